What follows belongs to an exercise in optimizing a design on an open flow for small area and a short achievable clock period; a production flow would make more cautious choices.
Where RTL was checked, it was by simulation tests only, not by an equivalence proof against the original.
Order is by start time. A run may have started before the one above it ended, and the first run may already hold edits.
The series may have gaps, and a smaller design here may also do less where the tests do not look.
No functional check of the RTL was part of runs 3 to 7, 10, 13 and 14.
Power and IR drop assume default switching activity.

==> design.v <==
package axi_lite_pkg;
  localparam int REG_ADDR_W   = 7;                      
  localparam int DATA_W       = 32;                     
  localparam int STRB_W       = DATA_W / 8;             
  localparam int REG_CNT      = 32;                     
  localparam int REG_IDX_W    = $clog2(REG_CNT);        
  localparam int REG_RW_LAST  = 15;                     
  localparam int REG_RW_IDX_W = $clog2(REG_RW_LAST + 1);
  localparam int REG_CTRL     = 0;                      
  localparam int CTRL_OUT_EN  = 0;                      
  localparam int REG_PKT_LEN  = 1;                      
  localparam int REG_MIRROR_A     = 16;                 
  localparam int REG_MIRROR_B     = 17;                 
  localparam int REG_MIRROR_A_SRC = 2;
  localparam int REG_MIRROR_B_SRC = 3;
  localparam int REG_LEVEL        = 18;                 
  localparam int REG_SENT         = 19;                 
  localparam logic [1:0] RESP_OKAY   = 2'b00;
  localparam logic [1:0] RESP_SLVERR = 2'b10;           
endpackage
package axi_stream_pkg;
  localparam int BUF_DEPTH = 8;                         
  localparam int PTR_W     = $clog2(BUF_DEPTH);         
  localparam int LEVEL_W   = PTR_W + 1;                 
  typedef struct packed {
    logic [31:0]           data;                 
    logic [3:0]            strb;                 
    logic              last;                            
  } stream_beat_t;
endpackage
`timescale 1ns/10ps
import axi_lite_pkg::*;
import axi_stream_pkg::*;
module axi_lite_regs (
  input  logic                  aclk,
  input  logic                  rst_n,
  input  logic [REG_ADDR_W-1:0] s_axi_lite_awaddr,
  input  logic                  s_axi_lite_awvalid,
  output logic                  s_axi_lite_awready,
  input  logic [DATA_W-1:0]     s_axi_lite_wdata,
  input  logic [STRB_W-1:0]     s_axi_lite_wstrb,
  input  logic                  s_axi_lite_wvalid,
  output logic                  s_axi_lite_wready,
  output logic [1:0]            s_axi_lite_bresp,
  output logic                  s_axi_lite_bvalid,
  input  logic                  s_axi_lite_bready,
  input  logic [REG_ADDR_W-1:0] s_axi_lite_araddr,
  input  logic                  s_axi_lite_arvalid,
  output logic                  s_axi_lite_arready,
  output logic [DATA_W-1:0]     s_axi_lite_rdata,
  output logic [1:0]            s_axi_lite_rresp,
  output logic                  s_axi_lite_rvalid,
  input  logic                  s_axi_lite_rready,
  input  logic [LEVEL_W-1:0]    level,
  input  logic [DATA_W-1:0]     sent_count,
  output logic                  out_en,
  output logic [DATA_W-1:0]     pkt_len
);
  logic [DATA_W-1:0]    bank_q [0:REG_RW_LAST];         
  logic                 awready_q;                      
  logic                 bvalid_q;
  logic [1:0]           bresp_q;
  logic                 arready_q;
  logic                 rvalid_q;
  logic [DATA_W-1:0]    rdata_q;                        
  logic [REG_IDX_W-1:0] wr_idx;
  logic [REG_IDX_W-1:0] rd_idx;
  logic                 wr_hs;
  logic                 rd_hs;
  logic                 wr_ok;
  logic [DATA_W-1:0]    rd_word;
  assign wr_idx = s_axi_lite_awaddr[REG_ADDR_W-1 -: REG_IDX_W];   
  assign rd_idx = s_axi_lite_araddr[REG_ADDR_W-1 -: REG_IDX_W];
  assign wr_hs  = s_axi_lite_awvalid && awready_q;     
  assign rd_hs  = s_axi_lite_arvalid && arready_q;
  assign wr_ok  = (wr_idx <= REG_IDX_W'(REG_RW_LAST));  
  assign s_axi_lite_awready = awready_q;
  assign s_axi_lite_wready  = awready_q;
  assign s_axi_lite_bvalid  = bvalid_q;
  assign s_axi_lite_bresp   = bresp_q;
  assign s_axi_lite_arready = arready_q;
  assign s_axi_lite_rvalid  = rvalid_q;
  assign s_axi_lite_rdata   = rdata_q;
  assign s_axi_lite_rresp   = RESP_OKAY;                
  assign out_en  = bank_q[REG_CTRL][CTRL_OUT_EN];
  assign pkt_len = bank_q[REG_PKT_LEN];
  always_ff @(posedge aclk or negedge rst_n) begin
    if (!rst_n) begin
      awready_q <= 1'b0;
      bvalid_q  <= 1'b0;
    end else begin
      awready_q <= !awready_q && !bvalid_q &&
                   s_axi_lite_awvalid && s_axi_lite_wvalid;   
      if (wr_hs) begin
        bvalid_q <= 1'b1;                               
      end else if (bvalid_q && s_axi_lite_bready) begin
        bvalid_q <= 1'b0;
      end
    end
  end
  always_ff @(posedge aclk or negedge rst_n) begin
    if (!rst_n) begin
      arready_q <= 1'b0;
      rvalid_q  <= 1'b0;
    end else begin
      arready_q <= !arready_q && !rvalid_q && s_axi_lite_arvalid;
      if (rd_hs) begin
        rvalid_q <= 1'b1;
      end else if (rvalid_q && s_axi_lite_rready) begin
        rvalid_q <= 1'b0;
      end
    end
  end
  always_ff @(posedge aclk) begin
    if (wr_hs) begin
      bresp_q <= wr_ok ? RESP_OKAY : RESP_SLVERR;
    end
    if (rd_hs) begin
      rdata_q <= rd_word;                               
    end
  end
  always_ff @(posedge aclk or negedge rst_n) begin
    if (!rst_n) begin
      for (int i = 0; i <= REG_RW_LAST; i++) begin
        bank_q[i] <= '0;
      end
    end else if (wr_hs && wr_ok) begin
      for (int b = 0; b < STRB_W; b++) begin
        if (s_axi_lite_wstrb[b]) begin
          bank_q[wr_idx[REG_RW_IDX_W-1:0]][8*b +: 8] <= s_axi_lite_wdata[8*b +: 8];
        end
      end
    end
  end
  always_comb begin
    rd_word = '0;                                       
    if (rd_idx <= REG_IDX_W'(REG_RW_LAST)) begin
      rd_word = bank_q[rd_idx[REG_RW_IDX_W-1:0]];
    end else begin
      case (rd_idx)
        REG_IDX_W'(REG_MIRROR_A): rd_word = bank_q[REG_MIRROR_A_SRC];
        REG_IDX_W'(REG_MIRROR_B): rd_word = bank_q[REG_MIRROR_B_SRC];
        REG_IDX_W'(REG_LEVEL):    rd_word = DATA_W'(level);   
        REG_IDX_W'(REG_SENT):     rd_word = sent_count;
        default:                  rd_word = '0;
      endcase
    end
  end
endmodule
`timescale 1ns/10ps
import axi_lite_pkg::*;
import axi_stream_pkg::*;
module axi_stream_buf (
  input  logic               aclk,
  input  logic               rst_n,
  input  logic [DATA_W-1:0]  s_axi_stream_tdata,
  input  logic [STRB_W-1:0]  s_axi_stream_tstrb,
  input  logic               s_axi_stream_tlast,
  input  logic               s_axi_stream_tvalid,
  output logic               s_axi_stream_tready,
  input  logic               buf_re,                
  output axi_stream_pkg::stream_beat_t buf_data,             
  output logic [LEVEL_W-1:0] level
);
  logic [36:0]        mem_q [0:BUF_DEPTH-1];        
  logic [PTR_W-1:0]   wr_ptr_q;
  logic [PTR_W-1:0]   rd_ptr_q;
  logic [LEVEL_W-1:0] level_q;                      
  logic               full;
  logic               empty;
  logic               push;
  logic               pop;
  assign full  = (level_q == LEVEL_W'(BUF_DEPTH));
  assign empty = (level_q == '0);
  assign push  = s_axi_stream_tvalid && !full;      
  assign pop   = buf_re && !empty;                  
  assign s_axi_stream_tready = !full;               
  assign level               = level_q;
  assign buf_data            = empty ? '0 : mem_q[rd_ptr_q];
  always_ff @(posedge aclk) begin
    if (push) begin
      mem_q[wr_ptr_q] <= {s_axi_stream_tdata,      
                          s_axi_stream_tstrb,
                          s_axi_stream_tlast};
    end
  end
  always_ff @(posedge aclk or negedge rst_n) begin
    if (!rst_n) begin
      wr_ptr_q <= '0;
      rd_ptr_q <= '0;
      level_q  <= '0;
    end else begin
      if (push) begin
        wr_ptr_q <= wr_ptr_q + 1'b1;                
      end
      if (pop) begin
        rd_ptr_q <= rd_ptr_q + 1'b1;
      end
      case ({push, pop})
        2'b10:   level_q <= level_q + 1'b1;
        2'b01:   level_q <= level_q - 1'b1;
        default: level_q <= level_q;                
      endcase
    end
  end
endmodule
`timescale 1ns/10ps
import axi_lite_pkg::*;
import axi_stream_pkg::*;
module axi_stream_out (
  input  logic               aclk,
  input  logic               rst_n,
  input  axi_stream_pkg::stream_beat_t buf_data,              
  input  logic [LEVEL_W-1:0] level,
  output logic               buf_re,                
  input  logic               out_en,
  input  logic [DATA_W-1:0]  pkt_len,
  output logic [DATA_W-1:0]  sent_count,
  output logic [DATA_W-1:0]  m_axi_stream_tdata,
  output logic [STRB_W-1:0]  m_axi_stream_tstrb,
  output logic               m_axi_stream_tlast,
  output logic               m_axi_stream_tvalid,
  input  logic               m_axi_stream_tready
);
  logic [DATA_W-1:0] pkt_cnt_q;                     
  logic [DATA_W-1:0] sent_q;                        
  logic              hold_q;                        
  logic              have_beat;
  logic              hs;
  logic              pkt_end;
  assign have_beat = (level != '0);
  assign m_axi_stream_tvalid = (out_en || hold_q) && have_beat;
  assign hs                  = m_axi_stream_tvalid && m_axi_stream_tready;
  assign buf_re              = hs;                  
  assign pkt_end = (pkt_len != '0) && (pkt_cnt_q + 1'b1 == pkt_len);   
  assign m_axi_stream_tdata = buf_data.data;        
  assign m_axi_stream_tstrb = buf_data.strb;
  assign m_axi_stream_tlast = buf_data.last || pkt_end;
  assign sent_count         = sent_q;
  always_ff @(posedge aclk or negedge rst_n) begin
    if (!rst_n) begin
      pkt_cnt_q <= '0;
      sent_q    <= '0;
      hold_q    <= 1'b0;
    end else begin
      hold_q <= m_axi_stream_tvalid && !m_axi_stream_tready;
      if (hs) begin
        sent_q <= sent_q + 1'b1;
        if (m_axi_stream_tlast) begin
          pkt_cnt_q <= '0;                          
        end else begin
          pkt_cnt_q <= pkt_cnt_q + 1'b1;
        end
      end
    end
  end
endmodule
`timescale 1ns/10ps
import axi_lite_pkg::*;
import axi_stream_pkg::*;
module axi_top (
  input  logic                  aclk,
  input  logic                  rst_n,
  input  logic [REG_ADDR_W-1:0] s_axi_lite_awaddr,
  input  logic                  s_axi_lite_awvalid,
  output logic                  s_axi_lite_awready,
  input  logic [DATA_W-1:0]     s_axi_lite_wdata,
  input  logic [STRB_W-1:0]     s_axi_lite_wstrb,
  input  logic                  s_axi_lite_wvalid,
  output logic                  s_axi_lite_wready,
  output logic [1:0]            s_axi_lite_bresp,
  output logic                  s_axi_lite_bvalid,
  input  logic                  s_axi_lite_bready,
  input  logic [REG_ADDR_W-1:0] s_axi_lite_araddr,
  input  logic                  s_axi_lite_arvalid,
  output logic                  s_axi_lite_arready,
  output logic [DATA_W-1:0]     s_axi_lite_rdata,
  output logic [1:0]            s_axi_lite_rresp,
  output logic                  s_axi_lite_rvalid,
  input  logic                  s_axi_lite_rready,
  input  logic [DATA_W-1:0]     s_axi_stream_tdata,
  input  logic [STRB_W-1:0]     s_axi_stream_tstrb,
  input  logic                  s_axi_stream_tlast,
  input  logic                  s_axi_stream_tvalid,
  output logic                  s_axi_stream_tready,
  output logic [DATA_W-1:0]     m_axi_stream_tdata,
  output logic [STRB_W-1:0]     m_axi_stream_tstrb,
  output logic                  m_axi_stream_tlast,
  output logic                  m_axi_stream_tvalid,
  input  logic                  m_axi_stream_tready
);
  axi_stream_pkg::stream_beat_t buf_data;                    
  logic [LEVEL_W-1:0] level;                        
  logic               buf_re;
  logic               out_en;
  logic [DATA_W-1:0]  pkt_len;
  logic [DATA_W-1:0]  sent_count;
  axi_lite_regs regs_inst (
    .aclk               (aclk),
    .rst_n              (rst_n),
    .s_axi_lite_awaddr  (s_axi_lite_awaddr),
    .s_axi_lite_awvalid (s_axi_lite_awvalid),
    .s_axi_lite_awready (s_axi_lite_awready),
    .s_axi_lite_wdata   (s_axi_lite_wdata),
    .s_axi_lite_wstrb   (s_axi_lite_wstrb),
    .s_axi_lite_wvalid  (s_axi_lite_wvalid),
    .s_axi_lite_wready  (s_axi_lite_wready),
    .s_axi_lite_bresp   (s_axi_lite_bresp),
    .s_axi_lite_bvalid  (s_axi_lite_bvalid),
    .s_axi_lite_bready  (s_axi_lite_bready),
    .s_axi_lite_araddr  (s_axi_lite_araddr),
    .s_axi_lite_arvalid (s_axi_lite_arvalid),
    .s_axi_lite_arready (s_axi_lite_arready),
    .s_axi_lite_rdata   (s_axi_lite_rdata),
    .s_axi_lite_rresp   (s_axi_lite_rresp),
    .s_axi_lite_rvalid  (s_axi_lite_rvalid),
    .s_axi_lite_rready  (s_axi_lite_rready),
    .level              (level),
    .sent_count         (sent_count),
    .out_en             (out_en),
    .pkt_len            (pkt_len)
  );
  axi_stream_buf buf_inst (
    .aclk                (aclk),
    .rst_n               (rst_n),
    .s_axi_stream_tdata  (s_axi_stream_tdata),
    .s_axi_stream_tstrb  (s_axi_stream_tstrb),
    .s_axi_stream_tlast  (s_axi_stream_tlast),
    .s_axi_stream_tvalid (s_axi_stream_tvalid),
    .s_axi_stream_tready (s_axi_stream_tready),
    .buf_re              (buf_re),
    .buf_data            (buf_data),
    .level               (level)
  );
  axi_stream_out out_inst (
    .aclk                (aclk),
    .rst_n               (rst_n),
    .buf_data            (buf_data),
    .level               (level),
    .buf_re              (buf_re),
    .out_en              (out_en),
    .pkt_len             (pkt_len),
    .sent_count          (sent_count),
    .m_axi_stream_tdata  (m_axi_stream_tdata),
    .m_axi_stream_tstrb  (m_axi_stream_tstrb),
    .m_axi_stream_tlast  (m_axi_stream_tlast),
    .m_axi_stream_tvalid (m_axi_stream_tvalid),
    .m_axi_stream_tready (m_axi_stream_tready)
  );
endmodule
==> run.sh <==
#!/bin/bash
# synth_recipe.tcl (not shown) runs the flow's synth.tcl, then flattens the netlist and writes it again
# the make line also repeats each setting of config.mk as NAME=value (left out here)
make -C /OpenROAD-flow-scripts/flow DESIGN_CONFIG=/design/flow/config.mk WORK_HOME=/design/flow/orfs CLKGATE_MAP_FILE= SYNTH_SCRIPT=/design/flow/synth_recipe.tcl finish
==> config.mk <==
export PLATFORM = sky130hd
export DESIGN_NAME = axi_top
export DESIGN_NICKNAME = axi_top
export VERILOG_FILES = /design/flow/design.v
export SDC_FILE = /design/flow/constraint.sdc
export NUM_CORES = 4
export LEC_CHECK = 0
export CAP_MARGIN = 20
export CORE_MARGIN = 2
export CORE_UTILIZATION = 40
export SETUP_SLACK_MARGIN = 1.0
export SLEW_MARGIN = 20
==> constraint.sdc <==
create_clock -name core_clock -period 4.2 [get_ports {aclk}]
set_input_delay 0.8400 -clock core_clock [delete_from_list [all_inputs] [get_ports {aclk}]]
set_output_delay 0.8400 -clock core_clock [all_outputs]
set_load 0.01 [all_outputs]
==> reports/summary.txt, run 1 <==
FFs w/ async S/R, synth -> 64.24%
ANT cells -> 0
post-synth top area share -> 36.84%
filler cell count -> 8,543
port bufs -> 168
Clock transition at path regs -> 60 ps
status -> finished clean
crit-path max cell delay -> 610 ps
CTS tree -> built
worst endpoint data arrival time -> 3150 ps
vias in the first global route -> 27,692
layout overhead on the synthesized area -> 21.23%
skew final -> 34.08 ps
GRT Residual Overflow -> 0
# IOs -> 176
class of the worst hold path -> input pin to async pin
Tcrit/Tclk final -> 94.96%
worst setup margin -> 211.7 ps
top cells by area, synth -> dfrtp_1 37%, edfxtp_1 25%, mux2_2 14%, mux4_2 4.3%, a22oi_1 3.3%
max_slew headroom -> 37.70%
Die W -> 320.8 um
routed length per instance -> 26.42 um
via/cell ratio -> 5.897
Yosys warnings -> 4
Yosys cell types -> 75
clock latency on the worst-skew pair -> 700 ps
CORE AREA -> 0.09986 mm2
Worst Tran Pin Value -> 934.5 ps
Multi-input gate area -> 0.01523 mm2
CTS max path bufs -> 3
CTS Sinks -> 920
Worst setup EP type -> output pin
PwrDens -> 496.6 mW/mm2
Initial Utilization -> 40.21%
Post-synth EDFFs -> 329
area leader, netlist -> dfrtp_1
gr usage total -> 23.05%
Max-cap violations -> 0
initial antenna violation count -> 4
Post-Place Setup Slack -> -10.83 ps
share of cells above drive strength 1 -> 33.63%
via count -> 26,712
worst path required time -> 3360 ps
Crit Path Class -> flip-flop to output pin
Detail Placement HPWL -> 73.89 mm
first-pass GRT wire length -> 178.2 mm
Total Wirelength -> 119.7 mm
Cells after Synth -> 2,826
Initial DRC Count -> 2,295
Avg Cell Area, Syn -> 14.21 um2
Top delay family on crit path -> simple AND/OR/NAND/NOR gates
Std-Cell Rows -> 116
Final Setup Violations -> 0
top_reg_cell synth -> dfrtp_1
deepest level of the CTS H-tree -> 3
CP max FO -> 5
largest net degree at the start of global routing -> 125
RSZ-0062 raised after global routing -> true
fin crit period -> 3988 ps
Final Hold Vio Count -> 0
sequential share of the synthesized area -> 61.44%
Final Total Pwr -> 24.17 mW
FF+latch area -> 0.02468 mm2
commonest non-fill, non-tap cells in the layout -> 582 x dfrtp_1, 513 x mux2_2, 329 x edfxtp_1
Root Driver -> clkbuf_16
leak pwr -> 20.50 nW
CTS Buf Count -> 100
sum of negative setup slack -> 0 ps
fmax -> 250.7 MHz
DRC -> 0
die span in y -> 320.8 um
#FFs+latches synth -> 920
max-slew violations -> 0
number of nets with antenna violations after routing -> 0
CP Launch Type -> flip-flop
CP bufs+invs -> 2
Post-Syn Area -> 0.04015 mm2
Placer Congestion -> 0.8570
CP max stage cell -> or4_4
worst path cell trace -> ha_4 > nand4_4 > or4_4 > o21ai_2 > o311ai_2 > a31o_1 > nor4bb_4 > a21oi_2 > inv_2 > buf_6
Die Area -> 0.1029 mm2
Pre-Repair DR Iteration Count -> 6
worst vdd ir -> 337.4 uV
most common cell after layout, fill and taps aside -> dfrtp_1
fin nets -> 3,252
cells in the mapped netlist (3+ instances only):
| cell | count |
|---|---|
| inv_1 | 20 |
| clkbuf_1 | 124 |
| and4_1 | 6 |
| o22ai_1 | 10 |
| a31oi_1 | 4 |
| xnor2_1 | 54 |
| ha_1 | 7 |
| or2_2 | 4 |
| edfxtp_1 | 329 |
| a22o_1 | 33 |
| dfrtp_1 | 591 |
| nand4_1 | 65 |
| o31ai_1 | 3 |
| or4_1 | 3 |
| buf_2 | 8 |
| nor4_1 | 19 |
| nor2_1 | 191 |
| nand2_1 | 109 |
| nand2b_1 | 15 |
| or3_1 | 5 |
| a22oi_1 | 174 |
| o21ai_0 | 19 |
| mux2i_1 | 72 |
| and2_1 | 11 |
| o21ai_1 | 9 |
| xor2_1 | 21 |
| mux4_2 | 77 |
| a21oi_1 | 75 |
| buf_6 | 3 |
| nor3b_1 | 3 |
| mux2_2 | 513 |
| nor3_1 | 28 |
| a21o_1 | 10 |
| nand3_1 | 64 |
| and3_1 | 16 |
| a221oi_1 | 26 |
| o32ai_1 | 28 |
| buf_4 | 5 |
| a221o_1 | 4 |
| buf_1 | 25 |
power by group:
part           internal (mW)  switching (mW)  total, mW
registers               10.1           0.432       10.5
clock network           5.15            3.70       8.85
logic                   2.33            2.48       4.81
registers in the layout (all words and copies together), names as in the netlist, 3 cells and up:
| register | flops |
|---|---|
| buf_inst.level_q | 4 |
| buf_inst.rd_ptr_q | 3 |
| regs_inst.bank_q | 512 |
| out_inst.pkt_cnt_q | 32 |
| out_inst.sent_q | 32 |
| buf_inst.wr_ptr_q | 3 |
| buf_inst.mem_q | 296 |
| regs_inst.rdata_q | 32 |
area by class of cell:
cell class | instances | area share, %
clock inverters | 40 | 0.8894
clock buffers | 146 | 5.933
well taps | 1298 | 3.337
inverters | 21 | 0.1619
repair buffers | 382 | 7.673
multi-input cells | 1723 | 31.29
flip-flops and latches | 920 | 50.71
per-layer routing:
metal	vias to the layer above	share of wire [%]	global-route usage (%)
met5	-	0.042	0
met4	8	3.2	8.089
met3	239	5.7	4.338
met2	928	49	38.01
met1	14098	42	30.55
li1	11439	-	-
metrics by stage:
step / instances / util [%] / hold slack (ps) / area (um2)
finish: 4530 / 48.74 / 82.97 / 48670
CTS: 4503 / 48.24 / 78.52 / 48170
detailed placement: 4256 / 44.22 / 448.6 / 44150
floorplan: 2828 / - / 445.7 / 40200
global placement: 4256 / 44.22 / 436.9 / 44150
global route: 4530 / 48.74 / 94.93 / 48670
worst register-to-register path, stage by stage (launching register included):
cell	delay (ps)
dfrtp_2	440
nand4_1	230
nor4_4	330
buf_6	170
nand4_1	170
buf_4	190
buf_6	110
buf_6	100
buf_6	100
buf_6	100
buf_6	100
buf_6	100
buf_6	100
buf_6	110
buf_6	100
buf_6	100
buf_6	100
buf_6	110
buf_6	100
buf_6	100
buf_6	100
buf_6	100
buf_6	100
or4_1	480
o21ai_1	110
path summary, 6_finish.rpt:
path,cells past startpoint,to,slack [ps],startpoint
min,1,regs_inst.bank_q[15][28],80,rst_n
max,10,m_axi_stream_tlast,210,out_inst.pkt_cnt_q[0]
max reg2reg,24,out_inst.pkt_cnt_q[30],240,out_inst.pkt_cnt_q[10]
min in group core_clock,1,regs_inst.arready_q,450,regs_inst.arready_q
min reg2reg,1,regs_inst.arready_q,450,regs_inst.arready_q
max in group asynchronous,2,regs_inst.bank_q[11][1],2960,rst_n
repair_timing:
action / CTS / global route
hold buffers: 0 / 0
gates resized for setup: 202 / 76
cloned: 4 / 3
setup endpoints to repair: 67 / 57
setup buffers: 57 / 24
pin swaps: 24 / 38
kinds of logic (layout without fill, tap and decap cells):
group | after synthesis | count (layout) | share of synthesized area (%)
compound gates | 418 | 418 | 7.501
xor+xnor | 75 | 75 | 1.636
fa+ha+maj | 8 | 8 | 0.2680
buf+inv | 186 | 589 | 1.867
flops | 920 | 920 | 61.44
mux | 662 | 662 | 20.50
other cells | 1 | 3 | 0.009340
simple gates | 556 | 557 | 6.775
==> run 2, diff against run 1 <==
--- a/design.v
+++ b/design.v
@@ -56,22 +56,20 @@
   output logic                  out_en,
-  output logic [DATA_W-1:0]     pkt_len
+  output logic                  out_en_nx,         
+  output logic [DATA_W-1:0]     pkt_len_nx         
 );
-  logic [DATA_W-1:0]    bank_q [0:REG_RW_LAST];         
-  logic                 awready_q;                      
+  logic [DATA_W-1:0]    bank_q [0:REG_RW_LAST];
+  logic [REG_RW_LAST:2] wrt_q;                      
+  logic                 awready_q;
   logic                 bvalid_q;
-  logic [1:0]           bresp_q;
+  logic                 berr_q;
   logic                 arready_q;
   logic                 rvalid_q;
-  logic [DATA_W-1:0]    rdata_q;                        
+  logic [DATA_W-1:0]    rdata_q;
   logic [REG_IDX_W-1:0] wr_idx;
   logic [REG_IDX_W-1:0] rd_idx;
-  logic                 wr_hs;
-  logic                 rd_hs;
-  logic                 wr_ok;
+  logic [DATA_W-1:0]    wfill;                      
   logic [DATA_W-1:0]    rd_word;
-  assign wr_idx = s_axi_lite_awaddr[REG_ADDR_W-1 -: REG_IDX_W];   
+  logic [DATA_W-1:0]    len_nx;
+  assign wr_idx = s_axi_lite_awaddr[REG_ADDR_W-1 -: REG_IDX_W];
   assign rd_idx = s_axi_lite_araddr[REG_ADDR_W-1 -: REG_IDX_W];
-  assign wr_hs  = s_axi_lite_awvalid && awready_q;     
-  assign rd_hs  = s_axi_lite_arvalid && arready_q;
-  assign wr_ok  = (wr_idx <= REG_IDX_W'(REG_RW_LAST));  
   assign s_axi_lite_awready = awready_q;
@@ -79,3 +77,3 @@
   assign s_axi_lite_bvalid  = bvalid_q;
-  assign s_axi_lite_bresp   = bresp_q;
+  assign s_axi_lite_bresp   = {berr_q, 1'b0};
   assign s_axi_lite_arready = arready_q;
@@ -83,17 +81,6 @@
   assign s_axi_lite_rdata   = rdata_q;
-  assign s_axi_lite_rresp   = RESP_OKAY;                
-  assign out_en  = bank_q[REG_CTRL][CTRL_OUT_EN];
-  assign pkt_len = bank_q[REG_PKT_LEN];
-  always_ff @(posedge aclk or negedge rst_n) begin
-    if (!rst_n) begin
-      awready_q <= 1'b0;
-      bvalid_q  <= 1'b0;
-    end else begin
-      awready_q <= !awready_q && !bvalid_q &&
-                   s_axi_lite_awvalid && s_axi_lite_wvalid;   
-      if (wr_hs) begin
-        bvalid_q <= 1'b1;                               
-      end else if (bvalid_q && s_axi_lite_bready) begin
-        bvalid_q <= 1'b0;
-      end
+  assign s_axi_lite_rresp   = RESP_OKAY;
+  always_comb begin
+    for (int b = 0; b < STRB_W; b++) begin
+      wfill[8*b +: 8] = s_axi_lite_wstrb[b] ? s_axi_lite_wdata[8*b +: 8] : 8'h00;
     end
@@ -102,2 +89,4 @@
     if (!rst_n) begin
+      awready_q <= 1'b0;
+      bvalid_q  <= 1'b0;
       arready_q <= 1'b0;
@@ -105,8 +94,6 @@
     end else begin
+      awready_q <= !awready_q && !bvalid_q && s_axi_lite_awvalid && s_axi_lite_wvalid;
+      bvalid_q  <= awready_q || (bvalid_q && !s_axi_lite_bready);
       arready_q <= !arready_q && !rvalid_q && s_axi_lite_arvalid;
-      if (rd_hs) begin
-        rvalid_q <= 1'b1;
-      end else if (rvalid_q && s_axi_lite_rready) begin
-        rvalid_q <= 1'b0;
-      end
+      rvalid_q  <= arready_q || (rvalid_q && !s_axi_lite_rready);
     end
@@ -114,7 +101,7 @@
   always_ff @(posedge aclk) begin
-    if (wr_hs) begin
-      bresp_q <= wr_ok ? RESP_OKAY : RESP_SLVERR;
+    if (awready_q) begin
+      berr_q <= s_axi_lite_awaddr[REG_ADDR_W-1];    
     end
-    if (rd_hs) begin
-      rdata_q <= rd_word;                               
+    if (arready_q) begin
+      rdata_q <= rd_word;
     end
@@ -123,9 +110,9 @@
     if (!rst_n) begin
-      for (int i = 0; i <= REG_RW_LAST; i++) begin
-        bank_q[i] <= '0;
-      end
-    end else if (wr_hs && wr_ok) begin
-      for (int b = 0; b < STRB_W; b++) begin
-        if (s_axi_lite_wstrb[b]) begin
-          bank_q[wr_idx[REG_RW_IDX_W-1:0]][8*b +: 8] <= s_axi_lite_wdata[8*b +: 8];
+      bank_q[0] <= '0;
+      bank_q[1] <= '0;
+    end else begin
+      bank_q[1] <= len_nx;
+      if (awready_q && wr_idx == REG_IDX_W'(0)) begin
+        for (int b = 0; b < STRB_W; b++) begin
+          if (s_axi_lite_wstrb[b]) bank_q[0][8*b +: 8] <= s_axi_lite_wdata[8*b +: 8];
         end
@@ -135,15 +122,47 @@
   always_comb begin
-    rd_word = '0;                                       
-    if (rd_idx <= REG_IDX_W'(REG_RW_LAST)) begin
-      rd_word = bank_q[rd_idx[REG_RW_IDX_W-1:0]];
+    len_nx = bank_q[1];
+    if (awready_q && wr_idx == REG_IDX_W'(1)) begin
+      for (int b = 0; b < STRB_W; b++) begin
+        if (s_axi_lite_wstrb[b]) len_nx[8*b +: 8] = s_axi_lite_wdata[8*b +: 8];
+      end
+    end
+  end
+  assign out_en     = bank_q[0][CTRL_OUT_EN];
+  assign out_en_nx  = (awready_q && wr_idx == REG_IDX_W'(0) && s_axi_lite_wstrb[0]) ?
+                      s_axi_lite_wdata[CTRL_OUT_EN] : bank_q[0][CTRL_OUT_EN];
+  assign pkt_len_nx = len_nx;
+  always_ff @(posedge aclk or negedge rst_n) begin
+    if (!rst_n) begin
+      wrt_q <= '0;
     end else begin
-      case (rd_idx)
-        REG_IDX_W'(REG_MIRROR_A): rd_word = bank_q[REG_MIRROR_A_SRC];
-        REG_IDX_W'(REG_MIRROR_B): rd_word = bank_q[REG_MIRROR_B_SRC];
-        REG_IDX_W'(REG_LEVEL):    rd_word = DATA_W'(level);   
-        REG_IDX_W'(REG_SENT):     rd_word = sent_count;
-        default:                  rd_word = '0;
-      endcase
+      for (int w = 2; w <= REG_RW_LAST; w++) begin
+        if (awready_q && wr_idx == REG_IDX_W'(w)) wrt_q[w] <= 1'b1;
+      end
     end
   end
+  always_ff @(posedge aclk) begin
+    for (int w = 2; w <= REG_RW_LAST; w++) begin
+      if (awready_q && wr_idx == REG_IDX_W'(w)) begin
+        for (int b = 0; b < STRB_W; b++) begin
+          if (s_axi_lite_wstrb[b] || !wrt_q[w]) bank_q[w][8*b +: 8] <= wfill[8*b +: 8];
+        end
+      end
+    end
+  end
+  always_comb begin
+    rd_word = '0;
+    case (rd_idx)
+      5'd0:  rd_word = bank_q[0];
+      5'd1:  rd_word = bank_q[1];
+      5'd16: rd_word = wrt_q[2] ? bank_q[2] : '0;
+      5'd17: rd_word = wrt_q[3] ? bank_q[3] : '0;
+      5'd18: rd_word = DATA_W'(level);
+      5'd19: rd_word = sent_count;
+      default: begin
+        for (int w = 2; w <= REG_RW_LAST; w++) begin
+          if (rd_idx == REG_IDX_W'(w) && wrt_q[w]) rd_word = bank_q[w];
+        end
+      end
+    endcase
+  end
 endmodule
@@ -160,26 +179,55 @@
   output logic               s_axi_stream_tready,
-  input  logic               buf_re,                
-  output axi_stream_pkg::stream_beat_t buf_data,             
+  input  logic               pop,                  
+  output logic [36:0]        head,                 
+  output logic               head_last_nx,         
+  output logic               nempty_nx,            
   output logic [LEVEL_W-1:0] level
 );
-  logic [36:0]        mem_q [0:BUF_DEPTH-1];        
-  logic [PTR_W-1:0]   wr_ptr_q;
-  logic [PTR_W-1:0]   rd_ptr_q;
-  logic [LEVEL_W-1:0] level_q;                      
-  logic               full;
-  logic               empty;
+  localparam int TAIL = BUF_DEPTH - 1;
+  logic [36:0]        tail_q [0:TAIL-1];
+  logic [TAIL-1:0]    wr_oh_q;
+  logic [TAIL-1:0]    rd_oh_q;
+  logic [LEVEL_W-1:0] level_q;
+  logic               nfull_q;
+  logic [36:0]        head_q;
+  logic [36:0]        head_nx;
+  logic [36:0]        din;
+  logic [36:0]        tail_rd;
   logic               push;
-  logic               pop;
-  assign full  = (level_q == LEVEL_W'(BUF_DEPTH));
-  assign empty = (level_q == '0);
-  assign push  = s_axi_stream_tvalid && !full;      
-  assign pop   = buf_re && !empty;                  
-  assign s_axi_stream_tready = !full;               
+  logic               lvl0;
+  logic               lvl1;
+  logic [LEVEL_W-1:0] level_nx;
+  assign din  = {s_axi_stream_tdata, s_axi_stream_tstrb, s_axi_stream_tlast};
+  assign lvl0 = (level_q == LEVEL_W'(0));
+  assign lvl1 = (level_q == LEVEL_W'(1));
+  assign push = s_axi_stream_tvalid && nfull_q;
+  assign s_axi_stream_tready = nfull_q;
   assign level               = level_q;
-  assign buf_data            = empty ? '0 : mem_q[rd_ptr_q];
+  assign head                = head_q;
+  assign head_last_nx        = head_nx[0];
+  always_comb begin
+    tail_rd = '0;
+    for (int i = 0; i < TAIL; i++) begin
+      tail_rd = tail_rd | ({37{rd_oh_q[i]}} & tail_q[i]);
+    end
+  end
+  always_comb begin
+    head_nx = head_q;
+    if (lvl0 || pop) begin
+      head_nx = (lvl0 || lvl1) ? din : tail_rd;
+    end
+  end
+  always_comb begin
+    level_nx = level_q;
+    case ({push, pop})
+      2'b10:   level_nx = level_q + 1'b1;
+      2'b01:   level_nx = level_q - 1'b1;
+      default: level_nx = level_q;
+    endcase
+  end
+  assign nempty_nx = (level_nx != '0);
   always_ff @(posedge aclk) begin
-    if (push) begin
-      mem_q[wr_ptr_q] <= {s_axi_stream_tdata,      
-                          s_axi_stream_tstrb,
-                          s_axi_stream_tlast};
+    head_q <= head_nx;
+    for (int i = 0; i < TAIL; i++) begin
+      if (nfull_q && wr_oh_q[i]) tail_q[i] <= din;
     end
@@ -188,17 +236,15 @@
     if (!rst_n) begin
-      wr_ptr_q <= '0;
-      rd_ptr_q <= '0;
-      level_q  <= '0;
+      wr_oh_q <= TAIL'(1);
+      rd_oh_q <= TAIL'(1);
+      level_q <= '0;
+      nfull_q <= 1'b1;
     end else begin
-      if (push) begin
-        wr_ptr_q <= wr_ptr_q + 1'b1;                
+      if (push && !(lvl0 || (lvl1 && pop))) begin
+        wr_oh_q <= {wr_oh_q[TAIL-2:0], wr_oh_q[TAIL-1]};
       end
-      if (pop) begin
-        rd_ptr_q <= rd_ptr_q + 1'b1;
+      if (pop && !(lvl0 || lvl1)) begin
+        rd_oh_q <= {rd_oh_q[TAIL-2:0], rd_oh_q[TAIL-1]};
       end
-      case ({push, pop})
-        2'b10:   level_q <= level_q + 1'b1;
-        2'b01:   level_q <= level_q - 1'b1;
-        default: level_q <= level_q;                
-      endcase
+      level_q <= level_nx;
+      nfull_q <= (level_nx != LEVEL_W'(BUF_DEPTH));
     end
@@ -212,7 +258,8 @@
   input  logic               rst_n,
-  input  axi_stream_pkg::stream_beat_t buf_data,              
-  input  logic [LEVEL_W-1:0] level,
-  output logic               buf_re,                
-  input  logic               out_en,
-  input  logic [DATA_W-1:0]  pkt_len,
+  input  logic [36:0]        head,
+  input  logic               head_last_nx,
+  input  logic               nempty_nx,
+  output logic               pop,
+  input  logic               out_en_nx,
+  input  logic [DATA_W-1:0]  pkt_len_nx,
   output logic [DATA_W-1:0]  sent_count,
@@ -224,34 +271,35 @@
 );
-  logic [DATA_W-1:0] pkt_cnt_q;                     
-  logic [DATA_W-1:0] sent_q;                        
-  logic              hold_q;                        
-  logic              have_beat;
+  logic [DATA_W-1:0] cnt1_q;                        
+  logic [DATA_W-1:0] sent_q;
+  logic              tvalid_q;
+  logic              pkt_end_q;
+  logic              tlast_q;
   logic              hs;
-  logic              pkt_end;
-  assign have_beat = (level != '0);
-  assign m_axi_stream_tvalid = (out_en || hold_q) && have_beat;
-  assign hs                  = m_axi_stream_tvalid && m_axi_stream_tready;
-  assign buf_re              = hs;                  
-  assign pkt_end = (pkt_len != '0) && (pkt_cnt_q + 1'b1 == pkt_len);   
-  assign m_axi_stream_tdata = buf_data.data;        
-  assign m_axi_stream_tstrb = buf_data.strb;
-  assign m_axi_stream_tlast = buf_data.last || pkt_end;
-  assign sent_count         = sent_q;
+  logic [DATA_W-1:0] cnt1_nx;
+  logic              pkt_end_nx;
+  assign hs  = tvalid_q && m_axi_stream_tready;
+  assign pop = hs;
+  assign m_axi_stream_tdata  = head[36:5];
+  assign m_axi_stream_tstrb  = head[4:1];
+  assign m_axi_stream_tlast  = tlast_q;
+  assign m_axi_stream_tvalid = tvalid_q;
+  assign sent_count          = sent_q;
+  assign cnt1_nx    = hs ? (tlast_q ? DATA_W'(1) : cnt1_q + 1'b1) : cnt1_q;
+  assign pkt_end_nx = (pkt_len_nx != '0) && (cnt1_nx == pkt_len_nx);
   always_ff @(posedge aclk or negedge rst_n) begin
     if (!rst_n) begin
-      pkt_cnt_q <= '0;
+      cnt1_q    <= DATA_W'(1);
       sent_q    <= '0;
-      hold_q    <= 1'b0;
+      tvalid_q  <= 1'b0;
+      pkt_end_q <= 1'b0;
     end else begin
-      hold_q <= m_axi_stream_tvalid && !m_axi_stream_tready;
-      if (hs) begin
-        sent_q <= sent_q + 1'b1;
-        if (m_axi_stream_tlast) begin
-          pkt_cnt_q <= '0;                          
-        end else begin
-          pkt_cnt_q <= pkt_cnt_q + 1'b1;
-        end
-      end
+      tvalid_q  <= (out_en_nx || (tvalid_q && !m_axi_stream_tready)) && nempty_nx;
+      cnt1_q    <= cnt1_nx;
+      pkt_end_q <= pkt_end_nx;
+      if (hs) sent_q <= sent_q + 1'b1;
     end
   end
+  always_ff @(posedge aclk) begin
+    tlast_q <= head_last_nx || pkt_end_nx;
+  end
 endmodule
@@ -291,7 +339,10 @@
 );
-  axi_stream_pkg::stream_beat_t buf_data;                    
-  logic [LEVEL_W-1:0] level;                        
-  logic               buf_re;
+  logic [36:0]        head;                         
+  logic               head_last_nx;
+  logic               nempty_nx;
+  logic [LEVEL_W-1:0] level;
+  logic               pop;
   logic               out_en;
-  logic [DATA_W-1:0]  pkt_len;
+  logic               out_en_nx;
+  logic [DATA_W-1:0]  pkt_len_nx;
   logic [DATA_W-1:0]  sent_count;
@@ -320,3 +371,4 @@
     .out_en             (out_en),
-    .pkt_len            (pkt_len)
+    .out_en_nx          (out_en_nx),
+    .pkt_len_nx         (pkt_len_nx)
   );
@@ -330,4 +382,6 @@
     .s_axi_stream_tready (s_axi_stream_tready),
-    .buf_re              (buf_re),
-    .buf_data            (buf_data),
+    .pop                 (pop),
+    .head                (head),
+    .head_last_nx        (head_last_nx),
+    .nempty_nx           (nempty_nx),
     .level               (level)
@@ -337,7 +391,8 @@
     .rst_n               (rst_n),
-    .buf_data            (buf_data),
-    .level               (level),
-    .buf_re              (buf_re),
-    .out_en              (out_en),
-    .pkt_len             (pkt_len),
+    .head                (head),
+    .head_last_nx        (head_last_nx),
+    .nempty_nx           (nempty_nx),
+    .pop                 (pop),
+    .out_en_nx           (out_en_nx),
+    .pkt_len_nx          (pkt_len_nx),
     .sent_count          (sent_count),
==> run 2 against run 1 <==
Compared with the run above: critical path type is now flip-flop to flip-flop; synthesized area is 6.1% lower; cell area is 7.9% lower; critical path depth is 1 lower; clock skew increased by 13 ps; routed wire length decreased by 7.5%.
==> reports/summary.txt, run 2 <==
status -> finished clean
top_reg_cell synth -> edfxtp_1
crit-path max cell delay -> 600 ps
share of cells above drive strength 1 -> 15.34%
Avg Cell Area, Syn -> 14.91 um2
Root Driver -> clkbuf_16
Initial Utilization -> 40.38%
Yosys warnings -> 5
Crit Path Class -> flip-flop to flip-flop
gr usage total -> 22.32%
Tcrit/Tclk final -> 76.85%
filler cell count -> 8,020
worst r2r dst -> out_inst.tlast_q
Post-Syn Area -> 0.03768 mm2
fin nets -> 2,923
worst r2r src -> out_inst.cnt1_q[0]
fmax -> 309.8 MHz
RSZ-0062 raised after global routing -> true
die span in y -> 310.9 um
adder-cell share of the synthesized area -> 0.2656%
most common cell after layout, fill and taps aside -> edfxtp_1
complex-gate fraction of the synthesized area -> 12.62%
commonest non-fill, non-tap cells in the layout -> 776 x edfxtp_1, 196 x buf_4, 162 x clkdlybuf4s50_1
number of nets with antenna violations after routing -> 0
first-pass GRT wire length -> 161.3 mm
CTS max path bufs -> 3
vias in the first global route -> 24,130
Max-cap violations -> 0
CP bufs+invs -> 0
CP Launch Type -> flip-flop
max_slew headroom -> 28.12%
max-slew violations -> 0
Placer Congestion -> 0.9118
GRT Residual Overflow -> 0
xor/xnor share of the synthesized area -> 1.371%
Final Hold Vio Count -> 0
worst path cell trace -> ha_1 > nand4_2 > or4_4 > or4_4 > a21oi_4 > xnor2_1 > nor4_1 > nand4_1 > o21bai_1
via count -> 24,704
Critical path origin -> out_inst.cnt1_q[0]
deepest level of the CTS H-tree -> 3
# IOs -> 176
PwrDens -> 483.4 mW/mm2
largest net degree at the start of global routing -> 74
largest family of logic cells by synthesized area -> compound AO/OA/AOI/OAI gates
multiplexer share of the synthesized area -> 2.374%
skew final -> 46.87 ps
CTS Buf Count -> 98
leak pwr -> 15.94 nW
initial antenna violation count -> 12
worst endpoint data arrival time -> 3830 ps
Post-synth EDFFs -> 776
largest register by flop count -> regs_inst.bank_q
Placed Area -> 0.04174 mm2
Die W -> 310.9 um
layout overhead on the synthesized area -> 19.02%
Final Setup Violations -> 0
via/cell ratio -> 5.944
sequential share of the synthesized area -> 72.98%
commonest cells in the netlist -> 776 x edfxtp_1, 162 x dfrtp_1, 146 x nor2_1, 128 x a22oi_1, 122 x clkbuf_1
CP Depth -> 9
Worst Tran Pin Value -> 1074 ps
Std-Cell Rows -> 112
Largest regs -> regs_inst.bank_q x512, buf_inst.tail_q x259, buf_inst.head_q x37
#FFs+latches synth -> 944
Clock transition at path regs -> 60 ps
Cells after Synth -> 2,528
DRC -> 0
CTS Sinks -> 944
hold_ws -> 199.6 ps
Die Area -> 0.09668 mm2
Top delay family on crit path -> simple AND/OR/NAND/NOR gates
clock latency on the worst-skew pair -> 670 ps
most frequent CP cell -> or4_4
post-synth top area share -> 61.83%
Final Cell Area -> 0.04485 mm2
area leader, netlist -> edfxtp_1
CTS tree -> built
most numerous cell in the Yosys netlist -> edfxtp_1
fin crit period -> 3228 ps
CP max FO -> 7
top cells by area, synth -> edfxtp_1 62%, dfrtp_1 11%, a22oi_1 2.5%, mux2_2 2.0%, a222oi_1 1.8%
r2r worst-path depth -> 9
Initial DRC Count -> 3,400
FFs w/ async S/R, synth -> 17.58%
CP max stage cell -> or4_4
Largest register FFs -> 512
Hold-fix buffers, CTS -> 0
Pre-Repair DR Iteration Count -> 7
worst vdd ir -> 351.4 uV
sum of negative setup slack -> 0 ps
CP endpoint -> out_inst.tlast_q
port bufs -> 168
Total Wirelength -> 110.7 mm
Worst setup EP type -> flip-flop
CORE AREA -> 0.09333 mm2
class of the worst hold path -> input pin to async pin
R2R Setup Slk -> 970 ps
routed length per instance -> 26.64 um
Yosys cell types -> 73
worst path required time -> 4800 ps
post-synthesis simple-gate area fraction -> 7.799%
Detail Placement HPWL -> 75.78 mm
run 2: cell count changes after synthesis, sizes merged, moves of 46 or more:
cell    change
a22oi      -46
mux4       -77
mux2      -446
a222oi     +69
a31oi      +59
mux2i      -58
edfxtp    +447
dfrtp     -429
run 2: worst min path at each step:
stage / from / end / cells after the start
final: rst_n / regs_inst.arready_q / 1
after global routing: rst_n / regs_inst.arready_q / 1
after global placement: regs_inst.bvalid_q / regs_inst.awready_q / 1
after CTS: rst_n / regs_inst.wrt_q[8] / 1
after floorplan: buf_inst.head_q[0] / buf_inst.head_q[0] / 2
after detailed placement: regs_inst.bvalid_q / regs_inst.awready_q / 1
run 2: report_power, final:
part           switching [mW]  total, mW  internal (mW)  leakage (nW)
registers               0.270       11.0           10.7          9.36
clock network            3.58       8.15           4.57          1.46
logic                    1.54       2.51          0.973          5.12
total                    5.39       21.7           16.3          15.9
run 2: cell families (layout without fill, tap and decap cells):
logic type                 after synthesis  in the layout
buffers and inverters                  215            586
and+or+nand+nor                        571            571
muxes                                   81             81
other                                    1              4
DFF                                    944            944
AOI/OAI and AO/OA                      649            649
xor gates and xnor gates                59             59
adders and majority gates                8              8
run 2: timing repair:
item | CTS | global route
pin swaps | 0 | 4
setup endpoints to repair | 12 | 19
gates resized for setup | 10 | 11
setup buffers | 0 | 5
run 2: cell type report:
type | instances | area, um2 | share of cell area (%)
clock buffer | 139 | 2669 | 5.950
multi-input combinational | 1371 | 9329 | 20.80
sequential | 944 | 27510 | 61.33
inverter | 32 | 120.1 | 0.2678
antenna | 1 | 2.502 | 0.005579
tap | 1254 | 1569 | 3.498
timing repair buffer | 372 | 3316 | 7.393
clock inverter | 43 | 340.3 | 0.7588
run 2: layer usage:
metal / GRT usage, % / wire, um
met1: 31.39 / 46250
met2: 35.78 / 52110
met3: 3.959 / 9602
met4: 6.137 / 2644
met5: 0 / 106
run 2: stage by stage:
| step | worst slack (ps) | power, mW | instances | utilization, % |
|---|---|---|---|---|
| 2_1_floorplan | 1167 | 12.57 | 2530 | - |
| 3_3_place_gp | 94.16 | 13.67 | 3968 | 44.72 |
| 3_5_place_dp | 78.94 | 13.72 | 3968 | 44.72 |
| 4_1_cts | 930.2 | 21.83 | 4150 | 47.97 |
| 5_1_grt | 854.5 | 22.42 | 4156 | 48.06 |
| 6_report | 972.3 | 21.68 | 4156 | 48.06 |
==> run 3, diff against run 2 <==
--- a/design.v
+++ b/design.v
@@ -286,4 +286,19 @@
   assign sent_count          = sent_q;
-  assign cnt1_nx    = hs ? (tlast_q ? DATA_W'(1) : cnt1_q + 1'b1) : cnt1_q;
-  assign pkt_end_nx = (pkt_len_nx != '0) && (cnt1_nx == pkt_len_nx);
+  assign cnt1_nx = hs ? (tlast_q ? DATA_W'(1) : cnt1_q + 1'b1) : cnt1_q;
+  logic [DATA_W-1:0] d;
+  logic              eq_hold;                       
+  logic              eq_inc;                        
+  logic              eq_one;                        
+  logic              len_nz;
+  assign d       = cnt1_q ^ pkt_len_nx;
+  assign eq_hold = (d == '0);
+  always_comb begin
+    eq_inc = d[0];
+    for (int i = 1; i < DATA_W; i++) begin
+      eq_inc = eq_inc && (d[i] == (d[i-1] && cnt1_q[i-1]));
+    end
+  end
+  assign eq_one     = (pkt_len_nx[DATA_W-1:1] == '0) && pkt_len_nx[0];
+  assign len_nz     = (pkt_len_nx != '0);
+  assign pkt_end_nx = len_nz && (hs ? (tlast_q ? eq_one : eq_inc) : eq_hold);
   always_ff @(posedge aclk or negedge rst_n) begin
==> run 3 against run 2 <==
Compared with the run above: non-clock buffer count increased by 1; die area grew 0.86%; combinational power is 3% higher; synthesized area up 0.87%; sequential power about the same; register-to-register slack better by 70 ps; highest routed layer unchanged; clock power rose by 5.0%; first-iteration DRC count grew 0.44%; still clean on timing, DRC and antenna; clock skew is 7.4 ps higher; cell count grew 0.75%; critical path depth increased by 4.
==> reports/summary.txt, run 3 <==
Placed Cells -> 3,998
max_slew headroom -> 30.74%
worst path required time -> 4840 ps
Cells after Synth -> 2,543
port bufs -> 168
CTS max path bufs -> 3
Final Cell Area -> 0.04526 mm2
Largest register FFs -> 512
Die Area -> 0.09751 mm2
commonest cells in the netlist -> 776 x edfxtp_1, 162 x dfrtp_1, 141 x nor2_1, 125 x clkbuf_1, 103 x nand2_1
fmax -> 307.1 MHz
Max-cap violations -> 0
Die W -> 312.3 um
Critical path origin -> s_axi_lite_awaddr[6]
via/cell ratio -> 5.965
Detail Placement HPWL -> 79.42 mm
CP max FO -> 8
initial antenna violation count -> 10
max-slew violations -> 0
gr usage total -> 23.58%
Crit Path Class -> input pin to flip-flop
via count -> 24,977
most used routing layer -> met2
Std-Cell Rows -> 113
class of the worst hold path -> input pin to async pin
Final Setup Violations -> 0
CTS Buf Count -> 97
most numerous cell in the Yosys netlist -> edfxtp_1
deepest level of the CTS H-tree -> 3
Initial DRC Count -> 3,415
Final Hold Vio Count -> 0
met3 Use GR -> 5.083%
Largest regs -> regs_inst.bank_q x512, buf_inst.tail_q x259, buf_inst.head_q x37
Worst Tran Pin Value -> 1039 ps
largest register by flop count -> regs_inst.bank_q
routed length per instance -> 28.04 um
Post-Syn Area -> 0.03801 mm2
Total Wirelength -> 117.4 mm
worst r2r src -> regs_inst.awready_q
most common cell after layout, fill and taps aside -> edfxtp_1
first-pass GRT wire length -> 168.0 mm
Placer Congestion -> 0.9564
GRT Residual Overflow -> 0
Tcrit/Tclk final -> 77.53%
DRC -> 0
Root Driver -> clkbuf_16
number of nets with antenna violations after routing -> 0
layout overhead on the synthesized area -> 19.07%
worst vdd ir -> 590.9 uV
status -> finished clean
Post-synth EDFFs -> 776
worst endpoint data arrival time -> 3890 ps
top_reg_cell synth -> edfxtp_1
Clock transition at path regs -> 60 ps
Avg Cell Area, Syn -> 14.95 um2
Placed Area -> 0.04202 mm2
leak pwr -> 16.55 nW
worst setup margin -> 943.7 ps
final non-filler cell total -> 4,187
CTS Sinks -> 944
fin nets -> 2,971
Yosys cell types -> 71
Yosys warnings -> 5
clock latency on the worst-skew pair -> 700 ps
Worst setup EP type -> flip-flop
sequential share of the synthesized area -> 72.35%
die span in y -> 312.3 um
Initial Utilization -> 40.19%
post-synth top area share -> 61.30%
largest net degree at the start of global routing -> 108
vias in the first global route -> 24,506
FFs w/ async S/R, synth -> 17.58%
Pre-Repair DR Iteration Count -> 9
sum of negative setup slack -> 0 ps
fin crit period -> 3256 ps
area leader, netlist -> edfxtp_1
Post-Place Setup Slack -> -45.86 ps
CORE AREA -> 0.09459 mm2
PwrDens -> 490.4 mW/mm2
RSZ-0062 raised after global routing -> true
Final Total Pwr -> 22.19 mW
top cells by area, synth -> edfxtp_1 61%, dfrtp_1 11%, a222oi_1 2.1%, a22oi_1 1.7%, mux2_2 1.7%
met2 usage -> 37.19%
share of cells above drive strength 1 -> 14.80%
skew final -> 54.24 ps
CTS tree -> built
# IOs -> 176
grt met1 use -> 32.65%
CP Launch Type -> input pin
commonest non-fill, non-tap cells in the layout -> 776 x edfxtp_1, 200 x buf_4, 164 x clkdlybuf4s50_1
#FFs+latches synth -> 944
-- run 3: cell count changes after synthesis, moves of 17 or more --
cell     delta
ha_1       +29
and3_1     +24
mux2i_1    +20
o22ai_1    +45
a22oi_1    -44
a21oi_1    -29
nand3_1    -19
xor2_1     +31
a31oi_1    -17
inv_1      +21
-- run 3: cell families (layout without fill, tap and decap cells) --
logic type | Yosys count | after routing | share of synthesized area [%]
flip-flops | 944 | 944 | 72.35
AO/OA/AOI/OAI | 581 | 581 | 11.28
AND/OR/NAND/NOR | 571 | 571 | 7.840
buffers and inverters | 232 | 605 | 2.745
multiplexers | 90 | 90 | 2.554
XOR/XNOR | 87 | 87 | 2.005
adder cells (fa/ha/maj) | 37 | 37 | 1.218
other | 1 | 7 | 0.009865
-- run 3: layout make-up --
cell class / instances / area, um2
tap: 1265 / 1583
clock inverter: 57 / 575.6
multi-input combinational: 1369 / 9545
clock buffer: 122 / 2564
sequential: 944 / 27500
timing repair buffer: 373 / 3283
fill: 8132 / 49320
inverter: 53 / 198.9
antenna: 4 / 10.01
-- run 3: metrics by stage --
step	utilization, %	hold slack [ps]
2_1_floorplan	-	441.8
3_3_place_gp	44.43	444.8
3_5_place_dp	44.43	456.0
4_1_cts	47.77	194.2
5_1_grt	47.84	222.9
6_report	47.85	164.1
-- run 3: worst paths after layout --
check	endpoint	slack, ps	depth (start not counted)
max	out_inst.tlast_q	940	13
min	out_inst.cnt1_q[18]	160	2
max reg2reg	out_inst.tlast_q	1040	12
min reg2reg	regs_inst.arready_q	460	1
max in group asynchronous	buf_inst.wr_oh_q[6]	3380	2
min in group core_clock	regs_inst.arready_q	460	1
-- run 3: power breakdown --
part / total (mW) / switching [mW] / internal (mW)
Clock: 8.56 / 3.66 / 4.90
Combinational: 2.59 / 1.58 / 1.01
Sequential: 11.0 / 0.305 / 10.7
Total: 22.2 / 5.54 / 16.7
-- run 3: worst max-delay path, stage by stage --
cell	delay, ps
clkdlybuf4s50_1	420
and4bb_4	480
nand3_1	160
buf_4	220
mux2i_2	240
ha_1	290
xor2_1	160
buf_4	150
nand4_1	130
nor4_1	290
o2111a_1	240
a211o_1	120
o211a_1	150
-- run 3: per-layer routing --
layer | wire (um) | vias up
met5 | 45 | -
met4 | 3542 | 8
met3 | 12180 | 226
met2 | 54510 | 1387
met1 | 47130 | 12655
li1 | - | 10701
-- run 3: what timing repair did --
| action | in CTS | in global routing |
|---|---|---|
| setup buffers | 0 | 6 |
| hold buffers | 0 | 0 |
| gates resized for setup | 8 | 9 |
| setup endpoints to repair | 19 | 25 |
| hold endpoints to repair | 0 | 0 |
| pin swaps | 0 | 2 |
==> run 4, diff against run 3 <==
--- a/config.mk
+++ b/config.mk
@@ -9,4 +9,4 @@
 export CORE_MARGIN = 2
-export CORE_UTILIZATION = 40
-export SETUP_SLACK_MARGIN = 1.0
+export CORE_UTILIZATION = 55
+export SETUP_SLACK_MARGIN = 2.2
 export SLEW_MARGIN = 20
==> run 4 against run 3 <==
Compared with the run above: clock power fell by 2.5%; sequential share of layout area fell by 4.6 points; clock skew fell by 30 ps; cell count fell by 6.0%; still clean.
==> reports/summary.txt, run 4 <==
status -> finished clean
gr usage total -> 33.34%
largest net degree at the start of global routing -> 97
worst path required time -> 4740 ps
Multi-input gate area -> 0.01220 mm2
DRC -> 0
number of nets with antenna violations after routing -> 0
Post-synth EDFFs -> 776
first-pass GRT wire length -> 171.9 mm
Worst setup EP type -> flip-flop
most frequent CP cell -> or4_4
worst r2r dst -> out_inst.tlast_q
Clock transition at path regs -> 60 ps
# IOs -> 176
post-synth top area share -> 61.30%
initial antenna violation count -> 10
PwrDens -> 461.9 mW/mm2
Largest register FFs -> 512
commonest non-fill, non-tap cells in the layout -> 776 x edfxtp_1, 221 x buf_4, 138 x dfrtp_1
vias in the first global route -> 25,329
class of the worst hold path -> input pin to async pin
most common cell after layout, fill and taps aside -> edfxtp_1
RSZ-0062 raised after global routing -> true
Final Setup Violations -> 0
Root Driver -> clkbuf_16
CTS Buf Count -> 94
deepest level of the CTS H-tree -> 3
sequential share of the synthesized area -> 72.35%
sum of negative setup slack -> 0 ps
die span in y -> 266.9 um
Post-Syn Area -> 0.03801 mm2
worst path cell trace -> buf_4 > or4_4 > or4_4 > a222oi_1 > nand4_1 > or4_1 > o211a_1
Critical path origin -> s_axi_lite_wdata[25]
FF+latch area -> 0.02753 mm2
GRT Residual Overflow -> 0
fin nets -> 3,110
Worst Tran Pin Value -> 797.1 ps
CP Launch Type -> input pin
most numerous cell in the Yosys netlist -> edfxtp_1
Std-Cell Rows -> 96
port bufs -> 168
area leader, netlist -> edfxtp_1
CP max stage cell -> or4_4
CTS max path bufs -> 3
layout overhead on the synthesized area -> 28.95%
via count -> 25,960
Placer Congestion -> 0.8979
top cells by area, synth -> edfxtp_1 61%, dfrtp_1 11%, a222oi_1 2.1%, a22oi_1 1.7%, mux2_2 1.7%
fmax -> 369.9 MHz
Initial Utilization -> 55.52%
CP max FO -> 4
CP endpoint -> out_inst.tlast_q
hold_ws -> 113.0 ps
Pre-Repair DR Iteration Count -> 6
Total Wirelength -> 120.5 mm
max_slew headroom -> 46.86%
share of cells above drive strength 1 -> 33.40%
r2r worst-path depth -> 12
CTS Sinks -> 944
R2R Setup Slk -> 1530 ps
CTS tree -> built
skew final -> 24.11 ps
Yosys warnings -> 5
crit-path max cell delay -> 550 ps
via/cell ratio -> 6.597
worst r2r src -> regs_inst.awready_q
max-slew violations -> 0
#FFs+latches synth -> 944
worst endpoint data arrival time -> 3240 ps
Largest regs -> regs_inst.bank_q x512, buf_inst.tail_q x259, buf_inst.head_q x37
largest register by flop count -> regs_inst.bank_q
Final Hold Vio Count -> 0
Cells after Synth -> 2,543
Die W -> 266.9 um
Die Area -> 0.07123 mm2
Tcrit/Tclk final -> 64.37%
clock latency on the worst-skew pair -> 660 ps
Max-cap violations -> 0
filler cell count -> 4,471
worst vdd ir -> 475.3 uV
Crit Path Class -> input pin to flip-flop
top_reg_cell synth -> edfxtp_1
leak pwr -> 17.92 nW
commonest cells in the netlist -> 776 x edfxtp_1, 162 x dfrtp_1, 141 x nor2_1, 125 x clkbuf_1, 103 x nand2_1
Avg Cell Area, Syn -> 14.95 um2
CORE AREA -> 0.06847 mm2
FFs w/ async S/R, synth -> 17.58%
fin crit period -> 2703 ps
Detail Placement HPWL -> 77.37 mm
Initial DRC Count -> 3,640
routed length per instance -> 30.62 um
Yosys cell types -> 71
==> run 4: cell counts after synthesis <==
No cell type changed its count.
==> run 4: how the worst min path moves through the flow <==
stage / startpoint / endpoint / slack [ps] / depth (start not counted)
finish: rst_n / out_inst.sent_q[18] / 110 / 1
global route: rst_n / out_inst.sent_q[18] / 110 / 1
CTS: rst_n / regs_inst.wrt_q[8] / 100 / 1
detailed placement: regs_inst.rvalid_q / regs_inst.arready_q / 450 / 1
global placement: regs_inst.bvalid_q / regs_inst.awready_q / 440 / 1
floorplan: out_inst.sent_q[31] / out_inst.sent_q[31] / 440 / 1
==> run 4: logic make-up (layout without fill, tap and decap cells) <==
group	Yosys count	after routing	synth area share, %
other	1	5	0.009865
buffers and inverters	232	729	2.745
adders and majority gates	37	37	1.218
muxes	90	90	2.554
and+or+nand+nor	571	579	7.840
AOI/OAI and AO/OA	581	582	11.28
DFF	944	944	72.35
xor gates and xnor gates	87	87	2.005
==> run 4: metal layers <==
layer	part of all wire [%]	GRT usage, %
met2	47	52.64
met5	0.087	0
met3	10	6.154
met1	40	48.10
met4	2.8	8.807
==> run 4: cell type report <==
cell class / instances / area share, %
Antenna cell: 2 / 0.01021
Clock buffer: 121 / 5.171
Clock inverter: 49 / 1.052
Inverter: 53 / 0.4646
Multi-Input combinational cell: 1378 / 24.88
Sequential cell: 944 / 56.17
Tap cell: 882 / 2.251
Timing Repair Buffer: 505 / 9.985
Timing Repair inverter: 1 / 0.01532
==> run 4: power breakdown <==
group          switching [mW]  internal, mW  leakage [nW]
clock network            3.58          4.77          1.49
registers               0.281          10.7          9.33
logic                    2.02          1.25          7.09
==> run 4: what timing repair did <==
action,in CTS,in global routing
hold buffers,0,0
setup buffers,140,64
cloned,18,4
setup endpoints to repair,795,477
gates resized for setup,682,144
pin swaps,154,93
hold endpoints to repair,0,0
==> run 4: metrics by stage <==
| step | worst slack [ps] | area [um2] | total power, mW | util (%) | std cells |
|---|---|---|---|---|---|
| floorplan | 1244 | 39750 | 12.75 | - | 2545 |
| global placement | 258.6 | 42270 | 13.84 | 61.73 | 3537 |
| detailed placement | 241.5 | 42270 | 13.90 | 61.73 | 3537 |
| CTS | 1516 | 47690 | 22.47 | 69.66 | 3865 |
| global route | 1412 | 49020 | 23.32 | 71.60 | 3935 |
| finish | 1497 | 49020 | 22.64 | 71.60 | 3935 |
==> run 4: worst max-delay path, delay by kind of cell <==
family,cells,cell delay (ps)
buffers and inverters,1,130
AND/OR/NAND/NOR,4,1750
AO/OA/AOI/OAI,2,510
==> run 5, diff against run 4 <==
--- a/design.v
+++ b/design.v
@@ -72,4 +72,6 @@
   logic [DATA_W-1:0]    len_nx;
-  assign wr_idx = s_axi_lite_awaddr[REG_ADDR_W-1 -: REG_IDX_W];
-  assign rd_idx = s_axi_lite_araddr[REG_ADDR_W-1 -: REG_IDX_W];
+  always_ff @(posedge aclk) begin
+    wr_idx <= s_axi_lite_awaddr[REG_ADDR_W-1 -: REG_IDX_W];
+    rd_idx <= s_axi_lite_araddr[REG_ADDR_W-1 -: REG_IDX_W];
+  end
   assign s_axi_lite_awready = awready_q;
@@ -102,3 +104,3 @@
     if (awready_q) begin
-      berr_q <= s_axi_lite_awaddr[REG_ADDR_W-1];    
+      berr_q <= wr_idx[REG_IDX_W-1];    
     end
==> run 5 against run 4 <==
Compared with the run above: still clean on timing, DRC and antenna; hold slack improved by 110 ps; global-route usage up 0.49 points; cell area rose by 3.2%; clock power decreased by 0.6%; register-to-register slack got worse by 140 ps; via count rose by 2.4%; routed wire length up 5.0%; cell count up 3.2%; first-iteration DRC count down 5.6%.
==> reports/summary.txt, run 5 <==
Largest register FFs -> 512
clock latency on the worst-skew pair -> 670 ps
Int Pwr -> 16.72 mW
routed length per instance -> 31.15 um
adder-cell share of the synthesized area -> 1.210%
Placer Congestion -> 0.8981
max_slew headroom -> 45.26%
worst setup margin -> 1388 ps
Total Wirelength -> 126.5 mm
complex-gate fraction of the synthesized area -> 11.58%
R2R Setup Slk -> 1390 ps
share of cells above drive strength 1 -> 34.90%
GRT Residual Overflow -> 0
worst path required time -> 4770 ps
Final Setup Violations -> 0
Post-Syn Area -> 0.03826 mm2
Worst setup EP type -> flip-flop
Post-synth EDFFs -> 776
post-synthesis simple-gate area fraction -> 7.457%
CORE AREA -> 0.06871 mm2
xor/xnor share of the synthesized area -> 2.073%
Sw Pwr -> 5.877 mW
hold_ws -> 225.1 ps
Tcrit/Tclk final -> 66.95%
most common cell after layout, fill and taps aside -> edfxtp_1
gr usage total -> 33.83%
Die W -> 267.7 um
Worst Tran Pin Value -> 821.1 ps
CTS tree -> built
fin nets -> 3,180
most numerous cell in the Yosys netlist -> edfxtp_1
Net Sw Frac -> 26.01%
Max-cap violations -> 0
Initial Utilization -> 55.68%
Avg Cell Area, Syn -> 15.07 um2
fin crit period -> 2812 ps
#FFs+latches synth -> 954
max-slew violations -> 0
Std-Cell Rows -> 96
first-pass GRT wire length -> 174.9 mm
multiplexer share of the synthesized area -> 2.459%
commonest cells in the netlist -> 776 x edfxtp_1, 162 x dfrtp_1, 118 x a22oi_1, 115 x nor2_1, 111 x nand2_1
Die Area -> 0.07168 mm2
filler cell count -> 4,223
post-synth top area share -> 60.91%
commonest non-fill, non-tap cells in the layout -> 776 x edfxtp_1, 225 x buf_4, 145 x dfrtp_1
Detail Placement HPWL -> 75.30 mm
Final Total Pwr -> 22.59 mW
RSZ-0062 raised after global routing -> true
Clock transition at path regs -> 60 ps
port bufs -> 168
Root Driver -> clkbuf_16
via count -> 26,593
Yosys cell types -> 73
Sequential Power Share -> 49.5%
DRC -> 0
combinational group share of total power -> 13.8%
Hold-fix buffers, CTS -> 0
CTS Sinks -> 954
via/cell ratio -> 6.550
skew final -> 48.22 ps
worst endpoint data arrival time -> 3380 ps
initial antenna violation count -> 7
deepest level of the CTS H-tree -> 3
Pre-Repair DR Iteration Count -> 7
largest net degree at the start of global routing -> 73
Initial DRC Count -> 3,436
utilization after layout -> 73.62%
die span in y -> 267.7 um
Cells after Synth -> 2,539
CTS Buf Count -> 95
Final Hold Vio Count -> 0
PwrDens -> 446.7 mW/mm2
largest family of logic cells by synthesized area -> compound AO/OA/AOI/OAI gates
clock power share -> 36.7%
top_reg_cell synth -> edfxtp_1
CTS max path bufs -> 3
fmax -> 355.6 MHz
top cells by area, synth -> edfxtp_1 61%, dfrtp_1 11%, a22oi_1 2.3%, a222oi_1 1.9%, a221oi_1 1.7%
Largest regs -> regs_inst.bank_q x512, buf_inst.tail_q x259, buf_inst.head_q x37
status -> finished clean
layout overhead on the synthesized area -> 32.20%
FFs w/ async S/R, synth -> 17.40%
Crit Path Class -> flip-flop to flip-flop
class of the worst hold path -> input pin to async pin
CP max FO -> 6
# IOs -> 176
sequential share of the synthesized area -> 72.41%
Yosys warnings -> 5
leak pwr -> 18.46 nW
largest register by flop count -> regs_inst.bank_q
area leader, netlist -> edfxtp_1
worst vdd ir -> 442.6 uV
CP Launch Type -> flip-flop
vias in the first global route -> 25,932
Post-Place Setup Slack -> 450.0 ps
number of nets with antenna violations after routing -> 0
sum of negative setup slack -> 0 ps
-- run 5: cell types whose count changed after synthesis, moves of 11 or more --
cell / before / now
xnor2_1: 27 / 42
xor2_1: 60 / 46
clkbuf_1: 125 / 99
a21oi_1: 81 / 99
o221ai_1: 3 / 21
buf_2: 3 / 21
o22ai_1: 61 / 22
nor2_1: 141 / 115
a22oi_1: 84 / 118
o21ai_0: 55 / 37
a211oi_1: 1 / 12
-- run 5: path summary, 6_finish.rpt --
kind | startpoint | end | cells after the start
max | regs_inst.wr_idx[4] | out_inst.tlast_q | 11
min | rst_n | regs_inst.bank_q[0][19] | 1
max reg2reg | regs_inst.wr_idx[4] | out_inst.tlast_q | 11
min reg2reg | out_inst.sent_q[31] | out_inst.sent_q[31] | 1
max in group asynchronous | rst_n | out_inst.cnt1_q[0] | 2
min in group core_clock | out_inst.sent_q[31] | out_inst.sent_q[31] | 1
-- run 5: power by group through the flow --
| stage | clock [mW] | sequential, mW | combinational, mW |
|---|---|---|---|
| 2_1_floorplan | 0 | 11.3 | 1.62 |
| 3_3_place_gp | 0 | 11.3 | 2.64 |
| 3_5_place_dp | 0 | 11.4 | 2.67 |
| 4_1_cts | 8.31 | 11.2 | 2.96 |
| 5_1_grt | 8.70 | 11.2 | 3.34 |
| 6_report | 8.30 | 11.2 | 3.11 |
-- run 5: kinds of logic (layout without fill, tap and decap cells) --
family                     after synthesis  after routing
and+or+nand+nor                        543            552
muxes                                   87             87
other                                    1              6
buffers and inverters                  233            809
xor gates and xnor gates                89             89
DFF                                    954            954
adders and majority gates               37             37
AOI/OAI and AO/OA                      595            595
-- run 5: metrics by stage --
| step | area (um2) | std cells |
|---|---|---|
| after global routing | 50570 | 4058 |
| after global placement | 41660 | 3554 |
| after floorplan | 39050 | 2541 |
| final | 50580 | 4060 |
| after CTS | 48800 | 3968 |
| after detailed placement | 41670 | 3554 |
-- run 5: what timing repair did --
action                                  4_1_cts  5_1_grt
cloned                                       14        3
endpoints found under the setup margin      742      662
endpoints found under the hold margin         0        0
gates resized for setup                     738      188
setup buffers                               224       86
pin swaps                                   173      118
-- run 5: critical path: stages, from the launching register on --
cell and delay [ps]:
dfxtp_4 350, and4bb_4 450, nand3_4 190, buf_6 180, mux2i_4 190, ha_4 300
buf_4 110, nand4_1 110, nor4_2 330, nand2_1 160, o31ai_2 200, o211a_1 160
-- run 5: final cells by class --
class / instances / area [um2] / share of cell area, %
Multi-Input combinational cell: 1363 / 12420 / 24.56
Clock buffer: 129 / 2585 / 5.111
Sequential cell: 954 / 27750 / 54.87
Timing Repair Buffer: 575 / 5982 / 11.83
Inverter: 58 / 244.0 / 0.4824
Antenna cell: 3 / 7.507 / 0.01484
Clock inverter: 47 / 420.4 / 0.8312
Tap cell: 931 / 1165 / 2.303
-- run 5: layer usage --
| metal | vias to the layer above | share of wire, % | global-route usage (%) |
|---|---|---|---|
| met4 | 8 | 6.4 | 15.54 |
| li1 | 11146 | - | - |
| met2 | 1732 | 48 | 55.65 |
| met1 | 13260 | 36 | 44.06 |
| met3 | 447 | 9.5 | 6.314 |
| met5 | - | 0.043 | 0 |
==> run 6, diff against run 5 <==
--- a/design.v
+++ b/design.v
@@ -55,8 +55,8 @@
   input  logic [DATA_W-1:0]     sent_count,
-  output logic                  out_en,
   output logic                  out_en_nx,         
-  output logic [DATA_W-1:0]     pkt_len_nx         
+  output logic [DATA_W-1:0]     pkt_len_nx,        
+  output logic                  pkt_len_ok_nx      
 );
   logic [DATA_W-1:0]    bank_q [0:REG_RW_LAST];
-  logic [REG_RW_LAST:2] wrt_q;                      
+  logic [REG_RW_LAST:0] wrt_q;                      
   logic                 awready_q;
@@ -67,10 +67,36 @@
   logic [DATA_W-1:0]    rdata_q;
-  logic [REG_IDX_W-1:0] wr_idx;
-  logic [REG_IDX_W-1:0] rd_idx;
+  logic                 awready_nx;
+  logic [REG_IDX_W-1:0] aw_idx;
+  logic [REG_IDX_W-1:0] ar_idx;
+  logic [REG_RW_LAST:0] wsel;                       
+  localparam int RSEL_LEVEL = REG_RW_LAST + 1;      
+  localparam int RSEL_SENT  = REG_RW_LAST + 2;
+  logic [RSEL_SENT:0]   rsel_q;                     
   logic [DATA_W-1:0]    wfill;                      
   logic [DATA_W-1:0]    rd_word;
-  logic [DATA_W-1:0]    len_nx;
+  assign aw_idx     = s_axi_lite_awaddr[REG_ADDR_W-1 -: REG_IDX_W];
+  assign ar_idx     = s_axi_lite_araddr[REG_ADDR_W-1 -: REG_IDX_W];
+  assign awready_nx = !awready_q && !bvalid_q && s_axi_lite_awvalid && s_axi_lite_wvalid;
+  always_ff @(posedge aclk or negedge rst_n) begin
+    if (!rst_n) begin
+      wsel <= '0;
+    end else begin
+      for (int w = 0; w <= REG_RW_LAST; w++) begin
+        wsel[w] <= awready_nx && (aw_idx == REG_IDX_W'(w));
+      end
+    end
+  end
   always_ff @(posedge aclk) begin
-    wr_idx <= s_axi_lite_awaddr[REG_ADDR_W-1 -: REG_IDX_W];
-    rd_idx <= s_axi_lite_araddr[REG_ADDR_W-1 -: REG_IDX_W];
+    if (awready_nx) begin
+      berr_q <= aw_idx[REG_IDX_W-1];                
+    end
+    for (int w = 0; w <= REG_RW_LAST; w++) begin
+      rsel_q[w] <= (ar_idx == REG_IDX_W'(w));
+    end
+    rsel_q[REG_MIRROR_A_SRC] <= (ar_idx == REG_IDX_W'(REG_MIRROR_A_SRC)) ||
+                                (ar_idx == REG_IDX_W'(REG_MIRROR_A));
+    rsel_q[REG_MIRROR_B_SRC] <= (ar_idx == REG_IDX_W'(REG_MIRROR_B_SRC)) ||
+                                (ar_idx == REG_IDX_W'(REG_MIRROR_B));
+    rsel_q[RSEL_LEVEL]       <= (ar_idx == REG_IDX_W'(REG_LEVEL));
+    rsel_q[RSEL_SENT]        <= (ar_idx == REG_IDX_W'(REG_SENT));
   end
@@ -96,3 +122,3 @@
     end else begin
-      awready_q <= !awready_q && !bvalid_q && s_axi_lite_awvalid && s_axi_lite_wvalid;
+      awready_q <= awready_nx;
       bvalid_q  <= awready_q || (bvalid_q && !s_axi_lite_bready);
@@ -103,5 +129,2 @@
   always_ff @(posedge aclk) begin
-    if (awready_q) begin
-      berr_q <= wr_idx[REG_IDX_W-1];    
-    end
     if (arready_q) begin
@@ -110,11 +133,9 @@
   end
-  always_ff @(posedge aclk or negedge rst_n) begin
-    if (!rst_n) begin
-      bank_q[0] <= '0;
-      bank_q[1] <= '0;
-    end else begin
-      bank_q[1] <= len_nx;
-      if (awready_q && wr_idx == REG_IDX_W'(0)) begin
+  logic [DATA_W-1:0]    bank_nx [0:REG_RW_LAST];
+  always_comb begin
+    for (int w = 0; w <= REG_RW_LAST; w++) begin
+      bank_nx[w] = bank_q[w];
+      if (wsel[w]) begin
         for (int b = 0; b < STRB_W; b++) begin
-          if (s_axi_lite_wstrb[b]) bank_q[0][8*b +: 8] <= s_axi_lite_wdata[8*b +: 8];
+          if (s_axi_lite_wstrb[b] || !wrt_q[w]) bank_nx[w][8*b +: 8] = wfill[8*b +: 8];
         end
@@ -123,14 +144,2 @@
   end
-  always_comb begin
-    len_nx = bank_q[1];
-    if (awready_q && wr_idx == REG_IDX_W'(1)) begin
-      for (int b = 0; b < STRB_W; b++) begin
-        if (s_axi_lite_wstrb[b]) len_nx[8*b +: 8] = s_axi_lite_wdata[8*b +: 8];
-      end
-    end
-  end
-  assign out_en     = bank_q[0][CTRL_OUT_EN];
-  assign out_en_nx  = (awready_q && wr_idx == REG_IDX_W'(0) && s_axi_lite_wstrb[0]) ?
-                      s_axi_lite_wdata[CTRL_OUT_EN] : bank_q[0][CTRL_OUT_EN];
-  assign pkt_len_nx = len_nx;
   always_ff @(posedge aclk or negedge rst_n) begin
@@ -139,5 +148,3 @@
     end else begin
-      for (int w = 2; w <= REG_RW_LAST; w++) begin
-        if (awready_q && wr_idx == REG_IDX_W'(w)) wrt_q[w] <= 1'b1;
-      end
+      wrt_q <= wrt_q | wsel;
     end
@@ -145,25 +152,16 @@
   always_ff @(posedge aclk) begin
-    for (int w = 2; w <= REG_RW_LAST; w++) begin
-      if (awready_q && wr_idx == REG_IDX_W'(w)) begin
-        for (int b = 0; b < STRB_W; b++) begin
-          if (s_axi_lite_wstrb[b] || !wrt_q[w]) bank_q[w][8*b +: 8] <= wfill[8*b +: 8];
-        end
-      end
+    for (int w = 0; w <= REG_RW_LAST; w++) begin
+      bank_q[w] <= bank_nx[w];
     end
   end
+  assign out_en_nx  = (wrt_q[REG_CTRL] || wsel[REG_CTRL]) && bank_nx[REG_CTRL][CTRL_OUT_EN];
+  assign pkt_len_nx = bank_nx[REG_PKT_LEN];
+  assign pkt_len_ok_nx = wrt_q[REG_PKT_LEN] || wsel[REG_PKT_LEN];
   always_comb begin
     rd_word = '0;
-    case (rd_idx)
-      5'd0:  rd_word = bank_q[0];
-      5'd1:  rd_word = bank_q[1];
-      5'd16: rd_word = wrt_q[2] ? bank_q[2] : '0;
-      5'd17: rd_word = wrt_q[3] ? bank_q[3] : '0;
-      5'd18: rd_word = DATA_W'(level);
-      5'd19: rd_word = sent_count;
-      default: begin
-        for (int w = 2; w <= REG_RW_LAST; w++) begin
-          if (rd_idx == REG_IDX_W'(w) && wrt_q[w]) rd_word = bank_q[w];
-        end
-      end
-    endcase
+    for (int w = 0; w <= REG_RW_LAST; w++) begin
+      if (rsel_q[w] && wrt_q[w]) rd_word = rd_word | bank_q[w];
+    end
+    if (rsel_q[RSEL_LEVEL]) rd_word = rd_word | DATA_W'(level);
+    if (rsel_q[RSEL_SENT])  rd_word = rd_word | sent_count;
   end
@@ -266,2 +264,3 @@
   input  logic [DATA_W-1:0]  pkt_len_nx,
+  input  logic               pkt_len_ok_nx,
   output logic [DATA_W-1:0]  sent_count,
@@ -304,3 +303,3 @@
   assign len_nz     = (pkt_len_nx != '0);
-  assign pkt_end_nx = len_nz && (hs ? (tlast_q ? eq_one : eq_inc) : eq_hold);
+  assign pkt_end_nx = pkt_len_ok_nx && len_nz && (hs ? (tlast_q ? eq_one : eq_inc) : eq_hold);
   always_ff @(posedge aclk or negedge rst_n) begin
@@ -361,3 +360,3 @@
   logic               pop;
-  logic               out_en;
+  logic               pkt_len_ok_nx;
   logic               out_en_nx;
@@ -387,5 +386,5 @@
     .sent_count         (sent_count),
-    .out_en             (out_en),
     .out_en_nx          (out_en_nx),
-    .pkt_len_nx         (pkt_len_nx)
+    .pkt_len_nx         (pkt_len_nx),
+    .pkt_len_ok_nx      (pkt_len_ok_nx)
   );
@@ -414,2 +413,3 @@
     .pkt_len_nx          (pkt_len_nx),
+    .pkt_len_ok_nx       (pkt_len_ok_nx),
     .sent_count          (sent_count),
==> flow/run.sh (new file) <==
#!/bin/bash
# Standard layout, with the port buffers made from plain buffers
export BUFFER_PORTS_ARGS="-buffer_cell sky130_fd_sc_hd__buf_2"
bash standard.sh > standard_run.log 2>&1
==> standard.sh (new file) <==
#!/bin/bash
# synth_recipe.tcl (not shown) runs the flow's synth.tcl, then flattens the netlist and writes it again
# the make line also repeats each setting of config.mk as NAME=value (left out here)
make -C /OpenROAD-flow-scripts/flow DESIGN_CONFIG=/design/flow/config.mk WORK_HOME=/design/flow/orfs CLKGATE_MAP_FILE= SYNTH_SCRIPT=/design/flow/synth_recipe.tcl "${@:-finish}"
--- a/config.mk
+++ b/config.mk
@@ -10,3 +10,3 @@
 export CORE_UTILIZATION = 55
-export SETUP_SLACK_MARGIN = 2.2
+export SETUP_SLACK_MARGIN = 2.0
 export SLEW_MARGIN = 20
removed: run.sh
==> run 6 against run 5 <==
Compared with the run above: flip-flop and latch count increased by 26; still clean; die area decreased by 1.6%; cell area decreased by 13%; setup slack improved by 160 ps; critical endpoint unchanged; register-to-register slack improved by 160 ps; sequential share of layout area increased by 9.2 points; count of clock-buffer cells in the layout decreased by 4; utilization decreased by 8.2 points; sequential power about the same; clock skew decreased by 13 ps; synthesized area decreased by 1.6%.
==> reports/summary.txt, run 6 <==
Placer Congestion -> 0.9242
leak pwr -> 16.02 nW
most common cell after layout, fill and taps aside -> edfxtp_1
via count -> 23,487
top_reg_cell synth -> edfxtp_1
Initial Utilization -> 55.76%
worst endpoint data arrival time -> 3260 ps
CTS max path bufs -> 3
CP max stage cell -> dfrtp_2
R2R Setup Slk -> 1550 ps
Yosys warnings -> 6
top cells by area, synth -> edfxtp_1 64%, dfrtp_1 7.7%, a22oi_1 4.1%, dfxtp_1 2.8%, a222oi_1 2.0%
commonest cells in the netlist -> 807 x edfxtp_1, 206 x a22oi_1, 131 x nor2_1, 117 x clkbuf_1, 116 x dfrtp_1
worst vdd ir -> 485.2 uV
# IOs -> 176
r2r worst-path depth -> 13
#FFs+latches synth -> 980
area leader, netlist -> edfxtp_1
PwrDens -> 493.8 mW/mm2
Largest regs -> regs_inst.bank_q x512, buf_inst.tail_q x259, buf_inst.head_q x37
RSZ-0062 raised after global routing -> true
CP Launch Type -> flip-flop
CP bufs+invs -> 3
most frequent CP cell -> nor4_2
Max-cap violations -> 0
largest net degree at the start of global routing -> 86
Post-synth EDFFs -> 807
fin nets -> 2,814
CTS Sinks -> 980
crit-path max cell delay -> 370 ps
Final Hold Vio Count -> 0
routed length per instance -> 29.83 um
Avg Cell Area, Syn -> 15.64 um2
largest register by flop count -> regs_inst.bank_q
Tcrit/Tclk final -> 63.03%
vias in the first global route -> 23,048
initial antenna violation count -> 9
Die Area -> 0.07055 mm2
worst r2r src -> regs_inst.wsel[1]
skew final -> 35.00 ps
GRT Residual Overflow -> 0
worst setup margin -> 1553 ps
gr usage total -> 30.77%
first-pass GRT wire length -> 155.6 mm
clock latency on the worst-skew pair -> 670 ps
hold_ws -> 231.7 ps
post-synth top area share -> 64.38%
worst r2r dst -> out_inst.tlast_q
Root Driver -> clkbuf_16
FFs w/ async S/R, synth -> 12.24%
DRC -> 0
Largest register FFs -> 512
status -> finished clean
sequential share of the synthesized area -> 75.18%
sum of negative setup slack -> 0 ps
Cells after Synth -> 2,407
Total Wirelength -> 108.8 mm
CORE AREA -> 0.06751 mm2
Die W -> 265.6 um
fmax -> 377.8 MHz
fin crit period -> 2647 ps
share of cells above drive strength 1 -> 23.83%
class of the worst hold path -> input pin to async pin
worst path required time -> 4810 ps
CP Depth -> 13
Std-Cell Rows -> 95
layout overhead on the synthesized area -> 17.36%
Worst Tran Pin Value -> 1209 ps
CTS Buf Count -> 97
Worst setup EP type -> flip-flop
Final Setup Violations -> 0
Detail Placement HPWL -> 67.36 mm
Pre-Repair DR Iteration Count -> 6
number of nets with antenna violations after routing -> 0
max-slew violations -> 0
Post-Place Setup Slack -> 862.1 ps
Post-Syn Area -> 0.03764 mm2
max_slew headroom -> 19.23%
worst path cell trace -> buf_12 > buf_8 > o21ai_4 > buf_4 > a22oi_2 > ha_1 > xnor2_2 > nor4_2 > nand4_1 > nor4_2 > a21oi_1 > o21ai_1 > a31o_1
CP max FO -> 6
commonest non-fill, non-tap cells in the layout -> 807 x edfxtp_1, 196 x a22oi_1, 164 x buf_2
Final Total Pwr -> 21.81 mW
deepest level of the CTS H-tree -> 3
Crit Path Class -> flip-flop to flip-flop
Initial DRC Count -> 2,927
via/cell ratio -> 6.440
Top delay family on crit path -> compound AO/OA/AOI/OAI gates
Yosys cell types -> 52
Clock transition at path regs -> 70 ps
port bufs -> 168
CTS tree -> built
most numerous cell in the Yosys netlist -> edfxtp_1
die span in y -> 265.6 um
## run 6: cell count changes after synthesis, sizes merged, moves of 36 or more
cell,previous run,this run
dfxtp,12,53
mux2,53,17
a21boi,0,59
a21oi,99,11
a22oi,118,206
dfrtp,162,116
## run 6: repair_timing
action / CTS / global route
setup endpoints to repair: 96 / 143
hold buffers: 0 / 0
pin swaps: 23 / 35
cloned: 2 / 0
gates resized for setup: 98 / 67
setup buffers: 38 / 30
## run 6: cell families (layout without fill, tap and decap cells)
| group | after synthesis | after routing | share of synthesized area (%) |
|---|---|---|---|
| other cells | 1 | 12 | 0.009962 |
| flops | 980 | 980 | 75.18 |
| mux | 19 | 19 | 0.5617 |
| simple gates | 527 | 527 | 7.223 |
| compound gates | 529 | 530 | 10.97 |
| fa+ha+maj | 38 | 38 | 1.263 |
| xor+xnor | 89 | 89 | 2.071 |
| buf+inv | 224 | 579 | 2.716 |
## run 6: worst max path at each step
stage,from,slack (ps),endpoint
2_1_floorplan,s_axi_lite_wstrb[2],1470,out_inst.tlast_q
3_3_place_gp,s_axi_lite_wstrb[0],790,out_inst.tlast_q
3_5_place_dp,s_axi_lite_wstrb[0],860,out_inst.tlast_q
4_1_cts,regs_inst.wrt_q[1],1640,out_inst.tlast_q
5_1_grt,regs_inst.wsel[1],1470,out_inst.tlast_q
6_report,regs_inst.wsel[1],1550,out_inst.tlast_q
## run 6: where the power goes
group | internal, mW | switching [mW]
clock | 5.01 | 3.70
combinational | 0.645 | 1.21
sequential | 11.0 | 0.259
## run 6: layout make-up
class                   count  area (um2)
repair buffers            339        2340
multi-input cells        1206        8905
clock buffers             125        2665
fillers                  4837       23340
diodes                      9       22.52
flip-flops and latches    980       28320
clock inverters            59       590.6
inverters                  56       244.0
well taps                 873        1092
## run 6: per-stage QoR
step / cell area (um2) / instances / utilization, %
3_5_place_dp: 39770 / 3384 / 58.91
2_1_floorplan: 37840 / 2409 / -
5_1_grt: 44170 / 3645 / 65.43
3_3_place_gp: 39760 / 3384 / 58.89
6_report: 44180 / 3647 / 65.44
4_1_cts: 43660 / 3608 / 64.67
## run 6: worst reg2reg max path, stage by stage (launching register included)
cell	delay (ps)
dfrtp_2	370
buf_12	150
buf_8	140
o21ai_4	70
buf_4	160
a22oi_2	260
ha_1	330
xnor2_2	160
nor4_2	250
nand4_1	140
nor4_2	160
a21oi_1	110
o21ai_1	150
a31o_1	150
## run 6: layer usage
metal,wire (um),global-route usage [%],vias to the layer above
met5,12,0,-
met4,3657,11.16,2
met3,10490,6.989,213
met2,49870,46.87,1239
met1,44750,43.92,12000
li1,-,-,10033
==> run 7, diff against run 6 <==
--- a/config.mk
+++ b/config.mk
@@ -10,3 +10,5 @@
 export CORE_UTILIZATION = 55
-export SETUP_SLACK_MARGIN = 2.0
+export CTS_CLUSTER_DIAMETER = 120
+export CTS_CLUSTER_SIZE = 30
+export SETUP_SLACK_MARGIN = 1.6
 export SLEW_MARGIN = 20
==> run 7 against run 6 <==
Compared with the run above: still clean; global-route usage fell by 0.95 points; first-iteration DRC count rose by 12%; synthesized area did not move; setup slack got worse by 110 ps; via count fell by 3.7%; critical path depth fell by 1; combinational power fell by 6%; clock skew fell by 9.4 ps; critical endpoint unchanged; largest power group unchanged.
==> reports/summary.txt, run 7 <==
CTS Buf Count -> 38
Initial Utilization -> 55.76%
Detail Placement HPWL -> 67.94 mm
sum of negative setup slack -> 0 ps
Crit Path Class -> flip-flop to flip-flop
fin crit period -> 2752 ps
fin nets -> 2,706
Post-Syn Area -> 0.03764 mm2
utilization after layout -> 60.90%
sequential share of the synthesized area -> 75.18%
Final Total Pwr -> 17.61 mW
hold_ws -> 254.8 ps
die span in y -> 265.6 um
Tcrit/Tclk final -> 65.53%
class of the worst hold path -> input pin to async pin
RSZ-0062 raised after global routing -> true
vias in the first global route -> 21,455
Hold-fix buffers, CTS -> 0
post-synth top area share -> 64.38%
worst vdd ir -> 336.1 uV
largest net degree at the start of global routing -> 73
CTS tree -> built
top cells by area, synth -> edfxtp_1 64%, dfrtp_1 7.7%, a22oi_1 4.1%, dfxtp_1 2.8%, a222oi_1 2.0%
FFs w/ async S/R, synth -> 12.24%
Final Setup Violations -> 0
Yosys warnings -> 6
leak pwr -> 14.52 nW
final non-filler cell total -> 3,481
gr usage total -> 29.82%
deepest level of the CTS H-tree -> 2
skew final -> 25.62 ps
worst endpoint data arrival time -> 3310 ps
CTS Sinks -> 980
Pre-Repair DR Iteration Count -> 6
Worst setup EP type -> flip-flop
worst path cell trace -> inv_4 > o21ai_4 > buf_4 > a22oi_1 > ha_1 > xnor2_1 > nor4_1 > nand4_1 > nor4_2 > a21oi_1 > o21ai_1 > a31o_1
area leader, netlist -> edfxtp_1
Top delay family on crit path -> compound AO/OA/AOI/OAI gates
#FFs+latches synth -> 980
max_slew headroom -> 26.05%
DRC -> 0
CP max FO -> 5
clock latency on the worst-skew pair -> 630 ps
CP Launch Type -> flip-flop
routed length per instance -> 30.42 um
Die W -> 265.6 um
top_reg_cell synth -> edfxtp_1
GRT Residual Overflow -> 0
Placed Area -> 0.03971 mm2
first-pass GRT wire length -> 151.0 mm
Avg Cell Area, Syn -> 15.64 um2
commonest cells in the netlist -> 807 x edfxtp_1, 206 x a22oi_1, 131 x nor2_1, 117 x clkbuf_1, 116 x dfrtp_1
worst path required time -> 4760 ps
Root Driver -> clkbuf_16
Largest regs -> regs_inst.bank_q x512, buf_inst.tail_q x259, buf_inst.head_q x37
most numerous cell in the Yosys netlist -> edfxtp_1
crit-path max cell delay -> 500 ps
CP max stage cell -> dfrtp_2
via/cell ratio -> 6.500
Largest register FFs -> 512
Placed Cells -> 3,388
status -> finished clean
Total Wirelength -> 105.9 mm
Worst Tran Pin Value -> 1109 ps
CORE AREA -> 0.06751 mm2
fmax -> 363.3 MHz
number of nets with antenna violations after routing -> 0
Placer Congestion -> 0.9613
commonest non-fill, non-tap cells in the layout -> 807 x edfxtp_1, 200 x a22oi_1, 166 x buf_2
Std-Cell Rows -> 95
Initial DRC Count -> 3,264
layout overhead on the synthesized area -> 9.233%
via count -> 22,625
Max-cap violations -> 0
Cells after Synth -> 2,407
most common cell after layout, fill and taps aside -> edfxtp_1
PwrDens -> 428.3 mW/mm2
max-slew violations -> 0
CP bufs+invs -> 2
# IOs -> 176
Die Area -> 0.07055 mm2
CTS max path bufs -> 3
Post-synth EDFFs -> 807
Yosys cell types -> 52
Post-Place Setup Slack -> 662.8 ps
port bufs -> 168
worst setup margin -> 1448 ps
Clock transition at path regs -> 110 ps
share of cells above drive strength 1 -> 16.69%
initial antenna violation count -> 7
Final Cell Area -> 0.04112 mm2
largest register by flop count -> regs_inst.bank_q
Final Hold Vio Count -> 0
-- run 7: power breakdown --
group | switching, mW | total [mW] | internal, mW
combinational | 1.15 | 1.73 | 0.589
sequential | 0.258 | 11.2 | 11.0
clock | 2.86 | 4.65 | 1.79
total | 4.26 | 17.6 | 13.4
-- run 7: cell type report --
type                    count  area (um2)
flip-flops and latches    980       28310
repair inverters            1       6.256
fillers                  5063       26400
repair buffers            290        1819
well taps                 873        1092
clock buffers              66        1077
multi-input cells        1205        8547
clock inverters             3       23.77
diodes                      7       17.52
inverters                  56       227.7
-- run 7: what timing repair did --
item,4_1_cts,5_1_grt
pin swaps,6,6
setup endpoints to repair,14,28
gates cloned,1,0
gates resized for setup,27,11
setup buffers,5,11
-- run 7: cells by family (layout without fill, tap and decap cells) --
group                    count (synthesis)  count (layout)  share of synthesized area, %
AO/OA/AOI/OAI                          529             529                         10.97
XOR/XNOR                                89              89                         2.071
adder cells (fa/ha/maj)                 38              38                         1.263
buffers and inverters                  224             416                         2.716
flip-flops                             980             980                         75.18
multiplexers                            19              19                        0.5617
other                                    1              10                      0.009962
AND/OR/NAND/NOR                        527             527                         7.223
-- run 7: worst paths after layout --
| check | endpoint | depth (start not counted) | slack (ps) | from |
|---|---|---|---|---|
| max in group asynchronous | regs_inst.wsel[2] | 2 | 3130 | rst_n |
| hold / removal | buf_inst.wr_oh_q[6] | 1 | 250 | rst_n |
| hold reg to reg | regs_inst.arready_q | 1 | 460 | regs_inst.rvalid_q |
| min in group core_clock | regs_inst.berr_q | 1 | 420 | s_axi_lite_awaddr[6] |
| setup / recovery | out_inst.tlast_q | 12 | 1450 | regs_inst.wrt_q[1] |
| setup reg to reg | out_inst.tlast_q | 12 | 1450 | regs_inst.wrt_q[1] |
-- run 7: layer usage --
layer	wire length (um)	up-vias	share of wire, %	global-route usage, %
li1	-	9729	-	-
met1	45880	11618	43	46.82
met2	47480	1175	45	44.87
met3	10440	103	9.9	4.221
met4	2077	0	2.0	6.286
met5	0	-	0	0
==> run 8, diff against run 7 <==
--- a/design.v
+++ b/design.v
@@ -79,5 +79,7 @@
   assign awready_nx = !awready_q && !bvalid_q && s_axi_lite_awvalid && s_axi_lite_wvalid;
+  logic [STRB_W-1:0]    len_en;
   always_ff @(posedge aclk or negedge rst_n) begin
     if (!rst_n) begin
-      wsel <= '0;
+      wsel   <= '0;
+      len_en <= '0;
     end else begin
@@ -86,2 +88,6 @@
       end
+      for (int b = 0; b < STRB_W; b++) begin
+        len_en[b] <= awready_nx && (aw_idx == REG_IDX_W'(REG_PKT_LEN)) &&
+                     (s_axi_lite_wstrb[b] || !wrt_q[REG_PKT_LEN]);
+      end
     end
@@ -137,5 +143,5 @@
       bank_nx[w] = bank_q[w];
-      if (wsel[w]) begin
-        for (int b = 0; b < STRB_W; b++) begin
-          if (s_axi_lite_wstrb[b] || !wrt_q[w]) bank_nx[w][8*b +: 8] = wfill[8*b +: 8];
+      for (int b = 0; b < STRB_W; b++) begin
+        if (w == REG_PKT_LEN ? len_en[b] : (wsel[w] && (s_axi_lite_wstrb[b] || !wrt_q[w]))) begin
+          bank_nx[w][8*b +: 8] = wfill[8*b +: 8];
         end
--- a/config.mk
+++ b/config.mk
@@ -10,5 +10,3 @@
 export CORE_UTILIZATION = 55
-export CTS_CLUSTER_DIAMETER = 120
-export CTS_CLUSTER_SIZE = 30
-export SETUP_SLACK_MARGIN = 1.6
+export SETUP_SLACK_MARGIN = 1.8
 export SLEW_MARGIN = 20
==> run 8 against run 7 <==
Compared with the run above: still clean on timing, DRC and antenna; hold slack improved by 25 ps; routed wire length decreased by 0.57%; global-route usage rose by 0.050 points; critical path depth down 1; largest power group unchanged.
==> reports/summary.txt, run 8 <==
commonest non-fill, non-tap cells in the layout -> 807 x edfxtp_1, 165 x buf_2, 151 x a22oi_1
area leader, netlist -> edfxtp_1
largest net degree at the start of global routing -> 89
CORE AREA -> 0.06835 mm2
Cells after Synth -> 2,434
Placed Area -> 0.03996 mm2
Die W -> 266.5 um
Pre-Repair DR Iteration Count -> 6
clock latency on the worst-skew pair -> 660 ps
Std-Cell Rows -> 96
clock power share -> 39.5%
top_reg_cell synth -> edfxtp_1
worst r2r src -> regs_inst.len_en[3]
initial antenna violation count -> 6
Tcrit/Tclk final -> 59.89%
Root Driver -> clkbuf_16
Final Total Pwr -> 21.79 mW
CTS Sinks -> 984
leak pwr -> 16.00 nW
via count -> 23,080
Max-cap violations -> 0
sequential share of the synthesized area -> 74.95%
Final Hold Vio Count -> 0
hold_ws -> 279.6 ps
most numerous cell in the Yosys netlist -> edfxtp_1
CTS Buf Count -> 99
worst r2r dst -> out_inst.tlast_q
share of cells above drive strength 1 -> 19.73%
Final Cell Area -> 0.04341 mm2
Initial DRC Count -> 2,791
Largest regs -> regs_inst.bank_q x512, buf_inst.tail_q x259, buf_inst.head_q x37
CP endpoint -> out_inst.tlast_q
#FFs+latches synth -> 984
Worst Tran Pin Value -> 1035 ps
Sequential Power Share -> 52.0%
class of the worst hold path -> input pin to async pin
die span in y -> 266.5 um
utilization after layout -> 63.51%
R2R Setup Slk -> 1790 ps
CP Launch Type -> input pin
Yosys warnings -> 6
r2r worst-path depth -> 9
max-slew violations -> 0
PwrDens -> 501.9 mW/mm2
Int Pwr -> 16.67 mW
top cells by area, synth -> edfxtp_1 64%, dfrtp_1 7.9%, a22oi_1 3.0%, dfxtp_1 2.8%, a222oi_1 1.9%
layout overhead on the synthesized area -> 14.55%
commonest cells in the netlist -> 807 x edfxtp_1, 151 x a22oi_1, 126 x nor2_1, 120 x dfrtp_1, 104 x clkbuf_1
CTS max path bufs -> 3
deepest level of the CTS H-tree -> 3
Total Wirelength -> 105.3 mm
Largest register FFs -> 512
Initial Utilization -> 55.44%
fin crit period -> 2515 ps
Detail Placement HPWL -> 65.89 mm
via/cell ratio -> 6.353
post-synth top area share -> 63.95%
Net Sw Frac -> 23.50%
worst path required time -> 4780 ps
filler cell count -> 4,976
sum of negative setup slack -> 0 ps
Die Area -> 0.07101 mm2
largest register by flop count -> regs_inst.bank_q
routed length per instance -> 28.98 um
Avg Cell Area, Syn -> 15.57 um2
Sw Pwr -> 5.121 mW
fin nets -> 2,800
DRC -> 0
CTS tree -> built
Final Setup Violations -> 0
status -> finished clean
CP max FO -> 16
RSZ-0062 raised after global routing -> true
max_slew headroom -> 30.97%
Worst setup EP type -> flip-flop
first-pass GRT wire length -> 152.7 mm
Yosys cell types -> 60
most common cell after layout, fill and taps aside -> edfxtp_1
Placer Congestion -> 0.8892
port bufs -> 168
Post-synth EDFFs -> 807
gr usage total -> 29.87%
number of nets with antenna violations after routing -> 0
vias in the first global route -> 22,564
fmax -> 397.6 MHz
# IOs -> 176
FFs w/ async S/R, synth -> 12.60%
skew final -> 20.69 ps
worst endpoint data arrival time -> 3090 ps
Critical path origin -> s_axi_lite_wstrb[3]
Crit Path Class -> input pin to flip-flop
Clock transition at path regs -> 60 ps
Post-Syn Area -> 0.03789 mm2
worst vdd ir -> 371.6 uV
combinational group share of total power -> 8.5%
GRT Residual Overflow -> 0
-- run 8: cell count changes after synthesis, sizes merged, moves of 26 or more --
cell    previous run  this run
nand3             57        85
a22oi            206       151
a221oi            53        80
xnor2             55        28
inv               56        82
nand4             61        31
o21a               0        29
-- run 8: cells by family (layout without fill, tap and decap cells) --
family	Yosys count	count (layout)	synth area share [%]
mux	19	19	0.5580
xor+xnor	88	88	2.070
fa+ha+maj	38	38	1.255
simple gates	515	515	6.898
buf+inv	250	560	2.922
compound gates	539	540	11.34
flops	984	984	74.95
other cells	1	7	0.009896
-- run 8: how the worst min path moves through the flow --
stage                                endpoint  cells past startpoint  slack (ps)          startpoint
after floorplan            buf_inst.head_q[0]                      2         420  buf_inst.head_q[0]
after global placement    regs_inst.arready_q                      1         430  regs_inst.rvalid_q
after detailed placement  regs_inst.arready_q                      1         450  regs_inst.rvalid_q
after CTS                 out_inst.sent_q[15]                      1         320               rst_n
after global routing       regs_inst.wrt_q[3]                      1         330               rst_n
final                     out_inst.sent_q[17]                      1         280               rst_n
-- run 8: cell type report --
class,instances,area (um2),area share (%)
Clock buffer,148,2845,6.555
Inverter,82,311.5,0.7177
Antenna cell,4,10.01,0.02306
Tap cell,882,1104,2.542
Timing Repair Buffer,296,1842,4.243
Clock inverter,34,332.8,0.7667
Multi-Input combinational cell,1203,8548,19.69
Sequential cell,984,28410,65.46
-- run 8: per-stage QoR --
stage / setup WS, ps / cells
2_1_floorplan: 1717 / 2436
3_3_place_gp: 962.6 / 3426
3_5_place_dp: 937.9 / 3426
4_1_cts: 1681 / 3610
5_1_grt: 1635 / 3631
6_report: 1685 / 3633
-- run 8: critical path: stages --
cell,delay [ps]
clkbuf_4,210
and2_4,280
nand2_1,70
o21a_1,260
ha_1,380
nand4_1,110
nor4_1,350
nand2_1,130
o21ai_0,170
o211ai_1,110
o21bai_1,140
-- run 8: repair_timing --
item                                    4_1_cts  5_1_grt
endpoints found under the setup margin       25       49
pin swaps                                     2       10
cloned                                        1        0
hold buffers                                  0        0
setup buffers                                 1       19
gates resized for setup                      12       26
-- run 8: power by group through the flow --
stage                     sequential, mW  clock, mW  combinational [mW]
final                               11.3       8.60                1.86
after global routing                11.4       9.07                2.02
after CTS                           11.3       8.70                1.83
after detailed placement            11.5          0                1.78
after global placement              11.5          0                1.74
after floorplan                     11.4          0                1.17
-- run 8: per-layer routing --
layer | share of wire [%] | global-route usage (%) | up-vias
met5 | 0.028 | 0 | -
met4 | 2.3 | 7.394 | 4
li1 | - | - | 9992
met2 | 47 | 47.02 | 1063
met3 | 8.8 | 5.010 | 161
met1 | 42 | 43.81 | 11860
==> run 9, diff against run 8 <==
--- a/config.mk
+++ b/config.mk
@@ -10,2 +10,4 @@
 export CORE_UTILIZATION = 55
+export CTS_CLUSTER_DIAMETER = 100
+export CTS_CLUSTER_SIZE = 20
 export SETUP_SLACK_MARGIN = 1.8
==> run 9 against run 8 <==
Compared with the run above: total power shrank 14%; register-to-register slack gained 20 ps; sequential power is essentially flat; critical path type unchanged; highest routed layer unchanged.
==> reports/summary.txt, run 9 <==
die span in y -> 266.5 um
Std-Cell Rows -> 96
status -> finished clean
max_slew headroom -> 31.93%
most common cell after layout, fill and taps aside -> edfxtp_1
R2R Setup Slk -> 1810 ps
Avg Cell Area, Syn -> 15.57 um2
via count -> 22,544
Post-Syn Area -> 0.03789 mm2
CP Launch Type -> input pin
final non-filler cell total -> 3,553
Cells after Synth -> 2,434
clock power share -> 29.8%
Die W -> 266.5 um
Final Total Pwr -> 18.76 mW
Max-cap violations -> 0
Crit Path Class -> input pin to flip-flop
class of the worst hold path -> input pin to async pin
PwrDens -> 448.5 mW/mm2
Worst setup EP type -> flip-flop
routed length per instance -> 29.36 um
sequential share of the synthesized area -> 74.95%
Die Area -> 0.07101 mm2
fmax -> 403.2 MHz
worst setup margin -> 1720 ps
RSZ-0062 raised after global routing -> true
Yosys cell types -> 60
worst r2r dst -> out_inst.tlast_q
Int Pwr -> 14.17 mW
Final Setup Violations -> 0
CP max FO -> 16
first-pass GRT wire length -> 149.8 mm
number of nets with antenna violations after routing -> 0
Largest regs -> regs_inst.bank_q x512, buf_inst.tail_q x259, buf_inst.head_q x37
GRT Residual Overflow -> 0
Post-Place Setup Slack -> 937.9 ps
max-slew violations -> 0
Tcrit/Tclk final -> 59.06%
Net Sw Frac -> 24.45%
vias in the first global route -> 22,058
largest net degree at the start of global routing -> 89
Initial Utilization -> 55.44%
CTS tree -> built
Sequential Power Share -> 60.3%
FFs w/ async S/R, synth -> 12.60%
Yosys warnings -> 6
gr usage total -> 29.37%
share of cells above drive strength 1 -> 17.37%
Final Hold Vio Count -> 0
post-synth top area share -> 63.95%
# IOs -> 176
layout overhead on the synthesized area -> 10.40%
leak pwr -> 15.20 nW
Placed Cells -> 3,426
fin crit period -> 2480 ps
CTS max path bufs -> 3
DRC -> 0
deepest level of the CTS H-tree -> 2
Root Driver -> clkbuf_16
top_reg_cell synth -> edfxtp_1
fin nets -> 2,755
Sw Pwr -> 4.588 mW
top cells by area, synth -> edfxtp_1 64%, dfrtp_1 7.9%, a22oi_1 3.0%, dfxtp_1 2.8%, a222oi_1 1.9%
CP endpoint -> out_inst.tlast_q
Largest register FFs -> 512
commonest non-fill, non-tap cells in the layout -> 807 x edfxtp_1, 165 x buf_2, 151 x a22oi_1
worst vdd ir -> 386.1 uV
clock latency on the worst-skew pair -> 660 ps
via/cell ratio -> 6.345
CTS Buf Count -> 55
Critical path origin -> s_axi_lite_wstrb[3]
Post-synth EDFFs -> 807
CTS Sinks -> 984
sum of negative setup slack -> 0 ps
port bufs -> 168
most numerous cell in the Yosys netlist -> edfxtp_1
Clock transition at path regs -> 90 ps
Detail Placement HPWL -> 65.89 mm
Initial DRC Count -> 2,724
Placer Congestion -> 0.8892
combinational group share of total power -> 9.9%
CORE AREA -> 0.06835 mm2
initial antenna violation count -> 6
worst r2r src -> regs_inst.len_en[3]
largest register by flop count -> regs_inst.bank_q
worst path required time -> 4790 ps
commonest cells in the netlist -> 807 x edfxtp_1, 151 x a22oi_1, 126 x nor2_1, 120 x dfrtp_1, 104 x clkbuf_1
#FFs+latches synth -> 984
r2r worst-path depth -> 9
skew final -> 38.98 ps
Pre-Repair DR Iteration Count -> 6
hold_ws -> 257.4 ps
Total Wirelength -> 104.3 mm
area leader, netlist -> edfxtp_1
worst endpoint data arrival time -> 3070 ps
Worst Tran Pin Value -> 1021 ps
==> run 9: power by group through the flow <==
stage	logic [mW]	registers, mW	clock network [mW]
floorplan	1.17	11.4	0
global placement	1.74	11.5	0
detailed placement	1.78	11.5	0
CTS	1.83	11.3	5.68
global route	2.02	11.3	5.97
finish	1.86	11.3	5.59
==> run 9: per-stage QoR <==
stage / instance area [um2] / utilization [%]
2_1_floorplan: 38000 / -
3_3_place_gp: 39960 / 58.47
3_5_place_dp: 39960 / 58.47
4_1_cts: 41610 / 60.88
5_1_grt: 41830 / 61.20
6_report: 41830 / 61.21
==> run 9: per-layer routing <==
metal / wire, um / track usage, % / share of wire [%]
met1: 42950 / 41.54 / 41
met2: 48570 / 46.39 / 47
met3: 10280 / 6.883 / 9.9
met4: 2515 / 7.379 / 2.4
met5: 13 / 0 / 0.012
==> run 9: final cells by class <==
class / count / area, um2
clock buffer: 98 / 1538
multi-input combinational: 1203 / 8551
clock inverter: 4 / 68.82
timing repair buffer: 295 / 1834
fill: 5144 / 26510
inverter: 82 / 311.5
tap: 882 / 1104
antenna: 5 / 12.51
sequential: 984 / 28410
==> run 9: worst min-delay path by stage <==
stage                  startpoint                   to  slack (ps)  cells past startpoint
2_1_floorplan  buf_inst.head_q[0]   buf_inst.head_q[0]         420                      2
6_report                    rst_n  out_inst.sent_q[17]         260                      1
5_1_grt                     rst_n  out_inst.sent_q[16]         330                      1
4_1_cts                     rst_n  out_inst.sent_q[14]         320                      1
3_3_place_gp   regs_inst.rvalid_q  regs_inst.arready_q         430                      1
3_5_place_dp   regs_inst.rvalid_q  regs_inst.arready_q         450                      1
==> run 9: worst max-delay path, cell delays in order <==
cell	delay, ps
clkbuf_4	210
and2_4	280
nand2_1	70
o21a_1	260
ha_1	380
nand4_1	110
nor4_1	350
nand2_1	130
o21ai_0	160
o211ai_1	110
o21bai_1	140
==> run 9: what timing repair did <==
item,CTS,global route
setup buffers,1,18
gates resized for setup,12,28
pin swaps,2,7
hold buffers,0,0
gates cloned,1,0
setup endpoints to repair,26,48
==> run 9: kinds of logic (layout without fill, tap and decap cells) <==
group           count (synthesis)  count (layout)  synth area share, %
mux                            19              19               0.5580
xor+xnor                       88              88                2.070
other cells                     1               8             0.009896
simple gates                  515             515                6.898
fa+ha+maj                      38              38                1.255
buf+inv                       250             479                2.922
compound gates                539             540                11.34
flops                         984             984                74.95
==> run 10, diff against run 9 <==
--- a/design.v
+++ b/design.v
@@ -56,3 +56,5 @@
   output logic                  out_en_nx,         
-  output logic [DATA_W-1:0]     pkt_len_nx,        
+  output logic [DATA_W-1:0]     pkt_len,           
+  output logic [DATA_W-1:0]     pkt_len_wr,        
+  output logic [STRB_W-1:0]     pkt_len_en,        
   output logic                  pkt_len_ok_nx      
@@ -163,3 +165,5 @@
   assign out_en_nx  = (wrt_q[REG_CTRL] || wsel[REG_CTRL]) && bank_nx[REG_CTRL][CTRL_OUT_EN];
-  assign pkt_len_nx = bank_nx[REG_PKT_LEN];
+  assign pkt_len    = bank_q[REG_PKT_LEN];
+  assign pkt_len_wr = wfill;
+  assign pkt_len_en = len_en;
   assign pkt_len_ok_nx = wrt_q[REG_PKT_LEN] || wsel[REG_PKT_LEN];
@@ -269,3 +273,5 @@
   input  logic               out_en_nx,
-  input  logic [DATA_W-1:0]  pkt_len_nx,
+  input  logic [DATA_W-1:0]  pkt_len,
+  input  logic [DATA_W-1:0]  pkt_len_wr,
+  input  logic [STRB_W-1:0]  pkt_len_en,
   input  logic               pkt_len_ok_nx,
@@ -281,3 +287,2 @@
   logic              tvalid_q;
-  logic              pkt_end_q;
   logic              tlast_q;
@@ -294,17 +299,53 @@
   assign cnt1_nx = hs ? (tlast_q ? DATA_W'(1) : cnt1_q + 1'b1) : cnt1_q;
-  logic [DATA_W-1:0] d;
-  logic              eq_hold;                       
-  logic              eq_inc;                        
-  logic              eq_one;                        
-  logic              len_nz;
-  assign d       = cnt1_q ^ pkt_len_nx;
-  assign eq_hold = (d == '0);
+  logic [DATA_W-1:0] d_old, d_new;
+  logic [STRB_W-1:0] hold_l [2];                    
+  logic [STRB_W-1:0] inc_l  [2];                    
+  logic [STRB_W-1:0] zero_l [2];                    
+  logic              zhi0   [2];                    
+  logic [STRB_W-1:0] hold_m, inc_m, zero_m;
+  logic              zhi0_m, l0_m;
+  logic              eq_hold, eq_inc, eq_one, len_nz;
+  logic [STRB_W-1:1] inc_edge;                      
+  assign d_old = cnt1_q ^ pkt_len;
+  assign d_new = cnt1_q ^ pkt_len_wr;
   always_comb begin
-    eq_inc = d[0];
-    for (int i = 1; i < DATA_W; i++) begin
-      eq_inc = eq_inc && (d[i] == (d[i-1] && cnt1_q[i-1]));
+    for (int s = 0; s < 2; s++) begin
+      for (int b = 0; b < STRB_W; b++) begin
+        hold_l[s][b] = 1'b1;
+        inc_l[s][b]  = 1'b1;
+        zero_l[s][b] = 1'b1;
+        for (int i = 8*b; i < 8*b + 8; i++) begin
+          hold_l[s][b] = hold_l[s][b] && !(s ? d_new[i] : d_old[i]);
+          zero_l[s][b] = zero_l[s][b] && !(s ? pkt_len_wr[i] : pkt_len[i]);
+          if (i == 0) begin
+            inc_l[s][b] = inc_l[s][b] && (s ? d_new[0] : d_old[0]);
+          end else if (i != 8*b) begin
+            inc_l[s][b] = inc_l[s][b] &&
+                          ((s ? d_new[i] : d_old[i]) == ((s ? d_new[i-1] : d_old[i-1]) && cnt1_q[i-1]));
+          end
+        end
+      end
+      zhi0[s] = 1'b1;
+      for (int i = 1; i < 8; i++) begin
+        zhi0[s] = zhi0[s] && !(s ? pkt_len_wr[i] : pkt_len[i]);
+      end
+    end
+  end
+  always_comb begin
+    for (int b = 0; b < STRB_W; b++) begin
+      hold_m[b] = pkt_len_en[b] ? hold_l[1][b] : hold_l[0][b];
+      inc_m[b]  = pkt_len_en[b] ? inc_l[1][b]  : inc_l[0][b];
+      zero_m[b] = pkt_len_en[b] ? zero_l[1][b] : zero_l[0][b];
+    end
+    zhi0_m = pkt_len_en[0] ? zhi0[1] : zhi0[0];
+    l0_m   = pkt_len_en[0] ? pkt_len_wr[0] : pkt_len[0];
+    for (int b = 1; b < STRB_W; b++) begin
+      inc_edge[b] = (pkt_len_en[b] ? d_new[8*b] : d_old[8*b]) ==
+                    ((pkt_len_en[b-1] ? d_new[8*b-1] : d_old[8*b-1]) && cnt1_q[8*b-1]);
     end
   end
-  assign eq_one     = (pkt_len_nx[DATA_W-1:1] == '0) && pkt_len_nx[0];
-  assign len_nz     = (pkt_len_nx != '0);
+  assign eq_hold    = &hold_m;
+  assign eq_inc     = (&inc_m) && (&inc_edge);
+  assign eq_one     = zhi0_m && l0_m && (&zero_m[STRB_W-1:1]);
+  assign len_nz     = !(&zero_m);
   assign pkt_end_nx = pkt_len_ok_nx && len_nz && (hs ? (tlast_q ? eq_one : eq_inc) : eq_hold);
@@ -315,3 +356,2 @@
       tvalid_q  <= 1'b0;
-      pkt_end_q <= 1'b0;
     end else begin
@@ -319,3 +359,2 @@
       cnt1_q    <= cnt1_nx;
-      pkt_end_q <= pkt_end_nx;
       if (hs) sent_q <= sent_q + 1'b1;
@@ -368,3 +407,5 @@
   logic               out_en_nx;
-  logic [DATA_W-1:0]  pkt_len_nx;
+  logic [DATA_W-1:0]  pkt_len;
+  logic [DATA_W-1:0]  pkt_len_wr;
+  logic [STRB_W-1:0]  pkt_len_en;
   logic [DATA_W-1:0]  sent_count;
@@ -393,3 +434,5 @@
     .out_en_nx          (out_en_nx),
-    .pkt_len_nx         (pkt_len_nx),
+    .pkt_len            (pkt_len),
+    .pkt_len_wr         (pkt_len_wr),
+    .pkt_len_en         (pkt_len_en),
     .pkt_len_ok_nx      (pkt_len_ok_nx)
@@ -418,3 +461,5 @@
     .out_en_nx           (out_en_nx),
-    .pkt_len_nx          (pkt_len_nx),
+    .pkt_len             (pkt_len),
+    .pkt_len_wr          (pkt_len_wr),
+    .pkt_len_en          (pkt_len_en),
     .pkt_len_ok_nx       (pkt_len_ok_nx),
==> run 10 against run 9 <==
Compared with the run above: synthesized cell count grew 2.3%; synthesized area up 2.1%; clock power grew 0.9%; die area is 2.0% higher; still clean on timing, DRC and antenna; highest routed layer unchanged.
==> reports/summary.txt, run 10 <==
leak pwr -> 15.21 nW
# IOs -> 176
largest register by flop count -> regs_inst.bank_q
Std-Cell Rows -> 97
class of the worst hold path -> input pin to async pin
DRC -> 0
max_slew headroom -> 42.68%
fin nets -> 2,815
die span in y -> 269.2 um
number of nets with antenna violations after routing -> 0
crit-path max cell delay -> 490 ps
fmax -> 427.9 MHz
clock latency on the worst-skew pair -> 650 ps
Initial Utilization -> 55.42%
status -> finished clean
FFs w/ async S/R, synth -> 12.60%
CP Launch Type -> flip-flop
top cells by area, synth -> edfxtp_1 65%, dfrtp_1 7.8%, a22oi_1 3.8%, ha_1 2.0%, a222oi_1 1.9%
area leader, netlist -> edfxtp_1
sequential share of the synthesized area -> 74.27%
Total Wirelength -> 103.1 mm
most common cell after layout, fill and taps aside -> edfxtp_1
deepest level of the CTS H-tree -> 2
filler cell count -> 5,319
post-synth top area share -> 65.15%
skew final -> 31.31 ps
share of cells above drive strength 1 -> 15.95%
routed length per instance -> 28.28 um
Post-synth EDFFs -> 839
Initial DRC Count -> 2,571
#FFs+latches synth -> 984
Yosys cell types -> 68
vias in the first global route -> 22,473
commonest non-fill, non-tap cells in the layout -> 839 x edfxtp_1, 196 x a22oi_1, 166 x buf_2
Crit Path Class -> flip-flop to flip-flop
Largest register FFs -> 512
Tcrit/Tclk final -> 55.64%
worst path cell trace -> and2_2 > buf_12 > a22o_1 > a221oi_1 > and3_1 > nand3_1
Post-Syn Area -> 0.03867 mm2
via count -> 22,825
Worst Tran Pin Value -> 859.9 ps
CTS tree -> built
Avg Cell Area, Syn -> 15.54 um2
port bufs -> 168
top_reg_cell synth -> edfxtp_1
Final Setup Violations -> 0
GRT Residual Overflow -> 0
fin crit period -> 2337 ps
CTS max path bufs -> 3
Clock transition at path regs -> 80 ps
gr usage total -> 28.29%
worst endpoint data arrival time -> 2630 ps
layout overhead on the synthesized area -> 9.990%
sum of negative setup slack -> 0 ps
RSZ-0062 raised after global routing -> false
commonest cells in the netlist -> 839 x edfxtp_1, 196 x a22oi_1, 139 x nor2_1, 120 x dfrtp_1, 113 x clkbuf_1
Detail Placement HPWL -> 66.80 mm
max-slew violations -> 0
Die W -> 269.2 um
Hold-fix buffers, CTS -> 0
PwrDens -> 428.9 mW/mm2
worst path required time -> 4490 ps
R2R Setup Slk -> 1860 ps
via/cell ratio -> 6.262
CORE AREA -> 0.06979 mm2
CTS Sinks -> 984
Largest regs -> regs_inst.bank_q x512, buf_inst.tail_q x259, buf_inst.head_q x37
Max-cap violations -> 0
Die Area -> 0.07245 mm2
Final Hold Vio Count -> 0
most numerous cell in the Yosys netlist -> edfxtp_1
CP max FO -> 24
first-pass GRT wire length -> 150.8 mm
Cells after Synth -> 2,489
Pre-Repair DR Iteration Count -> 6
Placer Congestion -> 0.9148
CP max stage cell -> dfrtp_1
CTS Buf Count -> 55
Root Driver -> clkbuf_16
Yosys warnings -> 10
worst vdd ir -> 412.0 uV
Final Total Pwr -> 18.25 mW
Worst setup EP type -> flip-flop
initial antenna violation count -> 4
largest net degree at the start of global routing -> 88
[run 10: cell types whose count changed after synthesis, sizes merged, moves of 13 or more]
cell	change
nor4	+13
nand3	-21
o21a	-29
a221oi	-26
and2	-36
a22oi	+45
dfxtp	-32
ha	+25
xnor2	+41
nand4	+27
nor2	+14
a22o	-19
edfxtp	+32
[run 10: worst paths after layout]
kind	from	end	cells after the start
worst max-delay path	regs_inst.wrt_q[3]	regs_inst.rdata_q[14]	6
max in group asynchronous	rst_n	regs_inst.arready_q	2
worst max register to register	regs_inst.wrt_q[3]	regs_inst.rdata_q[14]	6
min in group core_clock	s_axi_lite_awaddr[6]	regs_inst.berr_q	1
worst min register to register	regs_inst.rvalid_q	regs_inst.arready_q	1
worst min-delay path	rst_n	regs_inst.bvalid_q	1
[run 10: area by class of cell]
cell class / count / area, um2 / area share, %
clock buffer: 101 / 1592 / 3.742
antenna: 2 / 5.005 / 0.01177
clock inverter: 3 / 40.04 / 0.09413
tap: 940 / 1176 / 2.765
multi-input combinational: 1251 / 8960 / 21.06
timing repair buffer: 277 / 1700 / 3.997
sequential: 984 / 28730 / 67.54
inverter: 87 / 334.1 / 0.7854
[run 10: cells by family after synthesis]
family,Yosys count,synth area share [%]
mux,19,0.5403
buf+inv,256,2.928
simple gates,518,6.817
flops,984,74.27
fa+ha+maj,63,2.038
other cells,1,0.009697
xor+xnor,125,2.831
compound gates,523,10.57
[run 10: timing repair]
item,in CTS,in global routing
resized for setup,12,18
setup endpoints to repair,37,17
setup buffers,0,3
[run 10: metrics by stage]
step	hold WS [ps]	std cells	setup WS, ps	util (%)	cell area [um2]
CTS	286.1	3640	1803	60.85	42460
global route	315.5	3645	1802	60.95	42540
finish	262.6	3645	1863	60.95	42540
detailed placement	456.0	3536	1259	58.47	40800
floorplan	422.5	2491	1802	-	38760
global placement	437.1	3536	1279	58.47	40800
[run 10: worst max-delay path: cells and delay by family (launching register included)]
kind	cells	cell delay, ps
AO/OA/AOI/OAI	2	480
buffers and inverters	1	220
flip-flops	1	490
AND/OR/NAND/NOR	3	770
[run 10: metal layers]
| layer | share of wire (%) | routed length (um) | track usage (%) |
|---|---|---|---|
| met3 | 7.1 | 7352 | 4.239 |
| met4 | 2.9 | 3016 | 8.203 |
| met2 | 50 | 51130 | 47.87 |
| met5 | 0.0078 | 8 | 0 |
| met1 | 40 | 41590 | 38.35 |
[run 10: where the power goes]
group	internal (mW)	switching, mW
registers	11.0	0.172
logic	0.460	0.970
clock network	2.58	3.06
total	14.0	4.20
==> run 11, diff against run 10 <==
--- a/design.v
+++ b/design.v
@@ -68,2 +68,3 @@
   logic                 rvalid_q;
+  logic                 rload_q;                    
   logic [DATA_W-1:0]    rdata_q;
@@ -101,8 +102,10 @@
     for (int w = 0; w <= REG_RW_LAST; w++) begin
-      rsel_q[w] <= (ar_idx == REG_IDX_W'(w));
+      rsel_q[w] <= (ar_idx == REG_IDX_W'(w)) && (wrt_q[w] || wsel[w]);
     end
-    rsel_q[REG_MIRROR_A_SRC] <= (ar_idx == REG_IDX_W'(REG_MIRROR_A_SRC)) ||
-                                (ar_idx == REG_IDX_W'(REG_MIRROR_A));
-    rsel_q[REG_MIRROR_B_SRC] <= (ar_idx == REG_IDX_W'(REG_MIRROR_B_SRC)) ||
-                                (ar_idx == REG_IDX_W'(REG_MIRROR_B));
+    rsel_q[REG_MIRROR_A_SRC] <= ((ar_idx == REG_IDX_W'(REG_MIRROR_A_SRC)) ||
+                                 (ar_idx == REG_IDX_W'(REG_MIRROR_A))) &&
+                                (wrt_q[REG_MIRROR_A_SRC] || wsel[REG_MIRROR_A_SRC]);
+    rsel_q[REG_MIRROR_B_SRC] <= ((ar_idx == REG_IDX_W'(REG_MIRROR_B_SRC)) ||
+                                 (ar_idx == REG_IDX_W'(REG_MIRROR_B))) &&
+                                (wrt_q[REG_MIRROR_B_SRC] || wsel[REG_MIRROR_B_SRC]);
     rsel_q[RSEL_LEVEL]       <= (ar_idx == REG_IDX_W'(REG_LEVEL));
@@ -129,2 +132,3 @@
       rvalid_q  <= 1'b0;
+      rload_q   <= 1'b1;
     end else begin
@@ -134,2 +138,3 @@
       rvalid_q  <= arready_q || (rvalid_q && !s_axi_lite_rready);
+      rload_q   <= !(arready_q || (rvalid_q && !s_axi_lite_rready));
     end
@@ -137,3 +142,3 @@
   always_ff @(posedge aclk) begin
-    if (arready_q) begin
+    if (rload_q) begin                              
       rdata_q <= rd_word;
@@ -172,3 +177,3 @@
     for (int w = 0; w <= REG_RW_LAST; w++) begin
-      if (rsel_q[w] && wrt_q[w]) rd_word = rd_word | bank_q[w];
+      if (rsel_q[w]) rd_word = rd_word | bank_q[w];
     end
@@ -200,3 +205,4 @@
   logic [LEVEL_W-1:0] level_q;
-  logic               nfull_q;
+  logic               nfull_q;                    
+  logic               full_q;
   logic [36:0]        head_q;
@@ -212,3 +218,3 @@
   assign lvl1 = (level_q == LEVEL_W'(1));
-  assign push = s_axi_stream_tvalid && nfull_q;
+  assign push = s_axi_stream_tvalid && !full_q;
   assign s_axi_stream_tready = nfull_q;
@@ -241,3 +247,3 @@
     for (int i = 0; i < TAIL; i++) begin
-      if (nfull_q && wr_oh_q[i]) tail_q[i] <= din;
+      if (!full_q && wr_oh_q[i]) tail_q[i] <= din;
     end
@@ -250,2 +256,3 @@
       nfull_q <= 1'b1;
+      full_q  <= 1'b0;
     end else begin
@@ -259,2 +266,3 @@
       nfull_q <= (level_nx != LEVEL_W'(BUF_DEPTH));
+      full_q  <= (level_nx == LEVEL_W'(BUF_DEPTH));
     end
@@ -284,2 +292,3 @@
 );
+  logic [DATA_W-1:0] cnt1x_q;                       
   logic [DATA_W-1:0] cnt1_q;                        
@@ -287,3 +296,4 @@
   logic              tvalid_q;
-  logic              tlast_q;
+  logic              tlast_q;                       
+  logic              ntlast_q;                      
   logic              hs;
@@ -291,3 +301,4 @@
   logic              pkt_end_nx;
-  assign hs  = tvalid_q && m_axi_stream_tready;
+  assign hs     = tvalid_q && m_axi_stream_tready;
+  assign cnt1_q = cnt1x_q ^ DATA_W'(1);
   assign pop = hs;
@@ -298,3 +309,3 @@
   assign sent_count          = sent_q;
-  assign cnt1_nx = hs ? (tlast_q ? DATA_W'(1) : cnt1_q + 1'b1) : cnt1_q;
+  assign cnt1_nx = hs ? (!ntlast_q ? DATA_W'(1) : cnt1_q + 1'b1) : cnt1_q;
   logic [DATA_W-1:0] d_old, d_new;
@@ -350,6 +361,6 @@
   assign len_nz     = !(&zero_m);
-  assign pkt_end_nx = pkt_len_ok_nx && len_nz && (hs ? (tlast_q ? eq_one : eq_inc) : eq_hold);
+  assign pkt_end_nx = pkt_len_ok_nx && len_nz && (hs ? (!ntlast_q ? eq_one : eq_inc) : eq_hold);
   always_ff @(posedge aclk or negedge rst_n) begin
     if (!rst_n) begin
-      cnt1_q    <= DATA_W'(1);
+      cnt1x_q   <= '0;
       sent_q    <= '0;
@@ -358,3 +369,3 @@
       tvalid_q  <= (out_en_nx || (tvalid_q && !m_axi_stream_tready)) && nempty_nx;
-      cnt1_q    <= cnt1_nx;
+      cnt1x_q   <= cnt1_nx ^ DATA_W'(1);
       if (hs) sent_q <= sent_q + 1'b1;
@@ -363,3 +374,4 @@
   always_ff @(posedge aclk) begin
-    tlast_q <= head_last_nx || pkt_end_nx;
+    tlast_q  <= head_last_nx || pkt_end_nx;
+    ntlast_q <= !(head_last_nx || pkt_end_nx);
   end
--- a/config.mk
+++ b/config.mk
@@ -12,3 +12,3 @@
 export CTS_CLUSTER_SIZE = 20
-export SETUP_SLACK_MARGIN = 1.8
+export SETUP_SLACK_MARGIN = 1.9
 export SLEW_MARGIN = 20
==> run 11 against run 10 <==
Compared with the run above: still clean; register-to-register slack barely moved; combinational power rose by 6%; routed wire length rose by 3.0%; clock skew fell by 17 ps; hold slack got worse by 63 ps; largest cell class unchanged; largest power group unchanged.
==> reports/summary.txt, run 11 <==
Top Metal Used -> met5
Tcrit/Tclk final -> 55.68%
CORE AREA -> 0.06979 mm2
routed wl met2 -> 51.26 mm
Post-Syn Area -> 0.03865 mm2
max_slew headroom -> 22.11%
largest register by flop count -> regs_inst.bank_q
Sw Pwr -> 4.272 mW
Sequential Power Share -> 61.4%
Multi-input gate area -> 0.009165 mm2
largest net degree at the start of global routing -> 59
Initial Utilization -> 55.38%
worst setup margin -> 1861 ps
Root Driver -> clkbuf_16
Cells after Synth -> 2,469
M1 wire length -> 44.74 mm
sum of negative setup slack -> 0 ps
Pre-Repair DR Iteration Count -> 8
clock power share -> 30.4%
via count -> 23,200
GRT Residual Overflow -> 0
Critical path origin -> buf_inst.level_q[2]
worst vdd ir -> 397.1 uV
most common cell after layout, fill and taps aside -> edfxtp_1
FF+latch area -> 0.02882 mm2
R2R Setup Slk -> 1860 ps
initial antenna violation count -> 2
die span in y -> 269.1 um
Std-Cell Rows -> 97
commonest non-fill, non-tap cells in the layout -> 839 x edfxtp_1, 190 x a22oi_1, 165 x buf_2
Net Sw Frac -> 23.18%
# IOs -> 176
FFs w/ async S/R, synth -> 12.77%
Initial DRC Count -> 2,802
Largest register FFs -> 512
r2r worst-path depth -> 5
fin crit period -> 2339 ps
Int Pwr -> 14.16 mW
leak pwr -> 15.29 nW
Die Area -> 0.07240 mm2
gr usage total -> 29.22%
CTS tree -> built
Worst setup EP type -> flip-flop
Placer Congestion -> 0.8808
CP max FO -> 8
Clock transition at path regs -> 80 ps
Yosys warnings -> 10
Die W -> 269.1 um
RSZ-0062 raised after global routing -> true
class of the worst hold path -> input pin to async pin
Avg Cell Area, Syn -> 15.65 um2
port bufs -> 168
Final Cell Area -> 0.04291 mm2
worst r2r src -> buf_inst.level_q[2]
CTS Sinks -> 987
Placed Area -> 0.04080 mm2
most numerous cell in the Yosys netlist -> edfxtp_1
combinational group share of total power -> 8.3%
top cells by area, synth -> edfxtp_1 65%, dfrtp_1 7.9%, a22oi_1 3.7%, ha_1 2.0%, a222oi_1 1.7%
DRC -> 0
clock latency on the worst-skew pair -> 640 ps
top_reg_cell synth -> edfxtp_1
CP endpoint -> buf_inst.wr_oh_q[3]
Final Hold Vio Count -> 0
fin nets -> 2,823
area leader, netlist -> edfxtp_1
max-slew violations -> 0
Total Wirelength -> 106.2 mm
#FFs+latches synth -> 987
skew final -> 14.66 ps
worst path required time -> 4730 ps
Post-synth EDFFs -> 839
Crit Path Class -> flip-flop to flip-flop
sequential share of the synthesized area -> 74.50%
vias in the first global route -> 22,717
Largest regs -> regs_inst.bank_q x512, buf_inst.tail_q x259, buf_inst.head_q x37
number of nets with antenna violations after routing -> 0
commonest cells in the netlist -> 839 x edfxtp_1, 190 x a22oi_1, 122 x dfrtp_1, 119 x nor2_1, 112 x nand2_1
Yosys cell types -> 63
Worst Tran Pin Value -> 1167 ps
CTS Buf Count -> 55
CTS max path bufs -> 3
Max-cap violations -> 0
worst endpoint data arrival time -> 2860 ps
first-pass GRT wire length -> 152.1 mm
post-synth top area share -> 65.19%
fmax -> 427.6 MHz
CP Launch Type -> flip-flop
filler cell count -> 5,303
deepest level of the CTS H-tree -> 2
PwrDens -> 429.6 mW/mm2
utilization after layout -> 61.49%
layout overhead on the synthesized area -> 11.03%
worst r2r dst -> buf_inst.wr_oh_q[3]
share of cells above drive strength 1 -> 17.05%
met3 wire len -> 8.156 mm
Final Setup Violations -> 0
Post-Place Setup Slack -> 1020 ps
status -> finished clean
Detail Placement HPWL -> 67.64 mm
via/cell ratio -> 6.354
routed length per instance -> 29.10 um
==> run 11: power by group through the flow <==
stage | logic (mW) | clock network (mW) | registers, mW
floorplan | 0.975 | 0 | 11.5
global placement | 1.41 | 0 | 11.5
CTS | 1.46 | 5.70 | 11.3
detailed placement | 1.44 | 0 | 11.5
global route | 1.66 | 6.04 | 11.4
finish | 1.52 | 5.60 | 11.3
==> run 11: per-stage QoR <==
step           hold slack [ps]  total power, mW  instances
6_report                 199.4            18.43       3651
4_1_cts                  199.9            18.48       3631
3_3_place_gp             440.6            12.94       3521
5_1_grt                  216.3            19.05       3651
3_5_place_dp             449.5            12.98       3521
2_1_floorplan            433.6            12.44       2471
==> run 11: cells by family after synthesis <==
| family | count (synthesis) | synth area share (%) |
|---|---|---|
| flip-flops | 987 | 74.50 |
| AO/OA/AOI/OAI | 530 | 10.74 |
| AND/OR/NAND/NOR | 504 | 6.621 |
| buffers and inverters | 242 | 2.771 |
| XOR/XNOR | 126 | 2.856 |
| adder cells (fa/ha/maj) | 63 | 2.040 |
| multiplexers | 16 | 0.4597 |
| other | 1 | 0.009704 |
==> run 11: repair_timing <==
action	in CTS	in global routing
hold buffers	0	0
setup buffers	7	18
gates cloned	0	1
pin swaps	5	15
setup endpoints to repair	94	57
resized for setup	24	48
==> run 11: worst min-delay path by stage <==
stage	slack, ps	endpoint	start
floorplan	430	regs_inst.wrt_q[1]	regs_inst.wsel[1]
global placement	440	regs_inst.arready_q	regs_inst.rvalid_q
detailed placement	450	regs_inst.arready_q	regs_inst.rvalid_q
CTS	200	out_inst.cnt1x_q[16]	rst_n
global route	220	out_inst.cnt1x_q[16]	rst_n
finish	200	out_inst.cnt1x_q[19]	rst_n
==> run 11: routing by layer <==
layer / track usage, % / up-vias
li1: - / 10064
met5: 0 / -
met2: 46.70 / 976
met3: 4.027 / 131
met1: 43.39 / 12027
met4: 6.051 / 2
==> run 11: worst max-delay path, cell delays in order, from the launching register on <==
cell	delay [ps]
dfrtp_1	480
nor2_1	580
o21ai_4	250
buf_4	210
o21ai_2	330
mux2_2	380
==> run 11: final cells by class <==
class / instances / share of cell area (%)
antenna: 1 / 0.005832
inverter: 89 / 0.8048
clock buffer: 101 / 3.709
timing repair buffer: 288 / 4.178
tap: 940 / 2.741
multi-input combinational: 1243 / 21.36
sequential: 987 / 67.16
clock inverter: 2 / 0.04082
==> run 12, diff against run 11 <==
--- a/config.mk
+++ b/config.mk
@@ -12,3 +12,3 @@
 export CTS_CLUSTER_SIZE = 20
-export SETUP_SLACK_MARGIN = 1.9
+export SETUP_SLACK_MARGIN = 2.1
 export SLEW_MARGIN = 20
==> run 12 against run 11 <==
Compared with the run above: critical path type unchanged; cell area grew 1.5%; combinational power is 3% higher; die area unchanged; total power increased by 0.45%; synthesized cell count unchanged; still clean on timing, DRC and antenna; utilization rose by 0.93 points; sequential share of layout area down 0.94 points; flip-flop and latch count unchanged.
==> reports/summary.txt, run 12 <==
top_reg_cell synth -> edfxtp_1
Avg Cell Area, Syn -> 15.65 um2
share of cells above drive strength 1 -> 20.77%
#FFs+latches synth -> 987
die span in y -> 269.1 um
top cells by area, synth -> edfxtp_1 65%, dfrtp_1 7.9%, a22oi_1 3.7%, ha_1 2.0%, a222oi_1 1.7%
Final Cell Area -> 0.04356 mm2
CP max FO -> 3
Pre-Repair DR Iteration Count -> 8
CP Launch Type -> flip-flop
CORE AREA -> 0.06979 mm2
CTS Sinks -> 987
routed length per instance -> 29.29 um
gr usage total -> 29.49%
Crit Path Class -> flip-flop to flip-flop
Clock transition at path regs -> 90 ps
initial antenna violation count -> 7
Post-Place Setup Slack -> 990.3 ps
commonest non-fill, non-tap cells in the layout -> 839 x edfxtp_1, 190 x a22oi_1, 163 x buf_2
Die Area -> 0.07240 mm2
fmax -> 449.5 MHz
area leader, netlist -> edfxtp_1
CTS max path bufs -> 3
leak pwr -> 15.46 nW
Final Setup Violations -> 0
layout overhead on the synthesized area -> 12.71%
RSZ-0062 raised after global routing -> true
largest register by flop count -> regs_inst.bank_q
Tcrit/Tclk final -> 52.97%
clock latency on the worst-skew pair -> 650 ps
Worst Tran Pin Value -> 1148 ps
via count -> 23,357
worst vdd ir -> 341.2 uV
Final Hold Vio Count -> 0
GRT Residual Overflow -> 0
# IOs -> 176
Yosys cell types -> 63
skew final -> 29.28 ps
max_slew headroom -> 23.27%
worst endpoint data arrival time -> 2720 ps
Die W -> 269.1 um
most common cell after layout, fill and taps aside -> edfxtp_1
PwrDens -> 425.1 mW/mm2
first-pass GRT wire length -> 152.2 mm
Largest register FFs -> 512
DRC -> 0
deepest level of the CTS H-tree -> 2
Multi-input gate area -> 0.009583 mm2
Initial DRC Count -> 2,770
worst path required time -> 4700 ps
post-synth top area share -> 65.19%
CTS tree -> built
FFs w/ async S/R, synth -> 12.77%
class of the worst hold path -> input pin to async pin
vias in the first global route -> 22,476
hold_ws -> 286.4 ps
Detail Placement HPWL -> 66.90 mm
sum of negative setup slack -> 0 ps
Placed Area -> 0.04081 mm2
Max-cap violations -> 0
Post-Syn Area -> 0.03865 mm2
filler cell count -> 5,301
max-slew violations -> 0
Initial Utilization -> 55.38%
commonest cells in the netlist -> 839 x edfxtp_1, 190 x a22oi_1, 122 x dfrtp_1, 119 x nor2_1, 112 x nand2_1
Post-synth EDFFs -> 839
status -> finished clean
CTS Buf Count -> 55
FF+latch area -> 0.02885 mm2
port bufs -> 168
largest net degree at the start of global routing -> 90
most numerous cell in the Yosys netlist -> edfxtp_1
Total Wirelength -> 107.8 mm
Cells after Synth -> 2,469
Worst setup EP type -> flip-flop
fin nets -> 2,848
worst setup margin -> 1975 ps
sequential share of the synthesized area -> 74.50%
Root Driver -> clkbuf_16
Final Total Pwr -> 18.52 mW
Largest regs -> regs_inst.bank_q x512, buf_inst.tail_q x259, buf_inst.head_q x37
via/cell ratio -> 6.347
Yosys warnings -> 10
Std-Cell Rows -> 97
fin crit period -> 2225 ps
number of nets with antenna violations after routing -> 0
Placer Congestion -> 0.8869
[run 12: cell counts after synthesis]
Identical to the previous run, type by type.
[run 12: critical path: stages, from the launching register on]
cell and delay (ps):
edfxtp_1 440, inv_1 130, ha_4 210, xnor2_1 130
nor4_1 330, nand3_1 170, o21ai_2 140, nand4_1 180
o21bai_4 240, a31oi_1 120
[run 12: path summary, 6_finish.rpt]
| kind | from | cells past startpoint | endpoint | slack [ps] |
|---|---|---|---|---|
| worst max-delay path | regs_inst.bank_q[1][26] | 9 | out_inst.ntlast_q | 1980 |
| worst min-delay path | rst_n | 1 | out_inst.cnt1x_q[19] | 290 |
| worst max register to register | regs_inst.bank_q[1][26] | 9 | out_inst.ntlast_q | 1980 |
| worst min register to register | regs_inst.rvalid_q | 1 | regs_inst.arready_q | 450 |
| max in group asynchronous | rst_n | 2 | buf_inst.nfull_q | 3120 |
| min in group core_clock | s_axi_lite_awaddr[6] | 1 | regs_inst.berr_q | 390 |
[run 12: cell families after synthesis]
| group | after synthesis | share of synthesized area, % |
|---|---|---|
| other | 1 | 0.009704 |
| multiplexers | 16 | 0.4597 |
| adder cells (fa/ha/maj) | 63 | 2.040 |
| buffers and inverters | 242 | 2.771 |
| XOR/XNOR | 126 | 2.856 |
| flip-flops | 987 | 74.50 |
| AO/OA/AOI/OAI | 530 | 10.74 |
| AND/OR/NAND/NOR | 504 | 6.621 |
[run 12: power breakdown]
group          switching [mW]  total [mW]  leakage [nW]  internal [mW]
Sequential              0.235        11.3          9.54           11.1
Clock                    3.06        5.63         0.766           2.57
Combinational            1.03        1.57          5.16          0.539
[run 12: metal layers]
layer / GRT usage, % / routed length, um / part of all wire [%] / up-vias
li1: - / - / - / 10129
met1: 43.26 / 45660 / 42 / 12058
met2: 46.39 / 50360 / 47 / 1005
met3: 4.877 / 9001 / 8.4 / 161
met4: 7.538 / 2726 / 2.5 / 4
met5: 0 / 26 / 0.024 / -
[run 12: metrics by stage]
| stage | util [%] | instances |
|---|---|---|
| final | 62.42 | 3680 |
| after global placement | 58.46 | 3510 |
| after global routing | 62.42 | 3680 |
| after detailed placement | 58.48 | 3510 |
| after floorplan | - | 2471 |
| after CTS | 61.62 | 3639 |
[run 12: timing repair]
| item | in CTS | in global routing |
|---|---|---|
| pin swaps | 22 | 30 |
| gates resized for setup | 101 | 50 |
| setup buffers | 22 | 34 |
| setup endpoints to repair | 195 | 102 |
| hold buffers | 0 | 0 |
| hold endpoints to repair | 0 | 0 |
| cloned | 4 | 2 |
[run 12: area by class of cell]
type	count	area share, %
Timing Repair Buffer	308	4.530
Sequential cell	987	66.22
Antenna cell	5	0.02872
Clock inverter	3	0.04021
Tap cell	940	2.700
Multi-Input combinational cell	1248	22.00
Inverter	89	0.8359
Clock buffer	100	3.645
==> run 13, diff against run 12 <==
--- a/design.v
+++ b/design.v
@@ -204,2 +204,4 @@
   logic [TAIL-1:0]    rd_oh_q;
+  logic [TAIL-1:0]    wr_oh_nx;
+  logic [TAIL-1:0]    tail_we_q;                    
   logic [LEVEL_W-1:0] level_q;
@@ -244,2 +246,4 @@
   assign nempty_nx = (level_nx != '0);
+  assign wr_oh_nx = (push && !(lvl0 || (lvl1 && pop))) ? {wr_oh_q[TAIL-2:0], wr_oh_q[TAIL-1]}
+                                                       : wr_oh_q;
   always_ff @(posedge aclk) begin
@@ -247,3 +251,3 @@
     for (int i = 0; i < TAIL; i++) begin
-      if (!full_q && wr_oh_q[i]) tail_q[i] <= din;
+      if (tail_we_q[i]) tail_q[i] <= din;
     end
@@ -253,2 +257,3 @@
       wr_oh_q <= TAIL'(1);
+      tail_we_q <= TAIL'(1);
       rd_oh_q <= TAIL'(1);
@@ -258,5 +263,4 @@
     end else begin
-      if (push && !(lvl0 || (lvl1 && pop))) begin
-        wr_oh_q <= {wr_oh_q[TAIL-2:0], wr_oh_q[TAIL-1]};
-      end
+      wr_oh_q   <= wr_oh_nx;
+      tail_we_q <= (level_nx == LEVEL_W'(BUF_DEPTH)) ? '0 : wr_oh_nx;
       if (pop && !(lvl0 || lvl1)) begin
==> run 13 against run 12 <==
Compared with the run above: still clean; combinational power about the same; critical path depth is the same; die area up 0.76%; cell count up 0.87%; synthesized cell count increased by 0.85%; sequential power barely moved; routed wire length is 0.80% lower; maximum frequency hardly changed; first-iteration DRC count rose by 3.0%; register-to-register slack hardly changed; synthesized area is 0.77% higher; sequential share of layout area decreased by 0.22 points; critical path type unchanged.
==> reports/summary.txt, run 13 <==
Final Hold Vio Count -> 0
area leader, netlist -> edfxtp_1
# IOs -> 176
R2R Setup Slk -> 1980 ps
worst path required time -> 4730 ps
Total Wirelength -> 106.9 mm
Multi-input gate area -> 0.009666 mm2
port bufs -> 168
Initial DRC Count -> 2,853
CTS tree -> built
vias in the first global route -> 23,049
Clock transition at path regs -> 80 ps
FFs w/ async S/R, synth -> 13.38%
layout overhead on the synthesized area -> 12.91%
CTS Sinks -> 994
fmax -> 449.7 MHz
Placed Area -> 0.04131 mm2
CP endpoint -> out_inst.sent_q[27]
CORE AREA -> 0.07003 mm2
initial antenna violation count -> 15
utilization after layout -> 62.79%
Final Total Pwr -> 18.70 mW
worst r2r src -> out_inst.tvalid_q
FF+latch area -> 0.02902 mm2
CP Launch Type -> flip-flop
Post-synth EDFFs -> 839
RSZ-0062 raised after global routing -> true
sum of negative setup slack -> 0 ps
via count -> 23,567
GRT Residual Overflow -> 0
Initial Utilization -> 55.61%
largest register by flop count -> regs_inst.bank_q
Yosys warnings -> 10
Post-Place Setup Slack -> 779.2 ps
commonest non-fill, non-tap cells in the layout -> 839 x edfxtp_1, 189 x a22oi_1, 163 x buf_2
Yosys cell types -> 69
fin nets -> 2,877
class of the worst hold path -> input pin to async pin
via/cell ratio -> 6.349
Critical path origin -> out_inst.tvalid_q
Hold-fix buffers, CTS -> 0
most common cell after layout, fill and taps aside -> edfxtp_1
max-slew violations -> 0
DRC -> 0
die span in y -> 270.1 um
Post-Syn Area -> 0.03894 mm2
Cells after Synth -> 2,490
max_slew headroom -> 26.23%
skew final -> 22.88 ps
routed length per instance -> 28.80 um
first-pass GRT wire length -> 155.1 mm
Final Setup Violations -> 0
Largest register FFs -> 512
post-synth top area share -> 64.69%
CTS max path bufs -> 3
clock latency on the worst-skew pair -> 650 ps
worst endpoint data arrival time -> 2760 ps
Detail Placement HPWL -> 66.31 mm
commonest cells in the netlist -> 839 x edfxtp_1, 191 x a22oi_1, 129 x nor2_1, 128 x dfrtp_1, 110 x nand2_1
Avg Cell Area, Syn -> 15.64 um2
worst r2r dst -> out_inst.sent_q[27]
fin crit period -> 2224 ps
CP max FO -> 4
top cells by area, synth -> edfxtp_1 65%, dfrtp_1 8.2%, a22oi_1 3.7%, ha_1 2.0%, a222oi_1 1.7%
CTS Buf Count -> 56
Std-Cell Rows -> 97
Final Cell Area -> 0.04397 mm2
Max-cap violations -> 0
share of cells above drive strength 1 -> 20.39%
Tcrit/Tclk final -> 52.94%
r2r worst-path depth -> 9
#FFs+latches synth -> 994
deepest level of the CTS H-tree -> 2
status -> finished clean
gr usage total -> 29.06%
top_reg_cell synth -> edfxtp_1
largest net degree at the start of global routing -> 74
most numerous cell in the Yosys netlist -> edfxtp_1
Pre-Repair DR Iteration Count -> 6
Root Driver -> clkbuf_16
Placer Congestion -> 0.8892
worst setup margin -> 1976 ps
sequential share of the synthesized area -> 74.38%
Die Area -> 0.07295 mm2
Worst setup EP type -> flip-flop
Die W -> 270.1 um
filler cell count -> 5,201
worst vdd ir -> 318.7 uV
Worst Tran Pin Value -> 1107 ps
Largest regs -> regs_inst.bank_q x512, buf_inst.tail_q x259, buf_inst.head_q x37
Crit Path Class -> flip-flop to flip-flop
PwrDens -> 425.4 mW/mm2
number of nets with antenna violations after routing -> 0
leak pwr -> 15.69 nW
==> run 13: changes by cell type after synthesis, moves of 8 or more <==
cell and change:
clkbuf_1 -8, xor2_1 +14, buf_1 +8, mux2i_1 +9
xnor2_1 -23, nor2_1 +10
==> run 13: cell type report <==
| class | count | area share (%) |
|---|---|---|
| inverters | 92 | 0.8224 |
| diodes | 6 | 0.03415 |
| clock buffers | 102 | 3.676 |
| clock inverters | 4 | 0.1110 |
| multi-input cells | 1254 | 21.98 |
| flip-flops and latches | 994 | 66.00 |
| well taps | 940 | 2.675 |
| repair buffers | 320 | 4.695 |
==> run 13: repair_timing <==
| item | in CTS | in global routing |
|---|---|---|
| cloned | 1 | 0 |
| pin swaps | 21 | 21 |
| setup buffers | 44 | 20 |
| gates resized for setup | 79 | 41 |
| endpoints found under the setup margin | 152 | 101 |
==> run 13: worst max-delay path, cell delays in order (launching register included) <==
cell and delay, ps:
dfrtp_2 440, nand2_8 90, buf_4 140, buf_6 110, nor4_4 270, buf_6 180
nand2_8 70, or4_4 510, nand2b_4 170, xnor2_1 110
==> run 13: metal layers <==
| layer | share of wire [%] | global-route usage [%] |
|---|---|---|
| met3 | 9.6 | 6.108 |
| met2 | 46 | 43.98 |
| met4 | 2.2 | 6.930 |
| met5 | 0.036 | 0 |
| met1 | 43 | 43.57 |
==> run 13: metrics by stage <==
stage          std cells  hold WS (ps)
6_report            3712         163.8
5_1_grt             3711         190.2
4_1_cts             3686         167.8
3_5_place_dp        3535         447.3
3_3_place_gp        3535         438.6
2_1_floorplan       2492         427.5
==> run 13: cell families after synthesis <==
group                      after synthesis  synth area share, %
DFF                                    994                74.38
buffers and inverters                  245                2.773
other                                    1             0.009629
xor gates and xnor gates               117                2.631
and+or+nand+nor                        515                6.801
adders and majority gates               63                2.024
AOI/OAI and AO/OA                      536                10.86
muxes                                   19               0.5141
==> run 13: worst min-delay path by stage <==
| stage | end | slack, ps | depth (start not counted) |
|---|---|---|---|
| finish | regs_inst.arready_q | 160 | 1 |
| floorplan | regs_inst.wrt_q[1] | 430 | 2 |
| detailed placement | regs_inst.arready_q | 450 | 1 |
| global placement | regs_inst.arready_q | 440 | 1 |
| CTS | out_inst.cnt1x_q[26] | 170 | 1 |
| global route | regs_inst.arready_q | 190 | 1 |
==> run 13: where the power goes <==
part           switching, mW  internal (mW)
clock network           3.12           2.62
registers              0.249           11.1
logic                   1.02          0.542
total                   4.39           14.3
==> run 14, diff against run 13 <==
--- a/config.mk
+++ b/config.mk
@@ -9,3 +9,3 @@
 export CORE_MARGIN = 2
-export CORE_UTILIZATION = 55
+export CORE_UTILIZATION = 65
 export CTS_CLUSTER_DIAMETER = 100
@@ -14 +14,2 @@
 export SLEW_MARGIN = 20
+export TNS_END_PERCENT = 10
==> run 14 against run 13 <==
Compared with the run above: still clean; global-route usage rose by 3.6 points; combinational power barely moved; count of clock-buffer cells in the layout fell by 2; synthesized area did not move; setup slack got worse by 36 ps; sequential share of layout area rose by 0.67 points; synthesized cell count did not move; non-clock buffer count fell by 18.
==> reports/summary.txt, run 14 <==
status -> finished clean
top cells by area, synth -> edfxtp_1 65%, dfrtp_1 8.2%, a22oi_1 3.7%, ha_1 2.0%, a222oi_1 1.7%
initial antenna violation count -> 8
port bufs -> 168
Top delay family on crit path -> simple AND/OR/NAND/NOR gates
Initial DRC Count -> 2,794
worst endpoint data arrival time -> 2790 ps
gr usage total -> 32.69%
Final Hold Vio Count -> 0
r2r worst-path depth -> 7
hold_ws -> 211.3 ps
RSZ-0062 raised after global routing -> true
die span in y -> 248.8 um
Final Setup Violations -> 0
Die Area -> 0.06189 mm2
skew final -> 23.77 ps
fin crit period -> 2260 ps
CTS Buf Count -> 55
most numerous cell in the Yosys netlist -> edfxtp_1
Total Wirelength -> 101.2 mm
DRC -> 0
Worst Tran Pin Value -> 1135 ps
Pre-Repair DR Iteration Count -> 6
commonest cells in the netlist -> 839 x edfxtp_1, 191 x a22oi_1, 129 x nor2_1, 128 x dfrtp_1, 110 x nand2_1
CTS max path bufs -> 3
layout overhead on the synthesized area -> 11.72%
deepest level of the CTS H-tree -> 2
area leader, netlist -> edfxtp_1
Avg Cell Area, Syn -> 15.64 um2
Post-Syn Area -> 0.03894 mm2
FFs w/ async S/R, synth -> 13.38%
Tcrit/Tclk final -> 53.81%
Placer Congestion -> 0.9169
CP Depth -> 7
class of the worst hold path -> input pin to async pin
worst vdd ir -> 355.3 uV
GRT Residual Overflow -> 0
#FFs+latches synth -> 994
# IOs -> 176
PwrDens -> 424.4 mW/mm2
post-synth top area share -> 64.69%
largest net degree at the start of global routing -> 79
Critical path origin -> out_inst.cnt1x_q[11]
Yosys warnings -> 10
worst path required time -> 4730 ps
Root Driver -> clkbuf_16
crit-path max cell delay -> 510 ps
Largest register FFs -> 512
CP Launch Type -> flip-flop
CP max FO -> 2
Initial Utilization -> 65.86%
CP max stage cell -> or4_4
fmax -> 442.5 MHz
CP bufs+invs -> 0
Yosys cell types -> 69
share of cells above drive strength 1 -> 19.30%
top_reg_cell synth -> edfxtp_1
Post-synth EDFFs -> 839
Die W -> 248.8 um
via count -> 23,536
max_slew headroom -> 24.36%
vias in the first global route -> 23,380
CORE AREA -> 0.05913 mm2
worst path cell trace -> ha_4 > xnor2_2 > or4_4 > a211oi_2 > a311oi_1 > nor4_2 > o22ai_1
most common cell after layout, fill and taps aside -> edfxtp_1
Max-cap violations -> 0
Detail Placement HPWL -> 62.86 mm
sum of negative setup slack -> 0 ps
sequential share of the synthesized area -> 74.38%
CTS tree -> built
Cells after Synth -> 2,490
largest register by flop count -> regs_inst.bank_q
CTS Sinks -> 994
Crit Path Class -> flip-flop to flip-flop
filler cell count -> 3,693
Clock transition at path regs -> 100 ps
first-pass GRT wire length -> 148.8 mm
Largest regs -> regs_inst.bank_q x512, buf_inst.tail_q x259, buf_inst.head_q x37
leak pwr -> 15.53 nW
routed length per instance -> 28.72 um
clock latency on the worst-skew pair -> 660 ps
Worst setup EP type -> flip-flop
fin nets -> 2,858
via/cell ratio -> 6.677
Std-Cell Rows -> 89
max-slew violations -> 0
worst r2r src -> out_inst.cnt1x_q[11]
commonest non-fill, non-tap cells in the layout -> 839 x edfxtp_1, 190 x a22oi_1, 164 x buf_2
number of nets with antenna violations after routing -> 0
[run 14: cell count changes in the layout (fill, tap and decap cells not counted), sizes merged]
cell and delta:
buf -18, clkbuf -2, clkinv -1, inv +1
[run 14: worst reg2reg max path, delay by kind of cell (launching register included)]
family / cells / cell delay (ps)
simple gates: 2 / 890
flops: 1 / 460
compound gates: 3 / 390
fa+ha+maj: 1 / 270
xor+xnor: 1 / 130
[run 14: where the power goes]
group	total (mW)	internal, mW	leakage, nW	switching (mW)
clock	5.54	2.51	0.758	3.02
combinational	1.53	0.513	5.13	1.02
sequential	11.4	11.2	9.64	0.247
[run 14: cell type report]
cell class                 instances  area (um2)  share of cell area [%]
antenna                            6       15.01                 0.03451
timing repair buffer             302        1953                   4.489
multi-input combinational       1254        9595                   22.05
sequential                       994       29010                   66.67
tap                              773       967.2                   2.223
clock buffer                     100        1545                   3.551
clock inverter                     4       63.81                  0.1467
inverter                          92       361.6                  0.8311
[run 14: path summary, 6_finish.rpt]
kind,endpoint,slack [ps]
worst max-delay path,out_inst.ntlast_q,1940
worst min-delay path,out_inst.cnt1x_q[27],210
worst max register to register,out_inst.ntlast_q,1940
worst min register to register,regs_inst.arready_q,470
max in group asynchronous,regs_inst.rload_q,3060
min in group core_clock,regs_inst.berr_q,370
[run 14: kinds of logic after synthesis]
logic type | share of synthesized area (%)
xor+xnor | 2.631
simple gates | 6.801
buf+inv | 2.773
fa+ha+maj | 2.024
flops | 74.38
compound gates | 10.86
other cells | 0.009629
mux | 0.5141
[run 14: metrics by stage]
step	area (um2)	worst slack (ps)	util (%)	std cells	power, mW
after floorplan	39410	1762	-	2492	12.54
after CTS	43210	1943	73.08	3506	18.51
after global routing	43500	1859	73.56	3520	19.02
after global placement	41100	897.4	69.51	3368	13.03
final	43510	1940	73.58	3525	18.46
after detailed placement	41110	849.2	69.52	3368	13.07
[run 14: repair_timing]
item | in CTS | in global routing
gates cloned | 1 | 0
pin swaps | 22 | 23
gates resized for setup | 52 | 41
setup buffers | 33 | 13
endpoints found under the setup margin | 101 | 144
hold buffers | 0 | 0
[run 14: routing by layer]
metal / vias up / track usage, % / wire length [um]
met1: 11875 / 42.57 / 37320
met5: - / 0 / 40
met4: 8 / 13.78 / 4775
li1: 10186 / - / -
met2: 1213 / 55.65 / 50340
met3: 254 / 4.869 / 8750
==> run 15, diff against run 14 <==
--- a/design.v
+++ b/design.v
@@ -204,4 +204,2 @@
   logic [TAIL-1:0]    rd_oh_q;
-  logic [TAIL-1:0]    wr_oh_nx;
-  logic [TAIL-1:0]    tail_we_q;                    
   logic [LEVEL_W-1:0] level_q;
@@ -246,4 +244,2 @@
   assign nempty_nx = (level_nx != '0);
-  assign wr_oh_nx = (push && !(lvl0 || (lvl1 && pop))) ? {wr_oh_q[TAIL-2:0], wr_oh_q[TAIL-1]}
-                                                       : wr_oh_q;
   always_ff @(posedge aclk) begin
@@ -251,3 +247,3 @@
     for (int i = 0; i < TAIL; i++) begin
-      if (tail_we_q[i]) tail_q[i] <= din;
+      if (!full_q && wr_oh_q[i]) tail_q[i] <= din;
     end
@@ -257,3 +253,2 @@
       wr_oh_q <= TAIL'(1);
-      tail_we_q <= TAIL'(1);
       rd_oh_q <= TAIL'(1);
@@ -263,4 +258,5 @@
     end else begin
-      wr_oh_q   <= wr_oh_nx;
-      tail_we_q <= (level_nx == LEVEL_W'(BUF_DEPTH)) ? '0 : wr_oh_nx;
+      if (push && !(lvl0 || (lvl1 && pop))) begin
+        wr_oh_q <= {wr_oh_q[TAIL-2:0], wr_oh_q[TAIL-1]};
+      end
       if (pop && !(lvl0 || lvl1)) begin
--- a/config.mk
+++ b/config.mk
@@ -9,6 +9,6 @@
 export CORE_MARGIN = 2
-export CORE_UTILIZATION = 65
+export CORE_UTILIZATION = 55
 export CTS_CLUSTER_DIAMETER = 100
 export CTS_CLUSTER_SIZE = 20
-export SETUP_SLACK_MARGIN = 2.1
+export SETUP_SLACK_MARGIN = 2.3
 export SLEW_MARGIN = 20
==> run 15 against run 14 <==
Compared with the run above: largest power group unchanged; critical endpoint is now out_inst.tlast_q; sequential power hardly changed; combinational power is 3% higher; total power hardly changed; clock skew is 5.4 ps lower; non-clock buffer count is 47 higher; die area is 17% higher; global-route usage is 3.1 points lower; setup slack better by 64 ps; cell count is 5.4% higher; first-iteration DRC count is 3.3% lower; via count is 0.39% lower; routed wire length is 5.6% higher.
==> reports/summary.txt, run 15 <==
Post-Place Setup Slack -> 1006 ps
routed length per instance -> 28.76 um
Avg Cell Area, Syn -> 15.65 um2
vias in the first global route -> 23,123
DRC -> 0
area leader, netlist -> edfxtp_1
Final Total Pwr -> 18.45 mW
Crit Path Class -> flip-flop to flip-flop
Worst Tran Pin Value -> 1132 ps
status -> finished clean
fin crit period -> 2196 ps
worst setup margin -> 2004 ps
via/cell ratio -> 6.311
via count -> 23,445
Largest register FFs -> 512
clock latency on the worst-skew pair -> 640 ps
Initial DRC Count -> 2,702
sum of negative setup slack -> 0 ps
number of nets with antenna violations after routing -> 0
max_slew headroom -> 24.40%
largest net degree at the start of global routing -> 86
worst endpoint data arrival time -> 2780 ps
utilization after layout -> 62.72%
# IOs -> 176
CP max FO -> 3
Die Area -> 0.07240 mm2
fin nets -> 2,885
skew final -> 18.38 ps
CTS tree -> built
Placed Cells -> 3,532
worst vdd ir -> 416.1 uV
most numerous cell in the Yosys netlist -> edfxtp_1
leak pwr -> 15.60 nW
hold_ws -> 140.2 ps
Post-Syn Area -> 0.03865 mm2
Placed Area -> 0.04089 mm2
R2R Setup Slk -> 2000 ps
Final Cell Area -> 0.04377 mm2
Total Wirelength -> 106.9 mm
Worst setup EP type -> flip-flop
RSZ-0062 raised after global routing -> true
Post-synth EDFFs -> 839
port bufs -> 168
initial antenna violation count -> 3
commonest cells in the netlist -> 839 x edfxtp_1, 190 x a22oi_1, 122 x dfrtp_1, 119 x nor2_1, 112 x nand2_1
Largest regs -> regs_inst.bank_q x512, buf_inst.tail_q x259, buf_inst.head_q x37
Pre-Repair DR Iteration Count -> 6
final non-filler cell total -> 3,715
gr usage total -> 29.54%
Tcrit/Tclk final -> 52.29%
sequential share of the synthesized area -> 74.50%
Root Driver -> clkbuf_16
most common cell after layout, fill and taps aside -> edfxtp_1
PwrDens -> 421.6 mW/mm2
commonest non-fill, non-tap cells in the layout -> 839 x edfxtp_1, 189 x a22oi_1, 168 x buf_4
fmax -> 455.3 MHz
#FFs+latches synth -> 987
top_reg_cell synth -> edfxtp_1
largest register by flop count -> regs_inst.bank_q
worst path required time -> 4780 ps
Yosys warnings -> 10
Yosys cell types -> 63
post-synth top area share -> 65.19%
CTS max path bufs -> 3
GRT Residual Overflow -> 0
Initial Utilization -> 55.38%
Max-cap violations -> 0
die span in y -> 269.1 um
CTS Buf Count -> 55
first-pass GRT wire length -> 154.0 mm
CP Launch Type -> flip-flop
share of cells above drive strength 1 -> 20.97%
layout overhead on the synthesized area -> 13.25%
CORE AREA -> 0.06979 mm2
FFs w/ async S/R, synth -> 12.77%
deepest level of the CTS H-tree -> 2
Final Hold Vio Count -> 0
Final Setup Violations -> 0
max-slew violations -> 0
Detail Placement HPWL -> 68.11 mm
CTS Sinks -> 987
Placer Congestion -> 0.8881
Std-Cell Rows -> 97
class of the worst hold path -> input pin to async pin
top cells by area, synth -> edfxtp_1 65%, dfrtp_1 7.9%, a22oi_1 3.7%, ha_1 2.0%, a222oi_1 1.7%
Die W -> 269.1 um
Cells after Synth -> 2,469
Clock transition at path regs -> 90 ps
==> run 15: cell count changes after synthesis, sizes merged, moves of 7 or more <==
cell    previous run  this run
xor2              66        52
clkbuf            98       106
xnor2             51        74
nand2b             8        15
nor2             129       119
mux2i             11         2
nand3             65        72
buf               55        47
==> run 15: per-layer routing <==
layer  GRT usage, %  vias up  part of all wire, %
li1               -    10176                    -
met1          42.88    12087                   42
met2          48.32     1050                   48
met3          3.726      132                  8.0
met4          6.622        0                  2.0
met5              0        -                    0
==> run 15: worst paths after layout <==
path                                              to  cells past startpoint
worst max register to register      out_inst.tlast_q                      9
worst max-delay path                out_inst.tlast_q                      9
min in group core_clock             regs_inst.berr_q                      1
worst min-delay path            out_inst.cnt1x_q[18]                      1
worst min register to register   regs_inst.arready_q                      1
max in group asynchronous        out_inst.cnt1x_q[4]                      2
==> run 15: area by class of cell <==
class / instances / area (um2)
inverters: 89 / 351.6
flip-flops and latches: 987 / 28860
well taps: 940 / 1176
clock buffers: 100 / 1545
multi-input cells: 1244 / 9453
repair buffers: 349 / 2349
clock inverters: 2 / 25.02
fillers: 5217 / 26020
diodes: 4 / 10.01
==> run 15: worst max-delay path, cell delays in order (launching register included) <==
cell and delay, ps:
dfrtp_1 400, inv_2 90, buf_4 140, ha_1 300, nor3_1 190, nand3_1 150, o21ai_4 230, nand4_1 240
o21bai_2 230, a31o_2 170
==> run 15: cells by family (layout without fill, tap and decap cells) <==
| group | count (synthesis) | after routing | synth area share (%) |
|---|---|---|---|
| AO/OA/AOI/OAI | 530 | 530 | 10.74 |
| XOR/XNOR | 126 | 126 | 2.856 |
| adder cells (fa/ha/maj) | 63 | 63 | 2.040 |
| buffers and inverters | 242 | 540 | 2.771 |
| flip-flops | 987 | 987 | 74.50 |
| multiplexers | 16 | 16 | 0.4597 |
| other | 1 | 7 | 0.009704 |
| AND/OR/NAND/NOR | 504 | 506 | 6.621 |
==> run 15: report_power, final <==
part / total (mW) / switching [mW] / internal (mW)
registers: 11.3 / 0.235 / 11.1
logic: 1.58 / 1.02 / 0.562
clock network: 5.55 / 3.06 / 2.50
total: 18.5 / 4.31 / 14.1
==> run 15: what timing repair did <==
| item | 4_1_cts | 5_1_grt |
|---|---|---|
| cloned | 0 | 2 |
| endpoints found under the setup margin | 378 | 336 |
| hold buffers | 0 | 0 |
| pin swaps | 42 | 14 |
| setup buffers | 55 | 19 |
| resized for setup | 135 | 30 |
==> run 16, diff against run 15 <==
--- a/config.mk
+++ b/config.mk
@@ -12,3 +12,3 @@
 export CTS_CLUSTER_SIZE = 20
-export SETUP_SLACK_MARGIN = 2.3
+export SETUP_SLACK_MARGIN = 2.1
 export SLEW_MARGIN = 20
==> run 16 against run 15 <==
Compared with the run above: still clean on timing, DRC and antenna; total power down 0.39%; sequential share of layout area up 0.59 points; routed wire length down 0.65%; critical path type unchanged; critical path depth unchanged; largest power group unchanged; non-clock buffer count down 30; largest cell class unchanged; clock skew about the same; synthesized cell count unchanged.
==> reports/summary.txt, run 16 <==
share of cells above drive strength 1 -> 19.34%
Tcrit/Tclk final -> 52.40%
Final Setup Violations -> 0
Std-Cell Rows -> 97
Cells after Synth -> 2,469
PwrDens -> 424.0 mW/mm2
CORE AREA -> 0.06979 mm2
class of the worst hold path -> input pin to async pin
Largest register FFs -> 512
via count -> 23,359
GRT Residual Overflow -> 0
port bufs -> 168
deepest level of the CTS H-tree -> 2
Root Driver -> clkbuf_16
initial antenna violation count -> 2
most numerous cell in the Yosys netlist -> edfxtp_1
most common cell after layout, fill and taps aside -> edfxtp_1
vias in the first global route -> 22,948
Max-cap violations -> 0
post-synth top area share -> 65.19%
max-slew violations -> 0
clock latency on the worst-skew pair -> 640 ps
first-pass GRT wire length -> 153.4 mm
Detail Placement HPWL -> 68.11 mm
top cells by area, synth -> edfxtp_1 65%, dfrtp_1 7.9%, a22oi_1 3.7%, ha_1 2.0%, a222oi_1 1.7%
RSZ-0062 raised after global routing -> true
largest net degree at the start of global routing -> 86
commonest cells in the netlist -> 839 x edfxtp_1, 190 x a22oi_1, 122 x dfrtp_1, 119 x nor2_1, 112 x nand2_1
via/cell ratio -> 6.339
CP max FO -> 3
largest register by flop count -> regs_inst.bank_q
fin nets -> 2,855
FFs w/ async S/R, synth -> 12.77%
worst endpoint data arrival time -> 2790 ps
Largest regs -> regs_inst.bank_q x512, buf_inst.tail_q x259, buf_inst.head_q x37
Pre-Repair DR Iteration Count -> 7
gr usage total -> 29.40%
CP max stage cell -> dfrtp_1
filler cell count -> 5,254
commonest non-fill, non-tap cells in the layout -> 839 x edfxtp_1, 190 x a22oi_1, 165 x buf_2
area leader, netlist -> edfxtp_1
Worst setup EP type -> flip-flop
Multi-input gate area -> 0.009359 mm2
# IOs -> 176
Clock transition at path regs -> 80 ps
Avg Cell Area, Syn -> 15.65 um2
hold_ws -> 139.7 ps
sum of negative setup slack -> 0 ps
CP Launch Type -> flip-flop
FF+latch area -> 0.02884 mm2
Die Area -> 0.07240 mm2
CP Depth -> 9
Total Wirelength -> 106.2 mm
Initial DRC Count -> 2,768
fin crit period -> 2201 ps
Crit Path Class -> flip-flop to flip-flop
#FFs+latches synth -> 987
CTS max path bufs -> 3
Hold-fix buffers, CTS -> 0
Top delay family on crit path -> compound AO/OA/AOI/OAI gates
sequential share of the synthesized area -> 74.50%
CTS tree -> built
max_slew headroom -> 23.51%
r2r worst-path depth -> 9
Yosys cell types -> 63
status -> finished clean
CTS Buf Count -> 55
Initial Utilization -> 55.38%
DRC -> 0
CTS Sinks -> 987
R2R Setup Slk -> 2000 ps
worst path required time -> 4790 ps
layout overhead on the synthesized area -> 12.19%
skew final -> 18.87 ps
Post-synth EDFFs -> 839
Worst Tran Pin Value -> 1146 ps
Die W -> 269.1 um
top_reg_cell synth -> edfxtp_1
Placer Congestion -> 0.8881
crit-path max cell delay -> 400 ps
worst r2r dst -> out_inst.tlast_q
leak pwr -> 15.40 nW
number of nets with antenna violations after routing -> 0
die span in y -> 269.1 um
fmax -> 454.4 MHz
worst vdd ir -> 411.5 uV
routed length per instance -> 28.81 um
Final Hold Vio Count -> 0
Post-Syn Area -> 0.03865 mm2
Yosys warnings -> 10
CP bufs+invs -> 2
worst path cell trace -> inv_2 > buf_4 > ha_1 > nor3_1 > nand3_1 > o21ai_4 > nand4_1 > o21bai_2 > a31o_2
==> run 16: changes by cell type in the layout (fill, tap and decap cells not counted), moves of 3 or more <==
cell | before | now
buf_6 | 7 | 4
dfrtp_1 | 87 | 90
buf_4 | 168 | 145
dfrtp_2 | 33 | 30
dfxtp_1 | 13 | 18
dfxtp_2 | 8 | 4
buf_12 | 7 | 3
==> run 16: where the power goes <==
group	leakage (nW)	internal (mW)	switching, mW	total, mW
Clock	0.742	2.50	3.06	5.56
Sequential	9.54	11.1	0.236	11.3
Combinational	5.12	0.506	0.998	1.50
Total	15.4	14.1	4.29	18.4
==> run 16: worst register-to-register path, delay by kind of cell, from the launching register on <==
kind            cells  cell delay, ps
flops               1             400
compound gates      3             630
fa+ha+maj           1             300
buf+inv             2             240
simple gates        3             570
==> run 16: cell type report <==
cell class / count / share of cell area (%)
Sequential cell: 987 / 66.52
Multi-Input combinational cell: 1244 / 21.59
Timing Repair Buffer: 319 / 4.727
Clock buffer: 100 / 3.564
Tap cell: 940 / 2.713
Inverter: 89 / 0.8051
Clock inverter: 2 / 0.05772
Antenna cell: 4 / 0.02309
==> run 16: cells by family after synthesis <==
logic type,share of synthesized area [%]
AO/OA/AOI/OAI,10.74
XOR/XNOR,2.856
adder cells (fa/ha/maj),2.040
buffers and inverters,2.771
flip-flops,74.50
multiplexers,0.4597
other,0.009704
AND/OR/NAND/NOR,6.621
==> run 16: timing repair <==
| item | in CTS | in global routing |
|---|---|---|
| pin swaps | 33 | 10 |
| gates resized for setup | 108 | 16 |
| setup buffers | 38 | 6 |
| cloned | 0 | 2 |
| endpoints found under the setup margin | 199 | 221 |
==> run 16: layer usage <==
| layer | part of all wire (%) | GRT usage, % | vias to the layer above |
|---|---|---|---|
| met1 | 42 | 42.96 | 12027 |
| met2 | 48 | 47.81 | 1064 |
| met4 | 2.1 | 6.577 | 0 |
| met3 | 7.8 | 3.680 | 142 |
| met5 | 0 | 0 | - |
| li1 | - | - | 10126 |
==> run 16: how the worst max path moves through the flow <==
stage,from,end,slack [ps]
after global routing,flip-flop,out_inst.ntlast_q,1920
after floorplan,buf_inst.full_q,buf_inst.tail_q[1][0],1650
after CTS,regs_inst.rsel_q[3],regs_inst.rdata_q[31],2010
final,flip-flop,out_inst.tlast_q,2000
after detailed placement,s_axi_lite_wstrb[2],out_inst.ntlast_q,1010
after global placement,s_axi_lite_wstrb[2],out_inst.ntlast_q,1040
==> run 16: per-stage QoR <==
step,instances,total power [mW],setup WS [ps],util (%),area (um2)
floorplan,2471,12.44,1648,-,38760
global placement,3532,12.95,1036,58.60,40890
detailed placement,3532,12.99,1006,58.60,40890
CTS,3672,18.48,2008,61.91,43210
global route,3683,18.99,1924,62.12,43350
finish,3685,18.38,1999,62.13,43360
==> run 17, diff against run 16 <==
--- a/config.mk
+++ b/config.mk
@@ -11,3 +11,3 @@
 export CTS_CLUSTER_DIAMETER = 100
-export CTS_CLUSTER_SIZE = 20
+export CTS_CLUSTER_SIZE = 25
 export SETUP_SLACK_MARGIN = 2.1
==> run 17 against run 16 <==
Compared with the run above: die area is the same; critical endpoint unchanged; register-to-register slack is essentially flat; hold slack gained 27 ps; total power shrank 2.4%; cell area shrank 0.58%; flip-flop and latch count is the same; global-route usage shrank 0.056 points; largest power group unchanged; combinational power is essentially flat.
==> reports/summary.txt, run 17 <==
Net Sw Frac -> 23.42%
Total Wirelength -> 105.5 mm
sum of negative setup slack -> 0 ps
area leader, netlist -> edfxtp_1
#FFs+latches synth -> 987
deepest level of the CTS H-tree -> 2
Avg Cell Area, Syn -> 15.65 um2
top cells by area, synth -> edfxtp_1 65%, dfrtp_1 7.9%, a22oi_1 3.7%, ha_1 2.0%, a222oi_1 1.7%
initial antenna violation count -> 5
Post-Syn Area -> 0.03865 mm2
fmax -> 451.5 MHz
gr usage total -> 29.34%
max_slew headroom -> 25.36%
worst path cell trace -> inv_2 > ha_4 > nand2b_4 > nor4_4 > nand3_2 > o21ai_4 > nand4_1 > o21bai_2 > a31o_2
Worst setup EP type -> flip-flop
combinational group share of total power -> 8.4%
die span in y -> 269.1 um
Initial DRC Count -> 2,755
Root Driver -> clkbuf_16
Placer Congestion -> 0.8881
PwrDens -> 416.1 mW/mm2
share of cells above drive strength 1 -> 19.05%
largest net degree at the start of global routing -> 86
CTS max path bufs -> 3
port bufs -> 168
Max-cap violations -> 0
status -> finished clean
Pre-Repair DR Iteration Count -> 8
routed length per instance -> 28.81 um
max-slew violations -> 0
clock power share -> 28.5%
fin nets -> 2,841
via count -> 23,281
post-synth top area share -> 65.19%
Final Hold Vio Count -> 0
hold_ws -> 166.5 ps
CP Launch Type -> flip-flop
Tcrit/Tclk final -> 52.73%
CTS Buf Count -> 45
worst vdd ir -> 459.0 uV
FFs w/ async S/R, synth -> 12.77%
Final Setup Violations -> 0
CTS Sinks -> 987
Largest register FFs -> 512
Worst Tran Pin Value -> 1118 ps
commonest non-fill, non-tap cells in the layout -> 839 x edfxtp_1, 190 x a22oi_1, 164 x buf_2
vias in the first global route -> 22,901
Die Area -> 0.07240 mm2
Cells after Synth -> 2,469
Hold-fix buffers, CTS -> 0
filler cell count -> 5,258
leak pwr -> 15.28 nW
Sw Pwr -> 4.201 mW
Detail Placement HPWL -> 68.11 mm
Std-Cell Rows -> 97
Int Pwr -> 13.73 mW
top_reg_cell synth -> edfxtp_1
utilization after layout -> 61.77%
crit-path max cell delay -> 430 ps
Yosys warnings -> 10
Die W -> 269.1 um
skew final -> 36.86 ps
Largest regs -> regs_inst.bank_q x512, buf_inst.tail_q x259, buf_inst.head_q x37
CTS tree -> built
DRC -> 0
layout overhead on the synthesized area -> 11.54%
worst endpoint data arrival time -> 2780 ps
class of the worst hold path -> input pin to async pin
CORE AREA -> 0.06979 mm2
GRT Residual Overflow -> 0
Post-synth EDFFs -> 839
clock latency on the worst-skew pair -> 640 ps
CP max stage cell -> dfrtp_1
CP max FO -> 3
Sequential Power Share -> 63.1%
# IOs -> 176
largest register by flop count -> regs_inst.bank_q
CP bufs+invs -> 1
fin crit period -> 2215 ps
RSZ-0062 raised after global routing -> true
Crit Path Class -> flip-flop to flip-flop
Yosys cell types -> 63
Clock transition at path regs -> 100 ps
most common cell after layout, fill and taps aside -> edfxtp_1
commonest cells in the netlist -> 839 x edfxtp_1, 190 x a22oi_1, 122 x dfrtp_1, 119 x nor2_1, 112 x nand2_1
Final Total Pwr -> 17.93 mW
number of nets with antenna violations after routing -> 0
via/cell ratio -> 6.356
worst path required time -> 4770 ps
Top delay family on crit path -> simple AND/OR/NAND/NOR gates
sequential share of the synthesized area -> 74.50%
first-pass GRT wire length -> 153.0 mm
most numerous cell in the Yosys netlist -> edfxtp_1
Initial Utilization -> 55.38%
-- run 17: cell counts after synthesis --
No cell type changed its count.
-- run 17: power by group through the flow --
stage	Combinational, mW	Clock [mW]	Sequential [mW]
after floorplan	0.974	0	11.5
after global placement	1.42	0	11.5
after detailed placement	1.45	0	11.5
after CTS	1.51	5.19	11.3
after global routing	1.64	5.51	11.4
final	1.51	5.10	11.3
-- run 17: path summary, 6_finish.rpt --
kind | startpoint | to | slack [ps] | cells past startpoint
worst max-delay path | flip-flop | out_inst.tlast_q | 1990 | 9
min in group core_clock | s_axi_lite_awaddr[6] | regs_inst.berr_q | 410 | 1
worst max register to register | flip-flop | out_inst.tlast_q | 1990 | 9
worst min register to register | regs_inst.rvalid_q | regs_inst.arready_q | 470 | 1
worst min-delay path | rst_n | out_inst.cnt1x_q[20] | 170 | 1
max in group asynchronous | rst_n | regs_inst.len_en[0] | 3100 | 2
-- run 17: cell type report --
type | instances | area [um2] | share of cell area, %
tap | 940 | 1176 | 2.729
antenna | 4 | 10.01 | 0.02322
timing repair buffer | 317 | 2057 | 4.772
sequential | 987 | 28840 | 66.91
clock buffer | 81 | 1304 | 3.025
clock inverter | 3 | 26.28 | 0.06096
inverter | 89 | 349.1 | 0.8099
multi-input combinational | 1242 | 9339 | 21.67
-- run 17: what timing repair did --
item / in CTS / in global routing
endpoints found under the setup margin: 202 / 225
setup buffers: 37 / 5
resized for setup: 108 / 19
pin swaps: 31 / 13
-- run 17: kinds of logic (layout without fill, tap and decap cells) --
group | Yosys count | in the layout | share of synthesized area (%)
buffers and inverters | 242 | 490 | 2.771
other | 1 | 7 | 0.009704
AO/OA/AOI/OAI | 530 | 530 | 10.74
XOR/XNOR | 126 | 126 | 2.856
AND/OR/NAND/NOR | 504 | 504 | 6.621
adder cells (fa/ha/maj) | 63 | 63 | 2.040
multiplexers | 16 | 16 | 0.4597
flip-flops | 987 | 987 | 74.50
-- run 17: metrics by stage --
step	worst slack (ps)	std cells	area, um2
global route	1903	3662	43100
CTS	1995	3653	42960
global placement	1036	3532	40890
finish	1985	3663	43100
floorplan	1648	2471	38760
detailed placement	1006	3532	40890
-- run 17: layer usage --
layer	GRT usage, %	part of all wire (%)
met2	47.89	48
met3	3.826	7.8
met5	0	0.0066
met4	6.697	2.1
met1	42.55	42
==> run 18, diff against run 17 <==
--- a/config.mk
+++ b/config.mk
@@ -7,3 +7,3 @@
 export LEC_CHECK = 0
-export CAP_MARGIN = 20
+export CAP_MARGIN = 0
 export CORE_MARGIN = 2
@@ -13,3 +13,3 @@
 export SETUP_SLACK_MARGIN = 2.1
-export SLEW_MARGIN = 20
+export SLEW_MARGIN = 0
 export TNS_END_PERCENT = 10
==> run 18 against run 17 <==
Compared with the run above: maximum frequency is 0.34% lower; die area stayed put; critical path type unchanged; still clean; count of clock-buffer cells in the layout stayed put; synthesized cell count stayed put; critical path depth stayed put; flip-flop and latch count stayed put; setup slack worse by 7.6 ps; sequential share of layout area hardly changed; combinational power hardly changed; sequential power hardly changed.
==> reports/summary.txt, run 18 <==
multiplexer share of the synthesized area -> 0.4597%
number of nets with antenna violations after routing -> 0
Multi-input gate area -> 0.009329 mm2
share of cells above drive strength 1 -> 19.13%
CTS Sinks -> 987
post-synth top area share -> 65.19%
FF+latch area -> 0.02884 mm2
largest family of logic cells by synthesized area -> compound AO/OA/AOI/OAI gates
worst endpoint data arrival time -> 2790 ps
Int Pwr -> 13.73 mW
Cells after Synth -> 2,469
CP Launch Type -> flip-flop
Sequential Power Share -> 63.1%
Yosys cell types -> 63
adder-cell share of the synthesized area -> 2.040%
first-pass GRT wire length -> 153.1 mm
gr usage total -> 29.35%
vias in the first global route -> 22,895
post-synthesis simple-gate area fraction -> 6.621%
initial antenna violation count -> 5
final non-filler cell total -> 3,667
Post-synth EDFFs -> 839
Max-cap violations -> 0
largest register by flop count -> regs_inst.bank_q
xor/xnor share of the synthesized area -> 2.856%
sequential share of the synthesized area -> 74.50%
RSZ-0062 raised after global routing -> true
CORE AREA -> 0.06979 mm2
max_slew headroom -> 20.74%
status -> finished clean
Largest register FFs -> 512
Total Wirelength -> 105.8 mm
FFs w/ async S/R, synth -> 12.77%
Initial DRC Count -> 2,895
Detail Placement HPWL -> 68.11 mm
skew final -> 34.97 ps
Final Setup Violations -> 0
PwrDens -> 416.0 mW/mm2
Die Area -> 0.07240 mm2
fin crit period -> 2222 ps
fmax -> 450.0 MHz
worst path required time -> 4770 ps
Worst setup EP type -> flip-flop
clock latency on the worst-skew pair -> 640 ps
Crit Path Class -> flip-flop to flip-flop
most numerous cell in the Yosys netlist -> edfxtp_1
worst setup margin -> 1978 ps
Yosys warnings -> 10
Pre-Repair DR Iteration Count -> 7
Largest regs -> regs_inst.bank_q x512, buf_inst.tail_q x259, buf_inst.head_q x37
combinational group share of total power -> 8.4%
Die W -> 269.1 um
max-slew violations -> 0
complex-gate fraction of the synthesized area -> 10.74%
Avg Cell Area, Syn -> 15.65 um2
via/cell ratio -> 6.352
CTS Buf Count -> 45
DRC -> 0
#FFs+latches synth -> 987
CTS tree -> built
sum of negative setup slack -> 0 ps
Net Sw Frac -> 23.44%
# IOs -> 176
utilization after layout -> 61.79%
clock power share -> 28.5%
Post-Place Setup Slack -> 1006 ps
Root Driver -> clkbuf_16
layout overhead on the synthesized area -> 11.58%
area leader, netlist -> edfxtp_1
Post-Syn Area -> 0.03865 mm2
worst vdd ir -> 459.5 uV
fin nets -> 2,845
CTS max path bufs -> 3
commonest cells in the netlist -> 839 x edfxtp_1, 190 x a22oi_1, 122 x dfrtp_1, 119 x nor2_1, 112 x nand2_1
Clock transition at path regs -> 100 ps
via count -> 23,291
top_reg_cell synth -> edfxtp_1
leak pwr -> 15.30 nW
deepest level of the CTS H-tree -> 2
Final Hold Vio Count -> 0
routed length per instance -> 28.86 um
port bufs -> 168
Std-Cell Rows -> 97
class of the worst hold path -> input pin to async pin
filler cell count -> 5,255
Hold-fix buffers, CTS -> 0
Sw Pwr -> 4.204 mW
die span in y -> 269.1 um
Placer Congestion -> 0.8881
Tcrit/Tclk final -> 52.91%
top cells by area, synth -> edfxtp_1 65%, dfrtp_1 7.9%, a22oi_1 3.7%, ha_1 2.0%, a222oi_1 1.7%
most common cell after layout, fill and taps aside -> edfxtp_1
GRT Residual Overflow -> 0
largest net degree at the start of global routing -> 86
Worst Tran Pin Value -> 1187 ps
Placed Cells -> 3,532
commonest non-fill, non-tap cells in the layout -> 839 x edfxtp_1, 190 x a22oi_1, 165 x buf_2
CP max FO -> 3
Initial Utilization -> 55.38%
==> run 18: worst paths after layout <==
check,start,to,slack [ps],cells after the start
worst max-delay path,flip-flop,out_inst.tlast_q,1980,9
worst min-delay path,rst_n,out_inst.cnt1x_q[30],170,1
worst max register to register,flip-flop,out_inst.tlast_q,1980,9
worst min register to register,regs_inst.rvalid_q,regs_inst.arready_q,470,1
max in group asynchronous,rst_n,regs_inst.len_en[0],3040,2
min in group core_clock,s_axi_lite_awaddr[6],regs_inst.berr_q,410,1
==> run 18: metrics by stage <==
stage               hold WS (ps)  power (mW)  cell area, um2
floorplan                  433.6       12.44           38760
finish                     165.2       17.94           43120
CTS                        146.9       18.03           43020
global placement           440.1       12.95           40890
detailed placement         462.2       12.99           40890
global route               166.8       18.51           43120
==> run 18: metal layers <==
layer | vias to the layer above | routed length [um] | GRT usage, %
met5 | - | 7 | 0
met3 | 126 | 8424 | 3.781
met4 | 2 | 2200 | 6.697
met2 | 1046 | 50710 | 47.85
li1 | 10085 | - | -
met1 | 12032 | 44490 | 42.64
==> run 18: power by group through the flow <==
stage          clock network [mW]  registers, mW  logic, mW
2_1_floorplan                   0           11.5      0.974
5_1_grt                      5.51           11.4       1.64
4_1_cts                      5.19           11.3       1.51
6_report                     5.11           11.3       1.51
3_5_place_dp                    0           11.5       1.45
3_3_place_gp                    0           11.5       1.42
==> run 18: kinds of logic after synthesis <==
logic type / count (synthesis)
buf+inv: 242
flops: 987
other cells: 1
mux: 16
compound gates: 530
simple gates: 504
fa+ha+maj: 63
xor+xnor: 126
==> run 18: layout make-up <==
cell class | count | area share (%)
Clock buffer | 81 | 3.023
Multi-Input combinational cell | 1242 | 21.63
Antenna cell | 4 | 0.02321
Inverter | 89 | 0.8095
Timing Repair Buffer | 321 | 4.837
Tap cell | 940 | 2.727
Sequential cell | 987 | 66.89
Clock inverter | 3 | 0.06093
==> run 18: what timing repair did <==
item | in CTS | in global routing
endpoints found under the hold margin | 0 | 0
endpoints found under the setup margin | 211 | 224
gates resized for setup | 110 | 14
pin swaps | 33 | 11
setup buffers | 42 | 5
==> run 18: critical path, cell delays in order, from the launching register on <==
cell	delay (ps)
dfrtp_1	430
inv_2	130
ha_4	220
nand2b_4	140
nor4_4	310
nand3_2	170
o21ai_4	130
nand4_1	250
o21bai_2	230
a31o_2	170
==> run 19, diff against run 18 <==
--- a/config.mk
+++ b/config.mk
@@ -7,3 +7,3 @@
 export LEC_CHECK = 0
-export CAP_MARGIN = 0
+export CAP_MARGIN = 20
 export CORE_MARGIN = 2
@@ -12,4 +12,5 @@
 export CTS_CLUSTER_SIZE = 25
+export PLACE_DENSITY = 0.75
 export SETUP_SLACK_MARGIN = 2.1
-export SLEW_MARGIN = 0
+export SLEW_MARGIN = 20
 export TNS_END_PERCENT = 10
==> run 19 against run 18 <==
Compared with the run above: still clean on timing, DRC and antenna; die area did not move; setup slack improved by 12 ps; synthesized area unchanged; utilization decreased by 0.64 points; synthesized cell count did not move; sequential share of layout area increased by 0.67 points; clock skew fell by 12 ps; sequential power hardly changed; routed wire length shrank 6.3%; flip-flop and latch count stayed put; cell area decreased by 1.0%; combinational power is essentially flat; critical endpoint is now m_axi_stream_tvalid; highest routed layer unchanged.
==> reports/summary.txt, run 19 <==
class of the worst hold path -> input pin to async pin
CORE AREA -> 0.06979 mm2
clock latency on the worst-skew pair -> 620 ps
CTS tree -> built
Root Driver -> clkbuf_16
CP endpoint -> m_axi_stream_tvalid
port bufs -> 168
commonest non-fill, non-tap cells in the layout -> 839 x edfxtp_1, 190 x a22oi_1, 165 x buf_2
Final Hold Vio Count -> 0
filler cell count -> 5,021
top_reg_cell synth -> edfxtp_1
skew final -> 22.83 ps
commonest cells in the netlist -> 839 x edfxtp_1, 190 x a22oi_1, 122 x dfrtp_1, 119 x nor2_1, 112 x nand2_1
Post-Syn Area -> 0.03865 mm2
R2R Setup Slk -> 2020 ps
max_slew headroom -> 20.42%
Final Cell Area -> 0.04267 mm2
Std-Cell Rows -> 97
Critical path origin -> out_inst.tvalid_q
Largest regs -> regs_inst.bank_q x512, buf_inst.tail_q x259, buf_inst.head_q x37
number of nets with antenna violations after routing -> 0
CTS max path bufs -> 3
r2r worst-path depth -> 9
# IOs -> 176
Initial DRC Count -> 3,158
final non-filler cell total -> 3,632
Crit Path Class -> flip-flop to output pin
Placed Area -> 0.04073 mm2
#FFs+latches synth -> 987
die span in y -> 269.1 um
Initial Utilization -> 55.38%
Total Wirelength -> 99.19 mm
utilization after layout -> 61.15%
GRT Residual Overflow -> 0
post-synth top area share -> 65.19%
CTS Buf Count -> 45
most numerous cell in the Yosys netlist -> edfxtp_1
most common cell after layout, fill and taps aside -> edfxtp_1
routed length per instance -> 27.31 um
fmax -> 452.4 MHz
hold_ws -> 261.8 ps
Die W -> 269.1 um
DRC -> 0
initial antenna violation count -> 11
Placer Congestion -> 0.9372
worst r2r dst -> out_inst.ntlast_q
Worst setup EP type -> output pin
worst endpoint data arrival time -> 1370 ps
CTS Sinks -> 987
first-pass GRT wire length -> 143.5 mm
sum of negative setup slack -> 0 ps
layout overhead on the synthesized area -> 10.42%
largest register by flop count -> regs_inst.bank_q
worst vdd ir -> 307.9 uV
deepest level of the CTS H-tree -> 2
Pre-Repair DR Iteration Count -> 5
worst path required time -> 3360 ps
Post-Place Setup Slack -> 1122 ps
share of cells above drive strength 1 -> 17.31%
Tcrit/Tclk final -> 52.63%
via count -> 23,337
Cells after Synth -> 2,469
Largest register FFs -> 512
worst setup margin -> 1989 ps
fin nets -> 2,810
leak pwr -> 15.13 nW
FFs w/ async S/R, synth -> 12.77%
CP Launch Type -> flip-flop
Final Setup Violations -> 0
gr usage total -> 27.07%
Avg Cell Area, Syn -> 15.65 um2
Worst Tran Pin Value -> 1191 ps
largest net degree at the start of global routing -> 96
area leader, netlist -> edfxtp_1
top cells by area, synth -> edfxtp_1 65%, dfrtp_1 7.9%, a22oi_1 3.7%, ha_1 2.0%, a222oi_1 1.7%
worst r2r src -> regs_inst.bank_q[1][24]
Post-synth EDFFs -> 839
Clock transition at path regs -> 100 ps
Final Total Pwr -> 17.84 mW
vias in the first global route -> 22,411
max-slew violations -> 0
Hold-fix buffers, CTS -> 0
Placed Cells -> 3,512
PwrDens -> 418.1 mW/mm2
sequential share of the synthesized area -> 74.50%
Max-cap violations -> 0
RSZ-0062 raised after global routing -> true
via/cell ratio -> 6.425
fin crit period -> 2211 ps
Yosys cell types -> 63
Yosys warnings -> 10
status -> finished clean
CP max FO -> 4
Die Area -> 0.07240 mm2
Detail Placement HPWL -> 62.82 mm
[run 19: cell count changes in the layout (fill, tap and decap cells not counted), sizes merged]
| cell | previous run | this run |
|---|---|---|
| buf | 321 | 283 |
| clkbuf | 81 | 82 |
| diode | 4 | 5 |
| nor2b | 12 | 13 |
[run 19: layer usage]
layer,GRT usage (%),up-vias,part of all wire [%]
met5,0,-,0.087
met4,8.874,14,3.2
met3,5.416,185,11
met2,41.94,1375,46
met1,38.85,11733,39
li1,-,10030,-
[run 19: timing repair]
action / CTS / global route
gates cloned: 0 / 1
setup buffers: 15 / 15
pin swaps: 5 / 19
setup endpoints to repair: 187 / 194
gates resized for setup: 22 / 67
[run 19: how the worst min path moves through the flow]
stage,startpoint,end,slack [ps],depth (start not counted)
after floorplan,regs_inst.wsel[1],regs_inst.wrt_q[1],430,1
after global placement,regs_inst.rvalid_q,regs_inst.arready_q,440,1
after detailed placement,regs_inst.wsel[1],regs_inst.wrt_q[1],460,1
after CTS,rst_n,out_inst.sent_q[18],330,1
after global routing,rst_n,out_inst.sent_q[18],320,1
final,rst_n,out_inst.sent_q[18],260,1
[run 19: area by class of cell]
| cell class | count | area (um2) | area share (%) |
|---|---|---|---|
| Inverter | 89 | 349.1 | 0.8180 |
| Clock inverter | 3 | 31.28 | 0.07330 |
| Sequential cell | 987 | 28830 | 67.55 |
| Tap cell | 940 | 1176 | 2.756 |
| Timing Repair Buffer | 285 | 1775 | 4.161 |
| Clock buffer | 80 | 1279 | 2.997 |
| Antenna cell | 5 | 12.51 | 0.02932 |
| Multi-Input combinational cell | 1243 | 9224 | 21.61 |
[run 19: critical path: stages (launching register included)]
cell	delay (ps)
dfrtp_2	460
buf_4	160
buf_2	130
[run 19: cells by family (layout without fill, tap and decap cells)]
kind of cell | after synthesis | in the layout | synth area share (%)
mux | 16 | 16 | 0.4597
xor+xnor | 126 | 126 | 2.856
compound gates | 530 | 530 | 10.74
simple gates | 504 | 505 | 6.621
fa+ha+maj | 63 | 63 | 2.040
flops | 987 | 987 | 74.50
other cells | 1 | 8 | 0.009704
buf+inv | 242 | 457 | 2.771
[run 19: where the power goes]
| part | internal [mW] | switching (mW) | leakage [nW] |
|---|---|---|---|
| combinational | 0.525 | 1.01 | 4.94 |
| clock | 2.10 | 2.91 | 0.623 |
| sequential | 11.1 | 0.215 | 9.56 |
| total | 13.7 | 4.13 | 15.1 |
==> run 20, diff against run 19 <==
==> flow/run.sh (replaced) <==
#!/bin/bash
# Standard layout, with the port buffers made from plain buffers and the
# timing repair free to resize cells that have no footprint class
export BUFFER_PORTS_ARGS="-buffer_cell sky130_fd_sc_hd__buf_2"
bash standard.sh MATCH_CELL_FOOTPRINT=0 finish > standard_run.log 2>&1
==> run 20 against run 19 <==
Compared with the run above: still clean on timing, DRC and antenna; clock power is 0.8% higher; routed wire length grew 2.0%; synthesized area unchanged; cell area up 0.21%; hold slack got worse by 17 ps; sequential share of layout area decreased by 0.11 points; total power up 0.18%; largest power group unchanged.
==> reports/summary.txt, run 20 <==
Std-Cell Rows -> 97
met2 usage -> 43.56%
Yosys cell types -> 63
Crit Path Class -> flip-flop to flip-flop
class of the worst hold path -> input pin to async pin
CORE AREA -> 0.06979 mm2
Post-synth EDFFs -> 839
post-synthesis simple-gate area fraction -> 6.621%
most used routing layer -> met2
complex-gate fraction of the synthesized area -> 10.74%
largest family of logic cells by synthesized area -> compound AO/OA/AOI/OAI gates
largest net degree at the start of global routing -> 92
via count -> 23,768
share of cells above drive strength 1 -> 17.53%
Placed Cells -> 3,511
Largest register FFs -> 512
adder-cell share of the synthesized area -> 2.040%
Initial Utilization -> 55.38%
skew final -> 42.15 ps
Post-Syn Area -> 0.03865 mm2
worst r2r src -> regs_inst.rsel_q[11]
Total Wirelength -> 101.2 mm
fmax -> 449.0 MHz
CP Launch Type -> flip-flop
worst path required time -> 4670 ps
Detail Placement HPWL -> 64.26 mm
worst vdd ir -> 331.7 uV
Final Cell Area -> 0.04276 mm2
most common cell after layout, fill and taps aside -> edfxtp_1
Die W -> 269.1 um
commonest cells in the netlist -> 839 x edfxtp_1, 190 x a22oi_1, 122 x dfrtp_1, 119 x nor2_1, 112 x nand2_1
post-synth top area share -> 65.19%
Cells after Synth -> 2,469
Worst setup EP type -> flip-flop
CTS tree -> built
max_slew headroom -> 19.37%
port bufs -> 168
top_reg_cell synth -> edfxtp_1
worst r2r dst -> regs_inst.rdata_q[3]
CTS max path bufs -> 3
leak pwr -> 15.17 nW
Initial DRC Count -> 3,394
FFs w/ async S/R, synth -> 12.77%
DRC -> 0
initial antenna violation count -> 13
Yosys warnings -> 10
fin nets -> 2,815
r2r worst-path depth -> 5
top cells by area, synth -> edfxtp_1 65%, dfrtp_1 7.9%, a22oi_1 3.7%, ha_1 2.0%, a222oi_1 1.7%
Hold-fix buffers, CTS -> 0
largest register by flop count -> regs_inst.bank_q
Largest regs -> regs_inst.bank_q x512, buf_inst.tail_q x259, buf_inst.head_q x37
first-pass GRT wire length -> 146.6 mm
Tcrit/Tclk final -> 53.03%
Avg Cell Area, Syn -> 15.65 um2
commonest non-fill, non-tap cells in the layout -> 839 x edfxtp_1, 190 x a22oi_1, 166 x buf_2
routed length per instance -> 27.79 um
sum of negative setup slack -> 0 ps
CP max FO -> 17
fin crit period -> 2227 ps
gr usage total -> 27.81%
vias in the first global route -> 22,816
multiplexer share of the synthesized area -> 0.4597%
area leader, netlist -> edfxtp_1
Placed Area -> 0.04073 mm2
number of nets with antenna violations after routing -> 0
sequential share of the synthesized area -> 74.50%
layout overhead on the synthesized area -> 10.65%
clock latency on the worst-skew pair -> 650 ps
RSZ-0062 raised after global routing -> true
CTS Buf Count -> 45
Pre-Repair DR Iteration Count -> 8
met3 Use GR -> 5.543%
deepest level of the CTS H-tree -> 2
Final Total Pwr -> 17.87 mW
grt met1 use -> 39.85%
#FFs+latches synth -> 987
Clock transition at path regs -> 100 ps
R2R Setup Slk -> 1970 ps
# IOs -> 176
max-slew violations -> 0
die span in y -> 269.1 um
Worst Tran Pin Value -> 1208 ps
status -> finished clean
Placer Congestion -> 0.9162
Max-cap violations -> 0
CTS Sinks -> 987
most numerous cell in the Yosys netlist -> edfxtp_1
xor/xnor share of the synthesized area -> 2.856%
Final Hold Vio Count -> 0
hold_ws -> 245.3 ps
Root Driver -> clkbuf_16
final non-filler cell total -> 3,642
PwrDens -> 418.0 mW/mm2
via/cell ratio -> 6.526
GRT Residual Overflow -> 0
worst endpoint data arrival time -> 2700 ps
Die Area -> 0.07240 mm2
Final Setup Violations -> 0
-- run 20: cell count changes in the layout (fill, tap and decap cells not counted), moves of 3 or more --
cell / before / now
dfxtp_2: 4 / 8
dfxtp_1: 18 / 14
ha_1: 54 / 57
diode_2: 5 / 9
buf_6: 1 / 5
-- run 20: cell families after synthesis --
group / count (synthesis)
flops: 987
compound gates: 530
simple gates: 504
buf+inv: 242
xor+xnor: 126
fa+ha+maj: 63
mux: 16
other cells: 1
-- run 20: metrics by stage --
step,setup WS [ps],util [%]
floorplan,1648,-
global placement,978.4,58.37
detailed placement,917.4,58.37
CTS,1960,60.72
global route,1914,61.26
finish,1973,61.27
-- run 20: power by group --
group,leakage [nW],internal (mW),switching [mW],total [mW]
Sequential,9.56,11.1,0.233,11.3
Clock,0.638,2.13,2.93,5.05
Combinational,4.97,0.508,0.997,1.51
Total,15.2,13.7,4.16,17.9
-- run 20: cell type report --
type	instances	area, um2
antenna	9	22.52
fill	5062	27020
multi-input combinational	1243	9211
timing repair buffer	290	1818
tap	940	1176
sequential	987	28840
clock inverter	4	53.80
clock buffer	80	1289
inverter	89	354.1
-- run 20: worst max-delay path by stage --
stage	startpoint	to	slack, ps	depth (start not counted)
2_1_floorplan	buf_inst.full_q	buf_inst.tail_q[1][0]	1650	1
3_3_place_gp	m_axi_stream_tready	out_inst.sent_q[31]	980	8
3_5_place_dp	m_axi_stream_tready	out_inst.sent_q[31]	920	8
4_1_cts	buf_inst.rd_oh_q[0]	out_inst.tlast_q	1960	5
5_1_grt	buf_inst.full_q	buf_inst.full_q	1910	8
6_report	regs_inst.rsel_q[11]	regs_inst.rdata_q[3]	1970	5
-- run 20: per-layer routing --
| metal | vias up | part of all wire [%] |
|---|---|---|
| met1 | 11957 | 38 |
| met4 | 4 | 3.1 |
| li1 | 10034 | - |
| met2 | 1558 | 46 |
| met3 | 215 | 12 |
| met5 | - | 0.023 |
-- run 20: repair_timing --
action / in CTS / in global routing
setup buffers: 16 / 21
pin swaps: 8 / 14
gates resized for setup: 46 / 48
cloned: 1 / 0
setup endpoints to repair: 184 / 224
-- run 20: critical path, cell delays in order (launching register included) --
cell      delay [ps]
dfxtp_1         1080
buf_4            440
a22o_1           170
a221oi_1          50
and3_1           210
nand4_1          110
==> run 21, diff against run 20 <==
--- a/config.mk
+++ b/config.mk
@@ -12,3 +12,3 @@
 export CTS_CLUSTER_SIZE = 25
-export PLACE_DENSITY = 0.75
+export PLACE_DENSITY = 0.88
 export SETUP_SLACK_MARGIN = 2.1
==> run 21 against run 20 <==
Compared with the run above: still clean on timing, DRC and antenna; maximum frequency shrank 6.1%; flip-flop and latch count is the same; non-clock buffer count down 10; clock power barely moved; via count grew 2.8%; utilization grew 0.052 points; setup slack lost 150 ps; synthesized cell count unchanged; sequential power hardly changed; hold slack lost 27 ps; critical endpoint is now out_inst.ntlast_q; highest routed layer unchanged.
==> reports/summary.txt, run 21 <==
worst endpoint data arrival time -> 2870 ps
Worst Tran Pin Value -> 1234 ps
max_slew headroom -> 17.76%
Max-cap violations -> 0
status -> finished clean
M1 wire length -> 35.22 mm
Final Cell Area -> 0.04280 mm2
fin nets -> 2,804
fmax -> 421.4 MHz
share of cells above drive strength 1 -> 18.46%
CTS Buf Count -> 45
adder-cell share of the synthesized area -> 2.040%
Final Total Pwr -> 17.96 mW
largest net degree at the start of global routing -> 83
Avg Cell Area, Syn -> 15.65 um2
clock latency on the worst-skew pair -> 650 ps
Final Hold Vio Count -> 0
Pre-Repair DR Iteration Count -> 9
area leader, netlist -> edfxtp_1
Die Area -> 0.07240 mm2
commonest non-fill, non-tap cells in the layout -> 839 x edfxtp_1, 190 x a22oi_1, 164 x buf_2
multiplexer share of the synthesized area -> 0.4597%
post-synth top area share -> 65.19%
Placer Congestion -> 0.9330
commonest cells in the netlist -> 839 x edfxtp_1, 190 x a22oi_1, 122 x dfrtp_1, 119 x nor2_1, 112 x nand2_1
class of the worst hold path -> input pin to async pin
Root Driver -> clkbuf_16
FFs w/ async S/R, synth -> 12.77%
max-slew violations -> 0
top cells by area, synth -> edfxtp_1 65%, dfrtp_1 7.9%, a22oi_1 3.7%, ha_1 2.0%, a222oi_1 1.7%
Yosys warnings -> 10
fin crit period -> 2373 ps
Yosys cell types -> 63
CORE AREA -> 0.06979 mm2
Top Metal Used -> met5
#FFs+latches synth -> 987
CP endpoint -> out_inst.ntlast_q
xor/xnor share of the synthesized area -> 2.856%
Total Wirelength -> 104.1 mm
die span in y -> 269.1 um
most common cell after layout, fill and taps aside -> edfxtp_1
deepest level of the CTS H-tree -> 2
Crit Path Class -> flip-flop to flip-flop
largest register by flop count -> regs_inst.bank_q
largest family of logic cells by synthesized area -> compound AO/OA/AOI/OAI gates
Std-Cell Rows -> 97
Die W -> 269.1 um
vias in the first global route -> 23,704
worst r2r dst -> out_inst.ntlast_q
RSZ-0062 raised after global routing -> true
Post-synth EDFFs -> 839
Largest regs -> regs_inst.bank_q x512, buf_inst.tail_q x259, buf_inst.head_q x37
utilization after layout -> 61.33%
gr usage total -> 27.96%
skew final -> 40.44 ps
Tcrit/Tclk final -> 56.50%
Clock transition at path regs -> 110 ps
Largest register FFs -> 512
Worst setup EP type -> flip-flop
GRT Residual Overflow -> 0
first-pass GRT wire length -> 148.4 mm
Initial DRC Count -> 3,958
Critical path origin -> regs_inst.bank_q[1][27]
Post-Syn Area -> 0.03865 mm2
Detail Placement HPWL -> 63.06 mm
filler cell count -> 4,636
hold_ws -> 218.2 ps
Final Setup Violations -> 0
leak pwr -> 15.11 nW
worst vdd ir -> 431.6 uV
CP max FO -> 2
sequential share of the synthesized area -> 74.50%
worst r2r src -> regs_inst.bank_q[1][27]
R2R Setup Slk -> 1830 ps
most numerous cell in the Yosys netlist -> edfxtp_1
Placed Area -> 0.04058 mm2
top_reg_cell synth -> edfxtp_1
via/cell ratio -> 6.728
routed wl met2 -> 49.01 mm
sum of negative setup slack -> 0 ps
Cells after Synth -> 2,469
port bufs -> 168
routed length per instance -> 28.66 um
DRC -> 0
initial antenna violation count -> 12
number of nets with antenna violations after routing -> 0
worst path required time -> 4690 ps
PwrDens -> 419.6 mW/mm2
r2r worst-path depth -> 8
CTS max path bufs -> 3
# IOs -> 176
met3 wire len -> 14.53 mm
CTS tree -> built
layout overhead on the synthesized area -> 10.74%
CP Launch Type -> flip-flop
via count -> 24,437
CTS Sinks -> 987
complex-gate fraction of the synthesized area -> 10.74%
post-synthesis simple-gate area fraction -> 6.621%
Initial Utilization -> 55.38%
-- run 21: power breakdown --
part | internal [mW] | switching (mW)
Clock | 2.09 | 2.96
Sequential | 11.1 | 0.278
Combinational | 0.512 | 1.03
Total | 13.7 | 4.27
-- run 21: area by class of cell --
type / instances / area (um2) / share of cell area [%]
Inverter: 89 / 354.1 / 0.8274
Sequential cell: 987 / 28850 / 67.42
Timing Repair Buffer: 280 / 1760 / 4.113
Clock buffer: 79 / 1255 / 2.932
Clock inverter: 5 / 81.33 / 0.1900
Tap cell: 940 / 1176 / 2.748
Antenna cell: 10 / 25.02 / 0.05847
Multi-Input combinational cell: 1242 / 9291 / 21.71
-- run 21: metrics by stage --
stage,worst slack [ps],std cells
floorplan,1648,2471
global placement,1059,3489
detailed placement,959.9,3489
CTS,1989,3598
global route,1820,3628
finish,1827,3632
-- run 21: routing by layer --
| layer | vias to the layer above | track usage (%) |
|---|---|---|
| li1 | 10015 | - |
| met5 | - | 0 |
| met3 | 360 | 6.785 |
| met4 | 4 | 12.42 |
| met2 | 2079 | 44.42 |
| met1 | 11979 | 36.92 |
-- run 21: what timing repair did --
action | 4_1_cts | 5_1_grt
endpoints found under the setup margin | 144 | 148
gates resized for setup | 69 | 44
endpoints found under the hold margin | 0 | 0
hold buffers | 0 | 0
setup buffers | 25 | 22
pin swaps | 22 | 22
-- run 21: kinds of logic (layout without fill, tap and decap cells) --
family          Yosys count  in the layout
compound gates          530            530
xor+xnor                126            126
fa+ha+maj                63             63
buf+inv                 242            453
flops                   987            987
mux                      16             16
other cells               1             13
simple gates            504            504
-- run 21: worst min-delay path by stage --
stage	start	slack (ps)	cells past startpoint	to
after detailed placement	regs_inst.rvalid_q	470	1	regs_inst.arready_q
after global routing	rst_n	290	1	out_inst.cnt1x_q[25]
after global placement	regs_inst.rvalid_q	440	1	regs_inst.arready_q
after CTS	rst_n	260	1	out_inst.cnt1x_q[25]
final	rst_n	220	1	out_inst.cnt1x_q[25]
after floorplan	regs_inst.wsel[1]	430	1	regs_inst.wrt_q[1]
-- run 21: worst max-delay path, stage by stage (launching register included) --
cell	delay [ps]
edfxtp_1	460
inv_1	120
ha_4	290
nand4_1	230
nor4_4	540
o32ai_2	180
o21ai_1	150
and2_4	170
a31oi_1	90
==> run 22, diff against run 21 <==
==> flow/run.sh (replaced) <==
#!/bin/bash
# Standard layout, with the port buffers made from plain buffers
export BUFFER_PORTS_ARGS="-buffer_cell sky130_fd_sc_hd__buf_2"
bash standard.sh > standard_run.log 2>&1
==> run 22 against run 21 <==
Compared with the run above: flip-flop and latch count did not move; synthesized area did not move; critical path depth fell by 5; clock power barely moved; first-iteration DRC count rose by 6.6%; total power rose by 0.66%; hold slack got worse by 22 ps; largest power group unchanged; clock skew fell by 18 ps; still clean on timing, DRC and antenna; maximum frequency rose by 7.1%; global-route usage barely moved; cell area barely moved.
==> reports/summary.txt, run 22 <==
status -> finished clean
max-slew violations -> 0
number of nets with antenna violations after routing -> 0
via count -> 24,761
FFs w/ async S/R, synth -> 12.77%
routed length per instance -> 28.83 um
worst vdd ir -> 455.8 uV
Hold-fix buffers, CTS -> 0
Crit Path Class -> flip-flop to flip-flop
Placer Congestion -> 0.9496
Post-synth EDFFs -> 839
post-synth top area share -> 65.19%
commonest non-fill, non-tap cells in the layout -> 839 x edfxtp_1, 190 x a22oi_1, 165 x buf_2
layout overhead on the synthesized area -> 10.70%
max_slew headroom -> 23.07%
CP Launch Type -> flip-flop
Final Total Pwr -> 18.08 mW
Clock transition at path regs -> 100 ps
CORE AREA -> 0.06979 mm2
Initial DRC Count -> 4,221
worst r2r src -> buf_inst.full_q
fin nets -> 2,809
largest net degree at the start of global routing -> 76
sequential share of the synthesized area -> 74.50%
Post-Place Setup Slack -> 1188 ps
most numerous cell in the Yosys netlist -> edfxtp_1
Yosys warnings -> 10
Max-cap violations -> 0
Largest regs -> regs_inst.bank_q x512, buf_inst.tail_q x259, buf_inst.head_q x37
largest register by flop count -> regs_inst.bank_q
commonest cells in the netlist -> 839 x edfxtp_1, 190 x a22oi_1, 122 x dfrtp_1, 119 x nor2_1, 112 x nand2_1
hold_ws -> 196.3 ps
share of cells above drive strength 1 -> 18.13%
worst setup margin -> 1985 ps
Critical path origin -> buf_inst.full_q
CTS Buf Count -> 45
GRT Residual Overflow -> 0
Final Hold Vio Count -> 0
fmax -> 451.4 MHz
Avg Cell Area, Syn -> 15.65 um2
Final Cell Area -> 0.04278 mm2
top_reg_cell synth -> edfxtp_1
die span in y -> 269.1 um
leak pwr -> 15.10 nW
via/cell ratio -> 6.814
most common cell after layout, fill and taps aside -> edfxtp_1
skew final -> 22.51 ps
Post-Syn Area -> 0.03865 mm2
worst endpoint data arrival time -> 2530 ps
Final Setup Violations -> 0
Std-Cell Rows -> 97
Die Area -> 0.07240 mm2
Initial Utilization -> 55.38%
gr usage total -> 27.95%
Die W -> 269.1 um
Tcrit/Tclk final -> 52.75%
class of the worst hold path -> input pin to async pin
Largest register FFs -> 512
# IOs -> 176
Total Wirelength -> 104.8 mm
fin crit period -> 2215 ps
RSZ-0062 raised after global routing -> true
CTS tree -> built
top cells by area, synth -> edfxtp_1 65%, dfrtp_1 7.9%, a22oi_1 3.7%, ha_1 2.0%, a222oi_1 1.7%
clock latency on the worst-skew pair -> 630 ps
sum of negative setup slack -> 0 ps
first-pass GRT wire length -> 149.4 mm
Detail Placement HPWL -> 64.25 mm
worst path required time -> 4520 ps
Placed Area -> 0.04060 mm2
Pre-Repair DR Iteration Count -> 9
Cells after Synth -> 2,469
CTS max path bufs -> 3
deepest level of the CTS H-tree -> 2
Yosys cell types -> 63
port bufs -> 168
area leader, netlist -> edfxtp_1
CP max FO -> 27
initial antenna violation count -> 12
#FFs+latches synth -> 987
vias in the first global route -> 23,981
DRC -> 0
CTS Sinks -> 987
Worst Tran Pin Value -> 1154 ps
Worst setup EP type -> flip-flop
Root Driver -> clkbuf_16
PwrDens -> 422.6 mW/mm2
run 22: area by class of cell:
type / count / area [um2]
multi-input cells: 1243 / 9261
well taps: 940 / 1176
inverters: 89 / 351.6
diodes: 8 / 20.02
repair buffers: 284 / 1773
flip-flops and latches: 987 / 28850
clock buffers: 79 / 1275
clock inverters: 4 / 75.07
fillers: 4573 / 27010
run 22: critical path: stages (launching register included):
cell and delay (ps):
dfrtp_4 520, buf_12 150, nor2b_4 850, buf_4 380
run 22: layer usage:
| metal | part of all wire, % | vias to the layer above | GRT usage, % | wire (um) |
|---|---|---|---|---|
| li1 | - | 10026 | - | - |
| met1 | 34 | 12164 | 36.88 | 35310 |
| met2 | 47 | 2182 | 44.52 | 49190 |
| met3 | 14 | 385 | 7.123 | 15060 |
| met4 | 5.0 | 4 | 11.65 | 5198 |
| met5 | 0.022 | - | 0 | 23 |
run 22: through the flow:
step	cells	util, %
2_1_floorplan	2471	-
3_3_place_gp	3493	58.17
6_report	3634	61.30
3_5_place_dp	3493	58.18
5_1_grt	3633	61.30
4_1_cts	3602	60.73
run 22: cells by family (layout without fill, tap and decap cells):
family	Yosys count	in the layout	share of synthesized area, %
flip-flops	987	987	74.50
AO/OA/AOI/OAI	530	530	10.74
AND/OR/NAND/NOR	504	505	6.621
buffers and inverters	242	456	2.771
XOR/XNOR	126	126	2.856
adder cells (fa/ha/maj)	63	63	2.040
multiplexers	16	16	0.4597
other	1	11	0.009704
run 22: what timing repair did:
action                                  in CTS  in global routing
setup buffers                               24                 24
gates resized for setup                     51                 40
hold endpoints to repair                     0                  0
pin swaps                                   14                 19
endpoints found under the setup margin     197                144
cloned                                       2                  0
run 22: power by group:
part	internal [mW]	total (mW)	switching [mW]
logic	0.560	1.65	1.09
clock network	2.12	5.08	2.96
registers	11.1	11.3	0.261
run 22: final timing paths:
kind,slack [ps],cells after the start,end
setup / recovery,1980,3,buf_inst.tail_q[3][27]
hold / removal,200,1,out_inst.cnt1x_q[27]
setup reg to reg,1980,3,buf_inst.tail_q[3][27]
hold reg to reg,480,1,regs_inst.arready_q
max in group asynchronous,3010,2,buf_inst.nfull_q
min in group core_clock,390,1,regs_inst.berr_q

==> port drivers added, routing unchanged <==
How much do the figures lean on ideal ports? The routed layouts below were timed once more, with nothing changed but the port constraints. Step 1 assumes that a clkbuf_16 drives the clock port and a buf_2 every other input. Step 2 also shifts input and output timing later by t, the mid clock arrival at the registers, as if the neighbouring blocks saw the same clock. Slacks: ideal / step 1 / step 2; pairs: ideal / step 1.
| run | t, ns | slack for setup (ns) | hold slack, ns | worst register clock-pin slew, ns | worst slew at a driven data input, ns |
|---|---|---|---|---|---|
| run 1 | 0.752 | 0.212 / 0.142 / 0.244 | 0.083 / 0.072 / 0.452 | 0.06 / 0.06 | 0.15 |
| run 2 | 0.718 | 0.972 / 0.972 / 0.293 | 0.200 / 0.173 / 0.455 | 0.06 / 0.06 | 0.14 |
| run 3 | 0.740 | 0.944 / 0.980 / 0.240 | 0.164 / 0.134 / 0.463 | 0.07 / 0.07 | 0.08 |
| run 4 | 0.716 | 1.497 / 1.492 / 0.775 | 0.113 / 0.085 / 0.472 | 0.07 / 0.07 | 0.18 |
| run 5 | 0.721 | 1.388 / 1.388 / 0.676 | 0.225 / 0.202 / 0.474 | 0.07 / 0.07 | 0.14 |
| run 6 | 0.715 | 1.553 / 1.553 / 0.935 | 0.232 / 0.207 / 0.462 | 0.07 / 0.07 | 0.10 |
| run 7 | 0.675 | 1.448 / 1.448 / 0.849 | 0.255 / 0.233 / 0.463 | 0.12 / 0.12 | 0.09 |
| run 8 | 0.716 | 1.685 / 1.726 / 1.010 | 0.280 / 0.253 / 0.454 | 0.06 / 0.06 | 0.09 |
| run 9 | 0.704 | 1.720 / 1.759 / 1.055 | 0.257 / 0.232 / 0.457 | 0.09 / 0.09 | 0.09 |
| run 10 | 0.699 | 1.863 / 1.837 / 1.264 | 0.263 / 0.243 / 0.463 | 0.10 / 0.10 | 0.08 |
| run 11 | 0.704 | 1.861 / 1.861 / 1.293 | 0.199 / 0.200 / 0.470 | 0.09 / 0.09 | 0.11 |
| run 12 | 0.703 | 1.975 / 1.975 / 1.363 | 0.286 / 0.299 / 0.454 | 0.10 / 0.10 | 0.09 |
| run 13 | 0.707 | 1.976 / 1.919 / 1.315 | 0.164 / 0.132 / 0.470 | 0.09 / 0.09 | 0.12 |
| run 14 | 0.707 | 1.940 / 1.893 / 1.324 | 0.211 / 0.190 / 0.467 | 0.10 / 0.10 | 0.13 |
| run 15 | 0.700 | 2.004 / 1.952 / 1.362 | 0.140 / 0.117 / 0.471 | 0.09 / 0.09 | 0.08 |
| run 16 | 0.700 | 1.999 / 1.958 / 1.361 | 0.140 / 0.120 / 0.468 | 0.09 / 0.09 | 0.10 |
| run 17 | 0.692 | 1.985 / 1.936 / 1.313 | 0.166 / 0.142 / 0.469 | 0.10 / 0.10 | 0.10 |
| run 18 | 0.693 | 1.978 / 1.944 / 1.332 | 0.165 / 0.142 / 0.468 | 0.11 / 0.11 | 0.10 |
| run 19 | 0.682 | 1.989 / 1.921 / 1.307 | 0.262 / 0.239 / 0.477 | 0.10 / 0.10 | 0.13 |
| run 20 | 0.697 | 1.973 / 1.973 / 1.320 | 0.245 / 0.217 / 0.467 | 0.10 / 0.10 | 0.13 |
| run 21 | 0.694 | 1.827 / 1.827 / 1.222 | 0.218 / 0.209 / 0.475 | 0.11 / 0.11 | 0.12 |
| run 22 | 0.692 | 1.985 / 1.945 / 1.306 | 0.196 / 0.189 / 0.481 | 0.11 / 0.11 | 0.13 |
After both steps every run listed still meets setup and hold. The setup slack of run 4, which loses most, moves by -0.005 ns with the drivers and by -0.722 ns with both steps.
